Context: an optimization exercise on an open-source flow, tuned for small area. The choices shown serve that exercise and are no tape-out recipe.
Where RTL was checked, it was by simulation tests only, not by an equivalence proof against the original.
Runs are listed by start time; runs that overlapped did not see each other's results, and the first one shown may already differ from the original design.
Some runs may be left out. An edit can pass the tests and still lose a function that they never use.
For run 20, only the layout was checked, not whether the RTL still works.
Power and IR drop assume default switching activity.

==> flow/design.v <==
package macro_stream_out_pkg;
   localparam int DEF_DATA_WIDTH = 16;
   localparam int DEF_FRAC_BITS  = 12;
   localparam int DEF_GRID_W     = 50;
   localparam int DEF_GRID_H     = 50;
   localparam int DEF_INT_SHIFT  = 4;
   localparam int DEF_FIFO_DEPTH = 8;
   localparam int OUT_W          = 40;
   localparam int FLAG_BARRIER = 0;
   localparam int FLAG_SAT     = 1;
   localparam int FLAG_RHO_NEG = 2;
   typedef struct packed {
      logic [7:0] x;
      logic [7:0] y;
      logic [7:0] flags;
      logic [7:0] intensity;
      logic [7:0] rho_b;
   } out_word_t;
   function automatic logic [7:0] pack_flags(input logic barrier, input logic sat,
                                             input logic rho_neg);
      logic [7:0] f;
      f = '0;
      f[FLAG_BARRIER] = barrier;
      f[FLAG_SAT]     = sat & ~barrier;
      f[FLAG_RHO_NEG] = rho_neg;
      pack_flags = f;
   endfunction
endpackage
module macro_stream_out_fifo #(
   parameter int WIDTH = 40,
   parameter int DEPTH = 8
) (
   input  logic             clk,
   input  logic             rst,
   input  logic             push,
   input  logic [WIDTH-1:0] wdata,
   input  logic             pop,
   output logic [WIDTH-1:0] rdata,
   output logic             full,
   output logic             empty
);
   localparam int AW = $clog2(DEPTH);
   logic [AW:0]                  wr_q, wr_d, rd_q, rd_d;
   logic [DEPTH-1:0][WIDTH-1:0]  mem_q, mem_d;
   logic                         wr_en, rd_en;
   always_comb begin
      empty = (wr_q == rd_q);
      full  = (wr_q[AW] != rd_q[AW]) && (wr_q[AW-1:0] == rd_q[AW-1:0]);
      rd_en = pop & ~empty;
      wr_en = push & (~full | rd_en);
      wr_d  = wr_q + (AW+1)'(wr_en);
      rd_d  = rd_q + (AW+1)'(rd_en);
      mem_d = mem_q;
      if (wr_en) mem_d[wr_q[AW-1:0]] = wdata;
      rdata = empty ? '0 : mem_q[rd_q[AW-1:0]];
   end
   always_ff @(posedge clk) begin
      if (rst) begin
         wr_q <= '0;
         rd_q <= '0;
      end else begin
         wr_q <= wr_d;
         rd_q <= rd_d;
      end
   end
   always_ff @(posedge clk) mem_q <= mem_d;
endmodule
import macro_stream_out_pkg::*;
module macro_stream_out #(
   parameter int DATA_WIDTH = DEF_DATA_WIDTH,
   parameter int FRAC_BITS  = DEF_FRAC_BITS,
   parameter int GRID_W     = DEF_GRID_W,
   parameter int GRID_H     = DEF_GRID_H,
   parameter int INT_SHIFT  = DEF_INT_SHIFT,
   parameter int FIFO_DEPTH = DEF_FIFO_DEPTH
) (
   input  logic                  clk,
   input  logic                  rst,
   input  logic                  en,
   input  logic                  in_valid,
   input  logic                  barrier,
   input  logic [DATA_WIDTH-1:0] u_x,
   input  logic [DATA_WIDTH-1:0] u_y,
   input  logic [DATA_WIDTH-1:0] rho,
   output logic                  out_valid,
   input  logic                  out_ready,
   output logic [OUT_W-1:0]      out_data,
   output logic                  frame_done,
   output logic [15:0]           frame_count,
   output logic                  overflow
);
   localparam int         SQ_W   = 2*DATA_WIDTH + 1;
   localparam logic [7:0] X_LAST = 8'(GRID_W - 1);
   localparam logic [7:0] Y_LAST = 8'(GRID_H - 1);
   typedef struct packed {
      logic                  vld;
      logic                  last;
      logic                  barrier;
      logic [7:0]            x;
      logic [7:0]            y;
      logic [DATA_WIDTH-1:0] ux;
      logic [DATA_WIDTH-1:0] uy;
      logic [7:0]            rho_b;
   } s1_t;
   typedef struct packed {
      logic            vld;
      logic            last;
      logic            barrier;
      logic [7:0]      x;
      logic [7:0]      y;
      logic [SQ_W-1:0] speed2;
      logic [7:0]      rho_b;
   } s2_t;
   typedef struct packed {
      logic      vld;
      logic      last;
      macro_stream_out_pkg::out_word_t word;
   } s3_t;
   s1_t        s1_q, s1_d;
   s2_t        s2_q, s2_d;
   s3_t        s3_q, s3_d;
   logic [7:0] x_q, x_d, y_q, y_d;
   logic       frame_done_q, frame_done_d, overflow_q, overflow_d;
   logic [15:0] frame_count_q, frame_count_d;
   logic                    accept, push, pop, fifo_full, fifo_empty, sat;
   logic [2*DATA_WIDTH-1:0] ux_e, uy_e, px, py;
   logic [SQ_W-1:0]         sq, t;
   always_comb begin
      accept = in_valid & en;
      x_d    = x_q;
      y_d    = y_q;
      s1_d.vld     = accept;
      s1_d.last    = (x_q == X_LAST) && (y_q == Y_LAST);
      s1_d.barrier = barrier;
      s1_d.x       = x_q;
      s1_d.y       = y_q;
      s1_d.ux      = u_x;
      s1_d.uy      = u_y;
      s1_d.rho_b   = rho[DATA_WIDTH-1 -: 8];
      if (accept) begin
         if (x_q == X_LAST) begin
            x_d = '0;
            y_d = (y_q == Y_LAST) ? '0 : y_q + 8'd1;
         end else begin
            x_d = x_q + 8'd1;
         end
      end
   end
   always_comb begin
      ux_e = {{DATA_WIDTH{s1_q.ux[DATA_WIDTH-1]}}, s1_q.ux};
      uy_e = {{DATA_WIDTH{s1_q.uy[DATA_WIDTH-1]}}, s1_q.uy};
      px   = $signed(ux_e) * $signed(ux_e);
      py   = $signed(uy_e) * $signed(uy_e);
      sq   = {1'b0, px} + {1'b0, py};
      s2_d.vld     = s1_q.vld;
      s2_d.last    = s1_q.last;
      s2_d.barrier = s1_q.barrier;
      s2_d.x       = s1_q.x;
      s2_d.y       = s1_q.y;
      s2_d.speed2  = sq >> FRAC_BITS;
      s2_d.rho_b   = s1_q.rho_b;
   end
   always_comb begin
      t   = s2_q.speed2 >> INT_SHIFT;
      sat = |t[SQ_W-1:8];
      s3_d.vld            = s2_q.vld;
      s3_d.last           = s2_q.last;
      s3_d.word.x         = s2_q.x;
      s3_d.word.y         = s2_q.y;
      s3_d.word.flags     = macro_stream_out_pkg::pack_flags(s2_q.barrier, sat, s2_q.rho_b[7]);
      s3_d.word.intensity = s2_q.barrier ? 8'h00 : (sat ? 8'hFF : t[7:0]);
      s3_d.word.rho_b     = s2_q.rho_b[7] ? 8'h00 : s2_q.rho_b;
   end
   always_comb begin
      push          = s3_q.vld;
      pop           = out_valid & out_ready;
      frame_done_d  = s3_q.vld & s3_q.last;
      frame_count_d = frame_count_q + 16'(frame_done_d);
      overflow_d    = overflow_q | (push & fifo_full & ~pop);
   end
   always_ff @(posedge clk) begin
      if (rst) begin
         s1_q          <= '0;
         s2_q          <= '0;
         s3_q          <= '0;
         x_q           <= '0;
         y_q           <= '0;
         frame_done_q  <= 1'b0;
         frame_count_q <= '0;
         overflow_q    <= 1'b0;
      end else begin
         s1_q          <= s1_d;
         s2_q          <= s2_d;
         s3_q          <= s3_d;
         x_q           <= x_d;
         y_q           <= y_d;
         frame_done_q  <= frame_done_d;
         frame_count_q <= frame_count_d;
         overflow_q    <= overflow_d;
      end
   end
   macro_stream_out_fifo #(.WIDTH(OUT_W), .DEPTH(FIFO_DEPTH)) u_fifo (
      .clk   (clk),
      .rst   (rst),
      .push  (push),
      .wdata (s3_q.word),
      .pop   (out_ready),
      .rdata (out_data),
      .full  (fifo_full),
      .empty (fifo_empty)
   );
   assign out_valid   = ~fifo_empty;
   assign frame_done  = frame_done_q;
   assign frame_count = frame_count_q;
   assign overflow    = overflow_q;
endmodule
==> flow/run.sh <==
#!/bin/bash
# synth_recipe.tcl (not shown) runs the flow's synth.tcl, then flattens the netlist and writes it again
# the make line also repeats each setting of config.mk as NAME=value (left out here)
make -C /OpenROAD-flow-scripts/flow DESIGN_CONFIG=/design/flow/config.mk WORK_HOME=/design/flow/orfs CLKGATE_MAP_FILE= SYNTH_SCRIPT=/design/flow/synth_recipe.tcl finish
==> flow/config.mk <==
export PLATFORM = sky130hd
export DESIGN_NAME = macro_stream_out
export DESIGN_NICKNAME = macro_stream_out
export VERILOG_FILES = /design/flow/design.v
export SDC_FILE = /design/flow/constraint.sdc
export NUM_CORES = 4
export LEC_CHECK = 0
export CAP_MARGIN = 20
export CORE_MARGIN = 2
export CORE_UTILIZATION = 40
export SLEW_MARGIN = 20
==> flow/constraint.sdc <==
create_clock -name core_clock -period 10.0 [get_ports {clk}]
set_input_delay 2.0000 -clock core_clock [delete_from_list [all_inputs] [get_ports {clk}]]
set_output_delay 2.0000 -clock core_clock [all_outputs]
set_load 0.01 [all_outputs]
==> impl_metrics.py, run 1 <==
metrics = {
    "clocking": {
        "cts-root-buf": "clkbuf_16",
        "numClockSinks": 501,
        "post_cts_resize_count": 0,
        "cts_setup_buffers": 0,
        "cts_tree": "done",
        "path_clk_slew_ps": 60,
        "ctsHoldBuffers": 0,
        "clkLatencyLatePin_ps": 660,
        "h-tree-depth": 2,
        "ctsLongestPathBuffers": 3,
        "cts_buffers": 58,
    },
    "worst_setup_path": {
        "critical_path_arrival_ps": 9100,
        "worstPathMaxFanout": 18,
        "crit_type": "flip-flop to flip-flop",
        "startpoint": "s1_q[17]",
        "critPathMaxStageDelay_ps": 840,
        "reg2reg_to": "s2_q[28]",
        "cpMaxStageDelayCell": "dfxtp_1",
        "r2r_cells": 31,
        "endpoint_kind": "flip-flop",
        "r2r-start": "s1_q[17]",
        "ff2ff_setup_slack_ps": 1390,
        "crit_path_start_kind": "flip-flop",
        "cp.required_ps": 10490,
    },
    "timing": {
        "period_minus_slack_ps": 8610,
        "finalHoldViolCount": 0,
        "skew_ps": 23.5,
        "setup_tns_ps": 0,
        "rsz0062_at_grt": "false",
        "setup_ws_ps": 1390,
        "post-route-period-util": 0.861,
        "fmax_mhz": 116,
        "finalSetupViolCount": 0,
        "tightest_slew_ps": 1250,
        "max_slew_margin": 0.160,
        "finalMaxSlewViolations": 0,
    },
    "drt": {
        "dr_total_vias": 31884,
        "drc": 0,
        "first_pass_iters": 8,
        "detail-route-antenna-nets": 0,
        "viasPerCell": 5.60,
        "drtIter0Drc": 3307,
        "drt_wl_total_um": 131000,
        "wire_per_inst_um": 23.1,
    },
    "place": {
        "dp_cells": 5579,
        "port_buffers": 104,
        "preCtsSetupSlack_ps": 1460,
        "gp_congestion": 1.06,
        "dp_hpwl_um": 97600,
    },
    "logic_synthesis": {
        "syn-instance-count": 4198,
        "synth_edf_count": 320,
        "ys_top_cells_by_count": "inv_1, fa_1, nand2_1",
        "yosysTopAreaCell": "edfxtp_1",
        "yosysSeqAreaShare": 0.309,
        "synth_area_leaders": "edfxtp_1, fa_1, dfxtp_1",
        "async_flop_share": 0,
        "yosys.cell_count.top_type": "inv_1",
        "ys_warn_count": 2,
        "syn_area_um2": 42900,
        "synth_top_area_frac": 0.224,
        "synth.avg_cell_area_um2": 10.2,
        "ys_dominant_reg_cell": "edfxtp_1",
        "synth_cell_type_count": 83,
        "ys_ff_latch": 501,
    },
    "power_and_ir_drop": {
        "p_total_mw": 9.14,
        "peakVddDrop_uv": 329,
        "power_density_nw_per_um2": 193,
        "p_leak_nw": 19.9,
    },
    "floorplan": {
        "core_um2": 107000,
        "dieArea_um2": 110000,
        "die_w_um": 331,
        "ios": 113,
        "die_h_um": 331,
        "start_util": 0.402,
        "num_rows": 120,
    },
    "grt": {
        "grt_pass1_vias": 32428,
        "track_usage": 0.239,
        "grt_start_max_net_pins": 182,
        "grt_pass1_wl_um": 200000,
        "antenna_found_initial": 4,
        "overflow": 0,
    },
    "job": {
        "maxCapViolations": 0,
    },
    "final_layout": {
        "instances_no_fill": 5689,
        "regArea_um2": 13200,
        "multiInputGateArea_um2": 26500,
        "nNetsFinal": 4988,
        "fillCellCount": 10147,
        "synthToLayoutAreaGrowth_pct": 10.5,
        "drive_gt1_frac": 0.0677,
    },
    "hold_path": {
        "holdPathEnd": "s3_q[0]",
        "min_path_type": "flip-flop to flip-flop",
        "hold_depth": 1,
        "hold_start": "s2_q[0]",
    },
    "run_status": {
        "outcome": "complete, no violations",
    },
}
## cell usage in the layout, fill, tap and decap left out, types with 21 or more instances in the layout
cell type        Yosys  layout
a221o_1             24      24
edfxtp_1           320     320
mux4_2              80      80
nand2b_1            21      21
a32o_1              26      26
and2_1             108     107
mux2i_1             76      76
dfxtp_1            181     177
ha_1               224     222
nor2b_1            127     125
o21ai_0            190     185
inv_1              668     668
xnor2_1             86      85
nand2_1            455     455
nand3_1             56      56
o221ai_1            32      32
a22o_1             132     132
buf_4                0      60
xor2_1              35      35
nor2_1             234     230
nor3_1              56      56
a21oi_1            101      98
fa_1               474     474
clkbuf_16            0      59
clkdlybuf4s50_1      0     103
a22oi_1             24      24
a21o_1              46      46
## worst max-delay path: cells and delay by family (launching register included)
kind	cells	cell delay [ps]
DFF	1	840
adders and majority gates	8	3580
and+or+nand+nor	4	1150
AOI/OAI and AO/OA	13	2550
buffers and inverters	6	320
## cell families after synthesis
family / after synthesis / synth area share
simple gates: 1140 / 0.125
buf+inv: 858 / 0.0759
compound gates: 710 / 0.116
fa+ha+maj: 698 / 0.287
flops: 501 / 0.309
mux: 169 / 0.0632
xor+xnor: 122 / 0.0251
## sequential cells by signal (all words and copies together), names as in the netlist
signal and count:
x_q 8, u_fifo.wr_q 4, frame_count_q 16, s1_q 59
s2_q 44, overflow_q 1, frame_done_q 1, u_fifo.rd_q 4
y_q 8, s3_q 36, u_fifo.mem_q 320
## where the power goes
group	switching [mW]	leakage, nW	internal (mW)	total [mW]
clock network	0.923	0.916	1.19	2.11
registers	0.0787	4.30	2.28	2.36
logic	2.69	14.7	1.98	4.67
total	3.70	19.9	5.45	9.14
## layer usage
| metal | share of wire | track usage |
|---|---|---|
| met1 | 0.39 | 0.303 |
| met5 | 0.00021 | 0 |
| met3 | 0.086 | 0.0453 |
| met4 | 0.053 | 0.110 |
| met2 | 0.47 | 0.396 |
## stage by stage
stage,area (um^2),hold WS (ps),util
5_1_grt,47400,447,0.444
2_1_floorplan,42900,403,-
3_5_place_dp,45500,410,0.426
6_report,47400,422,0.444
3_3_place_gp,45500,415,0.426
4_1_cts,47400,428,0.444
## worst max-delay path by stage
| stage | end | slack [ps] |
|---|---|---|
| floorplan | u_fifo.wr_q[1] | 2160 |
| global placement | s2_q[28] | 1540 |
| detailed placement | s2_q[28] | 1460 |
| CTS | s2_q[28] | 1410 |
| global route | s2_q[28] | 1000 |
| finish | s2_q[28] | 1390 |
## final cells by class
cell class	instances	share of cell area
sequential	501	0.280
clock inverter	27	0.00510
timing repair buffer	167	0.0325
clock buffer	81	0.0342
tap	1403	0.0371
multi-input combinational	2839	0.559
inverter	669	0.0530
antenna	2	0.000106
==> inputs of run 2 (changes only) <==
==> flow/design.v (replaced) <==
package macro_stream_out_pkg;
   localparam int OUT_W = 40;
   localparam int CW = 17;
   localparam int EW = 12 + CW;
endpackage
module macro_stream_out_sq (
   input  logic [12:0] a,
   input  logic [12:0] b,
   output logic [9:0] hi
);
   wire p1 = a[0] & a[1];
   wire p2 = a[0] & a[2];
   wire p3 = a[0] & a[3];
   wire p4 = a[0] & a[4];
   wire p5 = a[0] & a[5];
   wire p6 = a[0] & a[6];
   wire p7 = a[0] & a[7];
   wire p8 = a[0] & a[8];
   wire p9 = a[0] & a[9];
   wire p10 = a[0] & a[10];
   wire p11 = a[0] & a[11];
   wire p12 = a[1] & a[2];
   wire p13 = a[1] & a[3];
   wire p14 = a[1] & a[4];
   wire p15 = a[1] & a[5];
   wire p16 = a[1] & a[6];
   wire p17 = a[1] & a[7];
   wire p18 = a[1] & a[8];
   wire p19 = a[1] & a[9];
   wire p20 = a[1] & a[10];
   wire p21 = a[1] & a[11];
   wire p22 = a[2] & a[3];
   wire p23 = a[2] & a[4];
   wire p24 = a[2] & a[5];
   wire p25 = a[2] & a[6];
   wire p26 = a[2] & a[7];
   wire p27 = a[2] & a[8];
   wire p28 = a[2] & a[9];
   wire p29 = a[2] & a[10];
   wire p30 = a[2] & a[11];
   wire p31 = a[3] & a[4];
   wire p32 = a[3] & a[5];
   wire p33 = a[3] & a[6];
   wire p34 = a[3] & a[7];
   wire p35 = a[3] & a[8];
   wire p36 = a[3] & a[9];
   wire p37 = a[3] & a[10];
   wire p38 = a[3] & a[11];
   wire p39 = a[4] & a[5];
   wire p40 = a[4] & a[6];
   wire p41 = a[4] & a[7];
   wire p42 = a[4] & a[8];
   wire p43 = a[4] & a[9];
   wire p44 = a[4] & a[10];
   wire p45 = a[4] & a[11];
   wire p46 = a[5] & a[6];
   wire p47 = a[5] & a[7];
   wire p48 = a[5] & a[8];
   wire p49 = a[5] & a[9];
   wire p50 = a[5] & a[10];
   wire p51 = a[5] & a[11];
   wire p52 = a[6] & a[7];
   wire p53 = a[6] & a[8];
   wire p54 = a[6] & a[9];
   wire p55 = a[6] & a[10];
   wire p56 = a[6] & a[11];
   wire p57 = a[7] & a[8];
   wire p58 = a[7] & a[9];
   wire p59 = a[7] & a[10];
   wire p60 = a[7] & a[11];
   wire p61 = a[8] & a[9];
   wire p62 = a[8] & a[10];
   wire p63 = a[8] & a[11];
   wire p64 = a[9] & a[10];
   wire p65 = a[9] & a[11];
   wire p66 = a[10] & a[11];
   wire p67 = ~(a[12] & a[0]);
   wire p68 = ~(a[12] & a[1]);
   wire p69 = ~(a[12] & a[2]);
   wire p70 = ~(a[12] & a[3]);
   wire p71 = ~(a[12] & a[4]);
   wire p72 = ~(a[12] & a[5]);
   wire p73 = ~(a[12] & a[6]);
   wire p74 = ~(a[12] & a[7]);
   wire p75 = ~(a[12] & a[8]);
   wire p76 = ~(a[12] & a[9]);
   wire p77 = ~(a[12] & a[10]);
   wire p78 = ~(a[12] & a[11]);
   wire p79 = b[0] & b[1];
   wire p80 = b[0] & b[2];
   wire p81 = b[0] & b[3];
   wire p82 = b[0] & b[4];
   wire p83 = b[0] & b[5];
   wire p84 = b[0] & b[6];
   wire p85 = b[0] & b[7];
   wire p86 = b[0] & b[8];
   wire p87 = b[0] & b[9];
   wire p88 = b[0] & b[10];
   wire p89 = b[0] & b[11];
   wire p90 = b[1] & b[2];
   wire p91 = b[1] & b[3];
   wire p92 = b[1] & b[4];
   wire p93 = b[1] & b[5];
   wire p94 = b[1] & b[6];
   wire p95 = b[1] & b[7];
   wire p96 = b[1] & b[8];
   wire p97 = b[1] & b[9];
   wire p98 = b[1] & b[10];
   wire p99 = b[1] & b[11];
   wire p100 = b[2] & b[3];
   wire p101 = b[2] & b[4];
   wire p102 = b[2] & b[5];
   wire p103 = b[2] & b[6];
   wire p104 = b[2] & b[7];
   wire p105 = b[2] & b[8];
   wire p106 = b[2] & b[9];
   wire p107 = b[2] & b[10];
   wire p108 = b[2] & b[11];
   wire p109 = b[3] & b[4];
   wire p110 = b[3] & b[5];
   wire p111 = b[3] & b[6];
   wire p112 = b[3] & b[7];
   wire p113 = b[3] & b[8];
   wire p114 = b[3] & b[9];
   wire p115 = b[3] & b[10];
   wire p116 = b[3] & b[11];
   wire p117 = b[4] & b[5];
   wire p118 = b[4] & b[6];
   wire p119 = b[4] & b[7];
   wire p120 = b[4] & b[8];
   wire p121 = b[4] & b[9];
   wire p122 = b[4] & b[10];
   wire p123 = b[4] & b[11];
   wire p124 = b[5] & b[6];
   wire p125 = b[5] & b[7];
   wire p126 = b[5] & b[8];
   wire p127 = b[5] & b[9];
   wire p128 = b[5] & b[10];
   wire p129 = b[5] & b[11];
   wire p130 = b[6] & b[7];
   wire p131 = b[6] & b[8];
   wire p132 = b[6] & b[9];
   wire p133 = b[6] & b[10];
   wire p134 = b[6] & b[11];
   wire p135 = b[7] & b[8];
   wire p136 = b[7] & b[9];
   wire p137 = b[7] & b[10];
   wire p138 = b[7] & b[11];
   wire p139 = b[8] & b[9];
   wire p140 = b[8] & b[10];
   wire p141 = b[8] & b[11];
   wire p142 = b[9] & b[10];
   wire p143 = b[9] & b[11];
   wire p144 = b[10] & b[11];
   wire p145 = ~(b[12] & b[0]);
   wire p146 = ~(b[12] & b[1]);
   wire p147 = ~(b[12] & b[2]);
   wire p148 = ~(b[12] & b[3]);
   wire p149 = ~(b[12] & b[4]);
   wire p150 = ~(b[12] & b[5]);
   wire p151 = ~(b[12] & b[6]);
   wire p152 = ~(b[12] & b[7]);
   wire p153 = ~(b[12] & b[8]);
   wire p154 = ~(b[12] & b[9]);
   wire p155 = ~(b[12] & b[10]);
   wire p156 = ~(b[12] & b[11]);
   wire s157 = a[1] ^ b[1] ^ p1;
   wire c158 = (a[1] & b[1]) | (a[1] & p1) | (b[1] & p1);
   wire s159 = p2 ^ p80 ^ c158;
   wire c160 = (p2 & p80) | (p2 & c158) | (p80 & c158);
   wire s161 = a[2] ^ b[2] ^ p12;
   wire c162 = (a[2] & b[2]) | (a[2] & p12) | (b[2] & p12);
   wire s163 = p3 ^ p81 ^ p90;
   wire c164 = (p3 & p81) | (p3 & p90) | (p81 & p90);
   wire s165 = s161 ^ s163 ^ c160;
   wire c166 = (s161 & s163) | (s161 & c160) | (s163 & c160);
   wire s167 = p13 ^ p4 ^ p82;
   wire c168 = (p13 & p4) | (p13 & p82) | (p4 & p82);
   wire s169 = p91 ^ c162 ^ c164;
   wire c170 = (p91 & c162) | (p91 & c164) | (c162 & c164);
   wire s171 = s167 ^ s169 ^ c166;
   wire c172 = (s167 & s169) | (s167 & c166) | (s169 & c166);
   wire s173 = a[3] ^ b[3] ^ p100;
   wire c174 = (a[3] & b[3]) | (a[3] & p100) | (b[3] & p100);
   wire s175 = p14 ^ p22 ^ p5;
   wire c176 = (p14 & p22) | (p14 & p5) | (p22 & p5);
   wire s177 = p83 ^ p92 ^ c168;
   wire c178 = (p83 & p92) | (p83 & c168) | (p92 & c168);
   wire s179 = s173 ^ s175 ^ c170;
   wire c180 = (s173 & s175) | (s173 & c170) | (s175 & c170);
   wire s181 = s177 ^ s179 ^ c172;
   wire c182 = (s177 & s179) | (s177 & c172) | (s179 & c172);
   wire s183 = p101 ^ p15 ^ p23;
   wire c184 = (p101 & p15) | (p101 & p23) | (p15 & p23);
   wire s185 = p6 ^ p84 ^ p93;
   wire c186 = (p6 & p84) | (p6 & p93) | (p84 & p93);
   wire s187 = c174 ^ c176 ^ s183;
   wire c188 = (c174 & c176) | (c174 & s183) | (c176 & s183);
   wire s189 = s185 ^ c178 ^ s187;
   wire c190 = (s185 & c178) | (s185 & s187) | (c178 & s187);
   wire s191 = c180 ^ s189 ^ c182;
   wire c192 = (c180 & s189) | (c180 & c182) | (s189 & c182);
   wire s193 = a[4] ^ b[4] ^ p102;
   wire c194 = (a[4] & b[4]) | (a[4] & p102) | (b[4] & p102);
   wire s195 = p109 ^ p16 ^ p24;
   wire c196 = (p109 & p16) | (p109 & p24) | (p16 & p24);
   wire s197 = p31 ^ p7 ^ p85;
   wire c198 = (p31 & p7) | (p31 & p85) | (p7 & p85);
   wire s199 = p94 ^ c184 ^ c186;
   wire c200 = (p94 & c184) | (p94 & c186) | (c184 & c186);
   wire s201 = s193 ^ s195 ^ s197;
   wire c202 = (s193 & s195) | (s193 & s197) | (s195 & s197);
   wire s203 = c188 ^ s199 ^ s201;
   wire c204 = (c188 & s199) | (c188 & s201) | (s199 & s201);
   wire s205 = c190 ^ s203 ^ c192;
   wire c206 = (c190 & s203) | (c190 & c192) | (s203 & c192);
   wire s207 = p103 ^ p110 ^ p17;
   wire c208 = (p103 & p110) | (p103 & p17) | (p110 & p17);
   wire s209 = p25 ^ p32 ^ p8;
   wire c210 = (p25 & p32) | (p25 & p8) | (p32 & p8);
   wire s211 = p86 ^ p95 ^ c194;
   wire c212 = (p86 & p95) | (p86 & c194) | (p95 & c194);
   wire s213 = c196 ^ c198 ^ s207;
   wire c214 = (c196 & c198) | (c196 & s207) | (c198 & s207);
   wire s215 = s209 ^ c200 ^ c202;
   wire c216 = (s209 & c200) | (s209 & c202) | (c200 & c202);
   wire s217 = s211 ^ s213 ^ c204;
   wire c218 = (s211 & s213) | (s211 & c204) | (s213 & c204);
   wire s219 = s215 ^ s217 ^ c206;
   wire c220 = (s215 & s217) | (s215 & c206) | (s217 & c206);
   wire s221 = a[5] ^ b[5] ^ p104;
   wire c222 = (a[5] & b[5]) | (a[5] & p104) | (b[5] & p104);
   wire s223 = p111 ^ p117 ^ p18;
   wire c224 = (p111 & p117) | (p111 & p18) | (p117 & p18);
   wire s225 = p26 ^ p33 ^ p39;
   wire c226 = (p26 & p33) | (p26 & p39) | (p33 & p39);
   wire s227 = p87 ^ p9 ^ p96;
   wire c228 = (p87 & p9) | (p87 & p96) | (p9 & p96);
   wire s229 = c208 ^ c210 ^ s221;
   wire c230 = (c208 & c210) | (c208 & s221) | (c210 & s221);
   wire s231 = s223 ^ s225 ^ s227;
   wire c232 = (s223 & s225) | (s223 & s227) | (s225 & s227);
   wire s233 = c212 ^ c214 ^ s229;
   wire c234 = (c212 & c214) | (c212 & s229) | (c214 & s229);
   wire s235 = s231 ^ c216 ^ s233;
   wire c236 = (s231 & c216) | (s231 & s233) | (c216 & s233);
   wire s237 = c218 ^ s235 ^ c220;
   wire c238 = (c218 & s235) | (c218 & c220) | (s235 & c220);
   wire s239 = p10 ^ p105 ^ p112;
   wire c240 = (p10 & p105) | (p10 & p112) | (p105 & p112);
   wire s241 = p118 ^ p19 ^ p27;
   wire c242 = (p118 & p19) | (p118 & p27) | (p19 & p27);
   wire s243 = p34 ^ p40 ^ p88;
   wire c244 = (p34 & p40) | (p34 & p88) | (p40 & p88);
   wire s245 = p97 ^ c222 ^ c224;
   wire c246 = (p97 & c222) | (p97 & c224) | (c222 & c224);
   wire s247 = c226 ^ c228 ^ s239;
   wire c248 = (c226 & c228) | (c226 & s239) | (c228 & s239);
   wire s249 = s241 ^ s243 ^ c230;
   wire c250 = (s241 & s243) | (s241 & c230) | (s243 & c230);
   wire s251 = c232 ^ s245 ^ s247;
   wire c252 = (c232 & s245) | (c232 & s247) | (s245 & s247);
   wire s253 = c234 ^ s249 ^ s251;
   wire c254 = (c234 & s249) | (c234 & s251) | (s249 & s251);
   wire s255 = c236 ^ s253 ^ c238;
   wire c256 = (c236 & s253) | (c236 & c238) | (s253 & c238);
   wire s257 = a[6] ^ b[6] ^ p106;
   wire c258 = (a[6] & b[6]) | (a[6] & p106) | (b[6] & p106);
   wire s259 = p11 ^ p113 ^ p119;
   wire c260 = (p11 & p113) | (p11 & p119) | (p113 & p119);
   wire s261 = p124 ^ p20 ^ p28;
   wire c262 = (p124 & p20) | (p124 & p28) | (p20 & p28);
   wire s263 = p35 ^ p41 ^ p46;
   wire c264 = (p35 & p41) | (p35 & p46) | (p41 & p46);
   wire s265 = p89 ^ p98 ^ c240;
   wire c266 = (p89 & p98) | (p89 & c240) | (p98 & c240);
   wire s267 = c242 ^ c244 ^ s257;
   wire c268 = (c242 & c244) | (c242 & s257) | (c244 & s257);
   wire s269 = s259 ^ s261 ^ s263;
   wire c270 = (s259 & s261) | (s259 & s263) | (s261 & s263);
   wire s271 = c246 ^ c248 ^ s265;
   wire c272 = (c246 & c248) | (c246 & s265) | (c248 & s265);
   wire s273 = s267 ^ s269 ^ c250;
   wire c274 = (s267 & s269) | (s267 & c250) | (s269 & c250);
   wire s275 = c252 ^ s271 ^ s273;
   wire c276 = (c252 & s271) | (c252 & s273) | (s271 & s273);
   wire s277 = c254 ^ s275 ^ c256;
   wire c278 = (c254 & s275) | (c254 & c256) | (s275 & c256);
   wire s279 = p107 ^ p114 ^ p120;
   wire c280 = (p107 & p114) | (p107 & p120) | (p114 & p120);
   wire s281 = p125 ^ p145 ^ p21;
   wire c282 = (p125 & p145) | (p125 & p21) | (p145 & p21);
   wire s283 = p29 ^ p36 ^ p42;
   wire c284 = (p29 & p36) | (p29 & p42) | (p36 & p42);
   wire s285 = p47 ^ p67 ^ p99;
   wire c286 = (p47 & p67) | (p47 & p99) | (p67 & p99);
   wire s287 = c258 ^ c260 ^ c262;
   wire c288 = (c258 & c260) | (c258 & c262) | (c260 & c262);
   wire s289 = c264 ^ s279 ^ s281;
   wire c290 = (c264 & s279) | (c264 & s281) | (s279 & s281);
   wire s291 = s283 ^ s285 ^ c266;
   wire c292 = (s283 & s285) | (s283 & c266) | (s285 & c266);
   wire s293 = c268 ^ c270 ^ s287;
   wire c294 = (c268 & c270) | (c268 & s287) | (c270 & s287);
   wire s295 = s289 ^ c272 ^ s291;
   wire c296 = (s289 & c272) | (s289 & s291) | (c272 & s291);
   wire s297 = s293 ^ c274 ^ s295;
   wire c298 = (s293 & c274) | (s293 & s295) | (c274 & s295);
   wire s299 = c276 ^ s297 ^ c278;
   wire c300 = (c276 & s297) | (c276 & c278) | (s297 & c278);
   wire s301 = ~(a[7] ^ b[7]);
   wire c302 = a[7] | b[7];
   wire s303 = p108 ^ p115 ^ p121;
   wire c304 = (p108 & p115) | (p108 & p121) | (p115 & p121);
   wire s305 = p126 ^ p130 ^ p146;
   wire c306 = (p126 & p130) | (p126 & p146) | (p130 & p146);
   wire s307 = p30 ^ p37 ^ p43;
   wire c308 = (p30 & p37) | (p30 & p43) | (p37 & p43);
   wire s309 = p48 ^ p52 ^ p68;
   wire c310 = (p48 & p52) | (p48 & p68) | (p52 & p68);
   wire s311 = s301 ^ c280 ^ c282;
   wire c312 = (s301 & c280) | (s301 & c282) | (c280 & c282);
   wire s313 = c284 ^ c286 ^ s303;
   wire c314 = (c284 & c286) | (c284 & s303) | (c286 & s303);
   wire s315 = s305 ^ s307 ^ s309;
   wire c316 = (s305 & s307) | (s305 & s309) | (s307 & s309);
   wire s317 = c288 ^ c290 ^ s311;
   wire c318 = (c288 & c290) | (c288 & s311) | (c290 & s311);
   wire s319 = s313 ^ s315 ^ c292;
   wire c320 = (s313 & s315) | (s313 & c292) | (s315 & c292);
   wire s321 = c294 ^ s317 ^ c296;
   wire c322 = (c294 & s317) | (c294 & c296) | (s317 & c296);
   wire s323 = s319 ^ c298 ^ s321;
   wire c324 = (s319 & c298) | (s319 & s321) | (c298 & s321);
   wire s325 = p116 ^ p122 ^ p127;
   wire c326 = (p116 & p122) | (p116 & p127) | (p122 & p127);
   wire s327 = p131 ^ p147 ^ p38;
   wire c328 = (p131 & p147) | (p131 & p38) | (p147 & p38);
   wire s329 = p44 ^ p49 ^ p53;
   wire c330 = (p44 & p49) | (p44 & p53) | (p49 & p53);
   wire s331 = p69 ^ c302 ^ c304;
   wire c332 = (p69 & c302) | (p69 & c304) | (c302 & c304);
   wire s333 = c306 ^ c308 ^ c310;
   wire c334 = (c306 & c308) | (c306 & c310) | (c308 & c310);
   wire s335 = s325 ^ s327 ^ s329;
   wire c336 = (s325 & s327) | (s325 & s329) | (s327 & s329);
   wire s337 = c312 ^ c314 ^ c316;
   wire c338 = (c312 & c314) | (c312 & c316) | (c314 & c316);
   wire s339 = s331 ^ s333 ^ s335;
   wire c340 = (s331 & s333) | (s331 & s335) | (s333 & s335);
   wire s341 = c318 ^ s337 ^ s339;
   wire c342 = (c318 & s337) | (c318 & s339) | (s337 & s339);
   wire s343 = c320 ^ s341 ^ c322;
   wire c344 = (c320 & s341) | (c320 & c322) | (s341 & c322);
   wire s345 = a[8] ^ b[8] ^ p123;
   wire c346 = (a[8] & b[8]) | (a[8] & p123) | (b[8] & p123);
   wire s347 = p128 ^ p132 ^ p135;
   wire c348 = (p128 & p132) | (p128 & p135) | (p132 & p135);
   wire s349 = p148 ^ p45 ^ p50;
   wire c350 = (p148 & p45) | (p148 & p50) | (p45 & p50);
   wire s351 = p54 ^ p57 ^ p70;
   wire c352 = (p54 & p57) | (p54 & p70) | (p57 & p70);
   wire s353 = c326 ^ c328 ^ c330;
   wire c354 = (c326 & c328) | (c326 & c330) | (c328 & c330);
   wire s355 = s345 ^ s347 ^ s349;
   wire c356 = (s345 & s347) | (s345 & s349) | (s347 & s349);
   wire s357 = s351 ^ c332 ^ c334;
   wire c358 = (s351 & c332) | (s351 & c334) | (c332 & c334);
   wire s359 = c336 ^ s353 ^ s355;
   wire c360 = (c336 & s353) | (c336 & s355) | (s353 & s355);
   wire s361 = c338 ^ s357 ^ c340;
   wire c362 = (c338 & s357) | (c338 & c340) | (s357 & c340);
   wire s363 = s359 ^ c342 ^ s361;
   wire c364 = (s359 & c342) | (s359 & s361) | (c342 & s361);
   wire s365 = p129 ^ p133 ^ p136;
   wire c366 = (p129 & p133) | (p129 & p136) | (p133 & p136);
   wire s367 = p149 ^ p51 ^ p55;
   wire c368 = (p149 & p51) | (p149 & p55) | (p51 & p55);
   wire s369 = p58 ^ p71 ^ c346;
   wire c370 = (p58 & p71) | (p58 & c346) | (p71 & c346);
   wire s371 = c348 ^ c350 ^ c352;
   wire c372 = (c348 & c350) | (c348 & c352) | (c350 & c352);
   wire s373 = s365 ^ s367 ^ c354;
   wire c374 = (s365 & s367) | (s365 & c354) | (s367 & c354);
   wire s375 = c356 ^ s369 ^ s371;
   wire c376 = (c356 & s369) | (c356 & s371) | (s369 & s371);
   wire s377 = c358 ^ s373 ^ c360;
   wire c378 = (c358 & s373) | (c358 & c360) | (s373 & c360);
   wire s379 = s375 ^ c362 ^ s377;
   wire c380 = (s375 & c362) | (s375 & s377) | (c362 & s377);
   wire s381 = a[9] ^ b[9] ^ p134;
   wire c382 = (a[9] & b[9]) | (a[9] & p134) | (b[9] & p134);
   wire s383 = p137 ^ p139 ^ p150;
   wire c384 = (p137 & p139) | (p137 & p150) | (p139 & p150);
   wire s385 = p56 ^ p59 ^ p61;
   wire c386 = (p56 & p59) | (p56 & p61) | (p59 & p61);
   wire s387 = p72 ^ c366 ^ c368;
   wire c388 = (p72 & c366) | (p72 & c368) | (c366 & c368);
   wire s389 = s381 ^ s383 ^ s385;
   wire c390 = (s381 & s383) | (s381 & s385) | (s383 & s385);
   wire s391 = c370 ^ c372 ^ s387;
   wire c392 = (c370 & c372) | (c370 & s387) | (c372 & s387);
   wire s393 = s389 ^ c374 ^ c376;
   wire c394 = (s389 & c374) | (s389 & c376) | (c374 & c376);
   wire s395 = s391 ^ c378 ^ s393;
   wire c396 = (s391 & c378) | (s391 & s393) | (c378 & s393);
   wire s397 = p138 ^ p140 ^ p151;
   wire c398 = (p138 & p140) | (p138 & p151) | (p140 & p151);
   wire s399 = p60 ^ p62 ^ p73;
   wire c400 = (p60 & p62) | (p60 & p73) | (p62 & p73);
   wire s401 = c382 ^ c384 ^ c386;
   wire c402 = (c382 & c384) | (c382 & c386) | (c384 & c386);
   wire s403 = s397 ^ s399 ^ c388;
   wire c404 = (s397 & s399) | (s397 & c388) | (s399 & c388);
   wire s405 = c390 ^ s401 ^ c392;
   wire c406 = (c390 & s401) | (c390 & c392) | (s401 & c392);
   wire s407 = s403 ^ c394 ^ s405;
   wire c408 = (s403 & c394) | (s403 & s405) | (c394 & s405);
   wire s409 = a[10] ^ b[10] ^ p141;
   wire c410 = (a[10] & b[10]) | (a[10] & p141) | (b[10] & p141);
   wire s411 = p142 ^ p152 ^ p63;
   wire c412 = (p142 & p152) | (p142 & p63) | (p152 & p63);
   wire s413 = p64 ^ p74 ^ c398;
   wire c414 = (p64 & p74) | (p64 & c398) | (p74 & c398);
   wire s415 = c400 ^ s409 ^ s411;
   wire c416 = (c400 & s409) | (c400 & s411) | (s409 & s411);
   wire s417 = c402 ^ s413 ^ s415;
   wire c418 = (c402 & s413) | (c402 & s415) | (s413 & s415);
   wire s419 = c404 ^ s417 ^ c406;
   wire c420 = (c404 & s417) | (c404 & c406) | (s417 & c406);
   wire s421 = p143 ^ p153 ^ p65;
   wire c422 = (p143 & p153) | (p143 & p65) | (p153 & p65);
   wire s423 = p75 ^ c410 ^ c412;
   wire c424 = (p75 & c410) | (p75 & c412) | (c410 & c412);
   wire s425 = s421 ^ c414 ^ c416;
   wire c426 = (s421 & c414) | (s421 & c416) | (c414 & c416);
   wire s427 = s423 ^ c418 ^ s425;
   wire c428 = (s423 & c418) | (s423 & s425) | (c418 & s425);
   wire s429 = a[11] ^ b[11] ^ p144;
   wire c430 = (a[11] & b[11]) | (a[11] & p144) | (b[11] & p144);
   wire s431 = p154 ^ p66 ^ p76;
   wire c432 = (p154 & p66) | (p154 & p76) | (p66 & p76);
   wire s433 = c422 ^ s429 ^ s431;
   wire c434 = (c422 & s429) | (c422 & s431) | (s429 & s431);
   wire s435 = c424 ^ s433 ^ c426;
   wire c436 = (c424 & s433) | (c424 & c426) | (s433 & c426);
   wire s437 = p155 ^ p77 ^ c430;
   wire c438 = (p155 & p77) | (p155 & c430) | (p77 & c430);
   wire s439 = c432 ^ c434 ^ s437;
   wire c440 = (c432 & c434) | (c432 & s437) | (c434 & s437);
   wire s441 = a[12] ^ b[12] ^ p156;
   wire c442 = (a[12] & b[12]) | (a[12] & p156) | (b[12] & p156);
   wire s443 = p78 ^ s441 ^ c438;
   wire c444 = (p78 & s441) | (p78 & c438) | (s441 & c438);
   wire k445 = a[0] & b[0];
   wire k446 = p79 & s157;
   wire k447 = s159 & k446;
   wire k448 = s165 & k447;
   wire k449 = s171 & k448;
   wire k450 = s181 & k449;
   wire k451 = s191 & k450;
   wire k452 = s205 & k451;
   wire k453 = s219 & k452;
   wire k454 = s237 & k453;
   wire k455 = s255 & k454;
   wire k456 = s277 & k455;
   wire k457 = s299 & k456;
   wire k458 = (s323 & c300) | (s323 & k457) | (c300 & k457);
   wire k459 = (c324 & s343) | (c324 & k458) | (s343 & k458);
   wire [9:0] ra = {c442, c440, s439, c428, s427, c408, c396, c380, c364, s363};
   wire [9:0] rb = {c444, s443, c436, s435, c420, s419, s407, s395, s379, c344};
   assign hi = ra + rb + 10'(k459);
endmodule
module macro_stream_out_fifo #(
   parameter int WIDTH = 29
) (
   input  logic             clk,
   input  logic             rst,
   input  logic             push,
   input  logic [WIDTH-1:0] wdata,
   input  logic             pop,
   output logic [WIDTH-1:0] rdata,
   output logic             full,
   output logic             empty
);
   logic [3:0]             ptr_q;
   logic [7:0][WIDTH-1:0]  mem_q;
   logic                   wr_en, rd_en;
   always_comb begin
      empty = ptr_q[3];
      full  = (ptr_q == 4'd7);
      rd_en = pop & ~empty;
      wr_en = push & (~full | rd_en);
      rdata = mem_q[ptr_q[2:0]];
   end
   always_ff @(posedge clk) begin
      if (rst)                ptr_q <= 4'b1111;
      else if (wr_en & ~rd_en) ptr_q <= ptr_q + 4'd1;
      else if (rd_en & ~wr_en) ptr_q <= ptr_q - 4'd1;
   end
   always_ff @(posedge clk) if (wr_en) mem_q <= {mem_q[6:0], wdata};
endmodule
module macro_stream_out (
   input  logic        clk,
   input  logic        rst,
   input  logic        en,
   input  logic        in_valid,
   input  logic        barrier,
   input  logic [15:0] u_x,
   input  logic [15:0] u_y,
   input  logic [15:0] rho,
   output logic        out_valid,
   input  logic        out_ready,
   output logic [39:0] out_data,
   output logic        frame_done,
   output logic [15:0] frame_count,
   output logic        overflow
);
   localparam int CW = macro_stream_out_pkg::CW;
   localparam int EW = macro_stream_out_pkg::EW;
   logic [9:0]    sq;
   logic          big_x, big_y;
   logic          sat, spec;
   logic [7:0]    inten;
   logic [CW-1:0] c0, c1_q, c2_q, c3_q;
   logic          v1_q, v2_q, v3_q;
   logic [5:0]    x_q, y_q;
   logic          last, fifo_full, fifo_empty, pop;
   logic          frame_done_q, overflow_q;
   logic [15:0]   frame_count_q;
   logic [EW-1:0] rdata;
   macro_stream_out_sq u_sq (.a(u_x[12:0]), .b(u_y[12:0]), .hi(sq));
   always_comb begin
      big_x = ~((&u_x[15:12]) | ~(|u_x[15:12]));
      big_y = ~((&u_y[15:12]) | ~(|u_y[15:12]));
      sat   = big_x | big_y | (|sq[9:8]);
      spec  = barrier | sat;
      inten = barrier ? 8'h00 : (sat ? 8'hFF : sq[7:0]);
      c0    = {spec, inten, rho[15], rho[15] ? 7'd0 : rho[14:8]};
   end
   always_ff @(posedge clk) begin
      c1_q <= c0;
      c2_q <= c1_q;
      c3_q <= c2_q;
   end
   assign last = (x_q == 6'd49) && (y_q == 6'd49);
   assign pop  = out_ready & ~fifo_empty;
   always_ff @(posedge clk) begin
      if (rst) begin
         v1_q          <= 1'b0;
         v2_q          <= 1'b0;
         v3_q          <= 1'b0;
         x_q           <= '0;
         y_q           <= '0;
         frame_done_q  <= 1'b0;
         frame_count_q <= '0;
         overflow_q    <= 1'b0;
      end else begin
         v1_q          <= en & in_valid;
         v2_q          <= v1_q;
         v3_q          <= v2_q;
         if (v3_q) begin
            if (x_q == 6'd49) begin
               x_q <= '0;
               y_q <= (y_q == 6'd49) ? '0 : y_q + 6'd1;
            end else begin
               x_q <= x_q + 6'd1;
            end
         end
         frame_done_q  <= v3_q & last;
         frame_count_q <= frame_count_q + 16'(v3_q & last);
         overflow_q    <= overflow_q | (v3_q & fifo_full & ~pop);
      end
   end
   macro_stream_out_fifo #(.WIDTH(EW)) u_fifo (
      .clk   (clk),
      .rst   (rst),
      .push  (v3_q),
      .wdata ({x_q, y_q, c3_q}),
      .pop   (out_ready),
      .rdata (rdata),
      .full  (fifo_full),
      .empty (fifo_empty)
   );
   assign out_valid   = ~fifo_empty;
   assign out_data    = {2'b00, rdata[28:23], 2'b00, rdata[22:17],
                         5'b00000, rdata[7], rdata[16] & rdata[15], rdata[16] & ~rdata[15],
                         rdata[15:8], 1'b0, rdata[6:0]};
   assign frame_done  = frame_done_q;
   assign frame_count = frame_count_q;
   assign overflow    = overflow_q;
endmodule
==> run 2 against run 1 <==
  * Still clean
  * Count of clock-buffer cells in the layout down 38
  * First-iteration DRC count decreased by 84%
  * Power is 58% lower
  * Register-to-register slack gained 4800 ps
  * Synthesized area down 62%
  * Non-clock buffer count down 37
  * Flip-flop and latch count is 181 lower
  * Largest power group is now sequential cells
==> impl_metrics.py, run 2 <==
metrics = {
    "timing": {
        "fmax_mhz": 107,
        "finalMaxSlewViolations": 0,
        "setup_tns_ps": 0,
        "tightest_slew_ps": 1050,
        "finalSetupViolCount": 0,
        "finalHoldViolCount": 0,
        "post-route-period-util": 0.938,
        "skew_ps": 21.7,
        "whs_ps": 320,
        "rsz0062_at_grt": "false",
        "period_minus_slack_ps": 9380,
        "max_slew_margin": 0.301,
    },
    "power_and_ir_drop": {
        "p_leak_nw": 7.27,
        "pwr-share-clk": 0.289,
        "p_int_mw": 2.64,
        "p_sw_frac": 0.311,
        "peakVddDrop_uv": 150,
        "power.switching_mw": 1.19,
        "power_density_nw_per_um2": 200,
        "power_frac_seq": 0.376,
        "p_total_mw": 3.83,
        "comb_power_share": 0.335,
    },
    "final_layout": {
        "mostFrequentLayoutCells": "edfxtp_1, inv_1, fa_1",
        "synthToLayoutAreaGrowth_pct": 15.8,
        "regMostFlops": "u_fifo.mem_q",
        "drive_gt1_frac": 0.141,
        "final_common_cell": "edfxtp_1",
        "nNetsFinal": 1480,
        "n_antenna_cell": 0,
        "largest_reg_flops": 232,
    },
    "logic_synthesis": {
        "synth_cell_type_count": 54,
        "ys_top_cells_by_count": "edfxtp_1, inv_1, fa_1",
        "async_flop_share": 0,
        "synth.avg_cell_area_um2": 14.3,
        "yosysSeqAreaShare": 0.529,
        "yosysTopAreaCell": "edfxtp_1",
        "yosys.cell_count.top_type": "edfxtp_1",
        "synth_area_leaders": "edfxtp_1, fa_1, dfxtp_1",
        "ys_ff_latch": 320,
        "synth_top_area_frac": 0.422,
        "ys_dominant_reg_cell": "edfxtp_1",
        "synth_edf_count": 232,
        "syn-instance-count": 1155,
        "ys_warn_count": 2,
        "syn_area_um2": 16500,
    },
    "clocking": {
        "ctsHoldBuffers": 0,
        "cts_tree": "done",
        "cts_buffers": 31,
        "path_clk_slew_ps": 70,
        "cts_setup_buffers": 0,
        "h-tree-depth": 1,
        "numClockSinks": 320,
        "clkLatencyLatePin_ps": 560,
        "cts-root-buf": "clkbuf_16",
        "post_cts_resize_count": 0,
        "ctsLongestPathBuffers": 3,
    },
    "worst_setup_path": {
        "crit_buf_inv": 7,
        "cp.required_ps": 10400,
        "critPathMaxStageDelay_ps": 520,
        "r2r_cells": 12,
        "cpMaxStageDelayCell": "clkdlybuf4s50_1",
        "endpoint_kind": "flip-flop",
        "crit_path_start_kind": "input pin",
        "critical_path_arrival_ps": 9780,
        "crit_top_cell": "fa_1",
        "ff2ff_setup_slack_ps": 6140,
        "reg2reg_to": "u_fifo.ptr_q[3]",
        "path_delay_family": "adder cells",
        "worstPathMaxFanout": 9,
        "crit_type": "input pin to flip-flop",
        "r2r-start": "u_fifo.ptr_q[0]",
    },
    "hold_path": {
        "hold_depth": 0,
        "min_path_type": "flip-flop to flip-flop",
        "hold_start": "c2_q[1]",
        "holdPathEnd": "c3_q[1]",
    },
    "grt": {
        "antenna_found_initial": 0,
        "track_usage": 0.144,
        "grt_start_max_net_pins": 209,
        "grt_pass1_wl_um": 50700,
        "grt_pass1_vias": 9523,
        "overflow": 0,
    },
    "floorplan": {
        "die_h_um": 207,
        "ios": 113,
        "core_um2": 40700,
        "num_rows": 74,
        "start_util": 0.405,
        "dieArea_um2": 42900,
        "die_w_um": 207,
    },
    "drt": {
        "viasPerCell": 4.96,
        "drtIter0Drc": 516,
        "first_pass_iters": 5,
        "detail-route-antenna-nets": 0,
        "wire_per_inst_um": 16.8,
        "drt_wl_total_um": 30600,
        "drc": 0,
        "dr_total_vias": 9029,
    },
    "place": {
        "gp_congestion": 0.838,
        "port_buffers": 94,
        "dp_hpwl_um": 20800,
    },
    "run_status": {
        "outcome": "complete, no violations",
    },
    "job": {
        "maxCapViolations": 0,
    },
}
[run 2: cell types whose count changed in the layout (fill, tap and decap cells not counted), moves of 72 or more]
cell	previous run	this run
inv_1	668	154
nand2_1	455	86
fa_1	474	141
nor2_1	230	29
ha_1	222	23
o21ai_0	185	3
a22o_1	132	0
nor2b_1	125	14
dfxtp_1	177	85
edfxtp_1	320	232
a21oi_1	98	13
xnor2_1	85	11
mux2i_1	76	4
[run 2: cells by family after synthesis]
logic type,share of synthesized area
mux,0.101
buf+inv,0.0542
xor+xnor,0.0175
flops,0.529
compound gates,0.0203
other cells,0.000227
simple gates,0.0885
fa+ha+maj,0.189
[run 2: through the flow]
stage	worst slack [ps]	util	instance area, um^2	cells
detailed placement	31.3	0.445	18100	1761
CTS	628	0.469	19100	1819
floorplan	867	-	16500	1164
global route	190	0.469	19100	1819
global placement	71.7	0.445	18100	1761
finish	616	0.469	19100	1819
[run 2: power groups by stage]
stage          logic, mW  clock network (mW)  registers [mW]
3_5_place_dp        1.29                   0            1.47
2_1_floorplan      0.962                   0            1.47
3_3_place_gp        1.30                   0            1.47
4_1_cts             1.31                1.15            1.44
5_1_grt             1.48                1.20            1.44
6_report            1.28                1.11            1.44
[run 2: worst max path at each step]
stage | start | endpoint | slack [ps] | cells after the start
2_1_floorplan | u_y[4] | c1_q[10] | 870 | 29
3_3_place_gp | u_x[1] | c1_q[11] | 70 | 30
3_5_place_dp | u_x[1] | c1_q[15] | 30 | 30
4_1_cts | u_x[1] | c1_q[15] | 630 | 30
5_1_grt | u_x[1] | c1_q[11] | 190 | 30
6_report | u_x[1] | c1_q[15] | 620 | 30
[run 2: metal layers]
metal | vias up | track usage | routed length (um)
met3 | 51 | 0.0196 | 1380
met1 | 4659 | 0.200 | 13800
met4 | 0 | 0.0345 | 583
li1 | 4117 | - | -
met2 | 202 | 0.241 | 14800
met5 | - | 0 | 0
[run 2: layout make-up]
cell class	instances	area, um^2
well taps	532	666
inverters	154	578
repair buffers	130	1220
multi-input cells	625	6920
clock inverters	15	96.3
flip-flops and latches	320	8730
clock buffers	43	883
fillers	3606	21600
==> inputs of run 3 (changes only) <==
--- a/flow/config.mk
+++ b/flow/config.mk
@@ -8,4 +8,6 @@
 export CAP_MARGIN = 20
 export CORE_MARGIN = 2
 export CORE_UTILIZATION = 40
+export CTS_CLUSTER_DIAMETER = 60
+export CTS_CLUSTER_SIZE = 24
 export SLEW_MARGIN = 20
==> run 3 against run 2 <==
  * Core utilization shrank 0.73 points
  * Worst setup slack got worse by 48 ps
  * Clock power is 21% lower
  * Largest cell class unchanged
==> impl_metrics.py, run 3 <==
metrics = {
    "worst_setup_path": {
        "critical_path_arrival_ps": 9780,
        "crit_buf_inv": 7,
        "crit_type": "input pin to flip-flop",
        "cp.required_ps": 10350,
        "crit_top_cell": "fa_1",
        "cpMaxStageDelayCell": "clkdlybuf4s50_1",
        "crit_path_start_kind": "input pin",
        "r2r-start": "u_fifo.ptr_q[0]",
        "reg2reg_to": "u_fifo.ptr_q[3]",
        "r2r_cells": 12,
        "critPathMaxStageDelay_ps": 520,
        "cp.depth": 30,
        "path_delay_family": "adder cells",
        "ff2ff_setup_slack_ps": 6100,
        "worstPathMaxFanout": 9,
        "endpoint_kind": "flip-flop",
    },
    "final_layout": {
        "largest_reg_flops": 232,
        "mostFrequentLayoutCells": "edfxtp_1, inv_1, fa_1",
        "regMostFlops": "u_fifo.mem_q",
        "drive_gt1_frac": 0.128,
        "final_common_cell": "edfxtp_1",
        "post-route-util": 0.462,
        "fillCellCount": 3636,
        "instances_no_fill": 1797,
        "synthToLayoutAreaGrowth_pct": 13.9,
        "n_antenna_cell": 0,
        "nNetsFinal": 1469,
    },
    "drt": {
        "first_pass_iters": 5,
        "detail-route-antenna-nets": 0,
        "drc": 0,
        "drt_wl_total_um": 30100,
        "dr_total_vias": 8902,
        "wire_per_inst_um": 16.8,
        "viasPerCell": 4.95,
        "drtIter0Drc": 537,
    },
    "place": {
        "dp_cells": 1761,
        "gp_congestion": 0.838,
        "preCtsSetupSlack_ps": 31.3,
        "dp_hpwl_um": 20800,
        "port_buffers": 94,
    },
    "timing": {
        "setup_tns_ps": 0,
        "period_minus_slack_ps": 9430,
        "setup_ws_ps": 568,
        "rsz0062_at_grt": "false",
        "finalSetupViolCount": 0,
        "post-route-period-util": 0.943,
        "finalHoldViolCount": 0,
        "finalMaxSlewViolations": 0,
        "max_slew_margin": 0.308,
        "skew_ps": 14.1,
        "fmax_mhz": 106,
        "tightest_slew_ps": 1040,
    },
    "power_and_ir_drop": {
        "peakVddDrop_uv": 150,
        "p_total_mw": 3.60,
        "p_leak_nw": 7.12,
        "power_density_nw_per_um2": 191,
    },
    "clocking": {
        "path_clk_slew_ps": 90,
        "cts_setup_buffers": 0,
        "h-tree-depth": 1,
        "ctsLongestPathBuffers": 3,
        "clkLatencyLatePin_ps": 510,
        "numClockSinks": 320,
        "cts_tree": "done",
        "cts_buffers": 20,
        "cts-root-buf": "clkbuf_16",
        "post_cts_resize_count": 0,
        "ctsHoldBuffers": 0,
    },
    "floorplan": {
        "ios": 113,
        "die_h_um": 207,
        "core_um2": 40700,
        "dieArea_um2": 42900,
        "die_w_um": 207,
        "num_rows": 74,
        "start_util": 0.405,
    },
    "hold_path": {
        "min_path_type": "flip-flop to flip-flop",
        "hold_start": "c2_q[5]",
        "holdPathEnd": "c3_q[5]",
        "hold_depth": 0,
    },
    "logic_synthesis": {
        "ys_dominant_reg_cell": "edfxtp_1",
        "synth_cell_type_count": 54,
        "async_flop_share": 0,
        "syn-instance-count": 1155,
        "syn_area_um2": 16500,
        "synth_edf_count": 232,
        "ys_top_cells_by_count": "edfxtp_1, inv_1, fa_1",
        "synth_area_leaders": "edfxtp_1, fa_1, dfxtp_1",
        "yosys.cell_count.top_type": "edfxtp_1",
        "yosysTopAreaCell": "edfxtp_1",
        "ys_warn_count": 2,
        "synth_top_area_frac": 0.422,
        "yosysSeqAreaShare": 0.529,
        "synth.avg_cell_area_um2": 14.3,
        "ys_ff_latch": 320,
    },
    "grt": {
        "grt_pass1_vias": 9364,
        "track_usage": 0.142,
        "overflow": 0,
        "grt_pass1_wl_um": 50100,
        "grt_start_max_net_pins": 209,
        "antenna_found_initial": 0,
    },
    "job": {
        "maxCapViolations": 0,
    },
    "run_status": {
        "outcome": "complete, no violations",
    },
}
-- run 3: changes by cell type in the layout (fill, tap and decap cells not counted), moves of 2 or more --
cell / before / now
clkinv_8: 0 / 2
clkbuf_8: 2 / 0
inv_4: 4 / 0
clkbuf_1: 8 / 5
clkinvlp_4: 2 / 0
clkinv_2: 6 / 2
clkbuf_16: 33 / 21
-- run 3: layer usage --
metal | GRT usage | vias to the layer above | routed length, um
met5 | 0 | - | 0
met4 | 0.0256 | 0 | 406
met3 | 0.0177 | 28 | 1060
met2 | 0.238 | 149 | 14600
met1 | 0.200 | 4638 | 14000
li1 | - | 4087 | -
-- run 3: worst reg2reg max path: stages (launching register included) --
cell     delay, ps
dfxtp_4        730
buf_4          670
nand3_1        140
nor3_1         530
nor2_4         290
ha_1           310
inv_1          130
ha_1           250
a21o_1         170
a21oi_1        170
xnor2_1         90
or3_1          300
nand3_1         80
-- run 3: logic make-up (layout without fill, tap and decap cells) --
family | after synthesis | after routing | share of synthesized area
adder cells (fa/ha/maj) | 165 | 165 | 0.189
AO/OA/AOI/OAI | 48 | 48 | 0.0203
multiplexers | 91 | 91 | 0.101
other | 1 | 10 | 0.000227
XOR/XNOR | 33 | 33 | 0.0175
buffers and inverters | 219 | 320 | 0.0542
AND/OR/NAND/NOR | 278 | 278 | 0.0885
flip-flops | 320 | 320 | 0.529
-- run 3: area by class of cell --
| type | instances | area, um^2 | area share |
|---|---|---|---|
| Multi-Input combinational cell | 625 | 6920 | 0.368 |
| Timing Repair Buffer | 130 | 1220 | 0.0651 |
| Sequential cell | 320 | 8730 | 0.464 |
| Clock buffer | 26 | 544 | 0.0289 |
| Clock inverter | 10 | 138 | 0.00732 |
| Tap cell | 532 | 666 | 0.0354 |
| Inverter | 154 | 578 | 0.0307 |
-- run 3: worst max path at each step --
stage          slack [ps]       end   start
3_3_place_gp           70  c1_q[11]  u_x[1]
2_1_floorplan         870  c1_q[10]  u_y[4]
6_report              570  c1_q[15]  u_x[1]
4_1_cts               570  c1_q[15]  u_x[1]
5_1_grt               140  c1_q[11]  u_x[1]
3_5_place_dp           30  c1_q[15]  u_x[1]
-- run 3: metrics by stage --
stage	area (um^2)	hold slack (ps)
floorplan	16500	310
global placement	18100	311
detailed placement	18100	312
CTS	18800	320
global route	18800	317
finish	18800	319
-- run 3: report_power, final --
group          total [mW]  internal (mW)  switching, mW
Clock               0.878          0.434          0.444
Combinational        1.28          0.584          0.698
Sequential           1.44           1.43        0.00864
Total                3.60           2.45           1.15
==> inputs of run 4 (changes only) <==
--- a/flow/config.mk
+++ b/flow/config.mk
@@ -8,6 +8,6 @@
 export CAP_MARGIN = 20
 export CORE_MARGIN = 2
 export CORE_UTILIZATION = 40
-export CTS_CLUSTER_DIAMETER = 60
-export CTS_CLUSTER_SIZE = 24
+export CTS_CLUSTER_DIAMETER = 80
+export CTS_CLUSTER_SIZE = 30
 export SLEW_MARGIN = 20
==> run 4 against run 3 <==
  * Combinational power hardly changed
  * Hold slack better by 16 ps
  * Final cell count is 0.61% lower
  * Design area is 1.2% lower
  * Maximum frequency is 0.22% lower
  * Critical path depth stayed put
  * Sequential share of layout area is 0.57 points higher
==> impl_metrics.py, run 4 <==
metrics = {
    "place": {
        "dp_cells": 1761,
        "dp_hpwl_um": 20800,
        "gp_congestion": 0.838,
        "preCtsSetupSlack_ps": 31.3,
        "port_buffers": 94,
    },
    "final_layout": {
        "mostFrequentLayoutCells": "edfxtp_1, inv_1, fa_1",
        "largest_reg_flops": 232,
        "n_antenna_cell": 0,
        "instances_no_fill": 1786,
        "drive_gt1_frac": 0.119,
        "regMostFlops": "u_fifo.mem_q",
        "nNetsFinal": 1464,
        "final_common_cell": "edfxtp_1",
        "synthToLayoutAreaGrowth_pct": 12.6,
    },
    "clocking": {
        "ctsLongestPathBuffers": 3,
        "cts_buffers": 15,
        "ctsHoldBuffers": 0,
        "clkLatencyLatePin_ps": 500,
        "numClockSinks": 320,
        "h-tree-depth": 1,
        "cts_tree": "done",
        "cts-root-buf": "clkbuf_16",
        "post_cts_resize_count": 0,
        "path_clk_slew_ps": 100,
        "cts_setup_buffers": 0,
    },
    "power_and_ir_drop": {
        "p_leak_nw": 7.00,
        "p_sw_frac": 0.323,
        "p_int_mw": 2.31,
        "power_frac_seq": 0.422,
        "power_density_nw_per_um2": 184,
        "pwr-share-clk": 0.202,
        "p_total_mw": 3.41,
        "comb_power_share": 0.376,
        "power.switching_mw": 1.10,
        "peakVddDrop_uv": 150,
    },
    "timing": {
        "setup_tns_ps": 0,
        "finalMaxSlewViolations": 0,
        "period_minus_slack_ps": 9450,
        "skew_ps": 22.8,
        "setup_ws_ps": 547,
        "finalHoldViolCount": 0,
        "whs_ps": 335,
        "rsz0062_at_grt": "false",
        "tightest_slew_ps": 1050,
        "finalSetupViolCount": 0,
        "max_slew_margin": 0.300,
        "post-route-period-util": 0.945,
        "fmax_mhz": 106,
    },
    "drt": {
        "wire_per_inst_um": 16.8,
        "dr_total_vias": 8873,
        "viasPerCell": 4.97,
        "detail-route-antenna-nets": 0,
        "drtIter0Drc": 553,
        "drc": 0,
        "first_pass_iters": 6,
        "drt_wl_total_um": 30000,
    },
    "grt": {
        "overflow": 0,
        "grtUsageMet2": 0.236,
        "antenna_found_initial": 0,
        "grt_start_max_net_pins": 209,
        "track_usage": 0.141,
        "met1_usage": 0.200,
        "use_met3": 0.0165,
        "grt-busiest-layer": "met2",
        "grt_pass1_vias": 9276,
        "grt_pass1_wl_um": 49700,
    },
    "worst_setup_path": {
        "endpoint_kind": "flip-flop",
        "reg2reg_to": "u_fifo.ptr_q[3]",
        "crit_path_start_kind": "input pin",
        "crit_buf_inv": 7,
        "r2r_cells": 12,
        "path_delay_family": "adder cells",
        "cp.required_ps": 10330,
        "worstPathMaxFanout": 9,
        "critPathMaxStageDelay_ps": 520,
        "r2r-start": "u_fifo.ptr_q[0]",
        "crit_top_cell": "fa_1",
        "critical_path_arrival_ps": 9790,
        "cpMaxStageDelayCell": "clkdlybuf4s50_1",
        "ff2ff_setup_slack_ps": 6100,
        "crit_type": "input pin to flip-flop",
    },
    "floorplan": {
        "core_um2": 40700,
        "start_util": 0.405,
        "num_rows": 74,
        "die_w_um": 207,
        "dieArea_um2": 42900,
        "die_h_um": 207,
        "ios": 113,
    },
    "logic_synthesis": {
        "ys_dominant_reg_cell": "edfxtp_1",
        "ys_ff_latch": 320,
        "yosysSeqAreaShare": 0.529,
        "ys_top_cells_by_count": "edfxtp_1, inv_1, fa_1",
        "async_flop_share": 0,
        "synth.avg_cell_area_um2": 14.3,
        "yosysTopAreaCell": "edfxtp_1",
        "synth_cell_type_count": 54,
        "ys_warn_count": 2,
        "syn_area_um2": 16500,
        "synth_top_area_frac": 0.422,
        "synth_edf_count": 232,
        "yosys.cell_count.top_type": "edfxtp_1",
        "synth_area_leaders": "edfxtp_1, fa_1, dfxtp_1",
        "syn-instance-count": 1155,
    },
    "hold_path": {
        "hold_start": "c1_q[12]",
        "min_path_type": "flip-flop to flip-flop",
        "holdPathEnd": "c2_q[12]",
        "hold_depth": 0,
    },
    "job": {
        "maxCapViolations": 0,
    },
    "run_status": {
        "outcome": "complete, no violations",
    },
}
run 4: changes by cell type in the layout (fill, tap and decap cells not counted), sizes merged:
| cell | before | now |
|---|---|---|
| clkbuf | 26 | 22 |
| inv | 159 | 155 |
| clkinv | 4 | 2 |
| bufinv | 1 | 0 |
run 4: through the flow:
step / cell area (um^2) / utilization
2_1_floorplan: 16500 / -
3_3_place_gp: 18100 / 0.445
3_5_place_dp: 18100 / 0.445
4_1_cts: 18600 / 0.456
5_1_grt: 18600 / 0.456
6_report: 18600 / 0.456
run 4: per-layer routing:
layer  wire length, um  part of all wire  up-vias
met5                 0                 0        -
met4               436             0.015        0
met3              1090             0.036       29
met2             14500              0.48      168
met1             14000              0.47     4610
li1                  -                 -     4066
run 4: worst register-to-register path: stages (launching register included):
cell	delay [ps]
dfxtp_4	740
buf_4	670
nand3_1	130
nor3_1	530
nor2_4	290
ha_1	300
inv_1	130
ha_1	250
a21o_1	170
a21oi_1	170
xnor2_1	90
or3_1	300
nand3_1	80
run 4: cell type report:
class / instances / area (um^2)
inverter: 154 / 578
clock buffer: 22 / 402
fill: 3663 / 22200
tap: 532 / 666
multi-input combinational: 625 / 6920
sequential: 320 / 8730
clock inverter: 3 / 51.3
timing repair buffer: 130 / 1220
run 4: logic make-up (layout without fill, tap and decap cells):
group	count (synthesis)	count (layout)	share of synthesized area
compound gates	48	48	0.0203
xor+xnor	33	33	0.0175
fa+ha+maj	165	165	0.189
buf+inv	219	309	0.0542
flops	320	320	0.529
other cells	1	10	0.000227
simple gates	278	278	0.0885
mux	91	91	0.101
run 4: power by group through the flow:
stage | Combinational [mW] | Sequential (mW) | Clock (mW)
global route | 1.48 | 1.44 | 0.766
finish | 1.28 | 1.44 | 0.691
CTS | 1.31 | 1.44 | 0.724
floorplan | 0.962 | 1.47 | 0
detailed placement | 1.29 | 1.47 | 0
global placement | 1.30 | 1.47 | 0
run 4: worst max path at each step:
stage / slack (ps) / end / cells after the start / from
final: 550 / c1_q[15] / 30 / u_x[1]
after global placement: 70 / c1_q[11] / 30 / u_x[1]
after global routing: 120 / c1_q[11] / 30 / u_x[1]
after detailed placement: 30 / c1_q[15] / 30 / u_x[1]
after CTS: 550 / c1_q[15] / 30 / u_x[1]
after floorplan: 870 / c1_q[10] / 29 / u_y[4]
==> inputs of run 5 (changes only) <==
--- a/flow/design.v
+++ b/flow/design.v
@@ -483,20 +483,21 @@
    output logic             full,
    output logic             empty
 );
-   logic [3:0]             ptr_q;
+   logic [7:0]             head_q;
    logic [7:0][WIDTH-1:0]  mem_q;
    logic                   wr_en, rd_en;
    always_comb begin
-      empty = ptr_q[3];
-      full  = (ptr_q == 4'd7);
+      empty = ~(|head_q);
+      full  = head_q[7];
       rd_en = pop & ~empty;
       wr_en = push & (~full | rd_en);
-      rdata = mem_q[ptr_q[2:0]];
+      rdata = '0;
+      for (int i = 0; i < 8; i++) rdata = rdata | ({WIDTH{head_q[i]}} & mem_q[i]);
    end
    always_ff @(posedge clk) begin
-      if (rst)                ptr_q <= 4'b1111;
-      else if (wr_en & ~rd_en) ptr_q <= ptr_q + 4'd1;
-      else if (rd_en & ~wr_en) ptr_q <= ptr_q - 4'd1;
+      if (rst)                 head_q <= '0;
+      else if (wr_en & ~rd_en) head_q <= {head_q[6:0], empty};
+      else if (rd_en & ~wr_en) head_q <= {1'b0, head_q[7:1]};
    end
    always_ff @(posedge clk) if (wr_en) mem_q <= {mem_q[6:0], wdata};
 endmodule
==> flow/flow/run.sh (new file) <==
#!/bin/bash
# Layout flow: the standard synthesis, then a netlist pass that re-chooses full-adder
# polarity to drop inverters (flow/polarity.py), then the standard layout from the
# floorplan on, with the ports buffered by the smallest buffer.
set -euo pipefail
W=$PWD
R=$W/orfs/results/$FLOW_PLATFORM/macro_stream_out/base
bash standard.sh synth > $W/synth.log 2>&1
cp $R/1_2_yosys.v $W/1_2_yosys.standard.v
python3 $W/flow/polarity.py $W/1_2_yosys.standard.v $R/1_2_yosys.v > $W/polarity.log 2>&1
rm -f $R/1_synth.odb $R/1_synth.sdc
bash standard.sh "BUFFER_PORTS_ARGS=-buffer_cell sky130_fd_sc_hd__buf_1" finish > $W/layout.log 2>&1
==> flow/flow/polarity.py (new file) <==
#!/usr/bin/env python3
"""Re-chooses the polarity of the full adders in a synthesized sky130hd netlist to drop inverters.

A full adder is self-dual: FA(~a, ~b, ~c) = (~sum, ~carry). Yosys's extract_fa often builds
adders on complemented signals and leaves an inverter on many adder-to-adder connections. This
script removes every inverter, picks for each full adder whether it computes on true or on
complemented signals (local search that lowers the number of signals needed in both
polarities), and puts back one inverter for each signal that some pin needs complemented.
Usage: polarity.py IN.v OUT.v"""
import re
import sys
import random

src = open(sys.argv[1]).read()
CELL_RE = re.compile(r'^(\s*)(sky130_fd_sc_hd__\w+)\s+(\S+)\s*\((.*?)\);\n', re.S | re.M)
PIN_RE = re.compile(r'\.(\w+)\(((?:\\\S+\s)|[^)]*?)\s*\)')
OUT_PINS = {'X', 'Y', 'Q', 'Q_N', 'COUT', 'SUM', 'HI', 'LO'}

cells = []   # dict(type, name, pins: list[(pin, net)], span)
for m in CELL_RE.finditer(src):
    pins = [(p, n.strip()) for p, n in PIN_RE.findall(m.group(4))]
    cells.append({'type': m.group(2), 'name': m.group(3), 'pins': pins, 'span': m.span(), 'indent': m.group(1)})

PORTS = set()
for m in re.finditer(r'^\s*(?:input|output|inout)\s+(?:\[[^\]]*\]\s*)?(\S+?)\s*;', src, re.M):
    PORTS.add(m.group(1))


def net_base(n):
    return re.sub(r'\s*\[\d+\]$', '', n.strip())


def is_inv(c):
    if re.fullmatch(r'sky130_fd_sc_hd__(inv|clkinv)_\d+', c['type']) is None:
        return False
    # an inverter that drives a port stays as it is
    return net_base(dict(c['pins'])['Y']) not in PORTS

def is_fa(c):
    return re.fullmatch(r'sky130_fd_sc_hd__fa_\d+', c['type']) is not None

inv_of = {}   # output net -> input net
for c in cells:
    if is_inv(c):
        d = dict(c['pins'])
        inv_of[d['Y']] = d['A']

def root(net):
    p = 0
    seen = 0
    while net in inv_of and seen < 100:
        net = inv_of[net]
        p ^= 1
        seen += 1
    return net, p

# nets read by assign statements (outputs, renames) keep their true polarity
assign_reads = set()
for m in re.finditer(r'^\s*assign\s+(.*?)\s*=\s*(.*?);', src, re.M):
    for n in re.findall(r'(\\\S+\s|[A-Za-z_][\w$.]*(?:\[\d+\])?)', m.group(2)):
        assign_reads.add(n.strip())

# cells with a complemented twin: flipping one swaps its type and complements its output
TWIN = {'and2_1': 'nand2_1', 'nand2_1': 'and2_1', 'or2_1': 'nor2_1', 'nor2_1': 'or2_1',
        'xor2_1': 'xnor2_1', 'xnor2_1': 'xor2_1', 'and3_1': 'nand3_1', 'nand3_1': 'and3_1',
        'or3_1': 'nor3_1', 'nor3_1': 'or3_1'}
AREA = {'and2_1': 6.256, 'nand2_1': 3.7536, 'or2_1': 6.256, 'nor2_1': 3.7536, 'xor2_1': 8.7584,
        'xnor2_1': 8.7584, 'and3_1': 6.256, 'nand3_1': 5.0048, 'or3_1': 6.256, 'nor3_1': 5.0048}
INV_AREA = 3.7536
fa_idx = {}
driver_fa = {}   # net -> flippable cell index (full adder SUM/COUT, or twin cell output)
fas = []
flip_cost = []
for c in cells:
    short = c['type'].replace('sky130_fd_sc_hd__', '')
    drives_port = any(p in OUT_PINS and net_base(n) in PORTS for p, n in c['pins'])
    if (is_fa(c) or short in TWIN) and not drives_port:
        fa_idx[c['name']] = len(fas)
        fas.append(c)
        flip_cost.append(0.0 if is_fa(c) else AREA[TWIN[short]] - AREA[short])
        for p, n in c['pins']:
            if p in ('SUM', 'COUT', 'X', 'Y'):
                driver_fa[n] = len(fas) - 1

# consumers: (fa index or None, root net, polarity)
cons = []
for c in cells:
    if is_inv(c):
        continue
    f = fa_idx.get(c['name']) if is_fa(c) else None
    for p, n in c['pins']:
        if p in OUT_PINS or n == '':
            continue
        r, pol = root(n)
        cons.append((f, r, pol))
for n in assign_reads:
    r, pol = root(n)
    if pol or n in inv_of:
        cons.append((None, r, pol))
# inverters driving nothing but other removed inverters are dropped; an inverter output read by an
# assign is covered above

by_root = {}
for i, (f, r, pol) in enumerate(cons):
    by_root.setdefault(r, []).append(i)
fa_roots = [set() for _ in fas]
for i, (f, r, pol) in enumerate(cons):
    if f is not None:
        fa_roots[f].add(r)
for r in by_root:
    if r in driver_fa:
        fa_roots[driver_fa[r]].add(r)

phi = [0] * len(fas)

def need_inv(r):
    phys = phi[driver_fa[r]] if r in driver_fa else 0
    for i in by_root[r]:
        f, _, pol = cons[i]
        want = pol ^ (phi[f] if f is not None else 0)
        if want != phys:
            return 1
    return 0

def cost():
    return sum(need_inv(r) for r in by_root)

def local(f):
    return sum(need_inv(r) for r in fa_roots[f])

def total():
    return INV_AREA * sum(need_inv(r) for r in by_root) + sum(flip_cost[f] for f in range(len(fas)) if phi[f])


def local(f):
    return INV_AREA * sum(need_inv(r) for r in fa_roots[f]) + (flip_cost[f] if phi[f] else 0)


import math
rng = random.Random(1)
start = total()
cur = start
best, best_phi = cur, phi[:]
T = 4.0
steps = 200000
for it in range(steps):
    f = rng.randrange(len(fas))
    before = local(f)
    phi[f] ^= 1
    d = local(f) - before
    if d <= 0 or rng.random() < math.exp(-d / T):
        cur += d
        if cur < best - 1e-9:
            best, best_phi = cur, phi[:]
    else:
        phi[f] ^= 1
    T = max(0.05, 4.0 * (1 - it / steps))
phi = best_phi


# rewrite; the outputs of flipped cells carry the complement and get new names
ren = {}
for r, f in driver_fa.items():
    if phi[f]:
        ren[r] = r + '_pn'
inv_net = {}
new_cells = []
k = 0
for r in sorted(by_root):
    if need_inv(r):
        k += 1
        inv_net[r] = f'polinv_n{k}'
        phys = ren.get(r, r)
        new_cells.append(f'  sky130_fd_sc_hd__inv_1 polinv_{k} (\n    .A({phys}{" " if phys.startswith(chr(92)) else ""}),\n    .Y(polinv_n{k})\n  );\n')

def conn(f, n):
    r, pol = root(n)
    phys = phi[driver_fa[r]] if r in driver_fa else 0
    want = pol ^ (phi[f] if f is not None else 0)
    return ren.get(r, r) if want == phys else inv_net[r]

def fmt(n):
    return n + ' ' if n.startswith('\\') else n

out = []
pos = 0
first = None
for c in cells:
    a, b = c['span']
    out.append(src[pos:a])
    pos = b
    if first is None:
        first = len(out)
    if is_inv(c):
        continue
    f = fa_idx.get(c['name'])
    ctype = c['type']
    if f is not None and not is_fa(c):
        if phi[f]:
            ctype = 'sky130_fd_sc_hd__' + TWIN[ctype.replace('sky130_fd_sc_hd__', '')]
        f = None
    pins = []
    for p, n in c['pins']:
        if p in OUT_PINS or n == '':
            if ctype != c['type'] and p in ('X', 'Y'):
                p = 'Y' if p == 'X' else 'X'
            pins.append((p, ren.get(n, n)))
        else:
            pins.append((p, conn(f, n)))
    body = ',\n'.join(f'{c["indent"]}  .{p}({fmt(n)})' for p, n in pins)
    out.append(f'{c["indent"]}{ctype} {c["name"]} (\n{body}\n{c["indent"]});\n')
out.append(src[pos:])
text = ''.join(out)
# assigns that read an inverter output or a flipped adder output
NAME_RE = re.compile(r'(\\\S+\s|[A-Za-z_][\w$.]*(?:\[\d+\])?)')


def fix_assign(m):
    rhs = m.group(2)

    def rep(mm):
        n = mm.group(0).strip()
        if n in inv_of or n in driver_fa:
            return fmt(conn(None, n))
        return mm.group(0)
    head = m.group(0)[:m.start(2) - m.start(0)]
    return head + NAME_RE.sub(rep, rhs) + ';'


text = re.sub(r'^\s*assign\s+(.*?)\s*=\s*(.*?);', fix_assign, text, flags=re.M)
decl = ''.join(f'  wire polinv_n{i};\n' for i in range(1, k + 1))
decl += ''.join(f'  wire {fmt(n)};\n' for n in ren.values())
cells_text = ''.join(new_cells)
i = text.find('\n  sky130_fd_sc_hd__')
text = text[:i + 1] + decl + cells_text + text[i + 1:]
open(sys.argv[2], 'w').write(text)
n_inv = sum(1 for c in cells if is_inv(c))
print(f'flippable cells: {len(fas)}, flipped: {sum(phi)}, inverters before: {n_inv}, after: {k}, '
      f'area change {best - INV_AREA * n_inv:.1f} um2 (search start {start:.1f})')
==> flow/standard.sh (new file) <==
#!/bin/bash
# synth_recipe.tcl (not shown) runs the flow's synth.tcl, then flattens the netlist and writes it again
# the make line also repeats each setting of config.mk as NAME=value (left out here)
make -C /OpenROAD-flow-scripts/flow DESIGN_CONFIG=/design/flow/config.mk WORK_HOME=/design/flow/orfs CLKGATE_MAP_FILE= SYNTH_SCRIPT=/design/flow/synth_recipe.tcl "${@:-finish}"
removed: flow/run.sh
==> run 5 against run 4 <==
  * Sequential share of layout area grew 5.2 points
  * Via count grew 1.0%
  * Critical path depth is 1 lower
  * Still clean on timing, DRC and antenna
  * Largest power group unchanged
  * Power is 2.9% lower
  * Maximum frequency up 0.47%
  * Synthesized area down 6.7%
  * Non-clock buffer count grew 3
  * Count of clock-buffer cells in the layout down 1
  * Register-to-register slack better by 480 ps
  * Combinational power shrank about 10%
  * Wire length rose by 2.2%
==> impl_metrics.py, run 5 <==
metrics = {
    "worst_setup_path": {
        "cp.required_ps": 10380,
        "critPathMaxStageDelay_ps": 460,
        "critical_path_arrival_ps": 9790,
        "crit_type": "input pin to flip-flop",
        "worstPathMaxFanout": 9,
        "endpoint_kind": "flip-flop",
        "crit_path_start_kind": "input pin",
        "cpMaxStageDelayCell": "fa_1",
        "crit_top_cell": "fa_1",
    },
    "timing": {
        "tightest_slew_ps": 1000,
        "finalMaxSlewViolations": 0,
        "period_minus_slack_ps": 9410,
        "skew_ps": 29.2,
        "fmax_mhz": 106,
        "post-route-period-util": 0.941,
        "setup_tns_ps": 0,
        "rsz0062_at_grt": "false",
        "finalHoldViolCount": 0,
        "finalSetupViolCount": 0,
        "max_slew_margin": 0.329,
    },
    "logic_synthesis": {
        "syn-instance-count": 1125,
        "ys_warn_count": 2,
        "syn_area_um2": 15400,
        "synth.avg_cell_area_um2": 13.7,
    },
    "final_layout": {
        "fillCellCount": 3391,
        "synthToLayoutAreaGrowth_pct": 9.59,
        "regMostFlops": "u_fifo.mem_q",
        "mostFrequentLayoutCells": "edfxtp_1, nand2_1, fa_1",
        "n_antenna_cell": 0,
        "regArea_um2": 8810,
        "post-route-util": 0.447,
        "multiInputGateArea_um2": 6120,
        "final_area_um2": 16900,
        "drive_gt1_frac": 0.0583,
        "final_common_cell": "edfxtp_1",
        "largest_reg_flops": 232,
        "nNetsFinal": 1423,
    },
    "floorplan": {
        "num_rows": 71,
        "ios": 113,
        "die_w_um": 200,
        "dieArea_um2": 40100,
        "die_h_um": 200,
        "core_um2": 37800,
        "start_util": 0.408,
    },
    "grt": {
        "antenna_found_initial": 0,
        "grt_pass1_wl_um": 50200,
        "grt_start_max_net_pins": 80,
        "track_usage": 0.153,
        "overflow": 0,
        "grt_pass1_vias": 9135,
    },
    "power_and_ir_drop": {
        "p_sw_frac": 0.318,
        "p_leak_nw": 5.71,
        "peakVddDrop_uv": 153,
        "power_density_nw_per_um2": 196,
        "p_int_mw": 2.26,
        "comb_power_share": 0.348,
        "power_frac_seq": 0.437,
        "power.switching_mw": 1.05,
        "pwr-share-clk": 0.215,
    },
    "clocking": {
        "cts_buffers": 15,
        "post_cts_resize_count": 0,
        "cts_tree": "done",
        "clkLatencyLatePin_ps": 500,
        "cts-root-buf": "clkbuf_16",
        "numClockSinks": 324,
        "cts_setup_buffers": 0,
        "ctsHoldBuffers": 0,
        "ctsLongestPathBuffers": 3,
        "path_clk_slew_ps": 110,
        "h-tree-depth": 1,
    },
    "place": {
        "dp_hpwl_um": 20400,
        "placed_area_um2": 16400,
        "port_buffers": 94,
        "gp_congestion": 0.840,
    },
    "drt": {
        "dr_total_vias": 8964,
        "wire_per_inst_um": 17.8,
        "detail-route-antenna-nets": 0,
        "drc": 0,
        "drt_wl_total_um": 30700,
        "viasPerCell": 5.19,
        "first_pass_iters": 5,
        "drtIter0Drc": 698,
    },
    "job": {
        "maxCapViolations": 0,
    },
    "hold_path": {
        "min_path_type": "flip-flop to flip-flop",
    },
    "run_status": {
        "outcome": "complete, no violations",
    },
}
==> run 5: area by class of cell <==
cell class,count,area share
flip-flops and latches,324,0.522
inverters,48,0.0107
clock buffers,21,0.0236
well taps,511,0.0379
clock inverters,5,0.00400
repair buffers,133,0.0390
multi-input cells,686,0.363
==> run 5: critical path, delay by kind of cell <==
family	cells	cell delay (ps)
AO/OA/AOI/OAI	4	460
adder cells (fa/ha/maj)	15	5850
buffers and inverters	3	370
XOR/XNOR	1	130
AND/OR/NAND/NOR	6	980
==> run 5: final timing paths <==
kind                                       start               end  slack (ps)  depth (start not counted)
worst max-delay path                      u_y[1]          c1_q[11]         590                         29
worst min-delay path                     c2_q[7]           c3_q[7]         330                          0
worst max register to register  u_fifo.head_q[7]  u_fifo.mem_q[73]        6580                          3
worst min register to register           c2_q[7]           c3_q[7]         330                          0
==> run 5: through the flow <==
step           power [mW]  setup WS (ps)  hold WS [ps]  cells
2_1_floorplan        2.38            181           310   1134
3_3_place_gp         2.64            104           310   1702
3_5_place_dp         2.66           58.5           312   1702
4_1_cts              3.37            572           334   1728
5_1_grt              3.58            294           343   1728
6_report             3.31            591           334   1728
==> run 5: power by group through the flow <==
stage               clock [mW]  combinational [mW]  sequential [mW]
global placement             0                1.17             1.48
floorplan                    0               0.906             1.48
global route             0.788                1.34             1.45
detailed placement           0                1.18             1.48
CTS                      0.739                1.19             1.45
finish                   0.712                1.15             1.45
==> run 5: per-layer routing <==
| layer | part of all wire | global-route usage |
|---|---|---|
| met1 | 0.45 | 0.221 |
| met2 | 0.49 | 0.255 |
| met3 | 0.053 | 0.0181 |
| met4 | 0.011 | 0.0248 |
| met5 | 0 | 0 |
==> inputs of run 6 (changes only) <==
==> flow/run.sh (new file) <==
#!/bin/bash
# synth_recipe.tcl (not shown) runs the flow's synth.tcl, then flattens the netlist and writes it again
# the make line also repeats each setting of config.mk as NAME=value (left out here)
make -C /OpenROAD-flow-scripts/flow DESIGN_CONFIG=/design/flow/config.mk WORK_HOME=/design/flow/orfs CLKGATE_MAP_FILE= SYNTH_SCRIPT=/design/flow/synth_recipe.tcl finish
removed: flow/flow/run.sh
removed: flow/flow/polarity.py
removed: flow/standard.sh
==> run 6 against run 5 <==
  * Count of clock-buffer cells in the layout is 1 higher
  * Critical path type unchanged
  * First-iteration DRC count shrank 10%
  * Sequential share of layout area down 3.8 points
  * Sequential power is essentially flat
  * Non-clock buffer count grew 5
  * Design area rose by 7.9%
  * Die area up 3.5%
  * Clock skew increased by 8.6 ps
  * Power up 3.5%
  * Largest power group unchanged
  * Hold slack worse by 8.4 ps
  * Synthesized cell count up 9.5%
==> impl_metrics.py, run 6 <==
metrics = {
    "grt": {
        "track_usage": 0.158,
        "grt_start_max_net_pins": 233,
        "grt_pass1_vias": 9577,
        "grt_pass1_wl_um": 51900,
        "overflow": 0,
        "antenna_found_initial": 0,
    },
    "floorplan": {
        "die_h_um": 204,
        "die_w_um": 204,
        "ios": 113,
        "dieArea_um2": 41500,
        "start_util": 0.403,
        "core_um2": 39500,
        "num_rows": 73,
    },
    "place": {
        "port_buffers": 94,
        "gp_congestion": 0.815,
        "dp_hpwl_um": 21600,
    },
    "worst_setup_path": {
        "endpoint_kind": "flip-flop",
        "crit_type": "input pin to flip-flop",
        "critPathMaxStageDelay_ps": 500,
        "cpMaxStageDelayCell": "clkdlybuf4s50_1",
        "worstPathMaxFanout": 9,
        "cp.required_ps": 10450,
        "critical_path_arrival_ps": 9900,
        "crit_top_cell": "fa_1",
        "crit_path_start_kind": "input pin",
    },
    "logic_synthesis": {
        "syn-instance-count": 1232,
        "ys_ff_latch": 324,
        "synth_edf_count": 232,
        "synth_top_area_frac": 0.437,
        "yosys.cell_count.top_type": "edfxtp_1",
        "yosysTopAreaCell": "edfxtp_1",
        "yosysSeqAreaShare": 0.552,
        "synth_area_leaders": "edfxtp_1, fa_1, dfxtp_1",
        "async_flop_share": 0,
        "synth_cell_type_count": 46,
        "synth.avg_cell_area_um2": 12.9,
        "syn_area_um2": 16000,
        "ys_top_cells_by_count": "edfxtp_1, inv_1, fa_1",
        "ys_warn_count": 2,
        "ys_dominant_reg_cell": "edfxtp_1",
    },
    "drt": {
        "detail-route-antenna-nets": 0,
        "wire_per_inst_um": 17.4,
        "viasPerCell": 5.06,
        "drt_wl_total_um": 32200,
        "drtIter0Drc": 628,
        "drc": 0,
        "first_pass_iters": 5,
        "dr_total_vias": 9405,
    },
    "clocking": {
        "ctsHoldBuffers": 0,
        "cts_setup_buffers": 0,
        "post_cts_resize_count": 0,
        "clkLatencyLatePin_ps": 530,
        "cts-root-buf": "clkbuf_16",
        "h-tree-depth": 1,
        "ctsLongestPathBuffers": 3,
        "cts_buffers": 17,
        "numClockSinks": 324,
        "path_clk_slew_ps": 110,
        "cts_tree": "done",
    },
    "timing": {
        "finalHoldViolCount": 0,
        "skew_ps": 37.8,
        "rsz0062_at_grt": "false",
        "finalSetupViolCount": 0,
        "max_slew_margin": 0.418,
        "finalMaxSlewViolations": 0,
        "tightest_slew_ps": 872,
        "fmax_mhz": 106,
        "period_minus_slack_ps": 9440,
        "whs_ps": 325,
        "post-route-period-util": 0.944,
    },
    "final_layout": {
        "synthToLayoutAreaGrowth_pct": 14.1,
        "drive_gt1_frac": 0.0608,
        "post-route-util": 0.460,
        "regMostFlops": "u_fifo.mem_q",
        "nNetsFinal": 1537,
        "largest_reg_flops": 232,
        "mostFrequentLayoutCells": "edfxtp_1, inv_1, fa_1",
        "final_common_cell": "edfxtp_1",
        "n_antenna_cell": 0,
    },
    "run_status": {
        "outcome": "complete, no violations",
    },
    "power_and_ir_drop": {
        "power_density_nw_per_um2": 188,
        "p_leak_nw": 6.74,
        "peakVddDrop_uv": 176,
    },
    "hold_path": {
        "min_path_type": "flip-flop to flip-flop",
    },
    "job": {
        "maxCapViolations": 0,
    },
}
run 6: layer usage:
metal | GRT usage | vias up | wire (um)
li1 | - | 4336 | -
met3 | 0.0166 | 38 | 1470
met4 | 0.0420 | 0 | 628
met2 | 0.263 | 252 | 15800
met5 | 0 | - | 0
met1 | 0.222 | 4779 | 14400
run 6: critical path: cells and delay by family:
family                   cells  cell delay, ps
XOR/XNOR                     1             150
AO/OA/AOI/OAI                4             540
adder cells (fa/ha/maj)     13            5190
buffers and inverters        7             950
AND/OR/NAND/NOR              6            1070
run 6: logic make-up (layout without fill, tap and decap cells):
kind of cell	after synthesis	in the layout	share of synthesized area
AO/OA/AOI/OAI	163	163	0.0733
XOR/XNOR	34	34	0.0187
adder cells (fa/ha/maj)	162	162	0.193
buffers and inverters	231	323	0.0573
flip-flops	324	324	0.552
multiplexers	6	6	0.00377
other	1	10	0.000235
AND/OR/NAND/NOR	311	311	0.102
run 6: metrics by stage:
step	setup TNS, ps	std cells	total power [mW]	cell area, um^2	setup WS [ps]
finish	0	1858	3.43	18200	556
global route	0	1858	3.70	18200	132
CTS	0	1857	3.49	18200	549
global placement	0	1827	2.69	17600	51.7
floorplan	0	1241	2.38	16000	181
detailed placement	-0.0115	1827	2.70	17600	-0.0115
run 6: final timing paths:
path	from	endpoint	slack (ps)	cells after the start
setup reg to reg	x_q[0]	frame_count_q[6]	7300	11
hold / removal	c1_q[9]	c2_q[9]	330	0
hold reg to reg	c1_q[9]	c2_q[9]	330	0
setup / recovery	u_x[1]	c1_q[10]	560	31
run 6: power breakdown:
| group | total (mW) | leakage (nW) | internal, mW | switching [mW] |
|---|---|---|---|---|
| clock | 0.781 | 0.265 | 0.339 | 0.442 |
| sequential | 1.45 | 2.90 | 1.44 | 0.00593 |
| combinational | 1.20 | 3.58 | 0.528 | 0.670 |
run 6: layout make-up:
class                   count  area, um^2
fillers                  3576       21400
clock buffers              22         444
clock inverters             8         103
well taps                 525         657
repair buffers            138        1330
inverters                 155         582
flip-flops and latches    324        8810
multi-input cells         686        6270
==> inputs of run 7 (changes only) <==
--- a/flow/design.v
+++ b/flow/design.v
@@ -1,6 +1,6 @@
 package macro_stream_out_pkg;
    localparam int OUT_W = 40;
-   localparam int CW = 17;
+   localparam int CW = 16;
    localparam int EW = 12 + CW;
 endpackage
 module macro_stream_out_sq (
@@ -521,7 +521,7 @@
    localparam int EW = macro_stream_out_pkg::EW;
    logic [9:0]    sq;
    logic          big_x, big_y;
-   logic          sat, spec;
+   logic          sat, spec, rneg, m_o, b2_o, spec_o;
    logic [7:0]    inten;
    logic [CW-1:0] c0, c1_q, c2_q, c3_q;
    logic          v1_q, v2_q, v3_q;
@@ -537,7 +537,13 @@
       sat   = big_x | big_y | (|sq[9:8]);
       spec  = barrier | sat;
       inten = barrier ? 8'h00 : (sat ? 8'hFF : sq[7:0]);
-      c0    = {spec, inten, rho[15], rho[15] ? 7'd0 : rho[14:8]};
+      rneg  = rho[15];
+      c0[15]    = rneg | spec;
+      c0[14]    = inten[7];
+      c0[13:7]  = (spec & ~rneg) ? rho[14:8] : inten[6:0];
+      c0[6]     = rneg | (~spec & rho[14]);
+      c0[5]     = rneg ? spec : rho[13];
+      c0[4:0]   = rho[12:8];
    end
    always_ff @(posedge clk) begin
       c1_q <= c0;
@@ -584,9 +590,15 @@
       .empty (fifo_empty)
    );
    assign out_valid   = ~fifo_empty;
-   assign out_data    = {2'b00, rdata[28:23], 2'b00, rdata[22:17],
-                         5'b00000, rdata[7], rdata[16] & rdata[15], rdata[16] & ~rdata[15],
-                         rdata[15:8], 1'b0, rdata[6:0]};
+   always_comb begin
+      m_o    = rdata[15];
+      b2_o   = m_o & ~rdata[6];
+      spec_o = m_o & (~rdata[6] | rdata[5]);
+      out_data = {2'b00, rdata[27:22], 2'b00, rdata[21:16],
+                  5'b00000, m_o & rdata[6], spec_o & rdata[14], spec_o & ~rdata[14],
+                  b2_o ? {8{rdata[14]}} : rdata[14:7],
+                  1'b0, m_o ? (rdata[6] ? 7'd0 : rdata[13:7]) : rdata[6:0]};
+   end
    assign frame_done  = frame_done_q;
    assign frame_count = frame_count_q;
    assign overflow    = overflow_q;
==> flow/flow/run.sh (new file) <==
#!/bin/bash
# Layout flow: the standard synthesis, then a netlist pass that re-chooses full-adder
# polarity to drop inverters (flow/polarity.py), then the standard layout from the
# floorplan on, with the ports buffered by the smallest buffer.
set -euo pipefail
W=$PWD
R=$W/orfs/results/$FLOW_PLATFORM/macro_stream_out/base
bash standard.sh synth > $W/synth.log 2>&1
cp $R/1_2_yosys.v $W/1_2_yosys.standard.v
python3 $W/flow/polarity.py $W/1_2_yosys.standard.v $R/1_2_yosys.v > $W/polarity.log 2>&1
rm -f $R/1_synth.odb $R/1_synth.sdc
bash standard.sh "BUFFER_PORTS_ARGS=-buffer_cell sky130_fd_sc_hd__buf_1" finish > $W/layout.log 2>&1
==> flow/flow/polarity.py: back to that of run 5 <==
==> flow/standard.sh (new file) <==
#!/bin/bash
# synth_recipe.tcl (not shown) runs the flow's synth.tcl, then flattens the netlist and writes it again
# the make line also repeats each setting of config.mk as NAME=value (left out here)
make -C /OpenROAD-flow-scripts/flow DESIGN_CONFIG=/design/flow/config.mk WORK_HOME=/design/flow/orfs CLKGATE_MAP_FILE= SYNTH_SCRIPT=/design/flow/synth_recipe.tcl "${@:-finish}"
--- a/flow/config.mk
+++ b/flow/config.mk
@@ -5,9 +5,9 @@
 export SDC_FILE = /design/flow/constraint.sdc
 export NUM_CORES = 4
 export LEC_CHECK = 0
-export CAP_MARGIN = 20
+export CAP_MARGIN = 5
 export CORE_MARGIN = 2
 export CORE_UTILIZATION = 40
 export CTS_CLUSTER_DIAMETER = 80
 export CTS_CLUSTER_SIZE = 30
-export SLEW_MARGIN = 20
+export SLEW_MARGIN = 5
removed: flow/run.sh
==> run 7 against run 6 <==
  * Critical endpoint is now c1_q[6]
  * First-iteration DRC count up 5.4%
  * Critical path type unchanged
  * Hold slack better by 10 ps
  * Still clean on timing, DRC and antenna
  * Power decreased by 2.8%
  * Largest power group unchanged
  * Highest routed layer is now met5
==> impl_metrics.py, run 7 <==
metrics = {
    "run_status": {
        "outcome": "complete, no violations",
    },
    "floorplan": {
        "dieArea_um2": 39800,
        "ios": 113,
        "start_util": 0.406,
        "die_h_um": 199,
        "core_um2": 37700,
        "num_rows": 71,
        "die_w_um": 199,
    },
    "final_layout": {
        "final_common_cell": "edfxtp_1",
        "post-route-util": 0.445,
        "drive_gt1_frac": 0.0619,
        "mostFrequentLayoutCells": "edfxtp_1, nand2_1, fa_1",
        "nNetsFinal": 1434,
        "synthToLayoutAreaGrowth_pct": 9.80,
        "largest_reg_flops": 224,
        "regMostFlops": "u_fifo.mem_q",
        "final_area_um2": 16800,
        "n_antenna_cell": 0,
    },
    "logic_synthesis": {
        "synth.avg_cell_area_um2": 13.5,
        "syn_area_um2": 15300,
        "ys_warn_count": 2,
        "syn-instance-count": 1130,
    },
    "timing": {
        "period_minus_slack_ps": 9550,
        "fmax_mhz": 105,
        "finalSetupViolCount": 0,
        "post-route-period-util": 0.955,
        "skew_ps": 9.16,
        "whs_ps": 335,
        "finalHoldViolCount": 0,
        "tightest_slew_ps": 1140,
        "max_slew_margin": 0.238,
        "rsz0062_at_grt": "false",
        "finalMaxSlewViolations": 0,
        "setup_ws_ps": 454,
    },
    "drt": {
        "first_pass_iters": 5,
        "drt_wl_total_um": 32500,
        "dr_total_vias": 9082,
        "drc": 0,
        "wire_per_inst_um": 18.7,
        "viasPerCell": 5.23,
        "detail-route-antenna-nets": 0,
        "drtIter0Drc": 662,
    },
    "clocking": {
        "cts_buffers": 14,
        "clkLatencyLatePin_ps": 490,
        "h-tree-depth": 1,
        "numClockSinks": 313,
        "cts_setup_buffers": 0,
        "post_cts_resize_count": 0,
        "ctsLongestPathBuffers": 3,
        "path_clk_slew_ps": 100,
        "cts-root-buf": "clkbuf_16",
        "ctsHoldBuffers": 0,
        "cts_tree": "done",
    },
    "place": {
        "port_buffers": 94,
        "preCtsSetupSlack_ps": -96.3,
        "placed_area_um2": 16300,
        "dp_hpwl_um": 22000,
        "gp_congestion": 0.845,
    },
    "worst_setup_path": {
        "crit_type": "input pin to flip-flop",
        "crit_top_cell": "fa_1",
        "critPathMaxStageDelay_ps": 570,
        "crit_path_start_kind": "input pin",
        "cp.required_ps": 10400,
        "path_delay_family": "adder cells",
        "worstPathMaxFanout": 11,
        "crit_buf_inv": 3,
        "endpoint_kind": "flip-flop",
        "cpMaxStageDelayCell": "fa_1",
        "critical_path_arrival_ps": 9950,
    },
    "job": {
        "maxCapViolations": 0,
    },
    "grt": {
        "grt_pass1_wl_um": 51600,
        "antenna_found_initial": 2,
        "grt_start_max_net_pins": 225,
        "track_usage": 0.165,
        "grt_pass1_vias": 9202,
        "overflow": 0,
    },
    "power_and_ir_drop": {
        "peakVddDrop_uv": 152,
        "p_total_mw": 3.33,
        "p_leak_nw": 5.62,
        "power_density_nw_per_um2": 199,
    },
    "hold_path": {
        "min_path_type": "flip-flop to flip-flop",
    },
}
[run 7: worst paths after layout]
kind                 start           endpoint  slack [ps]  depth (start not counted)
setup reg to reg    x_q[0]  frame_count_q[15]        7100                         10
setup / recovery    u_y[2]            c1_q[6]         450                         27
hold reg to reg   c2_q[11]           c3_q[11]         340                          0
hold / removal    c2_q[11]           c3_q[11]         340                          0
[run 7: area by class of cell]
class                           count  area [um^2]
Multi-Input combinational cell    710         6330
Timing Repair Buffer              135          686
Sequential cell                   313         8510
Clock buffer                       22          423
Fill cell                        3461        20900
Clock inverter                      2         15.0
Tap cell                          511          639
Inverter                           45          169
[run 7: metrics by stage]
step	cells	TNS (ps)
6_report	1738	0
5_1_grt	1738	0
4_1_cts	1738	0
3_5_place_dp	1714	-489
3_3_place_gp	1714	-14.6
2_1_floorplan	1139	0
[run 7: report_power, final]
| part | switching [mW] | leakage (nW) | internal [mW] |
|---|---|---|---|
| clock network | 0.381 | 0.213 | 0.300 |
| registers | 0.00608 | 2.73 | 1.39 |
| logic | 0.656 | 2.68 | 0.594 |
| total | 1.04 | 5.62 | 2.29 |
[run 7: routing by layer]
metal | track usage | up-vias | part of all wire
met5 | 0 | - | 0.00071
met4 | 0.0365 | 4 | 0.017
met3 | 0.0209 | 43 | 0.056
met2 | 0.274 | 247 | 0.48
met1 | 0.232 | 4624 | 0.44
li1 | - | 4164 | -
[run 7: worst register-to-register path, delay by kind of cell, from the launching register on]
family / cells / cell delay, ps
compound gates: 1 / 140
fa+ha+maj: 2 / 360
buf+inv: 1 / 100
flops: 1 / 450
simple gates: 6 / 1790
==> inputs of run 8 (changes only) <==
--- a/flow/flow/polarity.py
+++ b/flow/flow/polarity.py
@@ -35,6 +35,37 @@
         return False
     # an inverter that drives a port stays as it is
     return net_base(dict(c['pins'])['Y']) not in PORTS
+
+# plain buffers that synthesis left (ABC fanout buffers) are taken out: placement buffers again
+# where the layout needs it
+def is_buf(c):
+    if re.fullmatch(r'sky130_fd_sc_hd__(buf|clkbuf)_\d+', c['type']) is None:
+        return False
+    return net_base(dict(c['pins'])['X']) not in PORTS
+
+
+buf_of = {}
+for c in cells:
+    if is_buf(c):
+        d = dict(c['pins'])
+        buf_of[d['X']] = d['A']
+
+
+def unbuf(n):
+    k = 0
+    while n in buf_of and k < 100:
+        n = buf_of[n]
+        k += 1
+    return n
+
+
+for c in cells:
+    if not is_buf(c):
+        c['pins'] = [(p, n if p in OUT_PINS else unbuf(n)) for p, n in c['pins']]
+cells_all = cells
+removed_bufs = [c for c in cells if is_buf(c)]
+cells = [c for c in cells if not is_buf(c)]
+
 
 def is_fa(c):
     return re.fullmatch(r'sky130_fd_sc_hd__fa_\d+', c['type']) is not None
@@ -185,13 +216,13 @@
 out = []
 pos = 0
 first = None
-for c in cells:
+for c in cells_all:
     a, b = c['span']
     out.append(src[pos:a])
     pos = b
     if first is None:
         first = len(out)
-    if is_inv(c):
+    if is_inv(c) or is_buf(c):
         continue
     f = fa_idx.get(c['name'])
     ctype = c['type']
@@ -235,5 +266,6 @@
 text = text[:i + 1] + decl + cells_text + text[i + 1:]
 open(sys.argv[2], 'w').write(text)
 n_inv = sum(1 for c in cells if is_inv(c))
+print(f'buffers removed: {len(removed_bufs)}')
 print(f'flippable cells: {len(fas)}, flipped: {sum(phi)}, inverters before: {n_inv}, after: {k}, '
       f'area change {best - INV_AREA * n_inv:.1f} um2 (search start {start:.1f})')
--- a/flow/config.mk
+++ b/flow/config.mk
@@ -5,9 +5,10 @@
 export SDC_FILE = /design/flow/constraint.sdc
 export NUM_CORES = 4
 export LEC_CHECK = 0
-export CAP_MARGIN = 5
+export CAP_MARGIN = 20
 export CORE_MARGIN = 2
 export CORE_UTILIZATION = 40
 export CTS_CLUSTER_DIAMETER = 80
 export CTS_CLUSTER_SIZE = 30
-export SLEW_MARGIN = 5
+export GPL_TIMING_DRIVEN = 0
+export SLEW_MARGIN = 20
==> run 8 against run 7 <==
  * Non-clock buffer count down 11
  * Core utilization up 1.2 points
  * Sequential power about the same
  * Critical path depth unchanged
  * Register-to-register slack better by 60 ps
  * Maximum frequency down 0.53%
  * Largest cell class unchanged
==> impl_metrics.py, run 8 <==
metrics = {
    "timing": {
        "finalSetupViolCount": 0,
        "finalHoldViolCount": 0,
        "period_minus_slack_ps": 9600,
        "max_slew_margin": 0.460,
        "finalMaxSlewViolations": 0,
        "rsz0062_at_grt": "false",
        "fmax_mhz": 104,
        "post-route-period-util": 0.960,
        "setup_ws_ps": 403,
        "whs_ps": 334,
        "tightest_slew_ps": 810,
        "skew_ps": 16.5,
    },
    "drt": {
        "drc": 0,
        "wire_per_inst_um": 19.1,
        "drt_wl_total_um": 32200,
        "detail-route-antenna-nets": 0,
        "first_pass_iters": 5,
        "drtIter0Drc": 563,
        "viasPerCell": 5.44,
        "dr_total_vias": 9189,
    },
    "job": {
        "maxCapViolations": 0,
    },
    "final_layout": {
        "n_antenna_cell": 0,
        "final_common_cell": "edfxtp_1",
        "synthToLayoutAreaGrowth_pct": 13.5,
        "nNetsFinal": 1423,
        "mostFrequentLayoutCells": "edfxtp_1, nand2_1, fa_1",
        "regMostFlops": "u_fifo.mem_q",
        "drive_gt1_frac": 0.0716,
        "largest_reg_flops": 224,
    },
    "clocking": {
        "cts-root-buf": "clkbuf_16",
        "numClockSinks": 313,
        "cts_buffers": 14,
        "clkLatencyLatePin_ps": 500,
        "ctsLongestPathBuffers": 3,
        "h-tree-depth": 1,
        "path_clk_slew_ps": 100,
        "cts_tree": "done",
    },
    "worst_setup_path": {
        "critical_path_arrival_ps": 10020,
        "r2r_cells": 10,
        "path_delay_family": "adder cells",
        "crit_buf_inv": 2,
        "critPathMaxStageDelay_ps": 480,
        "endpoint_kind": "flip-flop",
        "worstPathMaxFanout": 13,
        "crit_top_cell": "fa_1",
        "reg2reg_to": "frame_count_q[13]",
        "cpMaxStageDelayCell": "fa_1",
        "crit_path_start_kind": "input pin",
        "crit_type": "input pin to flip-flop",
        "cp.required_ps": 10420,
        "ff2ff_setup_slack_ps": 7160,
        "r2r-start": "x_q[0]",
    },
    "floorplan": {
        "start_util": 0.403,
        "dieArea_um2": 39200,
        "die_w_um": 198,
        "die_h_um": 198,
        "num_rows": 71,
        "ios": 113,
        "core_um2": 37300,
    },
    "logic_synthesis": {
        "synth.avg_cell_area_um2": 14.1,
        "syn-instance-count": 1069,
        "syn_area_um2": 15000,
        "ys_warn_count": 2,
    },
    "hold_path": {
        "hold_depth": 0,
        "min_path_type": "flip-flop to flip-flop",
        "hold_start": "c1_q[9]",
        "holdPathEnd": "c2_q[9]",
    },
    "power_and_ir_drop": {
        "power_density_nw_per_um2": 194,
        "p_leak_nw": 5.73,
        "peakVddDrop_uv": 106,
    },
    "grt": {
        "antenna_found_initial": 0,
        "grt_pass1_wl_um": 51500,
        "grt_start_max_net_pins": 32,
        "track_usage": 0.166,
        "grt_pass1_vias": 9281,
        "overflow": 0,
    },
    "place": {
        "port_buffers": 94,
        "preCtsSetupSlack_ps": -903,
        "gp_congestion": 0.824,
        "dp_hpwl_um": 22100,
    },
    "run_status": {
        "outcome": "complete, no violations",
    },
}
-- run 8: cell types whose count changed in the layout (fill, tap and decap cells not counted), moves of 6 or more --
| cell | before | now |
|---|---|---|
| buf_1 | 94 | 82 |
| buf_16 | 0 | 17 |
| buf_4 | 39 | 10 |
| clkbuf_4 | 0 | 6 |
| dfxtp_1 | 89 | 81 |
| dfxtp_2 | 0 | 8 |
-- run 8: metrics by stage --
stage	std cells	power, mW	instance area, um^2	setup TNS [ps]	util
4_1_cts	1689	3.34	17000	0	0.457
5_1_grt	1689	3.56	17100	0	0.457
3_3_place_gp	1646	2.60	16000	-208510	0.429
3_5_place_dp	1665	2.65	16600	-9190	0.444
2_1_floorplan	1078	2.37	15100	0	-
6_report	1689	3.30	17100	0	0.457
-- run 8: layer usage --
layer / track usage / share of wire / vias to the layer above
li1: - / - / 4158
met3: 0.0175 / 0.049 / 29
met2: 0.276 / 0.48 / 228
met5: 0 / 0 / -
met1: 0.241 / 0.46 / 4774
met4: 0.0278 / 0.011 / 0
-- run 8: worst max-delay path by stage --
stage,startpoint,endpoint,slack [ps],depth (start not counted)
floorplan,u_x[1],c1_q[10],220,27
global placement,out_ready,u_fifo.head_q[5],-2110,8
detailed placement,u_x[3],c1_q[7],-900,26
CTS,u_x[4],c1_q[6],60,26
global route,u_x[3],c1_q[7],30,27
finish,u_x[3],c1_q[9],400,27
-- run 8: where the power goes --
group | leakage (nW) | internal (mW) | total, mW | switching (mW)
clock network | 0.218 | 0.321 | 0.695 | 0.374
registers | 2.74 | 1.39 | 1.40 | 0.00661
logic | 2.78 | 0.560 | 1.21 | 0.650
-- run 8: cell type report --
type | count | area, um^2
Buffer | 10 | 75.1
Clock buffer | 19 | 412
Clock inverter | 4 | 45.0
Fill cell | 3382 | 20200
Inverter | 45 | 169
Multi-Input combinational cell | 710 | 6350
Sequential cell | 313 | 8520
Tap cell | 474 | 593
Timing Repair Buffer | 114 | 906
-- run 8: timing repair --
action | 4_1_cts | 5_1_grt
endpoints found under the setup margin | 10 | 11
gates resized for setup | 8 | 11
setup buffers | 1 | 0
pin swaps | 1 | 0
hold buffers | 0 | 0
cloned | 0 | 0
==> inputs of run 9 (changes only) <==
--- a/flow/config.mk
+++ b/flow/config.mk
@@ -5,10 +5,10 @@
 export SDC_FILE = /design/flow/constraint.sdc
 export NUM_CORES = 4
 export LEC_CHECK = 0
-export CAP_MARGIN = 20
+export CAP_MARGIN = 5
 export CORE_MARGIN = 2
 export CORE_UTILIZATION = 40
 export CTS_CLUSTER_DIAMETER = 80
 export CTS_CLUSTER_SIZE = 30
 export GPL_TIMING_DRIVEN = 0
-export SLEW_MARGIN = 20
+export SLEW_MARGIN = 5
==> run 9 against run 8 <==
  * Maximum frequency increased by 0.15%
  * First-iteration DRC count is 0.36% higher
  * Die area unchanged
  * Hold slack got worse by 2.5 ps
  * Flip-flop and latch count stayed put
  * Critical endpoint is now c1_q[7]
  * Largest cell class unchanged
  * Largest power group unchanged
==> impl_metrics.py, run 9 <==
metrics = {
    "run_status": {
        "outcome": "complete, no violations",
    },
    "worst_setup_path": {
        "cp.required_ps": 10440,
        "endpoint_kind": "flip-flop",
        "worstPathMaxFanout": 13,
        "critical_path_arrival_ps": 10020,
        "crit_path_start_kind": "input pin",
        "crit_type": "input pin to flip-flop",
    },
    "power_and_ir_drop": {
        "peakVddDrop_uv": 105,
        "power_density_nw_per_um2": 196,
        "p_total_mw": 3.30,
        "p_leak_nw": 5.63,
    },
    "final_layout": {
        "fillCellCount": 3414,
        "regMostFlops": "u_fifo.mem_q",
        "n_antenna_cell": 0,
        "largest_reg_flops": 224,
        "final_area_um2": 16800,
        "final_common_cell": "edfxtp_1",
        "drive_gt1_frac": 0.0662,
        "nNetsFinal": 1415,
        "instances_no_fill": 1682,
        "post-route-util": 0.451,
        "mostFrequentLayoutCells": "edfxtp_1, nand2_1, fa_1",
        "synthToLayoutAreaGrowth_pct": 11.9,
    },
    "floorplan": {
        "start_util": 0.403,
        "core_um2": 37300,
        "die_h_um": 198,
        "dieArea_um2": 39200,
        "die_w_um": 198,
        "num_rows": 71,
        "ios": 113,
    },
    "timing": {
        "finalHoldViolCount": 0,
        "finalSetupViolCount": 0,
        "skew_ps": 40.2,
        "rsz0062_at_grt": "false",
        "finalMaxSlewViolations": 0,
        "tightest_slew_ps": 902,
        "whs_ps": 332,
        "max_slew_margin": 0.399,
        "period_minus_slack_ps": 9580,
        "post-route-period-util": 0.958,
        "fmax_mhz": 104,
    },
    "logic_synthesis": {
        "syn_area_um2": 15000,
        "synth.avg_cell_area_um2": 14.1,
        "ys_warn_count": 2,
        "syn-instance-count": 1069,
    },
    "place": {
        "dp_hpwl_um": 21000,
        "port_buffers": 94,
        "placed_area_um2": 16300,
        "dp_cells": 1656,
        "gp_congestion": 0.824,
    },
    "clocking": {
        "numClockSinks": 313,
        "h-tree-depth": 1,
        "ctsLongestPathBuffers": 3,
        "cts-root-buf": "clkbuf_16",
        "path_clk_slew_ps": 110,
        "cts_tree": "done",
        "ctsHoldBuffers": 0,
        "clkLatencyLatePin_ps": 520,
        "cts_buffers": 15,
    },
    "job": {
        "maxCapViolations": 0,
    },
    "drt": {
        "viasPerCell": 5.41,
        "dr_total_vias": 9100,
        "detail-route-antenna-nets": 0,
        "first_pass_iters": 4,
        "drc": 0,
        "wire_per_inst_um": 18.9,
        "drt_wl_total_um": 31800,
        "drtIter0Drc": 565,
    },
    "hold_path": {
        "min_path_type": "flip-flop to flip-flop",
    },
    "grt": {
        "overflow": 0,
        "antenna_found_initial": 0,
        "grt_start_max_net_pins": 33,
        "track_usage": 0.165,
        "grt_pass1_vias": 9302,
        "grt_pass1_wl_um": 51200,
    },
}
[run 9: layout make-up]
type	instances	area, um^2	share of cell area
Buffer	10	75.1	0.00446
Clock buffer	20	394	0.0234
Timing Repair Buffer	105	656	0.0390
Multi-Input combinational cell	710	6350	0.378
Inverter	45	169	0.0100
Sequential cell	313	8520	0.506
Clock inverter	5	67.6	0.00402
Tap cell	474	593	0.0353
[run 9: metal layers]
layer | wire [um] | up-vias | global-route usage
met1 | 14500 | 4736 | 0.235
li1 | - | 4133 | -
met4 | 398 | 0 | 0.0309
met5 | 0 | - | 0
met3 | 1430 | 28 | 0.0164
met2 | 15500 | 203 | 0.279
[run 9: through the flow]
step / TNS, ps / worst slack (ps)
2_1_floorplan: 0 / 216
3_3_place_gp: -208510 / -2110
3_5_place_dp: -8990 / -889
4_1_cts: 0 / 57.9
5_1_grt: 0 / 14.7
6_report: 0 / 417
[run 9: worst paths after layout]
kind           start           endpoint  slack, ps  cells after the start
max           u_x[3]            c1_q[7]        420                     27
min          c1_q[0]            c2_q[0]        330                      0
max reg2reg   x_q[0]  frame_count_q[13]       7110                     10
min reg2reg  c1_q[0]            c2_q[0]        330                      0
[run 9: critical path: stages]
cell,delay [ps]
clkbuf_4,240
nand2_1,120
fa_1,450
fa_1,390
fa_1,480
fa_1,420
fa_1,390
fa_1,390
fa_1,390
fa_1,420
fa_1,390
fa_1,390
fa_1,430
nor2_1,110
nand3_1,80
nor4_1,260
a21oi_1,80
maj3_1,390
fa_1,460
fa_1,440
nor2b_2,140
o2111ai_1,140
a21oi_1,210
a211oi_2,80
a2111oi_4,330
buf_12,180
mux2i_1,200
[run 9: what timing repair did]
item                                    in CTS  in global routing
pin swaps                                    1                  0
hold endpoints to repair                     0                  0
endpoints found under the setup margin      10                 11
setup buffers                                1                  0
resized for setup                            8                 11
[run 9: report_power, final]
group | internal (mW) | switching, mW
sequential | 1.39 | 0.00813
clock | 0.294 | 0.398
combinational | 0.559 | 0.648
==> inputs of run 10 (changes only) <==
--- a/flow/flow/polarity.py
+++ b/flow/flow/polarity.py
@@ -65,6 +65,39 @@
 cells_all = cells
 removed_bufs = [c for c in cells if is_buf(c)]
 cells = [c for c in cells if not is_buf(c)]
+
+# 8-way AND-OR read trees: nand4 of four single-use a22oi become nand3 of a222oi, a222oi, a22oi
+loads = {}
+drv_cell = {}
+for c in cells:
+    for p, n in c['pins']:
+        if p in OUT_PINS:
+            drv_cell[n] = c
+        else:
+            loads[n] = loads.get(n, 0) + 1
+n_tree = 0
+for c in cells:
+    if c['type'] != 'sky130_fd_sc_hd__nand4_1' or c.get('deleted'):
+        continue
+    d = dict(c['pins'])
+    gs = [drv_cell.get(d[k]) for k in ('A', 'B', 'C', 'D')]
+    if any(g is None or g['type'] != 'sky130_fd_sc_hd__a22oi_1' or g.get('deleted') for g in gs):
+        continue
+    if any(loads.get(d[k], 0) != 1 or net_base(d[k]) in PORTS for k in ('A', 'B', 'C', 'D')):
+        continue
+    if len(set(id(g) for g in gs)) != 4:
+        continue
+    g1, g2, g3, g4 = [dict(g['pins']) for g in gs]
+    gs[0]['type'] = gs[1]['type'] = 'sky130_fd_sc_hd__a222oi_1'
+    gs[0]['pins'] = [('A1', g1['A1']), ('A2', g1['A2']), ('B1', g1['B1']), ('B2', g1['B2']),
+                     ('C1', g4['A1']), ('C2', g4['A2']), ('Y', g1['Y'])]
+    gs[1]['pins'] = [('A1', g2['A1']), ('A2', g2['A2']), ('B1', g2['B1']), ('B2', g2['B2']),
+                     ('C1', g4['B1']), ('C2', g4['B2']), ('Y', g2['Y'])]
+    gs[3]['deleted'] = True
+    c['type'] = 'sky130_fd_sc_hd__nand3_1'
+    c['pins'] = [('A', g1['Y']), ('B', g2['Y']), ('C', g3['Y']), ('Y', d['Y'])]
+    n_tree += 1
+cells = [c for c in cells if not c.get('deleted')]
 
 
 def is_fa(c):
@@ -222,7 +255,7 @@
     pos = b
     if first is None:
         first = len(out)
-    if is_inv(c) or is_buf(c):
+    if is_inv(c) or is_buf(c) or c.get('deleted'):
         continue
     f = fa_idx.get(c['name'])
     ctype = c['type']
@@ -266,6 +299,6 @@
 text = text[:i + 1] + decl + cells_text + text[i + 1:]
 open(sys.argv[2], 'w').write(text)
 n_inv = sum(1 for c in cells if is_inv(c))
-print(f'buffers removed: {len(removed_bufs)}')
+print(f'buffers removed: {len(removed_bufs)}, read trees rebuilt: {n_tree}')
 print(f'flippable cells: {len(fas)}, flipped: {sum(phi)}, inverters before: {n_inv}, after: {k}, '
       f'area change {best - INV_AREA * n_inv:.1f} um2 (search start {start:.1f})')
--- a/flow/config.mk
+++ b/flow/config.mk
@@ -10,5 +10,4 @@
 export CORE_UTILIZATION = 40
 export CTS_CLUSTER_DIAMETER = 80
 export CTS_CLUSTER_SIZE = 30
-export GPL_TIMING_DRIVEN = 0
 export SLEW_MARGIN = 5
==> run 10 against run 9 <==
  * Still clean on timing, DRC and antenna
  * Clock skew down 18 ps
  * Flip-flop and latch count unchanged
  * Design area is 0.96% lower
  * Hold slack improved by 0.68 ps
  * Sequential power is essentially flat
  * Critical path depth is the same
==> impl_metrics.py, run 10 <==
metrics = {
    "clocking": {
        "path_clk_slew_ps": 100,
        "clkLatencyLatePin_ps": 490,
        "cts_tree": "done",
        "post_cts_resize_count": 0,
        "numClockSinks": 313,
        "cts_setup_buffers": 0,
        "ctsLongestPathBuffers": 3,
        "h-tree-depth": 1,
        "ctsHoldBuffers": 0,
        "cts_buffers": 15,
        "cts-root-buf": "clkbuf_16",
    },
    "worst_setup_path": {
        "critPathMaxStageDelay_ps": 470,
        "crit_path_start_kind": "input pin",
        "ff2ff_setup_slack_ps": 7150,
        "critical_path_arrival_ps": 9950,
        "cp.required_ps": 10390,
        "worstPathMaxFanout": 10,
        "cpMaxStageDelayCell": "fa_1",
        "crit_top_cell": "fa_1",
        "endpoint_kind": "flip-flop",
        "crit_type": "input pin to flip-flop",
    },
    "grt": {
        "track_usage": 0.162,
        "antenna_found_initial": 1,
        "grt_start_max_net_pins": 226,
        "grt_pass1_wl_um": 50300,
        "grt_pass1_vias": 9171,
        "overflow": 0,
    },
    "place": {
        "port_buffers": 94,
        "placed_area_um2": 16200,
        "gp_congestion": 0.839,
        "dp_hpwl_um": 21600,
    },
    "final_layout": {
        "largest_reg_flops": 224,
        "n_antenna_cell": 0,
        "synthToLayoutAreaGrowth_pct": 11.4,
        "final_area_um2": 16700,
        "regMostFlops": "u_fifo.mem_q",
        "fillCellCount": 3249,
        "mostFrequentLayoutCells": "edfxtp_1, fa_1, nand2_1",
        "nNetsFinal": 1409,
        "final_common_cell": "edfxtp_1",
        "drive_gt1_frac": 0.0682,
    },
    "timing": {
        "post-route-period-util": 0.956,
        "period_minus_slack_ps": 9560,
        "fmax_mhz": 105,
        "finalHoldViolCount": 0,
        "max_slew_margin": 0.178,
        "rsz0062_at_grt": "false",
        "tightest_slew_ps": 1230,
        "setup_tns_ps": 0,
        "finalSetupViolCount": 0,
        "finalMaxSlewViolations": 0,
        "skew_ps": 21.8,
    },
    "drt": {
        "viasPerCell": 5.44,
        "detail-route-antenna-nets": 0,
        "wire_per_inst_um": 19.0,
        "drt_wl_total_um": 31800,
        "dr_total_vias": 9087,
        "first_pass_iters": 8,
        "drtIter0Drc": 765,
        "drc": 0,
    },
    "power_and_ir_drop": {
        "power_density_nw_per_um2": 199,
        "p_leak_nw": 5.69,
        "peakVddDrop_uv": 133,
    },
    "floorplan": {
        "die_h_um": 197,
        "dieArea_um2": 39000,
        "die_w_um": 197,
        "num_rows": 70,
        "start_util": 0.408,
        "ios": 113,
        "core_um2": 36700,
    },
    "hold_path": {
        "min_path_type": "flip-flop to flip-flop",
    },
    "logic_synthesis": {
        "syn_area_um2": 15000,
        "ys_warn_count": 2,
        "synth.avg_cell_area_um2": 14.4,
        "syn-instance-count": 1040,
    },
    "run_status": {
        "outcome": "complete, no violations",
    },
    "job": {
        "maxCapViolations": 0,
    },
}
-- run 10: critical path: cells and delay by family --
kind | cells | cell delay [ps]
adders and majority gates | 14 | 5800
buffers and inverters | 2 | 360
AOI/OAI and AO/OA | 5 | 840
and+or+nand+nor | 6 | 930
-- run 10: path summary, 6_finish.rpt --
kind                            cells after the start     from                end
worst max register to register                     12   x_q[0]  frame_count_q[14]
worst max-delay path                               27   u_y[2]            c1_q[6]
worst min-delay path                                0  c1_q[2]            c2_q[2]
worst min register to register                      0  c1_q[2]            c2_q[2]
-- run 10: metrics by stage --
stage	hold WS, ps	setup slack (ps)	power (mW)	utilization	cells
2_1_floorplan	310	224	2.36	-	1049
5_1_grt	341	39.0	3.55	0.454	1670
3_5_place_dp	312	-56.3	2.69	0.442	1645
4_1_cts	335	474	3.37	0.454	1670
3_3_place_gp	310	40.1	2.66	0.442	1645
6_report	332	438	3.32	0.454	1670
-- run 10: area by class of cell --
class / instances / area [um^2] / share of cell area
inverter: 40 / 150 / 0.00901
clock inverter: 6 / 63.8 / 0.00383
tap: 468 / 586 / 0.0351
sequential: 313 / 8510 / 0.511
timing repair buffer: 138 / 696 / 0.0418
multi-input combinational: 686 / 6270 / 0.376
clock buffer: 19 / 390 / 0.0234
-- run 10: per-layer routing --
layer	share of wire	wire length, um	up-vias	track usage
met5	0.00035	11	-	0
met4	0.017	530	2	0.0348
met3	0.072	2300	46	0.0230
met2	0.46	14700	325	0.262
met1	0.45	14200	4602	0.235
li1	-	-	4112	-
-- run 10: power breakdown --
group / switching, mW / total [mW] / internal [mW]
Clock: 0.386 / 0.678 / 0.292
Combinational: 0.656 / 1.24 / 0.587
Sequential: 0.00655 / 1.40 / 1.39
Total: 1.05 / 3.32 / 2.27
==> inputs of run 11 (changes only) <==
--- a/flow/config.mk
+++ b/flow/config.mk
@@ -7,7 +7,7 @@
 export LEC_CHECK = 0
 export CAP_MARGIN = 5
 export CORE_MARGIN = 2
-export CORE_UTILIZATION = 40
+export CORE_UTILIZATION = 60
 export CTS_CLUSTER_DIAMETER = 80
 export CTS_CLUSTER_SIZE = 30
 export SLEW_MARGIN = 5
==> run 11 against run 10 <==
  * Synthesized cell count unchanged
  * Maximum frequency down 0.49%
  * Final cell count down 8.4%
  * Design area fell by 0.80%
  * Register-to-register slack worse by 40 ps
  * Worst setup slack got worse by 47 ps
  * Still clean
==> impl_metrics.py, run 11 <==
metrics = {
    "place": {
        "dp_hpwl_um": 21000,
        "gp_congestion": 0.882,
        "placed_area_um2": 16000,
        "port_buffers": 94,
        "preCtsSetupSlack_ps": -136,
    },
    "drt": {
        "viasPerCell": 5.93,
        "drt_wl_total_um": 30700,
        "dr_total_vias": 9066,
        "detail-route-antenna-nets": 0,
        "wire_per_inst_um": 20.0,
        "drc": 0,
        "first_pass_iters": 6,
        "drtIter0Drc": 1091,
    },
    "logic_synthesis": {
        "syn-instance-count": 1040,
        "syn_area_um2": 15000,
        "ys_warn_count": 2,
        "synth.avg_cell_area_um2": 14.4,
    },
    "final_layout": {
        "drive_gt1_frac": 0.0697,
        "regMostFlops": "u_fifo.mem_q",
        "mostFrequentLayoutCells": "edfxtp_1, fa_1, nand2_1",
        "final_common_cell": "edfxtp_1",
        "fillCellCount": 1851,
        "regArea_um2": 8510,
        "nNetsFinal": 1411,
        "final_area_um2": 16500,
        "synthToLayoutAreaGrowth_pct": 10.5,
        "largest_reg_flops": 224,
        "n_antenna_cell": 0,
        "multiInputGateArea_um2": 6290,
    },
    "floorplan": {
        "num_rows": 57,
        "dieArea_um2": 26200,
        "start_util": 0.613,
        "ios": 113,
        "die_w_um": 162,
        "die_h_um": 162,
        "core_um2": 24400,
    },
    "worst_setup_path": {
        "worstPathMaxFanout": 5,
        "crit_type": "input pin to flip-flop",
        "endpoint_kind": "flip-flop",
        "crit_top_cell": "fa_1",
        "cp.required_ps": 10420,
        "critPathMaxStageDelay_ps": 490,
        "critical_path_arrival_ps": 10030,
        "crit_path_start_kind": "input pin",
        "cpMaxStageDelayCell": "fa_1",
        "path_delay_family": "adder cells",
        "crit_buf_inv": 2,
    },
    "timing": {
        "fmax_mhz": 104,
        "skew_ps": 30.9,
        "period_minus_slack_ps": 9610,
        "finalHoldViolCount": 0,
        "tightest_slew_ps": 1180,
        "whs_ps": 305,
        "max_slew_margin": 0.215,
        "post-route-period-util": 0.961,
        "finalMaxSlewViolations": 0,
        "setup_ws_ps": 391,
        "rsz0062_at_grt": "true",
        "finalSetupViolCount": 0,
    },
    "run_status": {
        "outcome": "complete, no violations",
    },
    "clocking": {
        "post_cts_resize_count": 0,
        "path_clk_slew_ps": 100,
        "ctsLongestPathBuffers": 3,
        "cts_setup_buffers": 0,
        "numClockSinks": 313,
        "cts_tree": "done",
        "h-tree-depth": 1,
        "cts_buffers": 15,
        "ctsHoldBuffers": 0,
        "cts-root-buf": "clkbuf_16",
        "clkLatencyLatePin_ps": 500,
    },
    "power_and_ir_drop": {
        "power_density_nw_per_um2": 203,
        "p_leak_nw": 5.72,
        "peakVddDrop_uv": 144,
    },
    "grt": {
        "overflow": 0,
        "antenna_found_initial": 0,
        "track_usage": 0.238,
        "grt_pass1_wl_um": 49300,
        "grt_pass1_vias": 9126,
        "grt_start_max_net_pins": 225,
    },
    "hold_path": {
        "min_path_type": "flip-flop to flip-flop",
    },
    "job": {
        "maxCapViolations": 0,
    },
}
## run 11: area by class of cell
| class | instances | area share |
|---|---|---|
| Sequential cell | 313 | 0.515 |
| Multi-Input combinational cell | 686 | 0.380 |
| Timing Repair Buffer | 140 | 0.0436 |
| Tap cell | 324 | 0.0245 |
| Clock buffer | 21 | 0.0241 |
| Inverter | 40 | 0.00908 |
| Clock inverter | 5 | 0.00363 |
## run 11: final timing paths
check | from | end | slack, ps | cells past startpoint
max reg2reg | x_q[0] | frame_count_q[14] | 7110 | 12
max | u_y[2] | c1_q[11] | 390 | 27
min | c2_q[1] | c3_q[1] | 300 | 0
min reg2reg | c2_q[1] | c3_q[1] | 300 | 0
## run 11: worst reg2reg max path, delay by kind of cell (launching register included)
kind | cells | cell delay, ps
adders and majority gates | 3 | 600
DFF | 1 | 440
buffers and inverters | 1 | 120
xor gates and xnor gates | 1 | 150
and+or+nand+nor | 7 | 1470
## run 11: metrics by stage
step           total power, mW   util  instances  TNS (ps)
6_report                  3.35  0.678       1529         0
5_1_grt                   3.63  0.678       1529      -521
4_1_cts                   3.39  0.677       1528         0
3_5_place_dp              2.70  0.658       1502      -870
3_3_place_gp              2.67  0.658       1502         0
2_1_floorplan             2.36      -       1049         0
## run 11: where the power goes
group,internal [mW],switching (mW),leakage [nW]
Clock,0.296,0.391,0.222
Sequential,1.39,0.00696,2.73
Combinational,0.605,0.659,2.76
Total,2.29,1.06,5.72
## run 11: per-layer routing
layer  vias up  track usage  part of all wire
met3        41       0.0286             0.065
met1      4540        0.349              0.43
met2       365        0.394              0.49
li1       4120            -                 -
met4         0       0.0495             0.019
met5         -            0                 0
==> inputs of run 12 (changes only) <==
--- a/flow/flow/run.sh
+++ b/flow/flow/run.sh
@@ -9,4 +9,4 @@
 cp $R/1_2_yosys.v $W/1_2_yosys.standard.v
 python3 $W/flow/polarity.py $W/1_2_yosys.standard.v $R/1_2_yosys.v > $W/polarity.log 2>&1
 rm -f $R/1_synth.odb $R/1_synth.sdc
-bash standard.sh "BUFFER_PORTS_ARGS=-buffer_cell sky130_fd_sc_hd__buf_1" finish > $W/layout.log 2>&1
+bash standard.sh "BUFFER_PORTS_ARGS=-buffer_cell sky130_fd_sc_hd__buf_2" finish > $W/layout.log 2>&1
--- a/flow/config.mk
+++ b/flow/config.mk
@@ -7,7 +7,7 @@
 export LEC_CHECK = 0
 export CAP_MARGIN = 5
 export CORE_MARGIN = 2
-export CORE_UTILIZATION = 60
+export CORE_UTILIZATION = 40
 export CTS_CLUSTER_DIAMETER = 80
 export CTS_CLUSTER_SIZE = 30
 export SLEW_MARGIN = 5
==> run 12 against run 11 <==
  * Hold slack improved by 20 ps
  * Wire length grew 3.2%
  * Power shrank 1.3%
  * Maximum frequency grew 1.2%
  * Clock skew is 18 ps lower
  * Sequential power about the same
  * Critical path type unchanged
  * Largest cell class unchanged
==> impl_metrics.py, run 12 <==
metrics = {
    "drt": {
        "viasPerCell": 5.48,
        "drt_wl_total_um": 31600,
        "wire_per_inst_um": 19.1,
        "drtIter0Drc": 1038,
        "first_pass_iters": 6,
        "drc": 0,
        "dr_total_vias": 9071,
        "detail-route-antenna-nets": 0,
    },
    "final_layout": {
        "largest_reg_flops": 224,
        "nNetsFinal": 1395,
        "n_antenna_cell": 0,
        "final_common_cell": "edfxtp_1",
        "synthToLayoutAreaGrowth_pct": 11.4,
        "mostFrequentLayoutCells": "edfxtp_1, fa_1, nand2_1",
        "post-route-util": 0.454,
        "regMostFlops": "u_fifo.mem_q",
        "drive_gt1_frac": 0.136,
    },
    "clocking": {
        "cts-root-buf": "clkbuf_16",
        "numClockSinks": 313,
        "cts_setup_buffers": 0,
        "h-tree-depth": 1,
        "ctsHoldBuffers": 0,
        "ctsLongestPathBuffers": 3,
        "cts_tree": "done",
        "cts_buffers": 14,
        "post_cts_resize_count": 0,
        "clkLatencyLatePin_ps": 500,
        "path_clk_slew_ps": 110,
    },
    "hold_path": {
        "min_path_type": "flip-flop to flip-flop",
    },
    "grt": {
        "grt_start_max_net_pins": 225,
        "antenna_found_initial": 1,
        "overflow": 0,
        "grt_pass1_wl_um": 50800,
        "grt_pass1_vias": 9209,
        "track_usage": 0.163,
    },
    "timing": {
        "rsz0062_at_grt": "false",
        "setup_tns_ps": 0,
        "skew_ps": 12.7,
        "fmax_mhz": 105,
        "whs_ps": 325,
        "tightest_slew_ps": 1190,
        "max_slew_margin": 0.207,
        "finalMaxSlewViolations": 0,
        "finalSetupViolCount": 0,
        "post-route-period-util": 0.950,
        "period_minus_slack_ps": 9500,
        "setup_ws_ps": 504,
        "finalHoldViolCount": 0,
    },
    "floorplan": {
        "start_util": 0.408,
        "die_h_um": 197,
        "dieArea_um2": 39000,
        "die_w_um": 197,
        "ios": 113,
        "core_um2": 36700,
        "num_rows": 70,
    },
    "job": {
        "maxCapViolations": 0,
    },
    "place": {
        "dp_hpwl_um": 21400,
        "preCtsSetupSlack_ps": -0.964,
        "port_buffers": 94,
        "gp_congestion": 0.832,
    },
    "power_and_ir_drop": {
        "p_leak_nw": 5.96,
        "power_density_nw_per_um2": 198,
        "peakVddDrop_uv": 122,
    },
    "worst_setup_path": {
        "cp.required_ps": 10390,
        "ff2ff_setup_slack_ps": 7140,
        "crit_type": "input pin to flip-flop",
        "endpoint_kind": "flip-flop",
        "crit_path_start_kind": "input pin",
        "worstPathMaxFanout": 10,
        "critical_path_arrival_ps": 9890,
    },
    "run_status": {
        "outcome": "complete, no violations",
    },
    "logic_synthesis": {
        "syn-instance-count": 1040,
        "synth.avg_cell_area_um2": 14.4,
        "syn_area_um2": 15000,
        "ys_warn_count": 2,
    },
}
run 12: critical path, cell delays in order:
cell       delay, ps
buf_2             90
nand2_1           70
fa_1             450
fa_1             400
fa_1             470
fa_1             420
fa_1             390
fa_1             450
fa_1             400
fa_1             390
fa_1             400
fa_1             400
fa_1             440
nor2_1           110
nand3_1           90
nor4_1           290
a21oi_1           80
maj3_1           380
fa_1             420
fa_1             420
nor2b_1          180
o2111ai_1        160
and2_1           210
a211oi_1         330
a2111oi_2         60
buf_4            200
a21o_1           180
run 12: final timing paths:
check | start | to | depth (start not counted)
max | u_x[3] | c1_q[6] | 27
min reg2reg | c2_q[2] | c3_q[2] | 0
min | c2_q[2] | c3_q[2] | 0
max reg2reg | x_q[0] | frame_count_q[13] | 10
run 12: area by class of cell:
type | instances | area (um^2)
fill | 3284 | 20000
sequential | 313 | 8510
multi-input combinational | 686 | 6270
timing repair buffer | 125 | 716
tap | 468 | 586
clock buffer | 20 | 394
inverter | 40 | 150
clock inverter | 4 | 38.8
run 12: per-stage QoR:
stage               power [mW]  instance area, um^2  instances
finish                    3.31                16700       1656
global route              3.56                16700       1656
CTS                       3.35                16700       1656
detailed placement        2.67                16200       1632
global placement          2.65                16200       1632
floorplan                 2.36                15000       1049
run 12: power breakdown:
part / internal [mW] / switching, mW / total, mW
Combinational: 0.583 / 0.652 / 1.23
Clock: 0.296 / 0.375 / 0.671
Sequential: 1.39 / 0.00662 / 1.40
Total: 2.27 / 1.03 / 3.31
run 12: per-layer routing:
layer,track usage,vias to the layer above,share of wire
met1,0.241,4649,0.46
met3,0.0186,35,0.058
met5,0,-,0.00044
li1,-,4087,-
met4,0.0340,2,0.017
met2,0.262,298,0.46
==> inputs of run 13 (changes only) <==
--- a/flow/flow/run.sh
+++ b/flow/flow/run.sh
@@ -9,4 +9,4 @@
 cp $R/1_2_yosys.v $W/1_2_yosys.standard.v
 python3 $W/flow/polarity.py $W/1_2_yosys.standard.v $R/1_2_yosys.v > $W/polarity.log 2>&1
 rm -f $R/1_synth.odb $R/1_synth.sdc
-bash standard.sh "BUFFER_PORTS_ARGS=-buffer_cell sky130_fd_sc_hd__buf_2" finish > $W/layout.log 2>&1
+bash standard.sh "BUFFER_PORTS_ARGS=-buffer_cell sky130_fd_sc_hd__buf_1" finish > $W/layout.log 2>&1
--- a/flow/config.mk
+++ b/flow/config.mk
@@ -8,6 +8,7 @@
 export CAP_MARGIN = 5
 export CORE_MARGIN = 2
 export CORE_UTILIZATION = 40
-export CTS_CLUSTER_DIAMETER = 80
-export CTS_CLUSTER_SIZE = 30
+export CTS_BUF_LIST = sky130_fd_sc_hd__clkbuf_8
+export CTS_CLUSTER_DIAMETER = 50
+export CTS_CLUSTER_SIZE = 16
 export SLEW_MARGIN = 5
==> run 13 against run 12 <==
  * Core utilization increased by 0.36 points
  * Final cell count increased by 2.5%
  * Sequential share of layout area decreased by 0.40 points
  * Non-clock buffer count increased by 13
  * Critical path depth unchanged
  * Clock skew increased by 9.5 ps
  * Wire length increased by 1.9%
==> impl_metrics.py, run 13 <==
metrics = {
    "floorplan": {
        "ios": 113,
        "dieArea_um2": 39000,
        "start_util": 0.408,
        "num_rows": 70,
        "die_w_um": 197,
        "core_um2": 36700,
        "die_h_um": 197,
    },
    "worst_setup_path": {
        "critical_path_arrival_ps": 9960,
        "crit_top_cell": "fa_1",
        "path_delay_family": "adder cells",
        "crit_buf_inv": 2,
        "ff2ff_setup_slack_ps": 7140,
        "crit_type": "input pin to flip-flop",
        "crit_path_start_kind": "input pin",
        "endpoint_kind": "flip-flop",
        "critPathMaxStageDelay_ps": 470,
        "cpMaxStageDelayCell": "fa_1",
        "worstPathMaxFanout": 10,
        "cp.required_ps": 10470,
    },
    "grt": {
        "grt_pass1_wl_um": 50800,
        "grt_pass1_vias": 9345,
        "track_usage": 0.164,
        "antenna_found_initial": 1,
        "grt_start_max_net_pins": 226,
        "overflow": 0,
    },
    "place": {
        "preCtsSetupSlack_ps": -56.3,
        "placed_area_um2": 16200,
        "gp_congestion": 0.839,
        "dp_hpwl_um": 21600,
        "port_buffers": 94,
    },
    "power_and_ir_drop": {
        "peakVddDrop_uv": 133,
        "power_frac_seq": 0.412,
        "p_leak_nw": 5.81,
        "p_sw_frac": 0.322,
        "pwr-share-clk": 0.223,
        "power_density_nw_per_um2": 202,
        "p_int_mw": 2.30,
        "power.switching_mw": 1.09,
        "comb_power_share": 0.365,
        "p_total_mw": 3.40,
    },
    "timing": {
        "setup_ws_ps": 511,
        "skew_ps": 22.2,
        "period_minus_slack_ps": 9490,
        "tightest_slew_ps": 1200,
        "setup_tns_ps": 0,
        "fmax_mhz": 105,
        "finalHoldViolCount": 0,
        "post-route-period-util": 0.949,
        "finalSetupViolCount": 0,
        "finalMaxSlewViolations": 0,
        "rsz0062_at_grt": "false",
        "max_slew_margin": 0.199,
    },
    "drt": {
        "detail-route-antenna-nets": 0,
        "drt_wl_total_um": 32200,
        "viasPerCell": 5.42,
        "dr_total_vias": 9193,
        "drc": 0,
        "first_pass_iters": 8,
        "wire_per_inst_um": 19.0,
        "drtIter0Drc": 810,
    },
    "run_status": {
        "outcome": "complete, no violations",
    },
    "clocking": {
        "h-tree-depth": 1,
        "cts-root-buf": "clkbuf_8",
        "ctsHoldBuffers": 0,
        "numClockSinks": 313,
        "clkLatencyLatePin_ps": 590,
        "ctsLongestPathBuffers": 3,
        "cts_buffers": 28,
        "cts_setup_buffers": 0,
        "post_cts_resize_count": 0,
        "path_clk_slew_ps": 90,
        "cts_tree": "done",
    },
    "final_layout": {
        "largest_reg_flops": 224,
        "post-route-util": 0.458,
        "nNetsFinal": 1422,
        "synthToLayoutAreaGrowth_pct": 12.3,
        "final_area_um2": 16800,
        "n_antenna_cell": 0,
        "drive_gt1_frac": 0.0838,
        "final_common_cell": "edfxtp_1",
        "mostFrequentLayoutCells": "edfxtp_1, fa_1, nand2_1",
        "regMostFlops": "u_fifo.mem_q",
    },
    "logic_synthesis": {
        "syn-instance-count": 1040,
        "syn_area_um2": 15000,
        "synth.avg_cell_area_um2": 14.4,
        "ys_warn_count": 2,
    },
    "hold_path": {
        "min_path_type": "flip-flop to flip-flop",
    },
    "job": {
        "maxCapViolations": 0,
    },
}
run 13: cell type report:
cell class | instances | area, um^2
clock inverters | 23 | 186
flip-flops and latches | 313 | 8510
multi-input cells | 686 | 6270
inverters | 40 | 150
repair buffers | 138 | 696
fillers | 3255 | 19900
well taps | 468 | 586
clock buffers | 29 | 399
run 13: power groups by stage:
stage / logic, mW / clock network, mW / registers [mW]
after global routing: 1.40 / 0.832 / 1.40
after global placement: 1.23 / 0 / 1.43
final: 1.24 / 0.757 / 1.40
after detailed placement: 1.26 / 0 / 1.43
after CTS: 1.26 / 0.785 / 1.40
after floorplan: 0.932 / 0 / 1.43
run 13: worst paths after layout:
check                              start                 to  cells past startpoint
worst max-delay path              u_y[2]            c1_q[6]                     27
worst min register to register  c2_q[15]           c3_q[15]                      0
worst max register to register    x_q[0]  frame_count_q[14]                     12
worst min-delay path            c2_q[15]           c3_q[15]                      0
run 13: routing by layer:
metal	routed length, um	vias to the layer above	share of wire	global-route usage
li1	-	4154	-	-
met1	14300	4631	0.44	0.232
met2	14900	349	0.46	0.264
met3	2350	57	0.073	0.0299
met4	607	2	0.019	0.0387
met5	11	-	0.00034	0
run 13: through the flow:
step           hold slack (ps)  instances
2_1_floorplan              310       1049
3_3_place_gp               310       1645
3_5_place_dp               312       1645
4_1_cts                    333       1697
5_1_grt                    339       1697
6_report                   331       1697
==> inputs of run 14 (changes only) <==
--- a/flow/config.mk
+++ b/flow/config.mk
@@ -8,7 +8,7 @@
 export CAP_MARGIN = 5
 export CORE_MARGIN = 2
 export CORE_UTILIZATION = 40
-export CTS_BUF_LIST = sky130_fd_sc_hd__clkbuf_8
-export CTS_CLUSTER_DIAMETER = 50
-export CTS_CLUSTER_SIZE = 16
+export CTS_CLUSTER_DIAMETER = 80
+export CTS_CLUSTER_SIZE = 30
+export PLACE_DENSITY = 0.45
 export SLEW_MARGIN = 5
==> run 14 against run 13 <==
  * Sequential share of layout area fell by 0.47 points
  * Wire length rose by 8.1%
  * Power rose by 4.3%
  * Sequential power barely moved
  * Hold slack got worse by 23 ps
  * Synthesized cell count did not move
  * Flip-flop and latch count did not move
  * Synthesized area did not move
  * Critical path depth rose by 1
  * Largest power group unchanged
  * Register-to-register slack got worse by 80 ps
  * Global-route usage rose by 1.7 points
  * Still clean
  * Maximum frequency fell by 0.98%
==> impl_metrics.py, run 14 <==
metrics = {
    "timing": {
        "fmax_mhz": 104,
        "max_slew_margin": 0.278,
        "finalMaxSlewViolations": 0,
        "tightest_slew_ps": 1080,
        "skew_ps": 42.3,
        "period_minus_slack_ps": 9580,
        "setup_ws_ps": 417,
        "post-route-period-util": 0.958,
        "rsz0062_at_grt": "false",
        "finalSetupViolCount": 0,
        "finalHoldViolCount": 0,
    },
    "worst_setup_path": {
        "endpoint_kind": "flip-flop",
        "critical_path_arrival_ps": 9990,
        "r2r-start": "x_q[0]",
        "worstPathMaxFanout": 10,
        "ff2ff_setup_slack_ps": 7060,
        "reg2reg_to": "frame_count_q[14]",
        "cp.required_ps": 10410,
        "r2r_cells": 12,
        "crit_type": "input pin to flip-flop",
        "crit_path_start_kind": "input pin",
    },
    "final_layout": {
        "regMostFlops": "u_fifo.mem_q",
        "final_common_cell": "edfxtp_1",
        "n_antenna_cell": 0,
        "mostFrequentLayoutCells": "edfxtp_1, fa_1, nand2_1",
        "nNetsFinal": 1424,
        "drive_gt1_frac": 0.0844,
        "post-route-util": 0.462,
        "synthToLayoutAreaGrowth_pct": 13.3,
        "fillCellCount": 3331,
        "largest_reg_flops": 224,
    },
    "floorplan": {
        "die_w_um": 197,
        "dieArea_um2": 39000,
        "core_um2": 36700,
        "num_rows": 70,
        "start_util": 0.408,
        "die_h_um": 197,
        "ios": 113,
    },
    "clocking": {
        "numClockSinks": 313,
        "cts_buffers": 18,
        "clkLatencyLatePin_ps": 530,
        "cts-root-buf": "clkbuf_16",
        "cts_setup_buffers": 0,
        "ctsLongestPathBuffers": 3,
        "cts_tree": "done",
        "h-tree-depth": 1,
        "ctsHoldBuffers": 0,
        "post_cts_resize_count": 0,
        "path_clk_slew_ps": 100,
    },
    "place": {
        "dp_hpwl_um": 23600,
        "gp_congestion": 0.811,
        "preCtsSetupSlack_ps": -132,
        "port_buffers": 94,
    },
    "hold_path": {
        "hold_depth": 0,
        "min_path_type": "flip-flop to flip-flop",
        "holdPathEnd": "c2_q[8]",
        "hold_start": "c1_q[8]",
    },
    "drt": {
        "wl_met2_um": 16500,
        "first_pass_iters": 7,
        "highest_layer": "met4",
        "wl_met1_um": 16100,
        "drt_wl_total_um": 34800,
        "drtIter0Drc": 728,
        "route.met3.wl_um": 1540,
        "detail-route-antenna-nets": 0,
        "dr_total_vias": 9107,
        "wire_per_inst_um": 20.6,
        "viasPerCell": 5.39,
        "drc": 0,
    },
    "grt": {
        "grt_start_max_net_pins": 87,
        "grt_pass1_wl_um": 54800,
        "track_usage": 0.181,
        "grt_pass1_vias": 9365,
        "antenna_found_initial": 0,
        "overflow": 0,
    },
    "logic_synthesis": {
        "syn_area_um2": 15000,
        "synth.avg_cell_area_um2": 14.4,
        "ys_warn_count": 2,
        "syn-instance-count": 1040,
    },
    "job": {
        "maxCapViolations": 0,
    },
    "power_and_ir_drop": {
        "power_density_nw_per_um2": 209,
        "peakVddDrop_uv": 113,
        "p_leak_nw": 5.85,
        "p_total_mw": 3.54,
    },
    "run_status": {
        "outcome": "complete, no violations",
    },
}
run 14: where the power goes:
group / leakage [nW] / internal, mW / switching, mW
Clock: 0.316 / 0.386 / 0.473
Combinational: 2.80 / 0.619 / 0.666
Sequential: 2.73 / 1.39 / 0.00555
run 14: metrics by stage:
step           setup TNS, ps  instance area (um^2)  hold WS [ps]  instances
2_1_floorplan              0                 15000           310       1049
3_3_place_gp            -490                 16300           310       1657
3_5_place_dp            -733                 16300           312       1657
4_1_cts                    0                 17000           304       1689
5_1_grt                    0                 17000           314       1689
6_report                   0                 17000           308       1689
run 14: how the worst max path moves through the flow:
stage                start        to  slack (ps)  cells past startpoint
global placement    u_x[3]   c1_q[6]        -100                     27
global route        u_x[2]   c1_q[6]          80                     27
floorplan           u_x[0]  c1_q[10]         220                     25
detailed placement  u_x[3]   c1_q[6]        -130                     27
finish              u_y[2]   c1_q[6]         420                     28
CTS                 u_x[3]   c1_q[6]         400                     27
run 14: final cells by class:
cell class	instances	area [um^2]	area share
tap	468	586	0.0345
clock inverter	11	184	0.0108
inverter	40	150	0.00886
timing repair buffer	150	773	0.0456
sequential	313	8510	0.502
multi-input combinational	686	6270	0.370
clock buffer	21	483	0.0285
run 14: worst max-delay path, stage by stage:
cell	delay, ps
buf_1	110
buf_4	160
ha_1	280
xor2_1	180
fa_1	470
fa_1	400
fa_1	400
fa_1	410
fa_1	400
fa_1	390
fa_1	400
fa_1	400
fa_1	400
fa_1	460
nor2_1	100
nand3_1	80
nor4_1	300
a21oi_1	90
maj3_1	400
fa_1	420
fa_1	400
nor2b_1	180
o2111ai_1	170
and2_1	210
a211oi_1	320
a2111oi_2	60
buf_4	200
a21o_1	190
run 14: per-layer routing:
metal  GRT usage  vias to the layer above
met5           0                        -
met4      0.0401                        0
met3      0.0230                       35
met2       0.293                      227
met1       0.263                     4694
li1            -                     4151
==> inputs of run 15 (changes only) <==
--- a/flow/config.mk
+++ b/flow/config.mk
@@ -10,5 +10,5 @@
 export CORE_UTILIZATION = 40
 export CTS_CLUSTER_DIAMETER = 80
 export CTS_CLUSTER_SIZE = 30
-export PLACE_DENSITY = 0.45
+export PLACE_DENSITY = 0.75
 export SLEW_MARGIN = 5
==> run 15 against run 14 <==
  * Combinational power shrank 4%
  * Wire length shrank 9.9%
  * Final cell count shrank 1.5%
  * Clock power shrank 23%
  * Sequential power is essentially flat
  * Die area is the same
  * Global-route usage shrank 2.1 points
  * Via count grew 1.2%
==> impl_metrics.py, run 15 <==
metrics = {
    "run_status": {
        "outcome": "complete, no violations",
    },
    "final_layout": {
        "synthToLayoutAreaGrowth_pct": 11.0,
        "drive_gt1_frac": 0.0611,
        "nNetsFinal": 1402,
        "fillCellCount": 3206,
        "n_antenna_cell": 0,
        "mostFrequentLayoutCells": "edfxtp_1, fa_1, nand2_1",
        "instances_no_fill": 1663,
        "largest_reg_flops": 224,
        "regMostFlops": "u_fifo.mem_q",
        "final_common_cell": "edfxtp_1",
        "regArea_um2": 8510,
        "multiInputGateArea_um2": 6290,
        "final_area_um2": 16600,
    },
    "grt": {
        "overflow": 0,
        "antenna_found_initial": 3,
        "grt_start_max_net_pins": 225,
        "track_usage": 0.160,
        "grt_pass1_vias": 9281,
        "grt_pass1_wl_um": 49900,
    },
    "power_and_ir_drop": {
        "p_leak_nw": 5.65,
        "p_sw_frac": 0.316,
        "power_frac_seq": 0.424,
        "comb_power_share": 0.376,
        "pwr-share-clk": 0.200,
        "power_density_nw_per_um2": 199,
        "power.switching_mw": 1.04,
        "p_int_mw": 2.26,
        "peakVddDrop_uv": 141,
    },
    "place": {
        "dp_cells": 1638,
        "port_buffers": 94,
        "dp_hpwl_um": 21200,
        "placed_area_um2": 16200,
        "gp_congestion": 0.859,
    },
    "worst_setup_path": {
        "cp.required_ps": 10420,
        "crit_type": "input pin to flip-flop",
        "critPathMaxStageDelay_ps": 480,
        "worstPathMaxFanout": 5,
        "crit_buf_inv": 2,
        "path_delay_family": "adder cells",
        "cpMaxStageDelayCell": "fa_1",
        "crit_top_cell": "fa_1",
        "critical_path_arrival_ps": 10040,
        "endpoint_kind": "flip-flop",
        "crit_path_start_kind": "input pin",
    },
    "clocking": {
        "numClockSinks": 313,
        "post_cts_resize_count": 0,
        "clkLatencyLatePin_ps": 500,
        "ctsLongestPathBuffers": 3,
        "h-tree-depth": 1,
        "cts_tree": "done",
        "cts_buffers": 14,
        "ctsHoldBuffers": 0,
        "cts-root-buf": "clkbuf_16",
        "path_clk_slew_ps": 110,
        "cts_setup_buffers": 0,
    },
    "timing": {
        "max_slew_margin": 0.196,
        "fmax_mhz": 104,
        "skew_ps": 20.4,
        "tightest_slew_ps": 1210,
        "setup_tns_ps": 0,
        "finalSetupViolCount": 0,
        "post-route-period-util": 0.963,
        "finalMaxSlewViolations": 0,
        "finalHoldViolCount": 0,
        "period_minus_slack_ps": 9630,
    },
    "drt": {
        "drt_wl_total_um": 31400,
        "drc": 0,
        "first_pass_iters": 6,
        "viasPerCell": 5.54,
        "wire_per_inst_um": 18.9,
        "drtIter0Drc": 1134,
        "detail-route-antenna-nets": 0,
        "dr_total_vias": 9219,
    },
    "hold_path": {
        "min_path_type": "flip-flop to flip-flop",
    },
    "floorplan": {
        "ios": 113,
        "core_um2": 36700,
        "start_util": 0.408,
        "dieArea_um2": 39000,
        "die_h_um": 197,
        "num_rows": 70,
        "die_w_um": 197,
    },
    "logic_synthesis": {
        "syn_area_um2": 15000,
        "ys_warn_count": 2,
        "syn-instance-count": 1040,
        "synth.avg_cell_area_um2": 14.4,
    },
    "job": {
        "maxCapViolations": 0,
    },
}
[run 15: metal layers]
layer	vias up	track usage	part of all wire
met2	429	0.263	0.48
met4	6	0.0368	0.015
met5	-	0	0.0013
met3	48	0.0205	0.082
met1	4640	0.228	0.42
li1	4096	-	-
[run 15: final timing paths]
path	startpoint	endpoint	slack [ps]	cells after the start
worst min register to register	c2_q[2]	c3_q[2]	330	0
worst min-delay path	c2_q[2]	c3_q[2]	330	0
worst max register to register	x_q[0]	frame_count_q[13]	7130	10
worst max-delay path	u_y[2]	c1_q[8]	370	27
[run 15: power by group through the flow]
stage / Sequential (mW) / Clock, mW / Combinational [mW]
global placement: 1.43 / 0 / 1.19
detailed placement: 1.43 / 0 / 1.24
global route: 1.40 / 0.716 / 1.43
CTS: 1.40 / 0.678 / 1.25
finish: 1.40 / 0.660 / 1.24
floorplan: 1.43 / 0 / 0.932
[run 15: final cells by class]
class	count	area share
Sequential cell	313	0.512
Timing Repair Buffer	132	0.0393
Clock buffer	22	0.0242
Inverter	40	0.00904
Clock inverter	2	0.00121
Tap cell	468	0.0353
Multi-Input combinational cell	686	0.379
[run 15: per-stage QoR]
step	setup slack (ps)	hold slack (ps)	total power, mW	utilization
finish	373	328	3.30	0.452
global route	-2.87	338	3.55	0.452
CTS	367	332	3.32	0.452
detailed placement	-138	312	2.67	0.440
global placement	30.1	311	2.62	0.440
floorplan	224	310	2.36	-
==> inputs of run 16 (changes only) <==
--- a/flow/config.mk
+++ b/flow/config.mk
@@ -10,5 +10,5 @@
 export CORE_UTILIZATION = 40
 export CTS_CLUSTER_DIAMETER = 80
 export CTS_CLUSTER_SIZE = 30
-export PLACE_DENSITY = 0.75
+export PLACE_DENSITY = 0.85
 export SLEW_MARGIN = 5
==> run 16 against run 15 <==
  * Hold slack better by 3.8 ps
  * Die area did not move
  * Combinational power is essentially flat
  * Clock power is 3.6% higher
  * Design area hardly changed
  * First-iteration DRC count is 1.6% higher
==> impl_metrics.py, run 16 <==
metrics = {
    "run_status": {
        "outcome": "complete, no violations",
    },
    "timing": {
        "fmax_mhz": 105,
        "whs_ps": 332,
        "skew_ps": 21.0,
        "setup_tns_ps": 0,
        "finalHoldViolCount": 0,
        "post-route-period-util": 0.954,
        "rsz0062_at_grt": "false",
        "finalMaxSlewViolations": 0,
        "period_minus_slack_ps": 9540,
        "setup_ws_ps": 461,
        "tightest_slew_ps": 1160,
        "finalSetupViolCount": 0,
        "max_slew_margin": 0.224,
    },
    "worst_setup_path": {
        "startpoint": "u_y[2]",
        "crit_type": "input pin to flip-flop",
        "cp.required_ps": 10390,
        "worstPathMaxFanout": 10,
        "critical_path_arrival_ps": 9930,
        "endpoint_kind": "flip-flop",
        "ff2ff_setup_slack_ps": 7020,
        "r2r_cells": 8,
        "crit_path_start_kind": "input pin",
        "r2r-start": "u_fifo.head_q[7]",
        "reg2reg_to": "u_fifo.head_q[5]",
    },
    "grt": {
        "grt_pass1_vias": 9429,
        "grt_start_max_net_pins": 226,
        "antenna_found_initial": 2,
        "track_usage": 0.165,
        "grt_pass1_wl_um": 51100,
        "overflow": 0,
    },
    "clocking": {
        "cts-root-buf": "clkbuf_16",
        "clkLatencyLatePin_ps": 500,
        "numClockSinks": 313,
        "cts_buffers": 14,
        "ctsLongestPathBuffers": 3,
        "h-tree-depth": 1,
        "post_cts_resize_count": 0,
        "ctsHoldBuffers": 0,
        "cts_setup_buffers": 0,
        "cts_tree": "done",
        "path_clk_slew_ps": 100,
    },
    "final_layout": {
        "n_antenna_cell": 0,
        "nNetsFinal": 1399,
        "drive_gt1_frac": 0.0579,
        "regMostFlops": "u_fifo.mem_q",
        "mostFrequentLayoutCells": "edfxtp_1, fa_1, nand2_1",
        "final_area_um2": 16600,
        "largest_reg_flops": 224,
        "synthToLayoutAreaGrowth_pct": 10.9,
        "fillCellCount": 3138,
        "final_common_cell": "edfxtp_1",
    },
    "floorplan": {
        "start_util": 0.408,
        "dieArea_um2": 39000,
        "die_h_um": 197,
        "num_rows": 70,
        "ios": 113,
        "core_um2": 36700,
        "die_w_um": 197,
    },
    "drt": {
        "drc": 0,
        "first_pass_iters": 7,
        "dr_total_vias": 9384,
        "drtIter0Drc": 1152,
        "drt_wl_total_um": 32100,
        "wire_per_inst_um": 19.4,
        "detail-route-antenna-nets": 0,
        "viasPerCell": 5.65,
    },
    "job": {
        "maxCapViolations": 0,
    },
    "logic_synthesis": {
        "ys_warn_count": 2,
        "syn-instance-count": 1040,
        "syn_area_um2": 15000,
        "synth.avg_cell_area_um2": 14.4,
    },
    "place": {
        "preCtsSetupSlack_ps": 40.9,
        "dp_hpwl_um": 21700,
        "placed_area_um2": 16100,
        "port_buffers": 94,
        "gp_congestion": 0.890,
    },
    "power_and_ir_drop": {
        "peakVddDrop_uv": 155,
        "power_density_nw_per_um2": 201,
        "p_leak_nw": 5.65,
    },
    "hold_path": {
        "holdPathEnd": "c3_q[2]",
        "hold_start": "c2_q[2]",
        "min_path_type": "flip-flop to flip-flop",
        "hold_depth": 0,
    },
}
-- run 16: worst max-delay path, cell delays in order --
cell	delay, ps
buf_1	180
nand2_1	110
fa_1	420
fa_1	470
fa_1	430
fa_1	390
fa_1	410
fa_1	400
fa_1	410
fa_1	400
fa_1	390
fa_1	390
fa_1	440
nor2_1	100
nand3_1	80
nor4_1	270
a21oi_1	100
maj3_1	380
fa_1	420
fa_1	400
nor2b_1	150
o2111ai_1	170
and2_1	220
a211oi_1	330
a2111oi_2	60
buf_4	200
a21o_1	190
-- run 16: per-layer routing --
layer	vias to the layer above	global-route usage	share of wire	routed length, um
met5	-	0	0.00087	28
met1	4723	0.226	0.39	12700
li1	4099	-	-	-
met2	515	0.278	0.49	15900
met4	4	0.0334	0.013	429
met3	43	0.0278	0.097	3120
-- run 16: stage by stage --
| step | power, mW | utilization | std cells |
|---|---|---|---|
| finish | 3.33 | 0.452 | 1660 |
| global route | 3.56 | 0.452 | 1660 |
| CTS | 3.36 | 0.452 | 1660 |
| detailed placement | 2.68 | 0.440 | 1636 |
| global placement | 2.63 | 0.440 | 1636 |
| floorplan | 2.36 | - | 1049 |
-- run 16: how the worst max path moves through the flow --
stage | endpoint | cells past startpoint | slack (ps)
after floorplan | c1_q[10] | 25 | 220
after global placement | c1_q[6] | 27 | 90
after detailed placement | c1_q[6] | 27 | 40
after CTS | c1_q[6] | 27 | 550
after global routing | c1_q[11] | 27 | 140
final | c1_q[6] | 27 | 460
-- run 16: cell type report --
cell class	count	area (um^2)	area share
sequential	313	8510	0.513
multi-input combinational	686	6270	0.378
timing repair buffer	129	628	0.0379
tap	468	586	0.0353
clock buffer	22	402	0.0242
inverter	40	150	0.00905
clock inverter	2	46.3	0.00279
-- run 16: power by group --
| group | total (mW) | internal [mW] | switching, mW |
|---|---|---|---|
| sequential | 1.40 | 1.39 | 0.00652 |
| combinational | 1.25 | 0.586 | 0.660 |
| clock | 0.684 | 0.312 | 0.371 |
==> inputs of run 17 (changes only) <==
==> flow/flow/run.sh (replaced) <==
#!/bin/bash
# Layout flow: the standard synthesis, then a netlist clean-up pass (flow/polarity.py:
# buffers out, smallest drive strengths, full-adder polarity), then the standard layout from the
# floorplan on, with the ports buffered by the smallest buffer.
set -euo pipefail
W=$PWD
R=$W/orfs/results/$FLOW_PLATFORM/macro_stream_out/base
bash standard.sh synth > $W/synth.log 2>&1
cp $R/1_2_yosys.v $W/1_2_yosys.standard.v
python3 $W/flow/polarity.py $W/1_2_yosys.standard.v $R/1_2_yosys.v $FLOW_HOME/platforms/$FLOW_PLATFORM/lib/sky130_fd_sc_hd__tt_025C_1v80.lib > $W/polarity.log 2>&1
rm -f $R/1_synth.odb $R/1_synth.sdc
bash standard.sh "BUFFER_PORTS_ARGS=-buffer_cell sky130_fd_sc_hd__buf_1" finish > $W/layout.log 2>&1
--- a/flow/flow/polarity.py
+++ b/flow/flow/polarity.py
@@ -1,12 +1,16 @@
 #!/usr/bin/env python3
-"""Re-chooses the polarity of the full adders in a synthesized sky130hd netlist to drop inverters.
+"""Area clean-up of a synthesized sky130hd netlist; registers and ports are left as they are.
 
-A full adder is self-dual: FA(~a, ~b, ~c) = (~sum, ~carry). Yosys's extract_fa often builds
-adders on complemented signals and leaves an inverter on many adder-to-adder connections. This
-script removes every inverter, picks for each full adder whether it computes on true or on
-complemented signals (local search that lowers the number of signals needed in both
-polarities), and puts back one inverter for each signal that some pin needs complemented.
-Usage: polarity.py IN.v OUT.v"""
+- Buffers that synthesis left are removed (the layout buffers again where it needs to).
+- Gates start at their smallest drive strength (the layout sizes up where timing needs it).
+- A nand4 of four single-use a22oi (an 8-way AND-OR) becomes a nand3 of a222oi, a222oi, a22oi.
+- Polarity: a full adder is self-dual, FA(~a, ~b, ~c) = (~sum, ~carry), and and2/nand2,
+  or2/nor2, xor2/xnor2, and3/nand3, or3/nor3 are complemented twins. Yosys's extract_fa often
+  builds adders on complemented signals and leaves an inverter on many adder-to-adder
+  connections. All inverters are removed, a simulated-annealing search (fixed seed) picks for
+  each adder and twin gate whether it works on true or complemented signals, and one inverter is
+  put back for each signal that some pin needs complemented.
+Usage: polarity.py IN.v OUT.v [LIBERTY]"""
 import re
 import sys
 import random
@@ -66,6 +70,22 @@
 removed_bufs = [c for c in cells if is_buf(c)]
 cells = [c for c in cells if not is_buf(c)]
 
+# drive strengths: every gate starts at its smallest size; the layout's repair sizes up where
+# timing needs it
+LIBCELLS = set()
+if len(sys.argv) > 3:
+    LIBCELLS = set(re.findall(r'cell\s*\(\s*"?(sky130_fd_sc_hd__\w+?)"?\s*\)', open(sys.argv[3]).read()))
+n_down = 0
+for c in cells:
+    m = re.fullmatch(r'(sky130_fd_sc_hd__\w+?)_(\d+)', c['type'])
+    if not m or m.group(2) in ('0', '1') or 'df' in c['type'] or 'dl' in c['type']:
+        continue
+    for small in ('_1', '_0'):
+        if m.group(1) + small in LIBCELLS:
+            c['type'] = m.group(1) + small
+            n_down += 1
+            break
+
 # 8-way AND-OR read trees: nand4 of four single-use a22oi become nand3 of a222oi, a222oi, a22oi
 loads = {}
 drv_cell = {}
@@ -299,6 +319,6 @@
 text = text[:i + 1] + decl + cells_text + text[i + 1:]
 open(sys.argv[2], 'w').write(text)
 n_inv = sum(1 for c in cells if is_inv(c))
-print(f'buffers removed: {len(removed_bufs)}, read trees rebuilt: {n_tree}')
+print(f'buffers removed: {len(removed_bufs)}, read trees rebuilt: {n_tree}, gates sized down: {n_down}')
 print(f'flippable cells: {len(fas)}, flipped: {sum(phi)}, inverters before: {n_inv}, after: {k}, '
       f'area change {best - INV_AREA * n_inv:.1f} um2 (search start {start:.1f})')
--- a/flow/config.mk
+++ b/flow/config.mk
@@ -10,5 +10,5 @@
 export CORE_UTILIZATION = 40
 export CTS_CLUSTER_DIAMETER = 80
 export CTS_CLUSTER_SIZE = 30
-export PLACE_DENSITY = 0.85
+export PLACE_DENSITY = 0.95
 export SLEW_MARGIN = 5
==> run 17 against run 16 <==
  * Largest cell class unchanged
  * Global-route usage increased by 0.092 points
  * Still clean on timing, DRC and antenna
  * Flip-flop and latch count did not move
  * Sequential share of layout area fell by 0.25 points
  * Core utilization increased by 0.33 points
==> impl_metrics.py, run 17 <==
metrics = {
    "floorplan": {
        "core_um2": 36600,
        "die_w_um": 197,
        "num_rows": 70,
        "die_h_um": 197,
        "dieArea_um2": 38700,
        "ios": 113,
        "start_util": 0.406,
    },
    "power_and_ir_drop": {
        "comb_power_share": 0.378,
        "p_int_mw": 2.29,
        "power_frac_seq": 0.416,
        "power.switching_mw": 1.08,
        "power_density_nw_per_um2": 202,
        "pwr-share-clk": 0.207,
        "p_sw_frac": 0.319,
        "peakVddDrop_uv": 135,
        "p_leak_nw": 5.72,
    },
    "grt": {
        "grt_pass1_vias": 9696,
        "grt_pass1_wl_um": 51500,
        "overflow": 0,
        "grt-busiest-layer": "met2",
        "track_usage": 0.166,
        "use_met3": 0.0257,
        "antenna_found_initial": 2,
        "grt_start_max_net_pins": 226,
        "met1_usage": 0.221,
        "grtUsageMet2": 0.285,
    },
    "worst_setup_path": {
        "crit_path_start_kind": "input pin",
        "critPathMaxStageDelay_ps": 450,
        "critical_path_arrival_ps": 10100,
        "cp.required_ps": 10420,
        "endpoint_kind": "flip-flop",
        "crit_type": "input pin to flip-flop",
        "r2r_cells": 10,
        "worstPathMaxFanout": 5,
        "cpMaxStageDelayCell": "fa_1",
        "crit_top_cell": "fa_1",
    },
    "drt": {
        "first_pass_iters": 5,
        "drt_wl_total_um": 32100,
        "dr_total_vias": 9435,
        "viasPerCell": 5.66,
        "drtIter0Drc": 1137,
        "drc": 0,
        "detail-route-antenna-nets": 0,
        "wire_per_inst_um": 19.3,
    },
    "logic_synthesis": {
        "ys_warn_count": 2,
        "synth.avg_cell_area_um2": 14.3,
        "syn_area_um2": 14900,
        "syn-instance-count": 1039,
    },
    "run_status": {
        "outcome": "complete, no violations",
    },
    "timing": {
        "tightest_slew_ps": 1210,
        "finalSetupViolCount": 0,
        "finalHoldViolCount": 0,
        "rsz0062_at_grt": "false",
        "period_minus_slack_ps": 9680,
        "max_slew_margin": 0.195,
        "skew_ps": 33.1,
        "finalMaxSlewViolations": 0,
        "post-route-period-util": 0.968,
        "setup_ws_ps": 325,
        "fmax_mhz": 103,
    },
    "final_layout": {
        "regMostFlops": "u_fifo.mem_q",
        "mostFrequentLayoutCells": "edfxtp_1, fa_1, nand2_1",
        "largest_reg_flops": 224,
        "nNetsFinal": 1405,
        "drive_gt1_frac": 0.0568,
        "post-route-util": 0.455,
        "final_area_um2": 16700,
        "final_common_cell": "edfxtp_1",
        "synthToLayoutAreaGrowth_pct": 12.1,
        "n_antenna_cell": 0,
    },
    "clocking": {
        "h-tree-depth": 1,
        "cts_setup_buffers": 0,
        "cts_tree": "done",
        "cts-root-buf": "clkbuf_16",
        "post_cts_resize_count": 0,
        "ctsLongestPathBuffers": 3,
        "cts_buffers": 15,
        "ctsHoldBuffers": 0,
        "path_clk_slew_ps": 100,
        "numClockSinks": 313,
        "clkLatencyLatePin_ps": 500,
    },
    "place": {
        "gp_congestion": 0.905,
        "dp_hpwl_um": 22200,
        "preCtsSetupSlack_ps": -298,
        "port_buffers": 94,
        "placed_area_um2": 16100,
    },
    "job": {
        "maxCapViolations": 0,
    },
    "hold_path": {
        "hold_depth": 0,
        "min_path_type": "flip-flop to flip-flop",
    },
}
==> run 17: routing by layer <==
| layer | share of wire | vias up |
|---|---|---|
| met3 | 0.092 | 56 |
| met5 | 0.00093 | - |
| met4 | 0.018 | 4 |
| met1 | 0.40 | 4754 |
| li1 | - | 4099 |
| met2 | 0.49 | 522 |
==> run 17: path summary, 6_finish.rpt <==
| kind | startpoint | end | slack (ps) |
|---|---|---|---|
| max | u_x[1] | c1_q[13] | 320 |
| max reg2reg | x_q[0] | frame_count_q[13] | 6690 |
| min | c2_q[13] | c3_q[13] | 330 |
| min reg2reg | c2_q[13] | c3_q[13] | 330 |
==> run 17: layout make-up <==
cell class / instances / area [um^2]
Fill cell: 3166 / 19900
Sequential cell: 313 / 8510
Multi-Input combinational cell: 686 / 6280
Timing Repair Buffer: 135 / 672
Tap cell: 468 / 586
Clock buffer: 22 / 402
Inverter: 39 / 146
Clock inverter: 3 / 77.6
==> run 17: worst max-delay path, delay by kind of cell <==
kind                       cells  cell delay, ps
and+or+nand+nor                5             800
adders and majority gates     15            5890
AOI/OAI and AO/OA              5             780
muxes                          1             200
buffers and inverters          3             430
==> run 17: metrics by stage <==
| step | setup TNS (ps) | power (mW) | hold WS (ps) | instances |
|---|---|---|---|---|
| floorplan | 0 | 2.31 | 310 | 1048 |
| global placement | 0 | 2.59 | 312 | 1640 |
| detailed placement | -2450 | 2.65 | 312 | 1640 |
| CTS | 0 | 3.34 | 328 | 1665 |
| global route | 0 | 3.60 | 339 | 1666 |
| finish | 0 | 3.37 | 332 | 1666 |
==> run 17: power by group through the flow <==
stage                     clock network, mW  registers, mW  logic (mW)
after global placement                    0           1.43        1.16
after CTS                             0.712           1.40        1.23
after global routing                  0.755           1.40        1.45
final                                 0.697           1.40        1.27
after floorplan                           0           1.43       0.880
after detailed placement                  0           1.43        1.22
==> inputs of run 18 (changes only) <==
--- a/flow/config.mk
+++ b/flow/config.mk
@@ -10,5 +10,5 @@
 export CORE_UTILIZATION = 40
 export CTS_CLUSTER_DIAMETER = 80
 export CTS_CLUSTER_SIZE = 30
-export PLACE_DENSITY = 0.95
+export PLACE_DENSITY = 0.9
 export SLEW_MARGIN = 5
==> run 18 against run 17 <==
  * Synthesized cell count unchanged
  * Still clean on timing, DRC and antenna
  * Synthesized area stayed put
  * Design area shrank 0.60%
  * Count of clock-buffer cells in the layout unchanged
  * Maximum frequency rose by 0.56%
  * Core utilization fell by 0.27 points
  * Critical path depth stayed put
  * Largest power group unchanged
  * Combinational power down 5%
  * Register-to-register slack improved by 700 ps
  * Clock power down 5.5%
  * Sequential power barely moved
  * Largest cell class unchanged
==> impl_metrics.py, run 18 <==
metrics = {
    "worst_setup_path": {
        "reg2reg_to": "frame_count_q[14]",
        "r2r-start": "x_q[1]",
        "worstPathMaxFanout": 10,
        "r2r_cells": 14,
        "critPathMaxStageDelay_ps": 440,
        "ff2ff_setup_slack_ps": 7390,
        "critical_path_arrival_ps": 10020,
        "crit_type": "input pin to flip-flop",
        "crit_path_start_kind": "input pin",
        "endpoint_kind": "flip-flop",
        "crit_top_cell": "fa_1",
        "cp.required_ps": 10400,
        "cpMaxStageDelayCell": "fa_1",
    },
    "place": {
        "dp_cells": 1640,
        "gp_congestion": 0.883,
        "port_buffers": 94,
        "preCtsSetupSlack_ps": -60.5,
        "dp_hpwl_um": 22000,
    },
    "grt": {
        "grt_start_max_net_pins": 225,
        "track_usage": 0.163,
        "grt_pass1_vias": 9677,
        "overflow": 0,
        "antenna_found_initial": 3,
        "grt_pass1_wl_um": 50800,
    },
    "job": {
        "maxCapViolations": 0,
    },
    "power_and_ir_drop": {
        "p_total_mw": 3.27,
        "p_leak_nw": 5.68,
        "pwr-share-clk": 0.201,
        "power_density_nw_per_um2": 198,
        "power.switching_mw": 1.03,
        "p_int_mw": 2.24,
        "peakVddDrop_uv": 140,
        "p_sw_frac": 0.315,
        "power_frac_seq": 0.428,
        "comb_power_share": 0.371,
    },
    "final_layout": {
        "nNetsFinal": 1403,
        "drive_gt1_frac": 0.0493,
        "synthToLayoutAreaGrowth_pct": 11.4,
        "final_common_cell": "edfxtp_1",
        "instances_no_fill": 1666,
        "largest_reg_flops": 224,
        "mostFrequentLayoutCells": "edfxtp_1, fa_1, nand2_1",
        "post-route-util": 0.453,
        "regMostFlops": "u_fifo.mem_q",
        "fillCellCount": 3153,
    },
    "timing": {
        "post-route-period-util": 0.962,
        "fmax_mhz": 104,
        "finalHoldViolCount": 0,
        "period_minus_slack_ps": 9620,
        "finalMaxSlewViolations": 0,
        "skew_ps": 12.8,
        "finalSetupViolCount": 0,
        "tightest_slew_ps": 1250,
        "max_slew_margin": 0.166,
        "setup_ws_ps": 379,
        "rsz0062_at_grt": "false",
    },
    "clocking": {
        "h-tree-depth": 1,
        "clkLatencyLatePin_ps": 500,
        "numClockSinks": 313,
        "path_clk_slew_ps": 100,
        "cts-root-buf": "clkbuf_16",
        "cts_buffers": 14,
        "cts_tree": "done",
        "ctsHoldBuffers": 0,
        "post_cts_resize_count": 0,
        "ctsLongestPathBuffers": 3,
        "cts_setup_buffers": 0,
    },
    "drt": {
        "wire_per_inst_um": 19.2,
        "highest_layer": "met5",
        "drc": 0,
        "wl_met2_um": 15500,
        "route.met3.wl_um": 3310,
        "drtIter0Drc": 1326,
        "detail-route-antenna-nets": 0,
        "viasPerCell": 5.63,
        "dr_total_vias": 9377,
        "wl_met1_um": 12500,
        "first_pass_iters": 6,
        "drt_wl_total_um": 32000,
    },
    "logic_synthesis": {
        "syn_area_um2": 14900,
        "syn-instance-count": 1039,
        "ys_warn_count": 2,
        "synth.avg_cell_area_um2": 14.3,
    },
    "hold_path": {
        "holdPathEnd": "c3_q[4]",
        "hold_start": "c2_q[4]",
        "min_path_type": "flip-flop to flip-flop",
        "hold_depth": 0,
    },
    "run_status": {
        "outcome": "complete, no violations",
    },
    "floorplan": {
        "num_rows": 70,
        "ios": 113,
        "dieArea_um2": 38700,
        "start_util": 0.406,
        "die_h_um": 197,
        "core_um2": 36600,
        "die_w_um": 197,
    },
}
==> run 18: stage by stage <==
step | hold WS [ps] | setup TNS [ps] | instance area [um^2]
2_1_floorplan | 310 | 0 | 14900
4_1_cts | 334 | 0 | 16600
6_report | 332 | 0 | 16600
3_3_place_gp | 310 | 0 | 16100
3_5_place_dp | 312 | -150 | 16100
5_1_grt | 339 | 0 | 16600
==> run 18: worst max-delay path, delay by kind of cell <==
family / cells / cell delay, ps
compound gates: 5 / 850
buf+inv: 3 / 410
fa+ha+maj: 15 / 5860
simple gates: 6 / 900
==> run 18: cell type report <==
class,count,area (um^2),area share
clock inverter,2,25.0,0.00151
timing repair buffer,134,666,0.0402
tap,468,586,0.0353
multi-input combinational,686,6230,0.376
antenna,2,5.00,0.000302
clock buffer,22,402,0.0242
inverter,39,146,0.00883
sequential,313,8510,0.513
==> run 18: how the worst max path moves through the flow <==
stage                 from        to  slack [ps]  cells after the start
floorplan           u_x[1]  c1_q[10]         260                     27
global placement    u_x[1]   c1_q[6]          60                     29
detailed placement  u_x[1]   c1_q[6]         -60                     29
CTS                 u_x[1]   c1_q[6]         430                     29
global route        u_x[1]   c1_q[6]          60                     29
finish              u_x[1]   c1_q[6]         380                     29
==> run 18: power groups by stage <==
stage	clock [mW]	sequential, mW	combinational, mW
6_report	0.659	1.40	1.21
5_1_grt	0.720	1.40	1.37
4_1_cts	0.674	1.40	1.22
3_5_place_dp	0	1.43	1.22
3_3_place_gp	0	1.43	1.14
2_1_floorplan	0	1.43	0.880
==> run 18: layer usage <==
layer	up-vias	track usage
met2	556	0.275
met3	58	0.0308
met4	2	0.0390
met1	4664	0.220
met5	-	0
li1	4097	-
==> inputs of run 19 (changes only) <==
==> flow/flow/run.sh (replaced) <==
#!/bin/bash
# Layout flow: the standard synthesis, then a netlist pass that re-chooses full-adder
# polarity to drop inverters (flow/polarity.py), then the standard layout from the
# floorplan on, with the ports buffered by the smallest buffer.
set -euo pipefail
W=$PWD
R=$W/orfs/results/$FLOW_PLATFORM/macro_stream_out/base
bash standard.sh synth > $W/synth.log 2>&1
cp $R/1_2_yosys.v $W/1_2_yosys.standard.v
python3 $W/flow/polarity.py $W/1_2_yosys.standard.v $R/1_2_yosys.v > $W/polarity.log 2>&1
rm -f $R/1_synth.odb $R/1_synth.sdc
bash standard.sh "BUFFER_PORTS_ARGS=-buffer_cell sky130_fd_sc_hd__buf_1" finish > $W/layout.log 2>&1
==> flow/flow/polarity.py: back to that of run 10 <==
==> run 19 against run 18 <==
  * Still clean on timing, DRC and antenna
  * Final cell count shrank 0.42%
  * Sequential power is essentially flat
  * First-iteration DRC count shrank 18%
  * Register-to-register slack lost 330 ps
  * Global-route usage is essentially flat
  * Synthesized area grew 0.56%
  * Die area grew 0.54%
  * Sequential share of layout area is essentially flat
  * Wire length grew 1.2%
  * Critical path depth shrank 2
  * Core utilization shrank 0.13 points
  * Clock power is essentially flat
  * Largest cell class unchanged
==> impl_metrics.py, run 19 <==
metrics = {
    "drt": {
        "drc": 0,
        "viasPerCell": 5.68,
        "drtIter0Drc": 1083,
        "dr_total_vias": 9417,
        "detail-route-antenna-nets": 0,
        "first_pass_iters": 6,
        "wire_per_inst_um": 19.5,
        "drt_wl_total_um": 32400,
    },
    "logic_synthesis": {
        "syn_area_um2": 15000,
        "synth.avg_cell_area_um2": 14.4,
        "ys_warn_count": 2,
        "syn-instance-count": 1040,
    },
    "timing": {
        "setup_ws_ps": 443,
        "whs_ps": 325,
        "finalSetupViolCount": 0,
        "skew_ps": 15.9,
        "finalHoldViolCount": 0,
        "period_minus_slack_ps": 9560,
        "tightest_slew_ps": 1200,
        "finalMaxSlewViolations": 0,
        "max_slew_margin": 0.201,
        "rsz0062_at_grt": "false",
        "fmax_mhz": 105,
        "post-route-period-util": 0.956,
        "setup_tns_ps": 0,
    },
    "place": {
        "preCtsSetupSlack_ps": -73.1,
        "dp_hpwl_um": 22000,
        "gp_congestion": 0.910,
        "port_buffers": 94,
    },
    "floorplan": {
        "ios": 113,
        "num_rows": 70,
        "die_h_um": 197,
        "core_um2": 36700,
        "die_w_um": 197,
        "dieArea_um2": 39000,
        "start_util": 0.408,
    },
    "grt": {
        "grt_start_max_net_pins": 225,
        "grt_pass1_wl_um": 50800,
        "antenna_found_initial": 2,
        "track_usage": 0.163,
        "grt_pass1_vias": 9549,
        "overflow": 0,
    },
    "worst_setup_path": {
        "path_delay_family": "adder cells",
        "endpoint_kind": "flip-flop",
        "crit_buf_inv": 3,
        "crit_path_start_kind": "input pin",
        "r2r_cells": 12,
        "worstPathMaxFanout": 12,
        "critPathMaxStageDelay_ps": 560,
        "cp.depth": 27,
        "cpMaxStageDelayCell": "fa_1",
        "crit_top_cell": "fa_1",
        "crit_type": "input pin to flip-flop",
        "critical_path_arrival_ps": 9970,
        "cp.required_ps": 10410,
    },
    "clocking": {
        "ctsLongestPathBuffers": 3,
        "clkLatencyLatePin_ps": 500,
        "numClockSinks": 313,
        "path_clk_slew_ps": 110,
        "h-tree-depth": 1,
        "cts_buffers": 14,
        "cts-root-buf": "clkbuf_16",
        "ctsHoldBuffers": 0,
        "cts_tree": "done",
    },
    "power_and_ir_drop": {
        "p_leak_nw": 5.64,
        "p_total_mw": 3.29,
        "peakVddDrop_uv": 141,
        "power_density_nw_per_um2": 199,
    },
    "final_layout": {
        "synthToLayoutAreaGrowth_pct": 10.7,
        "nNetsFinal": 1398,
        "regArea_um2": 8510,
        "multiInputGateArea_um2": 6270,
        "mostFrequentLayoutCells": "edfxtp_1, fa_1, nand2_1",
        "fillCellCount": 3151,
        "n_antenna_cell": 0,
        "largest_reg_flops": 224,
        "final_common_cell": "edfxtp_1",
        "regMostFlops": "u_fifo.mem_q",
        "drive_gt1_frac": 0.0588,
    },
    "hold_path": {
        "hold_depth": 0,
        "min_path_type": "flip-flop to flip-flop",
    },
    "job": {
        "maxCapViolations": 0,
    },
    "run_status": {
        "outcome": "complete, no violations",
    },
}
==> run 19: cell type report <==
type,instances,share of cell area
sequential,313,0.514
multi-input combinational,686,0.379
timing repair buffer,128,0.0375
tap,468,0.0354
clock buffer,22,0.0243
inverter,40,0.00907
clock inverter,2,0.00121
==> run 19: repair_timing <==
| action | in CTS | in global routing |
|---|---|---|
| resized for setup | 0 | 2 |
| endpoints found under the setup margin | 0 | 3 |
| setup buffers | 0 | 0 |
==> run 19: per-layer routing <==
layer  global-route usage  part of all wire  routed length (um)  vias up
met5                    0           0.00083                  27        -
met4               0.0493             0.027                 882        4
met3               0.0295              0.10                3240       82
met2                0.278              0.49               15800      555
met1                0.214              0.38               12400     4691
li1                     -                 -                   -     4085
==> run 19: power by group <==
part	internal [mW]	switching, mW
Clock	0.287	0.374
Sequential	1.39	0.00577
Combinational	0.573	0.660
Total	2.25	1.04
==> run 19: metrics by stage <==
stage,utilization,cell area [um^2],std cells
floorplan,-,15000,1049
global placement,0.440,16100,1635
detailed placement,0.440,16100,1635
CTS,0.451,16600,1659
global route,0.451,16600,1659
finish,0.451,16600,1659
==> run 19: final timing paths <==
check,slack (ps),startpoint,to
min reg2reg,320,c1_q[13],c2_q[13]
min,320,c1_q[13],c2_q[13]
max,440,u_y[2],c1_q[12]
max reg2reg,7060,x_q[0],frame_count_q[14]
==> inputs of run 20 (changes only) <==
--- a/flow/design.v
+++ b/flow/design.v
@@ -8,72 +8,72 @@
    input  logic [12:0] b,
    output logic [9:0] hi
 );
-   wire p1 = a[0] & a[1];
-   wire p2 = a[0] & a[2];
-   wire p3 = a[0] & a[3];
-   wire p4 = a[0] & a[4];
-   wire p5 = a[0] & a[5];
-   wire p6 = a[0] & a[6];
-   wire p7 = a[0] & a[7];
-   wire p8 = a[0] & a[8];
-   wire p9 = a[0] & a[9];
-   wire p10 = a[0] & a[10];
-   wire p11 = a[0] & a[11];
-   wire p12 = a[1] & a[2];
-   wire p13 = a[1] & a[3];
-   wire p14 = a[1] & a[4];
-   wire p15 = a[1] & a[5];
-   wire p16 = a[1] & a[6];
-   wire p17 = a[1] & a[7];
-   wire p18 = a[1] & a[8];
-   wire p19 = a[1] & a[9];
-   wire p20 = a[1] & a[10];
-   wire p21 = a[1] & a[11];
-   wire p22 = a[2] & a[3];
-   wire p23 = a[2] & a[4];
-   wire p24 = a[2] & a[5];
-   wire p25 = a[2] & a[6];
-   wire p26 = a[2] & a[7];
-   wire p27 = a[2] & a[8];
-   wire p28 = a[2] & a[9];
-   wire p29 = a[2] & a[10];
-   wire p30 = a[2] & a[11];
-   wire p31 = a[3] & a[4];
-   wire p32 = a[3] & a[5];
-   wire p33 = a[3] & a[6];
-   wire p34 = a[3] & a[7];
-   wire p35 = a[3] & a[8];
-   wire p36 = a[3] & a[9];
-   wire p37 = a[3] & a[10];
-   wire p38 = a[3] & a[11];
-   wire p39 = a[4] & a[5];
-   wire p40 = a[4] & a[6];
-   wire p41 = a[4] & a[7];
-   wire p42 = a[4] & a[8];
-   wire p43 = a[4] & a[9];
-   wire p44 = a[4] & a[10];
-   wire p45 = a[4] & a[11];
-   wire p46 = a[5] & a[6];
-   wire p47 = a[5] & a[7];
-   wire p48 = a[5] & a[8];
-   wire p49 = a[5] & a[9];
-   wire p50 = a[5] & a[10];
-   wire p51 = a[5] & a[11];
-   wire p52 = a[6] & a[7];
-   wire p53 = a[6] & a[8];
-   wire p54 = a[6] & a[9];
-   wire p55 = a[6] & a[10];
-   wire p56 = a[6] & a[11];
-   wire p57 = a[7] & a[8];
-   wire p58 = a[7] & a[9];
-   wire p59 = a[7] & a[10];
-   wire p60 = a[7] & a[11];
-   wire p61 = a[8] & a[9];
-   wire p62 = a[8] & a[10];
-   wire p63 = a[8] & a[11];
-   wire p64 = a[9] & a[10];
-   wire p65 = a[9] & a[11];
-   wire p66 = a[10] & a[11];
+   wire p1 = (a[0] & a[1]);
+   wire p2 = (a[0] & a[2]);
+   wire p3 = (a[0] & a[3]);
+   wire p4 = (a[0] & a[4]);
+   wire p5 = (a[0] & a[5]);
+   wire p6 = (a[0] & a[6]);
+   wire p7 = (a[0] & a[7]);
+   wire p8 = (a[0] & a[8]);
+   wire p9 = (a[0] & a[9]);
+   wire p10 = (a[0] & a[10]);
+   wire p11 = (a[0] & a[11]);
+   wire p12 = (a[1] & a[2]);
+   wire p13 = (a[1] & a[3]);
+   wire p14 = (a[1] & a[4]);
+   wire p15 = (a[1] & a[5]);
+   wire p16 = (a[1] & a[6]);
+   wire p17 = (a[1] & a[7]);
+   wire p18 = (a[1] & a[8]);
+   wire p19 = (a[1] & a[9]);
+   wire p20 = (a[1] & a[10]);
+   wire p21 = (a[1] & a[11]);
+   wire p22 = (a[2] & a[3]);
+   wire p23 = (a[2] & a[4]);
+   wire p24 = (a[2] & a[5]);
+   wire p25 = (a[2] & a[6]);
+   wire p26 = (a[2] & a[7]);
+   wire p27 = (a[2] & a[8]);
+   wire p28 = (a[2] & a[9]);
+   wire p29 = (a[2] & a[10]);
+   wire p30 = (a[2] & a[11]);
+   wire p31 = (a[3] & a[4]);
+   wire p32 = (a[3] & a[5]);
+   wire p33 = (a[3] & a[6]);
+   wire p34 = (a[3] & a[7]);
+   wire p35 = (a[3] & a[8]);
+   wire p36 = (a[3] & a[9]);
+   wire p37 = (a[3] & a[10]);
+   wire p38 = (a[3] & a[11]);
+   wire p39 = (a[4] & a[5]);
+   wire p40 = (a[4] & a[6]);
+   wire p41 = (a[4] & a[7]);
+   wire p42 = (a[4] & a[8]);
+   wire p43 = (a[4] & a[9]);
+   wire p44 = (a[4] & a[10]);
+   wire p45 = (a[4] & a[11]);
+   wire p46 = (a[5] & a[6]);
+   wire p47 = (a[5] & a[7]);
+   wire p48 = (a[5] & a[8]);
+   wire p49 = (a[5] & a[9]);
+   wire p50 = (a[5] & a[10]);
+   wire p51 = (a[5] & a[11]);
+   wire p52 = (a[6] & a[7]);
+   wire p53 = (a[6] & a[8]);
+   wire p54 = (a[6] & a[9]);
+   wire p55 = (a[6] & a[10]);
+   wire p56 = (a[6] & a[11]);
+   wire p57 = (a[7] & a[8]);
+   wire p58 = (a[7] & a[9]);
+   wire p59 = (a[7] & a[10]);
+   wire p60 = (a[7] & a[11]);
+   wire p61 = (a[8] & a[9]);
+   wire p62 = (a[8] & a[10]);
+   wire p63 = (a[8] & a[11]);
+   wire p64 = (a[9] & a[10]);
+   wire p65 = (a[9] & a[11]);
+   wire p66 = (a[10] & a[11]);
    wire p67 = ~(a[12] & a[0]);
    wire p68 = ~(a[12] & a[1]);
    wire p69 = ~(a[12] & a[2]);
@@ -86,72 +86,72 @@
    wire p76 = ~(a[12] & a[9]);
    wire p77 = ~(a[12] & a[10]);
    wire p78 = ~(a[12] & a[11]);
-   wire p79 = b[0] & b[1];
-   wire p80 = b[0] & b[2];
-   wire p81 = b[0] & b[3];
-   wire p82 = b[0] & b[4];
-   wire p83 = b[0] & b[5];
-   wire p84 = b[0] & b[6];
-   wire p85 = b[0] & b[7];
-   wire p86 = b[0] & b[8];
-   wire p87 = b[0] & b[9];
-   wire p88 = b[0] & b[10];
-   wire p89 = b[0] & b[11];
-   wire p90 = b[1] & b[2];
-   wire p91 = b[1] & b[3];
-   wire p92 = b[1] & b[4];
-   wire p93 = b[1] & b[5];
-   wire p94 = b[1] & b[6];
-   wire p95 = b[1] & b[7];
-   wire p96 = b[1] & b[8];
-   wire p97 = b[1] & b[9];
-   wire p98 = b[1] & b[10];
-   wire p99 = b[1] & b[11];
-   wire p100 = b[2] & b[3];
-   wire p101 = b[2] & b[4];
-   wire p102 = b[2] & b[5];
-   wire p103 = b[2] & b[6];
-   wire p104 = b[2] & b[7];
-   wire p105 = b[2] & b[8];
-   wire p106 = b[2] & b[9];
-   wire p107 = b[2] & b[10];
-   wire p108 = b[2] & b[11];
-   wire p109 = b[3] & b[4];
-   wire p110 = b[3] & b[5];
-   wire p111 = b[3] & b[6];
-   wire p112 = b[3] & b[7];
-   wire p113 = b[3] & b[8];
-   wire p114 = b[3] & b[9];
-   wire p115 = b[3] & b[10];
-   wire p116 = b[3] & b[11];
-   wire p117 = b[4] & b[5];
-   wire p118 = b[4] & b[6];
-   wire p119 = b[4] & b[7];
-   wire p120 = b[4] & b[8];
-   wire p121 = b[4] & b[9];
-   wire p122 = b[4] & b[10];
-   wire p123 = b[4] & b[11];
-   wire p124 = b[5] & b[6];
-   wire p125 = b[5] & b[7];
-   wire p126 = b[5] & b[8];
-   wire p127 = b[5] & b[9];
-   wire p128 = b[5] & b[10];
-   wire p129 = b[5] & b[11];
-   wire p130 = b[6] & b[7];
-   wire p131 = b[6] & b[8];
-   wire p132 = b[6] & b[9];
-   wire p133 = b[6] & b[10];
-   wire p134 = b[6] & b[11];
-   wire p135 = b[7] & b[8];
-   wire p136 = b[7] & b[9];
-   wire p137 = b[7] & b[10];
-   wire p138 = b[7] & b[11];
-   wire p139 = b[8] & b[9];
-   wire p140 = b[8] & b[10];
-   wire p141 = b[8] & b[11];
-   wire p142 = b[9] & b[10];
-   wire p143 = b[9] & b[11];
-   wire p144 = b[10] & b[11];
+   wire p79 = (b[0] & b[1]);
+   wire p80 = (b[0] & b[2]);
+   wire p81 = (b[0] & b[3]);
+   wire p82 = (b[0] & b[4]);
+   wire p83 = (b[0] & b[5]);
+   wire p84 = (b[0] & b[6]);
+   wire p85 = (b[0] & b[7]);
+   wire p86 = (b[0] & b[8]);
+   wire p87 = (b[0] & b[9]);
+   wire p88 = (b[0] & b[10]);
+   wire p89 = (b[0] & b[11]);
+   wire p90 = (b[1] & b[2]);
+   wire p91 = (b[1] & b[3]);
+   wire p92 = (b[1] & b[4]);
+   wire p93 = (b[1] & b[5]);
+   wire p94 = (b[1] & b[6]);
+   wire p95 = (b[1] & b[7]);
+   wire p96 = (b[1] & b[8]);
+   wire p97 = (b[1] & b[9]);
+   wire p98 = (b[1] & b[10]);
+   wire p99 = (b[1] & b[11]);
+   wire p100 = (b[2] & b[3]);
+   wire p101 = (b[2] & b[4]);
+   wire p102 = (b[2] & b[5]);
+   wire p103 = (b[2] & b[6]);
+   wire p104 = (b[2] & b[7]);
+   wire p105 = (b[2] & b[8]);
+   wire p106 = (b[2] & b[9]);
+   wire p107 = (b[2] & b[10]);
+   wire p108 = (b[2] & b[11]);
+   wire p109 = (b[3] & b[4]);
+   wire p110 = (b[3] & b[5]);
+   wire p111 = (b[3] & b[6]);
+   wire p112 = (b[3] & b[7]);
+   wire p113 = (b[3] & b[8]);
+   wire p114 = (b[3] & b[9]);
+   wire p115 = (b[3] & b[10]);
+   wire p116 = (b[3] & b[11]);
+   wire p117 = (b[4] & b[5]);
+   wire p118 = (b[4] & b[6]);
+   wire p119 = (b[4] & b[7]);
+   wire p120 = (b[4] & b[8]);
+   wire p121 = (b[4] & b[9]);
+   wire p122 = (b[4] & b[10]);
+   wire p123 = (b[4] & b[11]);
+   wire p124 = (b[5] & b[6]);
+   wire p125 = (b[5] & b[7]);
+   wire p126 = (b[5] & b[8]);
+   wire p127 = (b[5] & b[9]);
+   wire p128 = (b[5] & b[10]);
+   wire p129 = (b[5] & b[11]);
+   wire p130 = (b[6] & b[7]);
+   wire p131 = (b[6] & b[8]);
+   wire p132 = (b[6] & b[9]);
+   wire p133 = (b[6] & b[10]);
+   wire p134 = (b[6] & b[11]);
+   wire p135 = (b[7] & b[8]);
+   wire p136 = (b[7] & b[9]);
+   wire p137 = (b[7] & b[10]);
+   wire p138 = (b[7] & b[11]);
+   wire p139 = (b[8] & b[9]);
+   wire p140 = (b[8] & b[10]);
+   wire p141 = (b[8] & b[11]);
+   wire p142 = (b[9] & b[10]);
+   wire p143 = (b[9] & b[11]);
+   wire p144 = (b[10] & b[11]);
    wire p145 = ~(b[12] & b[0]);
    wire p146 = ~(b[12] & b[1]);
    wire p147 = ~(b[12] & b[2]);
@@ -469,7 +469,30 @@
    wire k459 = (c324 & s343) | (c324 & k458) | (s343 & k458);
    wire [9:0] ra = {c442, c440, s439, c428, s427, c408, c396, c380, c364, s363};
    wire [9:0] rb = {c444, s443, c436, s435, c420, s419, s407, s395, s379, c344};
-   assign hi = ra + rb + 10'(k459);
+   wire ci = k459;
+   wire [9:0] g0 = ra & rb;
+   wire [9:0] p0 = ra ^ rb;
+   wire G460 = g0[0] | (p0[0] & ci);
+   wire G461 = g0[2] | (p0[2] & g0[1]);
+   wire P462 = p0[2] & p0[1];
+   wire G463 = g0[4] | (p0[4] & g0[3]);
+   wire P464 = p0[4] & p0[3];
+   wire G465 = g0[6] | (p0[6] & g0[5]);
+   wire P466 = p0[6] & p0[5];
+   wire G467 = g0[8] | (p0[8] & g0[7]);
+   wire P468 = p0[8] & p0[7];
+   wire G469 = G461 | (P462 & G460);
+   wire G470 = G465 | (P466 & G463);
+   wire P471 = P466 & P464;
+   wire G472 = G470 | (P471 & G469);
+   wire G473 = G463 | (P464 & G469);
+   wire G474 = G467 | (P468 & G472);
+   wire G475 = g0[1] | (p0[1] & G460);
+   wire G476 = g0[3] | (p0[3] & G469);
+   wire G477 = g0[5] | (p0[5] & G473);
+   wire G478 = g0[7] | (p0[7] & G472);
+   wire G479 = g0[9] | (p0[9] & G474);
+   assign hi = {p0[9] ^ G474, p0[8] ^ G478, p0[7] ^ G472, p0[6] ^ G477, p0[5] ^ G473, p0[4] ^ G476, p0[3] ^ G469, p0[2] ^ G475, p0[1] ^ G460, p0[0] ^ ci};
 endmodule
 module macro_stream_out_fifo #(
    parameter int WIDTH = 29
==> run 20 against run 19 <==
  * Via count down 0.53%
  * Clock power up 4.1%
  * Wire length down 1.2%
  * Critical path depth up 5
  * Synthesized area about the same
  * Design area up 0.78%
  * Core utilization up 0.35 points
  * Critical path type unchanged
==> impl_metrics.py, run 20 <==
metrics = {
    "floorplan": {
        "core_um2": 36700,
        "start_util": 0.407,
        "num_rows": 70,
        "die_w_um": 197,
        "dieArea_um2": 38900,
        "ios": 113,
        "die_h_um": 197,
    },
    "timing": {
        "finalHoldViolCount": 0,
        "skew_ps": 17.0,
        "fmax_mhz": 103,
        "max_slew_margin": 0.258,
        "post-route-period-util": 0.973,
        "finalMaxSlewViolations": 0,
        "finalSetupViolCount": 0,
        "period_minus_slack_ps": 9730,
        "tightest_slew_ps": 1110,
        "whs_ps": 334,
    },
    "worst_setup_path": {
        "cp.required_ps": 10410,
        "critical_path_arrival_ps": 10130,
        "r2r-start": "x_q[0]",
        "r2r_cells": 11,
        "crit_top_cell": "fa_1",
        "critPathMaxStageDelay_ps": 490,
        "ff2ff_setup_slack_ps": 7160,
        "worstPathMaxFanout": 4,
        "cpMaxStageDelayCell": "fa_1",
        "crit_type": "input pin to flip-flop",
        "crit_path_start_kind": "input pin",
        "reg2reg_to": "frame_count_q[11]",
        "crit_buf_inv": 2,
        "endpoint_kind": "flip-flop",
        "path_delay_family": "adder cells",
    },
    "grt": {
        "overflow": 0,
        "antenna_found_initial": 0,
        "grt_pass1_vias": 9605,
        "track_usage": 0.162,
        "grt_start_max_net_pins": 225,
        "grt_pass1_wl_um": 50500,
    },
    "final_layout": {
        "synthToLayoutAreaGrowth_pct": 11.6,
        "n_antenna_cell": 0,
        "largest_reg_flops": 224,
        "instances_no_fill": 1678,
        "fillCellCount": 3105,
        "mostFrequentLayoutCells": "edfxtp_1, nand2_1, fa_1",
        "final_common_cell": "edfxtp_1",
        "regMostFlops": "u_fifo.mem_q",
        "nNetsFinal": 1420,
        "drive_gt1_frac": 0.0719,
    },
    "clocking": {
        "cts_tree": "done",
        "h-tree-depth": 1,
        "path_clk_slew_ps": 100,
        "numClockSinks": 313,
        "clkLatencyLatePin_ps": 500,
        "cts-root-buf": "clkbuf_16",
        "cts_buffers": 14,
        "ctsLongestPathBuffers": 3,
    },
    "place": {
        "gp_congestion": 0.915,
        "dp_cells": 1654,
        "dp_hpwl_um": 22100,
        "port_buffers": 94,
    },
    "drt": {
        "detail-route-antenna-nets": 0,
        "drtIter0Drc": 1269,
        "first_pass_iters": 8,
        "wire_per_inst_um": 19.1,
        "drc": 0,
        "dr_total_vias": 9367,
        "drt_wl_total_um": 32000,
        "viasPerCell": 5.58,
    },
    "logic_synthesis": {
        "syn_area_um2": 15000,
        "syn-instance-count": 1047,
        "ys_warn_count": 2,
        "synth.avg_cell_area_um2": 14.3,
    },
    "power_and_ir_drop": {
        "power_density_nw_per_um2": 197,
        "peakVddDrop_uv": 110,
        "p_leak_nw": 5.69,
    },
    "run_status": {
        "outcome": "complete, no violations",
    },
    "job": {
        "maxCapViolations": 0,
    },
    "hold_path": {
        "hold_depth": 0,
        "holdPathEnd": "c2_q[7]",
        "hold_start": "c1_q[7]",
        "min_path_type": "flip-flop to flip-flop",
    },
}
-- run 20: worst max-delay path by stage --
| stage | startpoint | to | slack, ps | cells after the start |
|---|---|---|---|---|
| 2_1_floorplan | u_x[0] | c1_q[10] | 330 | 30 |
| 3_3_place_gp | u_x[3] | c1_q[8] | -130 | 31 |
| 3_5_place_dp | u_y[2] | c1_q[10] | -410 | 31 |
| 4_1_cts | u_x[3] | c1_q[10] | 90 | 31 |
| 5_1_grt | u_y[2] | c1_q[10] | -60 | 32 |
| 6_report | u_y[2] | c1_q[10] | 270 | 32 |
-- run 20: layout make-up --
type,count,area (um^2),area share
clock buffers,21,398,0.0238
multi-input cells,686,6260,0.375
flip-flops and latches,313,8510,0.510
inverters,47,176,0.0106
clock inverters,3,47.5,0.00285
repair buffers,140,714,0.0428
well taps,468,586,0.0351
-- run 20: repair_timing --
action,in CTS,in global routing
hold buffers,0,0
resized for setup,0,10
setup buffers,0,0
setup endpoints to repair,0,10
-- run 20: metal layers --
layer,wire length [um],track usage,vias up
li1,-,-,4108
met1,12400,0.211,4684
met2,15800,0.279,519
met3,3060,0.0311,56
met4,665,0.0434,0
met5,0,0,-
-- run 20: power breakdown --
part / total [mW] / switching [mW] / leakage (nW) / internal (mW)
logic: 1.19 / 0.644 / 2.75 / 0.550
registers: 1.40 / 0.00675 / 2.72 / 1.39
clock network: 0.687 / 0.376 / 0.215 / 0.311
total: 3.28 / 1.03 / 5.69 / 2.26
-- run 20: metrics by stage --
| stage | utilization | power (mW) | area [um^2] | TNS [ps] | setup WS [ps] |
|---|---|---|---|---|---|
| 6_report | 0.455 | 3.28 | 16700 | 0 | 273 |
| 2_1_floorplan | - | 2.27 | 15000 | 0 | 333 |
| 5_1_grt | 0.455 | 3.51 | 16700 | -56.9 | -55.4 |
| 4_1_cts | 0.454 | 3.27 | 16700 | 0 | 88.3 |
| 3_3_place_gp | 0.442 | 2.53 | 16200 | -408 | -129 |
| 3_5_place_dp | 0.442 | 2.60 | 16200 | -2380 | -408 |
==> inputs of run 21 (changes only) <==
==> flow/design.v: back to that of run 7 <==
--- a/flow/config.mk
+++ b/flow/config.mk
@@ -10,5 +10,6 @@
 export CORE_UTILIZATION = 40
 export CTS_CLUSTER_DIAMETER = 80
 export CTS_CLUSTER_SIZE = 30
+export GPL_ROUTABILITY_DRIVEN = 0
 export PLACE_DENSITY = 0.9
 export SLEW_MARGIN = 5
==> run 21 against run 20 <==
  * Via count fell by 0.19%
  * Clock power is 4.1% lower
  * First-iteration DRC count is 12% lower
  * Final cell count down 1.1%
  * Count of clock-buffer cells in the layout up 1
  * Power increased by 1.3%
  * Wire length is 0.89% lower
  * Clock skew decreased by 1.4 ps
  * Non-clock buffer count down 13
  * Core utilization is 0.35 points lower
  * Synthesized cell count decreased by 0.67%
  * Critical path depth down 3
  * Critical endpoint is now c1_q[11]
  * Largest cell class unchanged
  * Highest routed layer is now met5
==> impl_metrics.py, run 21 <==
metrics = {
    "run_status": {
        "outcome": "complete, no violations",
    },
    "final_layout": {
        "synthToLayoutAreaGrowth_pct": 10.7,
        "final_common_cell": "edfxtp_1",
        "post-route-util": 0.451,
        "final_area_um2": 16600,
        "mostFrequentLayoutCells": "edfxtp_1, fa_1, nand2_1",
        "nNetsFinal": 1397,
        "regMostFlops": "u_fifo.mem_q",
        "largest_reg_flops": 224,
        "drive_gt1_frac": 0.0580,
        "fillCellCount": 3146,
    },
    "worst_setup_path": {
        "cp.required_ps": 10420,
        "reg2reg_to": "frame_count_q[14]",
        "critPathMaxStageDelay_ps": 450,
        "crit_type": "input pin to flip-flop",
        "critical_path_arrival_ps": 9920,
        "r2r-start": "x_q[0]",
        "worstPathMaxFanout": 12,
        "crit_top_cell": "fa_1",
        "endpoint_kind": "flip-flop",
        "crit_path_start_kind": "input pin",
        "startpoint": "u_y[2]",
        "r2r_cells": 12,
        "endpoint": "c1_q[11]",
        "ff2ff_setup_slack_ps": 7000,
        "cpMaxStageDelayCell": "fa_1",
    },
    "timing": {
        "setup_ws_ps": 496,
        "rsz0062_at_grt": "false",
        "period_minus_slack_ps": 9500,
        "setup_tns_ps": 0,
        "finalHoldViolCount": 0,
        "post-route-period-util": 0.950,
        "tightest_slew_ps": 1150,
        "finalMaxSlewViolations": 0,
        "fmax_mhz": 105,
        "max_slew_margin": 0.237,
        "finalSetupViolCount": 0,
        "skew_ps": 15.6,
    },
    "power_and_ir_drop": {
        "peakVddDrop_uv": 141,
        "p_leak_nw": 5.63,
        "p_total_mw": 3.33,
        "power_density_nw_per_um2": 201,
    },
    "logic_synthesis": {
        "ys_warn_count": 2,
        "synth.avg_cell_area_um2": 14.4,
        "syn_area_um2": 15000,
        "syn-instance-count": 1040,
    },
    "floorplan": {
        "die_w_um": 197,
        "ios": 113,
        "start_util": 0.408,
        "core_um2": 36700,
        "num_rows": 70,
        "die_h_um": 197,
        "dieArea_um2": 39000,
    },
    "drt": {
        "drtIter0Drc": 1119,
        "dr_total_vias": 9349,
        "detail-route-antenna-nets": 0,
        "first_pass_iters": 9,
        "drc": 0,
        "drt_wl_total_um": 31700,
        "wire_per_inst_um": 19.1,
        "viasPerCell": 5.64,
    },
    "place": {
        "placed_area_um2": 16100,
        "preCtsSetupSlack_ps": -73.3,
        "port_buffers": 94,
        "dp_hpwl_um": 22000,
    },
    "grt": {
        "overflow": 0,
        "grt_pass1_vias": 9650,
        "grt_start_max_net_pins": 225,
        "track_usage": 0.163,
        "grt_pass1_wl_um": 50900,
        "antenna_found_initial": 2,
    },
    "clocking": {
        "path_clk_slew_ps": 100,
        "h-tree-depth": 1,
        "numClockSinks": 313,
        "cts_setup_buffers": 0,
        "ctsLongestPathBuffers": 3,
        "cts-root-buf": "clkbuf_16",
        "cts_tree": "done",
        "ctsHoldBuffers": 0,
        "clkLatencyLatePin_ps": 490,
        "cts_buffers": 14,
    },
    "job": {
        "maxCapViolations": 0,
    },
    "hold_path": {
        "min_path_type": "flip-flop to flip-flop",
    },
}
[run 21: changes by cell type in the layout (fill, tap and decap cells not counted), moves of 6 or more]
cell	change
a21oi_1	+10
nand3_1	-6
buf_4	-12
nand2_1	-9
inv_1	-7
and2_1	+9
nor2_1	-6
[run 21: final cells by class]
cell class	count	area, um^2	area share
sequential	313	8510	0.514
clock inverter	2	20.0	0.00121
clock buffer	22	402	0.0243
timing repair buffer	127	614	0.0371
inverter	40	150	0.00907
multi-input combinational	686	6280	0.379
tap	468	586	0.0354
antenna	1	2.50	0.000151
[run 21: timing repair]
action / CTS / global route
resized for setup: 0 / 3
hold endpoints to repair: 0 / 0
setup endpoints to repair: 0 / 9
[run 21: power by group]
| group | switching [mW] | leakage, nW | internal, mW | total (mW) |
|---|---|---|---|---|
| Combinational | 0.684 | 2.70 | 0.582 | 1.27 |
| Sequential | 0.00645 | 2.73 | 1.39 | 1.40 |
| Clock | 0.373 | 0.202 | 0.287 | 0.659 |
[run 21: worst min-delay path by stage]
stage	startpoint	end	slack [ps]	cells past startpoint
6_report	c2_q[1]	c3_q[1]	330	0
3_5_place_dp	c2_q[0]	c3_q[0]	310	0
5_1_grt	c2_q[1]	c3_q[1]	340	0
3_3_place_gp	c1_q[5]	c2_q[5]	310	0
4_1_cts	c2_q[1]	c3_q[1]	330	0
2_1_floorplan	c1_q[0]	c2_q[0]	310	0
[run 21: stage by stage]
stage          hold WS, ps  cells
2_1_floorplan          310   1049
3_3_place_gp           311   1634
3_5_place_dp           312   1634
4_1_cts                333   1658
5_1_grt                335   1658
6_report               331   1659
[run 21: worst max-delay path, delay by kind of cell]
kind | cells | cell delay (ps)
AOI/OAI and AO/OA | 5 | 770
adders and majority gates | 14 | 5470
buffers and inverters | 4 | 670
muxes | 1 | 210
and+or+nand+nor | 5 | 780
[run 21: per-layer routing]
| layer | GRT usage | vias to the layer above | share of wire |
|---|---|---|---|
| li1 | - | 4092 | - |
| met1 | 0.215 | 4689 | 0.39 |
| met2 | 0.276 | 506 | 0.49 |
| met3 | 0.0297 | 60 | 0.10 |
| met4 | 0.0493 | 2 | 0.023 |
| met5 | 0 | - | 0.00041 |
==> inputs of run 22 (changes only) <==
--- a/flow/config.mk
+++ b/flow/config.mk
@@ -8,8 +8,7 @@
 export CAP_MARGIN = 5
 export CORE_MARGIN = 2
 export CORE_UTILIZATION = 40
-export CTS_CLUSTER_DIAMETER = 80
-export CTS_CLUSTER_SIZE = 30
-export GPL_ROUTABILITY_DRIVEN = 0
+export CTS_CLUSTER_DIAMETER = 90
+export CTS_CLUSTER_SIZE = 33
 export PLACE_DENSITY = 0.9
 export SLEW_MARGIN = 5
==> run 22 against run 21 <==
  * Non-clock buffer count grew 1
  * Power fell by 2.2%
  * Clock power shrank 6.4%
  * Final cell count fell by 0.12%
  * Still clean
  * Clock skew is 3.8 ps higher
  * Largest power group unchanged
  * Sequential share of layout area is 0.14 points higher
  * Combinational power down 3%
  * Synthesized area unchanged
==> impl_metrics.py, run 22 <==
metrics = {
    "run_status": {
        "outcome": "complete, no violations",
    },
    "logic_synthesis": {
        "syn-instance-count": 1040,
        "syn_area_um2": 15000,
        "synth.avg_cell_area_um2": 14.4,
        "ys_warn_count": 2,
    },
    "worst_setup_path": {
        "worstPathMaxFanout": 12,
        "crit_path_start_kind": "input pin",
        "crit_type": "input pin to flip-flop",
        "crit_top_cell": "fa_1",
        "critPathMaxStageDelay_ps": 430,
        "critical_path_arrival_ps": 9970,
        "endpoint_kind": "flip-flop",
        "cp.required_ps": 10430,
        "cpMaxStageDelayCell": "fa_1",
    },
    "clocking": {
        "ctsLongestPathBuffers": 3,
        "numClockSinks": 313,
        "clkLatencyLatePin_ps": 500,
        "cts_buffers": 13,
        "cts_tree": "done",
        "h-tree-depth": 1,
        "path_clk_slew_ps": 110,
        "cts-root-buf": "clkbuf_16",
    },
    "final_layout": {
        "instances_no_fill": 1657,
        "n_antenna_cell": 0,
        "regMostFlops": "u_fifo.mem_q",
        "drive_gt1_frac": 0.0589,
        "final_common_cell": "edfxtp_1",
        "mostFrequentLayoutCells": "edfxtp_1, fa_1, nand2_1",
        "nNetsFinal": 1397,
        "largest_reg_flops": 224,
        "final_area_um2": 16500,
        "synthToLayoutAreaGrowth_pct": 10.4,
        "post-route-util": 0.450,
    },
    "drt": {
        "viasPerCell": 5.65,
        "first_pass_iters": 7,
        "wire_per_inst_um": 19.3,
        "drtIter0Drc": 1148,
        "dr_total_vias": 9365,
        "drt_wl_total_um": 31900,
        "detail-route-antenna-nets": 0,
        "drc": 0,
    },
    "grt": {
        "track_usage": 0.161,
        "grt_pass1_wl_um": 50100,
        "grt_pass1_vias": 9465,
        "antenna_found_initial": 2,
        "grt_start_max_net_pins": 225,
        "overflow": 0,
    },
    "timing": {
        "setup_tns_ps": 0,
        "whs_ps": 333,
        "post-route-period-util": 0.954,
        "skew_ps": 19.4,
        "tightest_slew_ps": 1140,
        "finalHoldViolCount": 0,
        "rsz0062_at_grt": "false",
        "finalMaxSlewViolations": 0,
        "finalSetupViolCount": 0,
        "period_minus_slack_ps": 9540,
        "fmax_mhz": 105,
        "max_slew_margin": 0.243,
    },
    "place": {
        "placed_area_um2": 16100,
        "dp_cells": 1635,
        "port_buffers": 94,
        "dp_hpwl_um": 22000,
        "gp_congestion": 0.910,
    },
    "floorplan": {
        "core_um2": 36700,
        "die_h_um": 197,
        "dieArea_um2": 39000,
        "die_w_um": 197,
        "ios": 113,
        "num_rows": 70,
        "start_util": 0.408,
    },
    "power_and_ir_drop": {
        "p_leak_nw": 5.61,
        "peakVddDrop_uv": 141,
        "power_density_nw_per_um2": 197,
    },
    "job": {
        "maxCapViolations": 0,
    },
    "hold_path": {
        "min_path_type": "flip-flop to flip-flop",
    },
}
-- run 22: layout make-up --
| class | count | area (um^2) |
|---|---|---|
| timing repair buffer | 128 | 622 |
| fill | 3153 | 20200 |
| tap | 468 | 586 |
| sequential | 313 | 8510 |
| multi-input combinational | 686 | 6270 |
| clock buffer | 18 | 344 |
| clock inverter | 4 | 33.8 |
| inverter | 40 | 150 |
-- run 22: metal layers --
layer	routed length [um]	up-vias	track usage
met2	15600	553	0.274
met5	27	-	0
li1	-	4088	-
met3	3230	56	0.0290
met4	718	4	0.0493
met1	12300	4664	0.211
-- run 22: path summary, 6_finish.rpt --
check	from	to	slack, ps	cells after the start
min	c1_q[11]	c2_q[11]	330	0
min reg2reg	c1_q[11]	c2_q[11]	330	0
max reg2reg	x_q[0]	frame_count_q[14]	7080	12
max	u_y[2]	c1_q[12]	460	29
-- run 22: through the flow --
step / total power, mW / worst slack, ps
after floorplan: 2.36 / 224
after global placement: 2.61 / 105
after detailed placement: 2.66 / -73.1
after CTS: 3.27 / 427
after global routing: 3.46 / 35.8
final: 3.25 / 457
-- run 22: worst max-delay path: cells and delay by family --
| family | cells | cell delay, ps |
|---|---|---|
| AO/OA/AOI/OAI | 5 | 810 |
| multiplexers | 1 | 220 |
| buffers and inverters | 4 | 680 |
| adder cells (fa/ha/maj) | 14 | 5440 |
| AND/OR/NAND/NOR | 5 | 820 |
-- run 22: repair_timing --
action | in CTS | in global routing
setup endpoints to repair | 0 | 3
setup buffers | 0 | 0
resized for setup | 0 | 2
hold buffers | 0 | 0
-- run 22: power breakdown --
group	leakage (nW)	total [mW]	internal [mW]	switching, mW
logic	2.70	1.23	0.573	0.661
registers	2.73	1.40	1.39	0.00585
clock network	0.181	0.617	0.252	0.365

static timing again, ports no longer ideal:
The flow's constraints put no driver on any port. The routed layouts listed below were extracted and timed again, unchanged, in two steps. Step 1, drivers: a clkbuf_16 drives clk and a buf_2 each remaining input, both assumed. Step 2 also shifts input and output timing later by t, the mid clock arrival at the registers, as if the neighbouring blocks saw the same clock. Three values: ideal ports, drivers, drivers and shift; two values: the first two.
run | t, ns | slack for setup (ns) | worst setup path at the end
run 1 | 0.724 | 1.387 / 1.387 / 1.387 | register to register
run 2 | 0.591 | 0.616 / 0.637 / 0.046 | input to register
run 3 | 0.546 | 0.568 / 0.590 / 0.044 | input to register
run 4 | 0.528 | 0.547 / 0.569 / 0.041 | input to register
run 5 | 0.537 | 0.591 / 0.614 / 0.077 | input to register
run 6 | 0.562 | 0.556 / 0.589 / 0.026 | input to register
run 7 | 0.540 | 0.454 / 0.473 / -0.067 | input to register
run 8 | 0.536 | 0.403 / 0.423 / -0.113 | input to register
run 9 | 0.542 | 0.417 / 0.439 / -0.103 | input to register
run 10 | 0.524 | 0.438 / 0.460 / -0.064 | input to register
run 11 | 0.532 | 0.391 / 0.415 / -0.116 | input to register
run 12 | 0.535 | 0.504 / 0.531 / -0.004 | input to register
run 13 | 0.615 | 0.511 / 0.535 / -0.080 | input to register
run 14 | 0.557 | 0.417 / 0.443 / -0.114 | input to register
run 15 | 0.536 | 0.373 / 0.400 / -0.135 | input to register
run 16 | 0.534 | 0.461 / 0.487 / -0.047 | input to register
run 17 | 0.526 | 0.325 / 0.346 / -0.180 | input to register
run 18 | 0.534 | 0.379 / 0.400 / -0.134 | input to register
run 19 | 0.536 | 0.443 / 0.463 / -0.072 | input to register
run 20 | 0.540 | 0.273 / 0.301 / -0.240 | input to register
run 21 | 0.531 | 0.496 / 0.519 / -0.012 | input to register
run 22 | 0.535 | 0.457 / 0.477 / -0.058 | input to register
Met with ideal ports but missed after step 2: setup timing in 16 of these runs. The setup slack of run 13, which loses most, moves by +0.024 ns with the drivers and by -0.591 ns with both steps.
